From an optimization exercise on the open Yosys and OpenROAD flow, aimed at a short achievable clock period and few clock cycles per item; shortcuts taken in it are not production practice.
The RTL was checked by simulation tests, not by an equivalence proof against the original design.
Order is by start time. A run may have started before the one above it ended, and the first run may already hold edits.
The series may have gaps, and a smaller design here may also do less where the tests do not look.
Power is estimated from default activity; no workload was simulated.

`design/flow/run.sh`:
```
#!/bin/bash
# synth_recipe.tcl (not shown) runs the flow's synth.tcl, then flattens the netlist and writes it again
# the make line also repeats each setting of config.mk as NAME=value (left out here)
make -C /OpenROAD-flow-scripts/flow DESIGN_CONFIG=/design/flow/config.mk WORK_HOME=/design/flow/orfs CLKGATE_MAP_FILE= SYNTH_SCRIPT=/design/flow/synth_recipe.tcl finish
```
`design/flow/config.mk`:
```
export PLATFORM = sky130hd
export DESIGN_NAME = bilevel_run_length_encoder_unit
export DESIGN_NICKNAME = bilevel_run_length_encoder_unit
export VERILOG_FILES = /design/flow/design.v
export SDC_FILE = /design/flow/constraint.sdc
export NUM_CORES = 4
export LEC_CHECK = 0
export CAP_MARGIN = 20
export CORE_MARGIN = 2
export CORE_UTILIZATION = 35
export PLACE_DENSITY = 0.5
export SLEW_MARGIN = 20
```
`design/flow/constraint.sdc`:
```
create_clock -name core_clock -period 8.0 [get_ports {i_clk}]
set_input_delay 1.6000 -clock core_clock [delete_from_list [all_inputs] [get_ports {i_clk}]]
set_output_delay 1.6000 -clock core_clock [all_outputs]
set_load 0.01 [all_outputs]
```
`design/flow/design.v`:
```
`timescale 1ns / 1ps
`default_nettype none
package blre_pkg;
    localparam int MAX_WIDTH = 1024;
    localparam int COL_W     = $clog2(MAX_WIDTH);
    localparam int WID_W     = 13;
    localparam int HGT_W     = 15;
    localparam int CFG_W     = 15;
    localparam int CFG_IDX_W = 2;
    localparam int RUN_W     = 30;
    localparam int K_W       = 5;
    localparam int HDR_BITS  = 56;
    localparam int HCNT_W    = 6;
    localparam logic [WID_W-1:0] MAX_WIDTH_W = WID_W'(MAX_WIDTH);
    localparam logic [15:0]      HDR_MAGIC   = 16'hBBAD;
    localparam logic [CFG_IDX_W-1:0] CFG_IMAGE_WIDTH   = 2'd0;
    localparam logic [CFG_IDX_W-1:0] CFG_IMAGE_HEIGHT  = 2'd1;
    localparam logic [CFG_IDX_W-1:0] CFG_FILTER_ENABLE = 2'd2;
    typedef struct packed {
        logic [WID_W-1:0] image_width;
        logic [HGT_W-1:0] image_height;
        logic             filter_enable;
    } t_cfg;
    typedef struct packed {
        logic bit_vld;
        logic bit_val;
        logic done;
        logic eoi;
        logic clr;
    } t_pk_req;
    typedef struct packed {
        logic rdy;
        logic empty;
    } t_pk_ack;
endpackage
`default_nettype wire
`timescale 1ns / 1ps
`default_nettype none
module blre_ram #(
    parameter int WIDTH = 1,
    parameter int DEPTH = 2
) (
    input  wire logic                     i_clk,
    input  wire logic                     i_we,
    input  wire logic [$clog2(DEPTH)-1:0] i_waddr,
    input  wire logic [WIDTH-1:0]         i_wdata,
    input  wire logic                     i_re,
    input  wire logic [$clog2(DEPTH)-1:0] i_raddr,
    output logic      [WIDTH-1:0]         o_rdata
);
    logic [WIDTH-1:0] r_mem [DEPTH];
    logic [WIDTH-1:0] r_rdata;
    always_ff @(posedge i_clk) begin
        if (i_we) begin
            r_mem[i_waddr] <= i_wdata;
        end
        if (i_re) begin
            r_rdata <= r_mem[i_raddr];
        end
    end
    assign o_rdata = r_rdata;
endmodule
`default_nettype wire
`timescale 1ns / 1ps
`default_nettype none
import blre_pkg::*;
module blre_ctrl (
    input  wire logic                       i_clk,
    input  wire logic                       i_rst_n,
    input  wire blre_pkg::t_cfg             i_cfg,
    input  wire logic                       i_in_valid,
    output logic                            o_in_stall,
    input  wire logic                       i_pixel,
    output logic                            o_ram_we,
    output logic [blre_pkg::COL_W-1:0]      o_ram_waddr,
    output logic                            o_ram_wdata,
    output logic                            o_ram_re,
    output logic [blre_pkg::COL_W-1:0]      o_ram_raddr,
    input  wire logic                       i_ram_rdata,
    output blre_pkg::t_pk_req               o_req,
    input  wire blre_pkg::t_pk_ack          i_ack
);
    localparam logic [2:0] S_IDLE   = 3'd0;
    localparam logic [2:0] S_PROC   = 3'd1;
    localparam logic [2:0] S_HDR    = 3'd2;
    localparam logic [2:0] S_WSTART = 3'd3;
    localparam logic [2:0] S_WBITS  = 3'd4;
    localparam logic [2:0] S_FLUSH  = 3'd5;
    localparam logic [2:0] S_DONE   = 3'd6;
    function automatic logic [RUN_W-1:0] len_m1(input logic [RUN_W-1:0] len);
        len_m1 = (len == RUN_W'(0)) ? RUN_W'(0) : len - RUN_W'(1);
    endfunction
    logic [2:0]          r_state, n_state;
    logic [COL_W-1:0]    r_col, n_col;
    logic [HGT_W-1:0]    r_row, n_row;
    logic                r_raw;
    logic                r_color, n_color;
    logic [RUN_W-1:0]    r_len, n_len;
    logic [RUN_W-1:0]    r_rem, n_rem;
    logic [RUN_W-1:0]    r_lim, n_lim;
    logic [K_W-1:0]      r_k, n_k;
    logic [K_W-1:0]      r_j, n_j;
    logic                r_last_word, n_last_word;
    logic                r_fin, n_fin;
    logic                r_end, n_end;
    logic [HDR_BITS-1:0] r_hdr, n_hdr;
    logic [HCNT_W-1:0]   r_hcnt, n_hcnt;
    logic [WID_W-1:0]    w_eff;
    logic [HGT_W-1:0]    h_eff;
    logic [COL_W-1:0]    col_eff;
    logic                accept;
    logic                pix;
    logic                first;
    logic                last_col;
    logic                last_row;
    logic                img_end;
    logic [RUN_W-1:0]    len_inc;
    logic                do_post;
    always_comb begin
        if (i_cfg.image_width == '0) begin
            w_eff = WID_W'(1);
        end else if (i_cfg.image_width > MAX_WIDTH_W) begin
            w_eff = MAX_WIDTH_W;
        end else begin
            w_eff = i_cfg.image_width;
        end
        h_eff = (i_cfg.image_height == '0) ? HGT_W'(1) : i_cfg.image_height;
        if (WID_W'(r_col) >= w_eff) begin
            col_eff = COL_W'(w_eff - WID_W'(1));
        end else begin
            col_eff = r_col;
        end
    end
    assign o_in_stall  = (r_state != S_IDLE);
    assign accept      = i_in_valid && (r_state == S_IDLE);
    assign o_ram_re    = accept;
    assign o_ram_raddr = col_eff;
    assign o_ram_we    = (r_state == S_PROC);
    assign o_ram_waddr = r_col;
    assign o_ram_wdata = r_raw;
    always_comb begin
        pix      = r_raw ^ (i_cfg.filter_enable && (r_row != '0) && i_ram_rdata);
        first    = (r_col == '0) && (r_row == '0);
        last_col = (WID_W'(r_col) + WID_W'(1)) >= w_eff;
        last_row = ({1'b0, r_row} + (HGT_W + 1)'(1)) >= {1'b0, h_eff};
        img_end  = last_col && last_row;
        len_inc  = r_len + RUN_W'(1);
    end
    always_comb begin
        n_state     = r_state;
        n_col       = r_col;
        n_row       = r_row;
        n_color     = r_color;
        n_len       = r_len;
        n_rem       = r_rem;
        n_lim       = r_lim;
        n_k         = r_k;
        n_j         = r_j;
        n_last_word = r_last_word;
        n_fin       = r_fin;
        n_end       = r_end;
        n_hdr       = r_hdr;
        n_hcnt      = r_hcnt;
        o_req       = '0;
        do_post     = 1'b0;
        case (r_state)
            S_IDLE: begin
                if (accept) begin
                    n_col   = col_eff;
                    n_state = S_PROC;
                end
            end
            S_PROC: begin
                n_fin = img_end;
                n_end = img_end;
                if (last_col) begin
                    n_col = '0;
                    n_row = last_row ? '0 : r_row + HGT_W'(1);
                end else begin
                    n_col = r_col + COL_W'(1);
                end
                if (first) begin
                    o_req.clr = 1'b1;
                    n_hdr   = {HDR_MAGIC, 3'b000, w_eff, 1'b0, h_eff, 6'b000000,
                               i_cfg.filter_enable, pix};
                    n_hcnt  = '0;
                    n_color = pix;
                    n_len   = RUN_W'(1);
                    n_state = S_HDR;
                end else if (pix != r_color) begin
                    n_rem   = len_m1(r_len);
                    n_color = pix;
                    n_len   = RUN_W'(1);
                    n_lim   = RUN_W'(1);
                    n_k     = K_W'(1);
                    n_state = S_WSTART;
                end else if (img_end) begin
                    n_rem   = len_m1(len_inc);
                    n_fin   = 1'b0;
                    n_len   = '0;
                    n_color = 1'b0;
                    n_lim   = RUN_W'(1);
                    n_k     = K_W'(1);
                    n_state = S_WSTART;
                end else begin
                    n_len   = len_inc;
                    n_state = S_IDLE;
                end
            end
            S_HDR: begin
                o_req.bit_vld = 1'b1;
                o_req.bit_val = r_hdr[HDR_BITS-1];
                if (i_ack.rdy) begin
                    n_hdr  = {r_hdr[HDR_BITS-2:0], 1'b0};
                    n_hcnt = r_hcnt + HCNT_W'(1);
                    if (r_hcnt == HCNT_W'(HDR_BITS - 1)) begin
                        do_post = 1'b1;
                    end
                end
            end
            S_WSTART: begin
                if (r_rem < r_lim) begin
                    n_last_word = 1'b1;
                end else begin
                    n_rem       = r_rem - r_lim;
                    n_last_word = 1'b0;
                end
                n_j     = r_k - K_W'(1);
                n_state = S_WBITS;
            end
            S_WBITS: begin
                o_req.bit_vld = 1'b1;
                o_req.bit_val = r_last_word ? r_rem[r_j] : 1'b1;
                if (i_ack.rdy) begin
                    if (r_j == '0) begin
                        if (r_last_word) begin
                            do_post = 1'b1;
                        end else begin
                            n_lim   = {r_lim[RUN_W-2:0], 1'b1};
                            n_k     = r_k + K_W'(1);
                            n_state = S_WSTART;
                        end
                    end else begin
                        n_j = r_j - K_W'(1);
                    end
                end
            end
            S_FLUSH: begin
                if (i_ack.empty) begin
                    n_state = S_DONE;
                end else begin
                    o_req.bit_vld = 1'b1;
                    o_req.bit_val = 1'b0;
                end
            end
            S_DONE: begin
                o_req.done = 1'b1;
                o_req.eoi  = r_end;
                if (i_ack.rdy) begin
                    n_end   = 1'b0;
                    n_state = S_IDLE;
                end
            end
            default: begin
                n_state = S_IDLE;
            end
        endcase
        if (do_post) begin
            if (r_fin) begin
                n_fin   = 1'b0;
                n_rem   = len_m1(r_len);
                n_len   = '0;
                n_color = 1'b0;
                n_lim   = RUN_W'(1);
                n_k     = K_W'(1);
                n_state = S_WSTART;
            end else if (r_end) begin
                n_state = S_FLUSH;
            end else begin
                n_state = S_DONE;
            end
        end
    end
    always_ff @(posedge i_clk) begin
        if (!i_rst_n) begin
            r_state <= S_IDLE;
            r_col   <= '0;
            r_row   <= '0;
            r_color <= 1'b0;
            r_len   <= '0;
            r_fin   <= 1'b0;
            r_end   <= 1'b0;
        end else begin
            r_state <= n_state;
            r_col   <= n_col;
            r_row   <= n_row;
            r_color <= n_color;
            r_len   <= n_len;
            r_fin   <= n_fin;
            r_end   <= n_end;
        end
    end
    always_ff @(posedge i_clk) begin
        if (accept) begin
            r_raw <= i_pixel;
        end
        r_rem       <= n_rem;
        r_lim       <= n_lim;
        r_k         <= n_k;
        r_j         <= n_j;
        r_last_word <= n_last_word;
        r_hdr       <= n_hdr;
        r_hcnt      <= n_hcnt;
    end
endmodule
`default_nettype wire
`timescale 1ns / 1ps
`default_nettype none
import blre_pkg::*;
module blre_pack (
    input  wire logic             i_clk,
    input  wire logic             i_rst_n,
    input  wire blre_pkg::t_pk_req i_req,
    output blre_pkg::t_pk_ack     o_ack,
    output logic                  o_out_valid,
    input  wire logic             i_out_stall,
    output logic [7:0]            o_out_byte,
    output logic                  o_last_of_batch,
    output logic                  o_end_of_image
);
    logic [7:0] r_acc;
    logic [2:0] r_cnt;
    logic [7:0] r_hold;
    logic       r_hold_vld;
    logic       r_ovld;
    logic [7:0] r_obyte;
    logic       r_olast;
    logic       r_oeoi;
    logic [7:0] n_acc;
    logic [2:0] n_cnt;
    logic       n_hold_vld;
    logic       n_ovld;
    logic       out_free;
    logic       push_bit;
    logic       do_done;
    logic       complete;
    logic       move;
    always_comb begin
        out_free  = !r_ovld || !i_out_stall;
        o_ack.empty = (r_cnt == 3'd0);
        if (i_req.done) begin
            o_ack.rdy = !r_hold_vld || out_free;
        end else begin
            o_ack.rdy = (r_cnt != 3'd7) || !r_hold_vld || out_free;
        end
        push_bit = i_req.bit_vld && o_ack.rdy;
        do_done  = i_req.done && o_ack.rdy;
        complete = push_bit && (r_cnt == 3'd7);
        move     = r_hold_vld && (complete || do_done);
        n_acc = push_bit ? {r_acc[6:0], i_req.bit_val} : r_acc;
        if (i_req.clr) begin
            n_cnt = 3'd0;
        end else begin
            n_cnt = push_bit ? r_cnt + 3'd1 : r_cnt;
        end
        n_hold_vld = r_hold_vld;
        if (complete) begin
            n_hold_vld = 1'b1;
        end else if (do_done) begin
            n_hold_vld = 1'b0;
        end
        if (move) begin
            n_ovld = 1'b1;
        end else if (!i_out_stall) begin
            n_ovld = 1'b0;
        end else begin
            n_ovld = r_ovld;
        end
    end
    always_ff @(posedge i_clk) begin
        if (!i_rst_n) begin
            r_cnt      <= '0;
            r_hold_vld <= 1'b0;
            r_ovld     <= 1'b0;
        end else begin
            r_cnt      <= n_cnt;
            r_hold_vld <= n_hold_vld;
            r_ovld     <= n_ovld;
        end
    end
    always_ff @(posedge i_clk) begin
        r_acc <= n_acc;
        if (complete) begin
            r_hold <= n_acc;
        end
        if (move) begin
            r_obyte <= r_hold;
            r_olast <= do_done;
            r_oeoi  <= do_done && i_req.eoi;
        end
    end
    assign o_out_valid     = r_ovld;
    assign o_out_byte      = r_obyte;
    assign o_last_of_batch = r_olast;
    assign o_end_of_image  = r_oeoi;
endmodule
`default_nettype wire
`timescale 1ns / 1ps
`default_nettype none
import blre_pkg::*;
module bilevel_run_length_encoder_unit (
    input  wire logic                             i_clk,
    input  wire logic                             i_rst_n,
    input  wire logic                             i_cfg_we,
    input  wire logic [blre_pkg::CFG_IDX_W-1:0]   i_cfg_idx,
    input  wire logic [blre_pkg::CFG_W-1:0]       i_cfg_data,
    input  wire logic                             i_in_valid,
    output logic                                  o_in_stall,
    input  wire logic                             i_pixel,
    output logic                                  o_out_valid,
    input  wire logic                             i_out_stall,
    output logic [7:0]                            o_out_byte,
    output logic                                  o_last_of_batch,
    output logic                                  o_end_of_image
);
    blre_pkg::t_cfg             r_cfg, n_cfg;
    blre_pkg::t_pk_req          pk_req;
    blre_pkg::t_pk_ack          pk_ack;
    logic             ram_we;
    logic [COL_W-1:0] ram_waddr;
    logic             ram_wdata;
    logic             ram_re;
    logic [COL_W-1:0] ram_raddr;
    logic             ram_rdata;
    always_comb begin
        n_cfg = r_cfg;
        if (i_cfg_we) begin
            case (i_cfg_idx)
                CFG_IMAGE_WIDTH:   n_cfg.image_width   = i_cfg_data[WID_W-1:0];
                CFG_IMAGE_HEIGHT:  n_cfg.image_height  = i_cfg_data[HGT_W-1:0];
                CFG_FILTER_ENABLE: n_cfg.filter_enable = i_cfg_data[0];
                default: begin
                    n_cfg = r_cfg;
                end
            endcase
        end
    end
    always_ff @(posedge i_clk) begin
        if (!i_rst_n) begin
            r_cfg.image_width   <= WID_W'(1);
            r_cfg.image_height  <= HGT_W'(1);
            r_cfg.filter_enable <= 1'b0;
        end else begin
            r_cfg <= n_cfg;
        end
    end
    blre_ctrl u_ctrl (
        .i_clk       (i_clk),
        .i_rst_n     (i_rst_n),
        .i_cfg       (r_cfg),
        .i_in_valid  (i_in_valid),
        .o_in_stall  (o_in_stall),
        .i_pixel     (i_pixel),
        .o_ram_we    (ram_we),
        .o_ram_waddr (ram_waddr),
        .o_ram_wdata (ram_wdata),
        .o_ram_re    (ram_re),
        .o_ram_raddr (ram_raddr),
        .i_ram_rdata (ram_rdata),
        .o_req       (pk_req),
        .i_ack       (pk_ack)
    );
    blre_ram #(
        .WIDTH (1),
        .DEPTH (MAX_WIDTH)
    ) u_line (
        .i_clk   (i_clk),
        .i_we    (ram_we),
        .i_waddr (ram_waddr),
        .i_wdata (ram_wdata),
        .i_re    (ram_re),
        .i_raddr (ram_raddr),
        .o_rdata (ram_rdata)
    );
    blre_pack u_pack (
        .i_clk           (i_clk),
        .i_rst_n         (i_rst_n),
        .i_req           (pk_req),
        .o_ack           (pk_ack),
        .o_out_valid     (o_out_valid),
        .i_out_stall     (i_out_stall),
        .o_out_byte      (o_out_byte),
        .o_last_of_batch (o_last_of_batch),
        .o_end_of_image  (o_end_of_image)
    );
endmodule
`default_nettype wire
```
==> results of run 1 <==
-- registers in the layout, summed over array words and instances (netlist names), 10 cells and up --
| name | flops |
|---|---|
| u_ctrl.r_rem | 30 |
| u_ctrl.r_col | 10 |
| u_ctrl.r_row | 15 |
| u_ctrl.r_lim | 30 |
| r_cfg | 29 |
| u_line.r_mem | 1024 |
| u_ctrl.r_hdr | 56 |
| u_ctrl.r_len | 30 |
-- logic make-up after synthesis --
| family | after synthesis | share of synthesized area (%) |
|---|---|---|
| AO/OA/AOI/OAI | 787 | 8.678 |
| XOR/XNOR | 151 | 2.153 |
| adder cells (fa/ha/maj) | 83 | 1.703 |
| buffers and inverters | 542 | 3.648 |
| flip-flops | 1280 | 59.83 |
| multiplexers | 564 | 9.691 |
| AND/OR/NAND/NOR | 2088 | 14.30 |
-- per-layer routing --
layer / routed length (um) / vias up / track usage (%)
met2: 87570 / 1066 / 33.29
met5: 0 / - / 0
li1: - / 19471 / -
met1: 81550 / 21279 / 27.35
met3: 9183 / 290 / 2.895
met4: 4988 / 0 / 6.246
-- cell type report --
type,instances,area (um2)
clock buffer,189,3963
clock inverter,75,559.3
fill,17056,105400
inverter,83,312.8
multi-input combinational,3673,22770
sequential,1280,36760
tap,2325,2909
timing repair buffer,155,1519
-- through the flow --
stage | cells | hold slack (ns) | setup slack, ns
after floorplan | 5495 | 0.4003 | -7.904
after global placement | 7512 | 0.4047 | 1.132
after detailed placement | 7514 | 0.4045 | 1.072
after CTS | 7778 | 0.4187 | 1.032
after global routing | 7780 | 0.4203 | 0.6492
final | 7780 | 0.4174 | 1.097
-- path summary, 6_finish.rpt --
| path | from | to |
|---|---|---|
| worst max-delay path | r_cfg[17]$_SDFFE_PN0P_ | u_line.r_rdata$_DFFE_PP_ |
| worst min-delay path | u_pack.r_hold[0]$_DFFE_PP_ | u_pack.r_obyte[0]$_DFFE_PP_ |
| worst min register to register | u_pack.r_hold[0]$_DFFE_PP_ | u_pack.r_obyte[0]$_DFFE_PP_ |
| worst max register to register | r_cfg[17]$_SDFFE_PN0P_ | u_line.r_rdata$_DFFE_PP_ |
-- layout by cell type (no fill, tap or decap), types with 30 or more instances in the layout --
cell	count
a2111oi_0	32
a21boi_0	38
a21o_1	32
a21oi_1	136
a221oi_1	34
a22oi_1	49
and2_1	30
buf_4	98
clkbuf_1	35
clkbuf_16	152
clkdlybuf4s50_1	33
dfxtp_1	168
edfxtp_1	1112
ha_1	82
inv_1	80
mux2_2	146
mux2i_1	401
nand2_1	322
nand2_2	42
nand3_1	64
nand4_1	58
nor2_1	1325
nor2b_1	31
nor3_1	41
o211ai_1	60
o21ai_0	115
o221ai_1	34
o22ai_1	127
xnor2_1	88
xor2_1	63
-- power by group --
part / total, uW / internal [uW] / switching [uW]
combinational: 4830 / 1820 / 3010
sequential: 7560 / 7450 / 115
clock: 6480 / 3670 / 2810
-- worst register-to-register path, stage by stage (launching register included) --
cell	delay [ns]
dfxtp_1	0.34
or4_4	0.57
or4_4	0.53
o41ai_4	0.21
buf_4	0.24
nand2_1	0.13
ha_1	0.32
a21o_1	0.17
a21oi_1	0.13
o21ai_0	0.12
o21ai_2	0.55
mux2i_4	0.44
buf_4	0.24
buf_4	0.33
mux2_2	0.38
a221oi_1	0.39
o211ai_1	0.14
nand4_1	0.21
nand2_1	0.08
nor4bb_1	0.28
a211oi_1	0.13
a211oi_1	0.59
nor4_1	0.12
==> flow_summary.json, run 1 <==
{
  "cp-end-kind": "register",
  "cts_resized": 0,
  "diodes": 0,
  "die_h_um": 423.0,
  "synth-edff-count": 1112,
  "netlist_top_cells_count": "1328 x nor2_1, 1112 x edfxtp_1, 404 x mux2i_1",
  "critical_path_buf_inv_count": 3,
  "grt_start_max_net_pins": 284,
  "yosys_register_bits": 1280,
  "clk_pin_slew_ns": 0.06,
  "wirelength_um": 183300,
  "num_vias": 42106,
  "synthMostInstantiatedCell": "nor2_1",
  "cp_max_fo": 22,
  "vdd_drop_max_uv": 237.7,
  "grtUsageTotal_pct": 20.16,
  "crit_required_ns": 8.51,
  "fin_crit_ns": 6.903,
  "hold_viol_final": 0,
  "rrSetupSlack_ns": 1.10,
  "yosysTopAreaCell": "edfxtp_1",
  "viasPerCell": 5.412,
  "power_density_mw_per_mm2": 274.3,
  "die_area_mm2": 0.1789,
  "yosysSeqAreaShare_pct": 59.83,
  "cts_num_sinks": 1280,
  "cp.depth": 22,
  "antenna_found_initial": 5,
  "crit_type": "reg2reg",
  "drc_errors": 0,
  "maxCapViolations": 0,
  "drt_iter0_markers": 3738,
  "critical-path-slowest-cell": "a211oi_1",
  "initial_core_util_pct": 35.26,
  "synth_warnings": 4,
  "clock_path_buffers": 3,
  "power_uw": 18870,
  "arrival_ns": 7.42,
  "ioPinCount": 35,
  "syn_inst": 5495,
  "tightest_slew_ns": 1.199,
  "synthArstFlopShare_pct": 0,
  "h-tree-depth": 4,
  "grt_pass1_vias": 41224,
  "fin_crit_sh_pct": 86.29,
  "nNetsFinal": 5448,
  "yosys-top-cells-area": "edfxtp_1 54%, nor2_1 8.1%, mux2i_1 6.6%",
  "cts_tree": "built",
  "port_buffers": 34,
  "grt_first_pass_wirelength_um": 272000,
  "utilization_pct": 39.49,
  "syn_to_final_growth_pct": 11.98,
  "postPlaceCellArea_mm2": 0.06417,
  "firstDrtPassIters": 6,
  "critical_path.cell_chain": "or4_4 > or4_4 > o41ai_4 > buf_4 > nand2_1 > ha_1 > a21o_1 > a21oi_1 > o21ai_0 > o21ai_2 > mux2i_4 > buf_4 > buf_4 > mux2_2 > a221oi_1 > o211ai_1 > nand4_1 > nand2_1 > nor4bb_1 > a211oi_1 > a211oi_1 > nor4_1",
  "status": "complete, no violations",
  "cp_slowest_stage_delay_ns": 0.59,
  "final_cell_area_mm2": 0.06879,
  "cts-root-buf": "clkbuf_16",
  "post_cts.repair.setup_buffers": 0,
  "synth-main-ff-cell": "edfxtp_1",
  "grt-ovfl-total": 0,
  "die_x_um": 423.0,
  "fin_skew_ns": 0.03920,
  "synth_top_area_share_pct": 54.36,
  "avgSynthCellArea_um2": 11.18,
  "final-max-slew-violation-count": 0,
  "rr_worst_depth": 22,
  "core_area_mm2": 0.1742,
  "synthesis.area_mm2": 0.06143,
  "clk-insertion-delay-late_ns": 0.81,
  "grt_setup_unrepaired": "no",
  "numCtsBuffers": 149,
  "drive_above_1_share_pct": 10.67,
  "cp_common_cell": "buf_4",
  "setup_viol": 0,
  "fin_tns_setup_ns": 0,
  "syn-num-nets": 5601,
  "cp_top_family": "compound AO/OA/AOI/OAI gates",
  "holdPathStages": 0,
  "num_rows": 153,
  "timing.fmax_mhz": 144.9,
  "wire_per_inst_um": 23.56,
  "max_slew_margin_pct": 19.68,
  "ant_nets": 0,
  "cts_hold_buf": 0,
  "hp-class": "reg2reg",
  "gp_congestion": 0.8089,
  "dp_hpwl_um": 101000,
  "ys_types": 81,
  "start_kind": "register",
  "p_leak_uw": 0.02298
}
Testbench counts, summed over its fixed seeds: cycles 259,293, pixels 86,579.
==> run 2: changes to the inputs <==
==> design/flow/design.v (replaced) <==
`timescale 1ns / 1ps
`default_nettype none
package blre_pkg;
    localparam int MAX_WIDTH = 1024;
    localparam int COL_W     = $clog2(MAX_WIDTH);
    localparam int WID_W     = 13;
    localparam int HGT_W     = 15;
    localparam int CFG_W     = 15;
    localparam int CFG_IDX_W = 2;
    localparam int V_W       = 24;    
    localparam int N_W       = 9;     
    localparam int K_W       = 5;
    localparam int EV_DEPTH  = 8;     
    localparam int EV_AW     = $clog2(EV_DEPTH);
    localparam logic [CFG_IDX_W-1:0] CFG_IMAGE_WIDTH   = 2'd0;
    localparam logic [CFG_IDX_W-1:0] CFG_IMAGE_HEIGHT  = 2'd1;
    localparam logic [CFG_IDX_W-1:0] CFG_FILTER_ENABLE = 2'd2;
    typedef struct packed {
        logic           hdr;     
        logic           fbit;    
        logic           code;    
        logic [N_W-1:0] ones;    
        logic [V_W-1:0] val;     
        logic [N_W-1:0] nbits;   
        logic           pad;     
    } t_ev;
    localparam int EV_W = 4 + 2 * N_W + V_W;
endpackage
`default_nettype wire
`timescale 1ns / 1ps
`default_nettype none
module blre_ram #(
    parameter int DEPTH = 1024
) (
    input  wire logic                     i_clk,
    input  wire logic                     i_en,
    input  wire logic [$clog2(DEPTH)-1:0] i_pos,
    input  wire logic                     i_din,
    output logic                          o_dout
);
    logic [DEPTH-1:0] r_sr;
    always_ff @(posedge i_clk) begin
        if (i_en) begin
            for (int i = 0; i < DEPTH - 1; i++) begin
                r_sr[i] <= (i_pos == ($clog2(DEPTH))'(i)) ? i_din : r_sr[i+1];
            end
            r_sr[DEPTH-1] <= i_din;
        end
    end
    assign o_dout = r_sr[0];
endmodule
`default_nettype wire
`timescale 1ns / 1ps
`default_nettype none
import blre_pkg::*;
module blre_ctrl (
    input  wire logic                       i_clk,
    input  wire logic                       i_rst_n,
    input  wire logic [COL_W-1:0]           i_wm1,       
    input  wire logic [HGT_W-1:0]           i_hm1,       
    input  wire logic                       i_filt,
    input  wire logic                       i_in_valid,
    input  wire logic                       i_in_stall,
    input  wire logic                       i_pixel,
    output logic                            o_ev_vld,
    output blre_pkg::t_ev                   o_ev
);
    logic r0_v, r0_p;
    always_ff @(posedge i_clk) begin
        if (!i_rst_n) begin
            r0_v <= 1'b0;
        end else begin
            r0_v <= i_in_valid && !i_in_stall;
        end
        r0_p <= i_pixel;
    end
    logic [COL_W-1:0] r_col;
    logic [HGT_W-1:0] r_row;
    logic             r_first;
    logic             r_rownz;
    logic             above;
    logic             last_col, last_row;
    logic             r1_v, r1_f, r1_first, r1_last;
    blre_ram #(.DEPTH(MAX_WIDTH)) u_line (
        .i_clk  (i_clk),
        .i_en   (r0_v),
        .i_pos  (i_wm1),
        .i_din  (r0_p),
        .o_dout (above)
    );
    assign last_col = (r_col == i_wm1);
    assign last_row = (r_row == i_hm1);
    always_ff @(posedge i_clk) begin
        if (!i_rst_n) begin
            r_col   <= '0;
            r_row   <= '0;
            r_first <= 1'b1;
            r_rownz <= 1'b0;
            r1_v    <= 1'b0;
        end else begin
            r1_v <= r0_v;
            if (r0_v) begin
                r_first <= last_col && last_row;
                if (last_col) begin
                    r_col <= '0;
                    if (last_row) begin
                        r_row   <= '0;
                        r_rownz <= 1'b0;
                    end else begin
                        r_row   <= r_row + HGT_W'(1);
                        r_rownz <= 1'b1;
                    end
                end else begin
                    r_col <= r_col + COL_W'(1);
                end
            end
        end
    end
    always_ff @(posedge i_clk) begin
        r1_f     <= r0_p ^ (i_filt && r_rownz && above);
        r1_first <= r_first;
        r1_last  <= last_col && last_row;
    end
    logic             r_color;
    logic [V_W-1:0]   r_val, r_unit, r_mask;
    logic [K_W-1:0]   r_k;
    logic [N_W-1:0]   r_ones;     
    logic [N_W-1:0]   r_nb;       
    logic [N_W-1:0]   r_nbn;      
    logic             full;
    logic [V_W-1:0]   i_val, i_unit, i_mask;
    logic [K_W-1:0]   i_k;
    logic [N_W-1:0]   i_ones, i_nb, i_nbn;
    logic             differ;
    localparam logic [V_W-1:0] UNIT1 = {1'b1, {(V_W-1){1'b0}}};
    always_comb begin
        full = (r_val == (r_mask ^ r_unit));
        if (full) begin
            i_val  = '0;
            i_unit = {1'b0, r_unit[V_W-1:1]};
            i_mask = {1'b1, r_mask[V_W-1:1]};
            i_k    = r_k + K_W'(1);
            i_ones = r_nb;
            i_nb   = r_nbn;
            i_nbn  = r_nbn + N_W'(r_k) + N_W'(2);
        end else begin
            i_val  = r_val + r_unit;
            i_unit = r_unit;
            i_mask = r_mask;
            i_k    = r_k;
            i_ones = r_ones;
            i_nb   = r_nb;
            i_nbn  = r_nbn;
        end
        differ = (r1_f != r_color);
    end
    always_ff @(posedge i_clk) begin
        if (r1_v) begin
            if (r1_first || differ) begin
                r_color <= r1_f;
                r_val   <= '0;
                r_unit  <= UNIT1;
                r_mask  <= UNIT1;
                r_k     <= K_W'(1);
                r_ones  <= N_W'(0);
                r_nb    <= N_W'(1);
                r_nbn   <= N_W'(3);
            end else begin
                r_val   <= i_val;
                r_unit  <= i_unit;
                r_mask  <= i_mask;
                r_k     <= i_k;
                r_ones  <= i_ones;
                r_nb    <= i_nb;
                r_nbn   <= i_nbn;
            end
        end
    end
    always_comb begin
        o_ev_vld  = r1_v && (r1_first || r1_last || differ);
        o_ev.hdr  = r1_first;
        o_ev.fbit = r1_f;
        o_ev.pad  = r1_last;
        if (r1_first) begin
            o_ev.code  = r1_last;
            o_ev.ones  = N_W'(0);
            o_ev.val   = '0;
            o_ev.nbits = N_W'(1);
        end else if (differ) begin
            o_ev.code  = 1'b1;
            o_ev.ones  = r_ones;
            o_ev.val   = r_val;
            o_ev.nbits = r1_last ? r_nb + N_W'(1) : r_nb;
        end else begin
            o_ev.code  = 1'b1;
            o_ev.ones  = i_ones;
            o_ev.val   = i_val;
            o_ev.nbits = i_nb;
        end
    end
endmodule
`default_nettype wire
`timescale 1ns / 1ps
`default_nettype none
import blre_pkg::*;
module blre_pack (
    input  wire logic             i_clk,
    input  wire logic             i_rst_n,
    input  wire logic [10:0]      i_we,       
    input  wire logic [HGT_W-1:0] i_he,       
    input  wire logic             i_filt,
    input  wire logic             i_ev_vld,
    input  wire blre_pkg::t_ev    i_ev,
    output logic                  o_in_stall,
    output logic                  o_out_valid,
    input  wire logic             i_out_stall,
    output logic [7:0]            o_out_byte,
    output logic                  o_last_of_batch,
    output logic                  o_end_of_image
);
    logic [EV_W-1:0]  r_q [EV_DEPTH];
    logic [EV_AW-1:0] r_wp, r_rp;
    logic [EV_AW:0]   r_cnt;
    logic             pop;
    blre_pkg::t_ev    head;
    assign head = blre_pkg::t_ev'(r_q[r_rp]);
    always_ff @(posedge i_clk) begin
        if (i_ev_vld) begin
            r_q[r_wp] <= i_ev;
        end
    end
    always_ff @(posedge i_clk) begin
        if (!i_rst_n) begin
            r_wp       <= '0;
            r_rp       <= '0;
            r_cnt      <= '0;
            o_in_stall <= 1'b0;
        end else begin
            if (i_ev_vld) r_wp <= r_wp + EV_AW'(1);
            if (pop)      r_rp <= r_rp + EV_AW'(1);
            r_cnt      <= r_cnt + (EV_AW+1)'(i_ev_vld) - (EV_AW+1)'(pop);
            o_in_stall <= (r_cnt >= (EV_AW+1)'(EV_DEPTH - 4));
        end
    end
    logic             r_busy;
    logic             r_hdr;
    logic [2:0]       r_hcnt;
    logic             r_code;
    logic             r_fbit;
    logic [N_W-1:0]   r_ones;
    logic [V_W-1:0]   r_val;
    logic [N_W-1:0]   r_nb;
    logic             r_pad;
    logic [2:0]       r_fill;
    logic [7:0]       r_acc;
    logic             r_sv;        
    logic             go;
    logic             done;
    logic             push;
    logic [7:0]       p_byte;
    logic             p_last, p_eoi;
    logic [7:0]       hbyte;
    logic [3:0]       avail;
    logic             take_all;
    logic [3:0]       t;
    logic [7:0]       win;
    logic [7:0]       accn;
    logic             complete;
    logic [3:0]       oused;
    logic [3:0]       vsh;
    always_comb begin
        case (r_hcnt)
            3'd0:    hbyte = 8'hBB;
            3'd1:    hbyte = 8'hAD;
            3'd2:    hbyte = {5'b00000, i_we[10:8]};
            3'd3:    hbyte = i_we[7:0];
            3'd4:    hbyte = {1'b0, i_he[14:8]};
            3'd5:    hbyte = i_he[7:0];
            default: hbyte = {6'b000000, i_filt, r_fbit};
        endcase
        avail    = 4'd8 - {1'b0, r_fill};
        take_all = (r_nb <= N_W'(avail));
        t        = take_all ? r_nb[3:0] : avail;
        if (r_ones >= N_W'(8)) begin
            win = 8'hFF;
        end else begin
            win = ~(8'hFF >> r_ones[2:0]) | (r_val[V_W-1 -: 8] >> r_ones[2:0]);
        end
        accn     = r_acc | (win >> r_fill);
        complete = !take_all || (r_nb == N_W'(avail)) || r_pad;
        oused    = (r_ones >= N_W'(t)) ? t : r_ones[3:0];
        vsh      = t - oused;
        go     = r_busy && !r_sv;
        done   = 1'b0;
        push   = 1'b0;
        p_byte = hbyte;
        p_last = 1'b0;
        p_eoi  = 1'b0;
        if (go) begin
            if (r_hdr) begin
                push   = 1'b1;
                p_byte = hbyte;
                p_last = (r_hcnt == 3'd6) && !r_code;
                done   = (r_hcnt == 3'd6) && !r_code;
            end else begin
                push   = complete;
                p_byte = accn;
                p_last = r_pad ? take_all : (take_all || (r_nb < N_W'(avail) + N_W'(8)));
                p_eoi  = r_pad && take_all;
                done   = take_all;
            end
        end
        pop = (!r_busy || done) && (r_cnt != '0);
    end
    always_ff @(posedge i_clk) begin
        if (!i_rst_n) begin
            r_busy <= 1'b0;
            r_fill <= '0;
            r_acc  <= '0;
        end else begin
            if (go && !r_hdr) begin
                if (complete) begin
                    r_fill <= '0;
                    r_acc  <= '0;
                end else begin
                    r_fill <= r_fill + t[2:0];
                    r_acc  <= accn;
                end
            end
            if (pop) begin
                r_busy <= 1'b1;
            end else if (done) begin
                r_busy <= 1'b0;
            end
        end
    end
    always_ff @(posedge i_clk) begin
        if (pop) begin
            r_hdr  <= head.hdr;
            r_hcnt <= '0;
            r_code <= head.code;
            r_fbit <= head.fbit;
            r_ones <= head.ones;
            r_val  <= head.val;
            r_nb   <= head.nbits;
            r_pad  <= head.pad;
        end else if (go) begin
            if (r_hdr) begin
                r_hcnt <= r_hcnt + 3'd1;
                if (r_hcnt == 3'd6) begin
                    r_hdr <= 1'b0;
                end
            end else begin
                r_nb   <= r_nb - N_W'(t);
                r_ones <= r_ones - N_W'(oused);
                r_val  <= r_val << vsh;
            end
        end
    end
    logic       r_ov, r_ol, r_oe;
    logic [7:0] r_ob;
    logic       r_sl, r_se;
    logic [7:0] r_sb;
    always_ff @(posedge i_clk) begin
        if (!i_rst_n) begin
            r_ov <= 1'b0;
            r_sv <= 1'b0;
        end else if (!r_ov || !i_out_stall) begin
            if (r_sv) begin
                r_ov <= 1'b1;
                r_sv <= 1'b0;
            end else begin
                r_ov <= push;
            end
        end else if (push) begin
            r_sv <= 1'b1;
        end
    end
    always_ff @(posedge i_clk) begin
        if (!r_ov || !i_out_stall) begin
            if (r_sv) begin
                r_ob <= r_sb;
                r_ol <= r_sl;
                r_oe <= r_se;
            end else begin
                r_ob <= p_byte;
                r_ol <= p_last;
                r_oe <= p_eoi;
            end
        end
        if (push) begin
            r_sb <= p_byte;
            r_sl <= p_last;
            r_se <= p_eoi;
        end
    end
    assign o_out_valid     = r_ov;
    assign o_out_byte      = r_ob;
    assign o_last_of_batch = r_ol;
    assign o_end_of_image  = r_oe;
endmodule
`default_nettype wire
`timescale 1ns / 1ps
`default_nettype none
import blre_pkg::*;
module bilevel_run_length_encoder_unit (
    input  wire logic                             i_clk,
    input  wire logic                             i_rst_n,
    input  wire logic                             i_cfg_we,
    input  wire logic [blre_pkg::CFG_IDX_W-1:0]   i_cfg_idx,
    input  wire logic [blre_pkg::CFG_W-1:0]       i_cfg_data,
    input  wire logic                             i_in_valid,
    output logic                                  o_in_stall,
    input  wire logic                             i_pixel,
    output logic                                  o_out_valid,
    input  wire logic                             i_out_stall,
    output logic [7:0]                            o_out_byte,
    output logic                                  o_last_of_batch,
    output logic                                  o_end_of_image
);
    logic [WID_W-1:0] r_w;
    logic [HGT_W-1:0] r_h;
    logic             r_f;
    logic [10:0]      r_we;
    logic [COL_W-1:0] r_wm1;
    logic [HGT_W-1:0] r_he;
    logic [HGT_W-1:0] r_hm1;
    logic             ev_vld;
    blre_pkg::t_ev    ev;
    always_ff @(posedge i_clk) begin
        if (!i_rst_n) begin
            r_w <= WID_W'(1);
            r_h <= HGT_W'(1);
            r_f <= 1'b0;
        end else if (i_cfg_we) begin
            case (i_cfg_idx)
                CFG_IMAGE_WIDTH:   r_w <= i_cfg_data[WID_W-1:0];
                CFG_IMAGE_HEIGHT:  r_h <= i_cfg_data[HGT_W-1:0];
                CFG_FILTER_ENABLE: r_f <= i_cfg_data[0];
                default: ;
            endcase
        end
    end
    always_ff @(posedge i_clk) begin
        if (r_w == '0) begin
            r_we  <= 11'd1;
            r_wm1 <= '0;
        end else if (r_w > WID_W'(MAX_WIDTH)) begin
            r_we  <= 11'(MAX_WIDTH);
            r_wm1 <= COL_W'(MAX_WIDTH - 1);
        end else begin
            r_we  <= r_w[10:0];
            r_wm1 <= COL_W'(r_w - WID_W'(1));
        end
        if (r_h == '0) begin
            r_he  <= HGT_W'(1);
            r_hm1 <= '0;
        end else begin
            r_he  <= r_h;
            r_hm1 <= r_h - HGT_W'(1);
        end
    end
    blre_ctrl u_ctrl (
        .i_clk      (i_clk),
        .i_rst_n    (i_rst_n),
        .i_wm1      (r_wm1),
        .i_hm1      (r_hm1),
        .i_filt     (r_f),
        .i_in_valid (i_in_valid),
        .i_in_stall (o_in_stall),
        .i_pixel    (i_pixel),
        .o_ev_vld   (ev_vld),
        .o_ev       (ev)
    );
    blre_pack u_pack (
        .i_clk           (i_clk),
        .i_rst_n         (i_rst_n),
        .i_we            (r_we),
        .i_he            (r_he),
        .i_filt          (r_f),
        .i_ev_vld        (ev_vld),
        .i_ev            (ev),
        .o_in_stall      (o_in_stall),
        .o_out_valid     (o_out_valid),
        .i_out_stall     (i_out_stall),
        .o_out_byte      (o_out_byte),
        .o_last_of_batch (o_last_of_batch),
        .o_end_of_image  (o_end_of_image)
    );
endmodule
`default_nettype wire
==> flow_summary.json, run 2 <==
{
  "rr_worst_depth": 29,
  "drc_errors": 0,
  "numCtsBuffers": 187,
  "die_h_um": 483.3,
  "synthArstFlopShare_pct": 0,
  "synth_xor_area_share_pct": 1.766,
  "synthesis.area_mm2": 0.08042,
  "yosys.area_share.simple_pct": 10.51,
  "clk_pin_slew_ns": 0.06,
  "antenna_found_initial": 5,
  "num_vias": 46763,
  "cts-root-buf": "clkbuf_16",
  "cts_hold_buf": 0,
  "max_slew_margin_pct": 22.02,
  "die_x_um": 483.3,
  "viasPerCell": 5.094,
  "final_common_cell": "edfxtp_1",
  "yosysSeqAreaShare_pct": 61.91,
  "maxCapViolations": 0,
  "synthMostInstantiatedCell": "edfxtp_1",
  "r2r-start": "u_pack.r_fill[1]$_SDFFE_PN0P_",
  "hold_viol_final": 0,
  "wl_met2_um": 92750,
  "fin_tns_setup_ns": 0,
  "wirelength_um": 197700,
  "ioPinCount": 35,
  "synth_comb_area_leader": "multiplexers",
  "post_cts.repair.setup_buffers": 0,
  "avgSynthCellArea_um2": 13.19,
  "dp_hpwl_um": 110800,
  "grt_start_max_net_pins": 279,
  "fin_skew_ns": 0.03547,
  "gp_congestion": 0.7931,
  "reg_top3": "u_ctrl.u_line.r_sr (1024), u_pack.r_q (368)",
  "rrSetupSlack_ns": 0.78,
  "drt_iter0_markers": 3565,
  "cp_max_fo": 21,
  "utilization_pct": 39.54,
  "synth_warnings": 4,
  "crit_type": "reg2reg",
  "synth_top_area_share_pct": 58.33,
  "wire_per_inst_um": 21.53,
  "final_cell_mix": "1562 x edfxtp_1, 1049 x mux2_2, 1041 x nand2_1",
  "pre_cts_slack_ns": 0.5694,
  "netlist_top_cells_count": "1562 x edfxtp_1, 1049 x mux2_2, 1046 x nand2_1",
  "routed-wl-met3_um": 6787,
  "fin_crit_ns": 7.219,
  "grt_setup_unrepaired": "no",
  "final-max-slew-violation-count": 0,
  "arrival_ns": 7.70,
  "finalWorstSetupSlack_ns": 0.7810,
  "muxShareOfSynthArea_pct": 18.32,
  "initial_core_util_pct": 35.28,
  "vdd_drop_max_uv": 182.5,
  "cp-end-kind": "register",
  "cp_slowest_stage_delay_ns": 0.46,
  "start_kind": "register",
  "wl_met1_um": 93840,
  "critical-path-slowest-cell": "a211o_4",
  "p_leak_uw": 0.02894,
  "syn_to_final_growth_pct": 12.08,
  "grt_pass1_vias": 47857,
  "num_rows": 175,
  "syn-num-nets": 6197,
  "synth-edff-count": 1562,
  "holdPathStages": 0,
  "cts_tree": "built",
  "ant_nets": 0,
  "cts_resized": 0,
  "crit_required_ns": 8.48,
  "power_density_mw_per_mm2": 270.7,
  "hold_end": "u_ctrl.r1_first$_DFF_P_",
  "largest_register_ffs": 1024,
  "core_area_mm2": 0.2279,
  "top_register": "u_ctrl.u_line.r_sr",
  "syn_inst": 6097,
  "clock_path_buffers": 3,
  "port_buffers": 34,
  "ys_types": 93,
  "grt-ovfl-total": 0,
  "r2r_end": "u_pack.r_val[23]$_DFFE_PP_",
  "nNetsFinal": 6110,
  "hp-start": "u_ctrl.r_first$_SDFFE_PN1P_",
  "yosys.area_share.adder_pct": 1.245,
  "die_area_mm2": 0.2336,
  "setup_viol": 0,
  "synth_compound_area_share_pct": 3.936,
  "grt_first_pass_wirelength_um": 303200,
  "maxUsedRoutingLayer": "met4",
  "hp-class": "reg2reg",
  "grtUsageTotal_pct": 16.69,
  "fin_crit_sh_pct": 90.24,
  "synth-main-ff-cell": "edfxtp_1",
  "power_uw": 24400,
  "drive_above_1_share_pct": 25.81,
  "yosys_register_bits": 1706,
  "status": "complete, no violations",
  "timing.fmax_mhz": 138.5,
  "yosysTopAreaCell": "edfxtp_1",
  "cts_num_sinks": 1706,
  "h-tree-depth": 4,
  "tightest_slew_ns": 1.163,
  "yosys-top-cells-area": "edfxtp_1 58%, mux2_2 15%, nand2_1 4.9%",
  "firstDrtPassIters": 6,
  "clk-insertion-delay-late_ns": 0.84
}
[run 2: worst max path at each step]
stage / start / endpoint / slack [ns] / depth (start not counted)
after floorplan: u_ctrl.r0_v$_SDFF_PN0_ / u_ctrl.r_row[14]$_SDFFE_PN0P_ / -0.48 / 5
after global placement: u_pack.r_fill[1]$_SDFFE_PN0P_ / u_pack.r_val[7]$_DFFE_PP_ / 0.60 / 29
after detailed placement: u_pack.r_fill[1]$_SDFFE_PN0P_ / u_pack.r_val[12]$_DFFE_PP_ / 0.57 / 29
after CTS: u_pack.r_fill[1]$_SDFFE_PN0P_ / u_pack.r_val[12]$_DFFE_PP_ / 0.55 / 26
after global routing: u_pack.r_fill[1]$_SDFFE_PN0P_ / u_pack.r_val[14]$_DFFE_PP_ / 0.11 / 30
final: u_pack.r_fill[1]$_SDFFE_PN0P_ / u_pack.r_val[23]$_DFFE_PP_ / 0.78 / 29
[run 2: cell type report]
class	count	area, um2
inverters	55	206.4
clock buffers	233	4989
diodes	2	5.005
repair buffers	134	1256
multi-input cells	3926	28950
well taps	3009	3765
flip-flops and latches	1706	49810
fillers	21256	137800
clock inverters	115	1156
[run 2: worst max-delay path: cells and delay by family, from the launching register on]
family | cells | cell delay (ns)
flops | 1 | 0.45
mux | 1 | 0.40
simple gates | 6 | 0.76
fa+ha+maj | 5 | 1.51
compound gates | 10 | 2.43
xor+xnor | 1 | 0.27
buf+inv | 6 | 1.08
[run 2: per-stage QoR]
step / std cells / hold WS, ns / area, um2
final: 9180 / 0.3587 / 90140
after global placement: 8828 / 0.3366 / 83900
after CTS: 9176 / 0.3592 / 90060
after floorplan: 6097 / 0.3311 / 80450
after global routing: 9179 / 0.3642 / 90140
after detailed placement: 8828 / 0.3426 / 83910
[run 2: per-layer routing]
layer | GRT usage, % | up-vias
met5 | 0 | -
met2 | 26.97 | 685
met3 | 2.618 | 251
met1 | 23.36 | 23677
met4 | 4.307 | 0
li1 | - | 22150
[run 2: cell families (layout without fill, tap and decap cells)]
logic type	after synthesis	count (layout)
buffers and inverters	465	537
adder cells (fa/ha/maj)	77	77
AND/OR/NAND/NOR	2000	2000
XOR/XNOR	160	160
flip-flops	1706	1706
other	0	2
multiplexers	1216	1216
AO/OA/AOI/OAI	473	473
[run 2: where the power goes]
group          switching [uW]  internal (uW)  leakage [uW]
Sequential                489          10800        0.0156
Combinational            2720           1680        0.0103
Clock                    3690           5070       0.00300
Total                    6900          17500        0.0289
Testbench counts for the RTL of run 2, summed over its fixed seeds: cycles 86,982, pixels 86,579.
==> run 3: changes to the inputs <==
--- a/design/flow/config.mk
+++ b/design/flow/config.mk
@@ -9,4 +9,5 @@
 export CORE_MARGIN = 2
 export CORE_UTILIZATION = 35
 export PLACE_DENSITY = 0.5
+export SETUP_SLACK_MARGIN = 5.0
 export SLEW_MARGIN = 20
==> flow_summary.json, run 3 <==
{
  "status": "complete, no violations",
  "drc_errors": 0,
  "crit_type": "reg2reg",
  "p_leak_uw": 0.03004,
  "clk_pin_slew_ns": 0.06,
  "yosys_register_bits": 1706,
  "yosys-top-cells-area": "edfxtp_1 58%, mux2_2 15%, nand2_1 4.9%",
  "grt_first_pass_wirelength_um": 305700,
  "die_h_um": 483.3,
  "hold_viol_final": 0,
  "grtUsageTotal_pct": 16.78,
  "finalWorstSetupSlack_ns": 2.612,
  "max_slew_margin_pct": 16.69,
  "drt_iter0_markers": 3664,
  "start_kind": "register",
  "hp-start": "u_ctrl.r_first$_SDFFE_PN1P_",
  "antenna_found_initial": 4,
  "hp-class": "reg2reg",
  "power_density_mw_per_mm2": 276.4,
  "grt_pass1_vias": 48216,
  "syn-num-nets": 6197,
  "pre_cts_slack_ns": 0.5606,
  "crit_start": "u_pack.r_fill[1]$_SDFFE_PN0P_",
  "synthMostInstantiatedCell": "edfxtp_1",
  "grt-ovfl-total": 0,
  "gp_congestion": 0.8035,
  "viasPerCell": 5.139,
  "hold_end": "u_ctrl.r1_first$_DFF_P_",
  "synth-edff-count": 1562,
  "synth-main-ff-cell": "edfxtp_1",
  "stdcell_count": 9309,
  "r2r_end": "u_pack.r_val[18]$_DFFE_PP_",
  "clock_path_buffers": 3,
  "nNetsFinal": 6249,
  "dp_hpwl_um": 110300,
  "yosysTopAreaCell": "edfxtp_1",
  "synthArstFlopShare_pct": 0,
  "rr_worst_depth": 23,
  "die_x_um": 483.3,
  "core_area_mm2": 0.2279,
  "vdd_drop_max_uv": 176.5,
  "synth_top_area_share_pct": 58.33,
  "utilization_pct": 40.86,
  "ioPinCount": 35,
  "num_vias": 47837,
  "ant_nets": 0,
  "yosysSeqAreaShare_pct": 61.91,
  "cp_max_fo": 8,
  "rrSetupSlack_ns": 2.61,
  "grt_setup_unrepaired": "yes",
  "syn_inst": 6097,
  "synth_warnings": 4,
  "h-tree-depth": 4,
  "die_area_mm2": 0.2336,
  "netlist_top_cells_count": "1562 x edfxtp_1, 1049 x mux2_2, 1046 x nand2_1",
  "fin_crit_sh_pct": 67.35,
  "holdPathStages": 0,
  "arrival_ns": 5.95,
  "ys_types": 93,
  "final_cell_mix": "1562 x edfxtp_1, 1041 x mux2_2, 1029 x nand2_1",
  "placed_cells": 8817,
  "num_rows": 175,
  "syn_to_final_growth_pct": 15.81,
  "final-max-slew-violation-count": 0,
  "numCtsBuffers": 186,
  "cp-end-kind": "register",
  "firstDrtPassIters": 5,
  "largest_register_ffs": 1024,
  "wirelength_um": 202800,
  "timing.fmax_mhz": 185.6,
  "final.fill_count": 21039,
  "clk-insertion-delay-late_ns": 0.83,
  "top_register": "u_ctrl.u_line.r_sr",
  "final_common_cell": "edfxtp_1",
  "avgSynthCellArea_um2": 13.19,
  "port_buffers": 34,
  "fin_crit_ns": 5.388,
  "cts_hold_buf": 0,
  "drive_above_1_share_pct": 30.90,
  "r2r-start": "u_pack.r_fill[1]$_SDFFE_PN0P_",
  "cts-root-buf": "clkbuf_16",
  "tightest_slew_ns": 1.250,
  "setup_viol": 0,
  "wire_per_inst_um": 21.78,
  "cts_num_sinks": 1706,
  "grt_start_max_net_pins": 229,
  "initial_core_util_pct": 35.28,
  "crit_required_ns": 8.56,
  "maxCapViolations": 0,
  "synthesis.area_mm2": 0.08042,
  "reg_top3": "u_ctrl.u_line.r_sr (1024), u_pack.r_q (368)",
  "fin_skew_ns": 0.02976,
  "cts_tree": "built"
}
==> run 3: changes by cell type in the layout (fill, tap and decap cells not counted), sizes merged <==
cell,delta
inv,+3
diode,+1
nand2,+2
bufinv,-4
clkinv,-19
buf,+145
clkdlybuf4s50,-12
clkbuf,+10
bufbuf,+2
clkinvlp,+1
==> run 3: repair_timing <==
| action | in CTS | in global routing |
|---|---|---|
| endpoints found under the setup margin | 1241 | 782 |
| gates resized for setup | 312 | 169 |
| setup buffers | 86 | 47 |
| pin swaps | 58 | 88 |
| hold endpoints to repair | 0 | 0 |
| gates cloned | 14 | 5 |
==> run 3: through the flow <==
stage | setup TNS (ns) | area, um2 | hold slack (ns) | total power (uW)
floorplan | -8.798 | 80500 | 0.3311 | 14510
global placement | 0 | 83890 | 0.3406 | 15830
detailed placement | 0 | 83890 | 0.3454 | 15850
CTS | 0 | 91900 | 0.3564 | 25470
global route | 0 | 93130 | 0.3643 | 26830
finish | 0 | 93130 | 0.3538 | 25740
==> run 3: final cells by class <==
cell class / count / area (um2) / area share, %
flip-flops and latches: 1706 / 49830 / 53.50
multi-input cells: 3928 / 30450 / 32.69
clock buffers: 240 / 5014 / 5.383
well taps: 3009 / 3765 / 4.042
repair buffers: 272 / 2923 / 3.138
clock inverters: 96 / 908.4 / 0.9753
inverters: 55 / 241.5 / 0.2593
diodes: 3 / 7.507 / 0.008061
==> run 3: worst max-delay path, cell delays in order (launching register included) <==
cell,delay (ns)
dfxtp_4,0.36
buf_6,0.12
or3_4,0.40
ha_4,0.29
nand4_1,0.19
a211o_4,0.42
nor2_4,0.15
nor2_2,0.07
a21oi_4,0.13
inv_2,0.08
ha_4,0.21
nand2b_4,0.14
a211oi_4,0.29
o21ai_2,0.13
a21oi_2,0.23
ha_4,0.18
inv_4,0.04
ha_4,0.29
buf_8,0.15
mux4_2,0.56
mux2_2,0.28
o32a_1,0.19
a21oi_2,0.16
a221oi_2,0.07
==> run 3: worst max path at each step <==
stage | to | slack (ns) | cells past startpoint
final | u_pack.r_val[18]$_DFFE_PP_ | 2.61 | 23
after global routing | u_pack.r_val[14]$_DFFE_PP_ | 2.36 | 26
after CTS | u_pack.r_val[14]$_DFFE_PP_ | 2.74 | 26
after detailed placement | u_pack.r_val[16]$_DFFE_PP_ | 0.56 | 24
after global placement | u_pack.r_val[16]$_DFFE_PP_ | 0.74 | 24
after floorplan | u_ctrl.r_row[14]$_SDFFE_PN0P_ | -0.48 | 5
==> run 3: kinds of logic (layout without fill, tap and decap cells) <==
kind of cell / after synthesis / in the layout / share of synthesized area (%)
DFF: 1706 / 1706 / 61.91
buffers and inverters: 465 / 663 / 2.307
other: 0 / 3 / 0
adders and majority gates: 77 / 77 / 1.245
AOI/OAI and AO/OA: 473 / 473 / 3.936
and+or+nand+nor: 2000 / 2002 / 10.51
xor gates and xnor gates: 160 / 160 / 1.766
muxes: 1216 / 1216 / 18.32
==> run 3: report_power, final <==
| group | internal (uW) | total, uW | switching, uW | leakage, uW |
|---|---|---|---|---|
| Combinational | 2620 | 5990 | 3370 | 0.0115 |
| Clock | 4920 | 8520 | 3600 | 0.00289 |
| Sequential | 10800 | 11200 | 476 | 0.0156 |
==> run 3: routing by layer <==
layer  GRT usage (%)  vias up  wire length, um
met4           4.175        0             3939
met3           2.045      271             7314
met2           27.51      821            96600
met1           23.61    24357            94920
met5               0        -                0
li1                -    22388                -
==> run 4: changes to the inputs <==
==> design/flow/design.v (replaced) <==
`timescale 1ns / 1ps
`default_nettype none
package blre_pkg;
    localparam int MAX_WIDTH = 1024;
    localparam int COL_W     = $clog2(MAX_WIDTH);
    localparam int WID_W     = 13;
    localparam int HGT_W     = 15;
    localparam int CFG_W     = 15;
    localparam int CFG_IDX_W = 2;
    localparam int V_W       = 24;    
    localparam int N_W       = 9;     
    localparam int K_W       = 5;
    localparam int B_W       = 6;     
    localparam int EV_DEPTH  = 16;    
    localparam int EV_AW     = $clog2(EV_DEPTH);
    localparam logic [CFG_IDX_W-1:0] CFG_IMAGE_WIDTH   = 2'd0;
    localparam logic [CFG_IDX_W-1:0] CFG_IMAGE_HEIGHT  = 2'd1;
    localparam logic [CFG_IDX_W-1:0] CFG_FILTER_ENABLE = 2'd2;
    typedef struct packed {
        logic           hdr;     
        logic           fbit;    
        logic           pad;     
        logic [N_W-1:0] ones;    
        logic [N_W-1:0] nbits;   
        logic [V_W-1:0] val;     
        logic [K_W-1:0] k;       
    } t_code;
    typedef struct packed {
        logic           hdr;
        logic           fbit;
        logic           pad;
        logic [7:0]     m0;      
        logic [31:0]    w;       
        logic [B_W-1:0] ol;      
        logic           inw;     
        logic [B_W-1:0] nby;     
        logic           nz;      
        logic           n1;      
    } t_ev;
    localparam int EV_W = 3 + 8 + 32 + B_W + 1 + B_W + 2;
endpackage
`default_nettype wire
`timescale 1ns / 1ps
`default_nettype none
module blre_ram #(
    parameter int DEPTH = 1024,
    parameter int HALF  = 32
) (
    input  wire logic                  i_clk,
    input  wire logic                  i_en,
    input  wire logic [DEPTH/HALF-1:0] i_pos_hi,
    input  wire logic [HALF-1:0]       i_pos_lo,
    input  wire logic                  i_din,
    output logic                       o_dout
);
    logic [DEPTH-1:0] r_sr;
    always_ff @(posedge i_clk) begin
        if (i_en) begin
            for (int i = 0; i < DEPTH - 1; i++) begin
                r_sr[i] <= (i_pos_hi[i / HALF] && i_pos_lo[i % HALF]) ? i_din : r_sr[i+1];
            end
            r_sr[DEPTH-1] <= i_din;
        end
    end
    assign o_dout = r_sr[0];
endmodule
`default_nettype wire
`timescale 1ns / 1ps
`default_nettype none
import blre_pkg::*;
module blre_ctrl (
    input  wire logic                       i_clk,
    input  wire logic                       i_rst_n,
    input  wire logic [COL_W-1:0]           i_wm1,       
    input  wire logic [31:0]                i_pos_hi,    
    input  wire logic [31:0]                i_pos_lo,    
    input  wire logic [HGT_W-1:0]           i_hm1,       
    input  wire logic                       i_filt,
    input  wire logic                       i_in_valid,
    input  wire logic                       i_in_stall,
    input  wire logic                       i_pixel,
    output logic                            o_code_vld,
    output blre_pkg::t_code                 o_code
);
    logic r0_v, r0_p;
    always_ff @(posedge i_clk) begin
        if (!i_rst_n) begin
            r0_v <= 1'b0;
        end else begin
            r0_v <= i_in_valid && !i_in_stall;
        end
        r0_p <= i_pixel;
    end
    logic [COL_W-1:0] r_col;
    logic [HGT_W-1:0] r_row;
    logic             r_first;
    logic             r_rownz;
    logic             above;
    logic             last_col, last_row;
    logic             r1_v, r1_f, r1_first, r1_last;
    blre_ram #(.DEPTH(MAX_WIDTH), .HALF(32)) u_line (
        .i_clk    (i_clk),
        .i_en     (r0_v),
        .i_pos_hi (i_pos_hi),
        .i_pos_lo (i_pos_lo),
        .i_din    (r0_p),
        .o_dout   (above)
    );
    assign last_col = (r_col == i_wm1);
    assign last_row = (r_row == i_hm1);
    always_ff @(posedge i_clk) begin
        if (!i_rst_n) begin
            r_col   <= '0;
            r_row   <= '0;
            r_first <= 1'b1;
            r_rownz <= 1'b0;
            r1_v    <= 1'b0;
        end else begin
            r1_v <= r0_v;
            if (r0_v) begin
                r_first <= last_col && last_row;
                if (last_col) begin
                    r_col <= '0;
                    if (last_row) begin
                        r_row   <= '0;
                        r_rownz <= 1'b0;
                    end else begin
                        r_row   <= r_row + HGT_W'(1);
                        r_rownz <= 1'b1;
                    end
                end else begin
                    r_col <= r_col + COL_W'(1);
                end
            end
        end
    end
    always_ff @(posedge i_clk) begin
        r1_f     <= r0_p ^ (i_filt && r_rownz && above);
        r1_first <= r_first;
        r1_last  <= last_col && last_row;
    end
    logic             r_color;
    logic [V_W-1:0]   r_val;      
    logic [V_W-1:0]   r_mask;     
    logic             r_full;     
    logic [K_W-1:0]   r_k;
    logic [N_W-1:0]   r_ones;     
    logic [N_W-1:0]   r_nb;       
    logic [N_W-1:0]   r_nbn;      
    logic [V_W-1:0]   i_val, i_mask;
    logic             i_full;
    logic [K_W-1:0]   i_k;
    logic [N_W-1:0]   i_ones, i_nb, i_nbn;
    logic             differ, restart;
    always_comb begin
        if (r_full) begin
            i_val  = '0;
            i_mask = {r_mask[V_W-2:0], 1'b1};
            i_full = 1'b0;
            i_k    = r_k + K_W'(1);
            i_ones = r_nb;
            i_nb   = r_nbn;
            i_nbn  = r_nbn + N_W'(r_k) + N_W'(2);
        end else begin
            i_val  = r_val + V_W'(1);
            i_mask = r_mask;
            i_full = (r_val == (r_mask ^ V_W'(2)));
            i_k    = r_k;
            i_ones = r_ones;
            i_nb   = r_nb;
            i_nbn  = r_nbn;
        end
        differ  = (r1_f != r_color);
        restart = r1_first || differ;
    end
    always_ff @(posedge i_clk) begin
        if (r1_v) begin
            r_color <= r1_f;
            if (restart) begin
                r_val   <= '0;
                r_mask  <= V_W'(1);
                r_full  <= 1'b1;
                r_k     <= K_W'(1);
                r_ones  <= N_W'(0);
                r_nb    <= N_W'(1);
                r_nbn   <= N_W'(3);
            end else begin
                r_val   <= i_val;
                r_mask  <= i_mask;
                r_full  <= i_full;
                r_k     <= i_k;
                r_ones  <= i_ones;
                r_nb    <= i_nb;
                r_nbn   <= i_nbn;
            end
        end
    end
    always_ff @(posedge i_clk) begin
        if (!i_rst_n) begin
            o_code_vld <= 1'b0;
        end else begin
            o_code_vld <= r1_v && (r1_first || r1_last || differ);
        end
        o_code.hdr  <= r1_first;
        o_code.fbit <= r1_f;
        o_code.pad  <= r1_last;
        if (r1_first) begin
            o_code.ones  <= N_W'(0);
            o_code.nbits <= r1_last ? N_W'(1) : N_W'(0);
            o_code.val   <= '0;
            o_code.k     <= K_W'(1);
        end else if (differ) begin
            o_code.ones  <= r_ones;
            o_code.nbits <= r1_last ? r_nb + N_W'(1) : r_nb;
            o_code.val   <= r_val;
            o_code.k     <= r_k;
        end else begin
            o_code.ones  <= i_ones;
            o_code.nbits <= i_nb;
            o_code.val   <= i_val;
            o_code.k     <= i_k;
        end
    end
endmodule
`default_nettype wire
`timescale 1ns / 1ps
`default_nettype none
import blre_pkg::*;
module blre_pack (
    input  wire logic             i_clk,
    input  wire logic             i_rst_n,
    input  wire logic [10:0]      i_we,       
    input  wire logic [HGT_W-1:0] i_he,       
    input  wire logic             i_filt,
    input  wire logic             i_code_vld,
    input  wire blre_pkg::t_code  i_code,
    output logic                  o_in_stall,
    output logic                  o_out_valid,
    input  wire logic             i_out_stall,
    output logic [7:0]            o_out_byte,
    output logic                  o_last_of_batch,
    output logic                  o_end_of_image
);
    logic [2:0]     r_fch;        
    logic           a_v, a_hdr, a_fbit, a_pad;
    logic [2:0]     a_f;
    logic [N_W-1:0] a_q;          
    logic [B_W-1:0] a_nby;
    logic [V_W-1:0] a_val;        
    always_ff @(posedge i_clk) begin
        if (!i_rst_n) begin
            r_fch <= '0;
            a_v   <= 1'b0;
        end else begin
            a_v <= i_code_vld;
            if (i_code_vld) begin
                r_fch <= i_code.pad ? 3'd0 : (r_fch + i_code.nbits[2:0]);
            end
        end
        a_hdr  <= i_code.hdr;
        a_fbit <= i_code.fbit;
        a_pad  <= i_code.pad;
        a_f    <= r_fch;
        a_q    <= {6'd0, r_fch} + i_code.ones;
        a_nby  <= B_W'(({6'd0, r_fch} + i_code.nbits + (i_code.pad ? N_W'(7) : N_W'(0))) >> 3);
        a_val  <= i_code.val << (K_W'(V_W) - i_code.k);
    end
    logic           b_v, b_hdr, b_fbit, b_pad;
    logic [2:0]     b_f;
    logic [31:0]    b_w;
    logic [B_W-1:0] b_qb;
    logic           b_qbz, b_qb1;
    logic [B_W-1:0] b_nby;
    logic           b_nz, b_n1;
    always_ff @(posedge i_clk) begin
        if (!i_rst_n) begin
            b_v <= 1'b0;
        end else begin
            b_v <= a_v;
        end
        b_hdr  <= a_hdr;
        b_fbit <= a_fbit;
        b_pad  <= a_pad;
        b_f    <= a_f;
        b_w    <= ~(32'hFFFF_FFFF >> a_q[2:0]) | ({a_val, 8'h00} >> a_q[2:0]);
        b_qb   <= a_q[N_W-1:3];
        b_qbz  <= (a_q[N_W-1:3] == '0);
        b_qb1  <= (a_q[N_W-1:3] == B_W'(1));
        b_nby  <= a_nby;
        b_nz   <= (a_nby == '0);
        b_n1   <= (a_nby == B_W'(1));
    end
    blre_pkg::t_ev c_ev;
    always_comb begin
        c_ev.hdr  = b_hdr;
        c_ev.fbit = b_fbit;
        c_ev.pad  = b_pad;
        c_ev.m0   = (b_qbz ? b_w[31:24] : 8'hFF) & (8'hFF >> b_f);
        c_ev.w    = b_qbz ? {b_w[23:0], 8'h00} : b_w;
        c_ev.ol   = b_qbz ? '0 : b_qb - B_W'(1);
        c_ev.inw  = b_qbz || b_qb1;
        c_ev.nby  = b_nby;
        c_ev.nz   = b_nz;
        c_ev.n1   = b_n1;
    end
    logic [EV_W-1:0]  r_q [EV_DEPTH];
    logic [EV_AW-1:0] r_wp, r_rp;
    logic [EV_AW:0]   r_cnt;
    logic             pop;
    blre_pkg::t_ev    head;
    assign head = blre_pkg::t_ev'(r_q[r_rp]);
    always_ff @(posedge i_clk) begin
        if (b_v) begin
            r_q[r_wp] <= c_ev;
        end
    end
    always_ff @(posedge i_clk) begin
        if (!i_rst_n) begin
            r_wp       <= '0;
            r_rp       <= '0;
            r_cnt      <= '0;
            o_in_stall <= 1'b0;
        end else begin
            if (b_v) r_wp <= r_wp + EV_AW'(1);
            if (pop) r_rp <= r_rp + EV_AW'(1);
            r_cnt      <= r_cnt + (EV_AW+1)'(b_v) - (EV_AW+1)'(pop);
            o_in_stall <= (r_cnt >= (EV_AW+1)'(EV_DEPTH - 7));
        end
    end
    logic             r_busy;
    logic             r_hdr;
    logic [2:0]       r_hcnt;
    logic             r_fbit;
    logic             r_pad;
    logic             r_first;
    logic [7:0]       r_m0;
    logic [31:0]      r_w;
    logic [B_W-1:0]   r_ol;
    logic             r_inw;
    logic [B_W-1:0]   r_nby;
    logic             r_nz, r_n1;
    logic [7:0]       r_acc;
    logic             r_sv;        
    logic             go;
    logic             done;
    logic             push;
    logic [7:0]       p_byte;
    logic             p_last, p_eoi;
    logic [7:0]       hbyte;
    always_comb begin
        case (r_hcnt)
            3'd0:    hbyte = 8'hBB;
            3'd1:    hbyte = 8'hAD;
            3'd2:    hbyte = {5'b00000, i_we[10:8]};
            3'd3:    hbyte = i_we[7:0];
            3'd4:    hbyte = {1'b0, i_he[14:8]};
            3'd5:    hbyte = i_he[7:0];
            default: hbyte = {6'b000000, i_filt, r_fbit};
        endcase
        go     = r_busy && !r_sv;
        done   = 1'b0;
        push   = 1'b0;
        p_last = 1'b0;
        p_eoi  = 1'b0;
        if (r_hdr) begin
            p_byte = hbyte;
        end else if (r_first) begin
            p_byte = r_acc | r_m0;
        end else if (r_inw) begin
            p_byte = r_w[31:24];
        end else begin
            p_byte = 8'hFF;
        end
        if (go) begin
            if (r_hdr) begin
                push   = 1'b1;
                p_last = (r_hcnt == 3'd6) && r_nz;
                done   = (r_hcnt == 3'd6) && r_nz;
            end else begin
                push   = !r_nz;
                p_last = r_n1;
                p_eoi  = r_n1 && r_pad;
                done   = r_nz || r_n1;
            end
        end
        pop = (!r_busy || done) && (r_cnt != '0);
    end
    always_ff @(posedge i_clk) begin
        if (!i_rst_n) begin
            r_busy <= 1'b0;
            r_acc  <= '0;
        end else begin
            if (go && !r_hdr) begin
                if (r_nz) begin
                    r_acc <= r_acc | r_m0;
                end else if (r_n1) begin
                    if (r_pad) begin
                        r_acc <= '0;
                    end else if (!r_first && r_inw) begin
                        r_acc <= r_w[23:16];
                    end else begin
                        r_acc <= r_w[31:24];
                    end
                end
            end
            if (pop) begin
                r_busy <= 1'b1;
            end else if (done) begin
                r_busy <= 1'b0;
            end
        end
    end
    always_ff @(posedge i_clk) begin
        if (pop) begin
            r_hdr   <= head.hdr;
            r_hcnt  <= '0;
            r_fbit  <= head.fbit;
            r_pad   <= head.pad;
            r_first <= 1'b1;
            r_m0    <= head.m0;
            r_w     <= head.w;
            r_ol    <= head.ol;
            r_inw   <= head.inw;
            r_nby   <= head.nby;
            r_nz    <= head.nz;
            r_n1    <= head.n1;
        end else if (go) begin
            if (r_hdr) begin
                r_hcnt <= r_hcnt + 3'd1;
                if (r_hcnt == 3'd6) begin
                    r_hdr <= 1'b0;
                end
            end else begin
                r_first <= 1'b0;
                if (!r_first) begin
                    if (r_inw) begin
                        r_w <= {r_w[23:0], 8'h00};
                    end else begin
                        r_ol  <= r_ol - B_W'(1);
                        r_inw <= (r_ol == B_W'(1));
                    end
                end
                r_nby <= r_nby - B_W'(1);
                r_n1  <= (r_nby == B_W'(2));
            end
        end
    end
    logic       r_ov, r_ol_o, r_oe;
    logic [7:0] r_ob;
    logic       r_sl, r_se;
    logic [7:0] r_sb;
    always_ff @(posedge i_clk) begin
        if (!i_rst_n) begin
            r_ov <= 1'b0;
            r_sv <= 1'b0;
        end else if (!r_ov || !i_out_stall) begin
            if (r_sv) begin
                r_ov <= 1'b1;
                r_sv <= 1'b0;
            end else begin
                r_ov <= push;
            end
        end else if (push) begin
            r_sv <= 1'b1;
        end
    end
    always_ff @(posedge i_clk) begin
        if (!r_ov || !i_out_stall) begin
            if (r_sv) begin
                r_ob   <= r_sb;
                r_ol_o <= r_sl;
                r_oe   <= r_se;
            end else begin
                r_ob   <= p_byte;
                r_ol_o <= p_last;
                r_oe   <= p_eoi;
            end
        end
        if (push) begin
            r_sb <= p_byte;
            r_sl <= p_last;
            r_se <= p_eoi;
        end
    end
    assign o_out_valid     = r_ov;
    assign o_out_byte      = r_ob;
    assign o_last_of_batch = r_ol_o;
    assign o_end_of_image  = r_oe;
endmodule
`default_nettype wire
`timescale 1ns / 1ps
`default_nettype none
import blre_pkg::*;
module bilevel_run_length_encoder_unit (
    input  wire logic                             i_clk,
    input  wire logic                             i_rst_n,
    input  wire logic                             i_cfg_we,
    input  wire logic [blre_pkg::CFG_IDX_W-1:0]   i_cfg_idx,
    input  wire logic [blre_pkg::CFG_W-1:0]       i_cfg_data,
    input  wire logic                             i_in_valid,
    output logic                                  o_in_stall,
    input  wire logic                             i_pixel,
    output logic                                  o_out_valid,
    input  wire logic                             i_out_stall,
    output logic [7:0]                            o_out_byte,
    output logic                                  o_last_of_batch,
    output logic                                  o_end_of_image
);
    logic [WID_W-1:0] r_w;
    logic [HGT_W-1:0] r_h;
    logic             r_f;
    logic [10:0]      r_we;
    logic [COL_W-1:0] r_wm1;
    logic [HGT_W-1:0] r_he;
    logic [HGT_W-1:0] r_hm1;
    logic [31:0]      r_pos_hi, r_pos_lo;
    logic [COL_W-1:0] wm1;
    logic             code_vld;
    blre_pkg::t_code  code;
    always_ff @(posedge i_clk) begin
        if (!i_rst_n) begin
            r_w <= WID_W'(1);
            r_h <= HGT_W'(1);
            r_f <= 1'b0;
        end else if (i_cfg_we) begin
            case (i_cfg_idx)
                CFG_IMAGE_WIDTH:   r_w <= i_cfg_data[WID_W-1:0];
                CFG_IMAGE_HEIGHT:  r_h <= i_cfg_data[HGT_W-1:0];
                CFG_FILTER_ENABLE: r_f <= i_cfg_data[0];
                default: ;
            endcase
        end
    end
    always_comb begin
        if (r_w == '0) begin
            wm1 = '0;
        end else if (r_w > WID_W'(MAX_WIDTH)) begin
            wm1 = COL_W'(MAX_WIDTH - 1);
        end else begin
            wm1 = COL_W'(r_w - WID_W'(1));
        end
    end
    always_ff @(posedge i_clk) begin
        r_wm1    <= wm1;
        r_we     <= {1'b0, wm1} + 11'd1;
        r_pos_hi <= 32'd1 << wm1[9:5];
        r_pos_lo <= 32'd1 << wm1[4:0];
        if (r_h == '0) begin
            r_he  <= HGT_W'(1);
            r_hm1 <= '0;
        end else begin
            r_he  <= r_h;
            r_hm1 <= r_h - HGT_W'(1);
        end
    end
    blre_ctrl u_ctrl (
        .i_clk      (i_clk),
        .i_rst_n    (i_rst_n),
        .i_wm1      (r_wm1),
        .i_pos_hi   (r_pos_hi),
        .i_pos_lo   (r_pos_lo),
        .i_hm1      (r_hm1),
        .i_filt     (r_f),
        .i_in_valid (i_in_valid),
        .i_in_stall (o_in_stall),
        .i_pixel    (i_pixel),
        .o_code_vld (code_vld),
        .o_code     (code)
    );
    blre_pack u_pack (
        .i_clk           (i_clk),
        .i_rst_n         (i_rst_n),
        .i_we            (r_we),
        .i_he            (r_he),
        .i_filt          (r_f),
        .i_code_vld      (code_vld),
        .i_code          (code),
        .o_in_stall      (o_in_stall),
        .o_out_valid     (o_out_valid),
        .i_out_stall     (i_out_stall),
        .o_out_byte      (o_out_byte),
        .o_last_of_batch (o_last_of_batch),
        .o_end_of_image  (o_end_of_image)
    );
endmodule
`default_nettype wire
==> flow_summary.json, run 4 <==
{
  "arrival_ns": 1.45,
  "dp_hpwl_um": 136500,
  "setup_viol": 0,
  "synthArstFlopShare_pct": 0,
  "max_slew_margin_pct": 21.15,
  "syn-num-nets": 6976,
  "critical_path.cell_chain": "buf_2",
  "yosysTopAreaCell": "edfxtp_1",
  "core_area_mm2": 0.2963,
  "synthMostInstantiatedCell": "edfxtp_1",
  "port_buffers": 34,
  "viasPerCell": 5.056,
  "cp_max_fo": 1,
  "clk_pin_slew_ns": 0.06,
  "finalWorstSetupSlack_ns": 4.950,
  "grtUsageMet1_pct": 22.39,
  "hp-class": "reg2reg",
  "hold_end": "u_pack.b_hdr$_DFF_P_",
  "synthesis.area_mm2": 0.1040,
  "r2r_end": "r_pos_hi[5]$_SDFF_PP0_",
  "final-max-slew-violation-count": 0,
  "final_common_cell": "edfxtp_1",
  "ioPinCount": 35,
  "grt_pass1_vias": 56460,
  "reg_top3": "u_ctrl.u_line.r_sr (1024), u_pack.r_q (912), u_ctrl.o_code (50)",
  "ys_types": 71,
  "largest_register_ffs": 1024,
  "num_vias": 55606,
  "synth-edff-count": 2094,
  "cp-end-kind": "output port",
  "initial_core_util_pct": 35.09,
  "top_register": "u_ctrl.u_line.r_sr",
  "num_rows": 200,
  "final.fill_count": 27244,
  "antenna_found_initial": 14,
  "crit_type": "reg2out",
  "die_h_um": 549.0,
  "drive_above_1_share_pct": 28.65,
  "cp_slowest_stage_delay_ns": 0.45,
  "clk-insertion-delay-late_ns": 0.86,
  "drc_errors": 0,
  "cts_hold_buf": 0,
  "clock_path_buffers": 4,
  "firstDrtPassIters": 5,
  "p_leak_uw": 0.03808,
  "grt_setup_unrepaired": "yes",
  "h-tree-depth": 5,
  "seq_area_mm2": 0.07028,
  "rrSetupSlack_ns": 5.11,
  "grt_first_pass_wirelength_um": 380500,
  "pre_cts_slack_ns": 3.820,
  "critical-path-slowest-cell": "edfxtp_1",
  "power_density_mw_per_mm2": 277.0,
  "holdPathStages": 0,
  "cp_top_family": "flip-flops",
  "multi_input_area_mm2": 0.03184,
  "syn_to_final_growth_pct": 13.10,
  "timing.fmax_mhz": 327.9,
  "final_cell_mix": "2094 x edfxtp_1, 1315 x nand2_1, 1069 x mux2_2",
  "syn_inst": 6892,
  "numCtsBuffers": 278,
  "critical_path_buf_inv_count": 1,
  "fin_crit_ns": 3.050,
  "cts_tree": "built",
  "synth_top_area_share_pct": 60.49,
  "wirelength_um": 258300,
  "yosysSeqAreaShare_pct": 67.50,
  "hp-start": "u_pack.a_hdr$_DFF_P_",
  "synth_comb_area_leader": "multiplexers",
  "status": "complete, no violations",
  "wire_per_inst_um": 23.48,
  "r2r-start": "r_w[0]$_SDFFE_PN1P_",
  "die_x_um": 549.0,
  "nNetsFinal": 6927,
  "fin_skew_ns": 0.05658,
  "muxShareOfSynthArea_pct": 18.69,
  "grtUsageTotal_pct": 16.84,
  "synth_warnings": 4,
  "synth_xor_area_share_pct": 1.407,
  "yosys_register_bits": 2458,
  "yosys.area_share.simple_pct": 7.430,
  "avgSynthCellArea_um2": 15.08,
  "rr_worst_depth": 8,
  "fin_tns_setup_ns": 0,
  "top_usage_layer": "met2",
  "cts_num_sinks": 2458,
  "grt-ovfl-total": 0,
  "maxCapViolations": 0,
  "vdd_drop_max_uv": 175.0,
  "crit_required_ns": 6.40,
  "met2_usage_pct": 27.84,
  "synth_compound_area_share_pct": 2.047,
  "synth-main-ff-cell": "edfxtp_1",
  "yosys.area_share.adder_pct": 0.7775,
  "stdcell_count": 10999,
  "tightest_slew_ns": 1.183,
  "yosys-top-cells-area": "edfxtp_1 60%, mux2_2 12%, dfxtp_1 7.0%",
  "start_kind": "register",
  "placed_cells": 10489,
  "grt_util_met3_pct": 2.049,
  "netlist_top_cells_count": "2094 x edfxtp_1, 1318 x nand2_1, 1069 x mux2_2",
  "cts-root-buf": "clkbuf_16",
  "gp_congestion": 0.7809,
  "fin_crit_sh_pct": 38.13,
  "drt_iter0_markers": 4537,
  "grt_start_max_net_pins": 216,
  "hold_viol_final": 0,
  "ant_nets": 0,
  "die_area_mm2": 0.3014
}
## run 4: layout make-up
cell class,instances,area share (%)
clock buffers,377,6.549
inverters,84,0.2905
well taps,3939,4.192
flip-flops and latches,2458,59.77
repair buffers,164,1.265
multi-input cells,3857,27.08
diodes,10,0.02128
clock inverters,110,0.8290
## run 4: worst max path at each step
stage	startpoint	to	slack, ns	depth (start not counted)
3_3_place_gp	u_pack.r_cnt[2]$_SDFF_PN0_	u_pack.r_cnt[4]$_SDFF_PN0_	3.73	17
6_report	u_pack.r_ob[6]$_DFFE_PP_	o_out_byte[6]	4.95	1
2_1_floorplan	u_ctrl.r0_v$_SDFF_PN0_	u_ctrl.r_row[12]$_SDFFE_PN0P_	-0.54	5
5_1_grt	u_pack.r_ob[5]$_DFFE_PP_	o_out_byte[5]	4.89	1
3_5_place_dp	u_pack.r_cnt[2]$_SDFF_PN0_	u_pack.r_cnt[4]$_SDFF_PN0_	3.82	17
4_1_cts	u_pack.r_ob[5]$_DFFE_PP_	o_out_byte[5]	4.87	1
## run 4: cells by family after synthesis
family                     count (synthesis)
DFF                                     2458
and+or+nand+nor                         1854
muxes                                   1439
buffers and inverters                    577
AOI/OAI and AO/OA                        336
xor gates and xnor gates                 167
adders and majority gates                 61
## run 4: where the power goes
part           total, uW  switching (uW)  internal, uW  leakage (uW)
Combinational       4350            2490          1860        0.0115
Clock              12300            5130          7160       0.00426
Sequential         15900             677         15300        0.0223
Total              32600            8300         24300        0.0381
## run 4: metrics by stage
step                area [um2]  util (%)  hold slack [ns]  power (uW)
floorplan               104100         -           0.3096       19060
global placement        108500     36.63           0.3177       20410
detailed placement      108500     36.63           0.3157       20460
CTS                     117300     39.60           0.3296       32950
global route            117600     39.68           0.3314       33900
finish                  117600     39.68           0.3267       32570
## run 4: repair_timing
action / CTS / global route
setup buffers: 3 / 6
resized for setup: 79 / 19
endpoints found under the setup margin: 304 / 207
pin swaps: 0 / 3
gates cloned: 1 / 1
## run 4: routing by layer
metal  share of wire [%]  routed length, um
met4                 4.2              10970
met1                  43             112300
met3                 3.8               9862
met2                  48             125100
met5              0.0089                 23
Testbench counts for the RTL of run 4, summed over its fixed seeds: cycles 87,121, pixels 86,579.
==> run 5: changes to the inputs <==
--- a/design/flow/design.v
+++ b/design/flow/design.v
@@ -11,7 +11,7 @@
     localparam int N_W       = 9;     
     localparam int K_W       = 5;
     localparam int B_W       = 6;     
-    localparam int EV_DEPTH  = 16;    
+    localparam int EV_DEPTH  = 10;    
     localparam int EV_AW     = $clog2(EV_DEPTH);
     localparam logic [CFG_IDX_W-1:0] CFG_IMAGE_WIDTH   = 2'd0;
     localparam logic [CFG_IDX_W-1:0] CFG_IMAGE_HEIGHT  = 2'd1;
@@ -79,17 +79,22 @@
     input  wire logic                       i_in_valid,
     input  wire logic                       i_in_stall,
     input  wire logic                       i_pixel,
+    output logic [2:0]                      o_pix_vld,   
     output logic                            o_code_vld,
     output blre_pkg::t_code                 o_code
 );
+    logic r00_v, r00_p;
     logic r0_v, r0_p;
     always_ff @(posedge i_clk) begin
         if (!i_rst_n) begin
-            r0_v <= 1'b0;
+            r00_v <= 1'b0;
+            r0_v  <= 1'b0;
         end else begin
-            r0_v <= i_in_valid && !i_in_stall;
+            r00_v <= i_in_valid && !i_in_stall;
+            r0_v  <= r00_v;
         end
-        r0_p <= i_pixel;
+        r00_p <= i_pixel;
+        r0_p  <= r00_p;
     end
     logic [COL_W-1:0] r_col;
     logic [HGT_W-1:0] r_row;
@@ -139,6 +144,7 @@
         r1_first <= r_first;
         r1_last  <= last_col && last_row;
     end
+    assign o_pix_vld = {r00_v, r0_v, r1_v};
     logic             r_color;
     logic [V_W-1:0]   r_val;      
     logic [V_W-1:0]   r_mask;     
@@ -232,6 +238,7 @@
     input  wire logic [10:0]      i_we,       
     input  wire logic [HGT_W-1:0] i_he,       
     input  wire logic             i_filt,
+    input  wire logic [2:0]       i_pix_vld,
     input  wire logic             i_code_vld,
     input  wire blre_pkg::t_code  i_code,
     output logic                  o_in_stall,
@@ -303,28 +310,52 @@
         c_ev.nz   = b_nz;
         c_ev.n1   = b_n1;
     end
-    logic [EV_W-1:0]  r_q [EV_DEPTH];
-    logic [EV_AW-1:0] r_wp, r_rp;
-    logic [EV_AW:0]   r_cnt;
-    logic             pop;
-    blre_pkg::t_ev    head;
-    assign head = blre_pkg::t_ev'(r_q[r_rp]);
+    logic [EV_DEPTH*EV_W-1:0] r_q;
+    logic [EV_DEPTH-1:0]      r_wp, r_rp;      
+    logic [EV_AW:0]           r_cnt;
+    logic                     r_ne;            
+    logic                     pop;
+    logic [EV_W-1:0]          head_bits;
+    blre_pkg::t_ev            head;
+    logic [2:0]               infl;
+    logic [EV_AW:0]           owed;
+    always_comb begin
+        head_bits = '0;
+        for (int i = 0; i < EV_DEPTH; i++) begin
+            head_bits = head_bits | (r_q[i*EV_W +: EV_W] & {EV_W{r_rp[i]}});
+        end
+    end
+    assign head = blre_pkg::t_ev'(head_bits);
     always_ff @(posedge i_clk) begin
-        if (b_v) begin
-            r_q[r_wp] <= c_ev;
+        for (int i = 0; i < EV_DEPTH; i++) begin
+            if (r_wp[i]) begin
+                r_q[i*EV_W +: EV_W] <= c_ev;
+            end
         end
     end
+    always_comb begin
+        infl = 3'(i_pix_vld[0]) + 3'(i_pix_vld[1]) + 3'(i_pix_vld[2])
+             + 3'(i_code_vld) + 3'(a_v) + 3'(b_v);
+        owed = r_cnt + (EV_AW+1)'(infl);
+    end
     always_ff @(posedge i_clk) begin
         if (!i_rst_n) begin
-            r_wp       <= '0;
-            r_rp       <= '0;
+            r_wp       <= (EV_DEPTH)'(1);
+            r_rp       <= (EV_DEPTH)'(1);
             r_cnt      <= '0;
+            r_ne       <= 1'b0;
             o_in_stall <= 1'b0;
         end else begin
-            if (b_v) r_wp <= r_wp + EV_AW'(1);
-            if (pop) r_rp <= r_rp + EV_AW'(1);
-            r_cnt      <= r_cnt + (EV_AW+1)'(b_v) - (EV_AW+1)'(pop);
-            o_in_stall <= (r_cnt >= (EV_AW+1)'(EV_DEPTH - 7));
+            if (b_v) r_wp <= {r_wp[EV_DEPTH-2:0], r_wp[EV_DEPTH-1]};
+            if (pop) r_rp <= {r_rp[EV_DEPTH-2:0], r_rp[EV_DEPTH-1]};
+            if (b_v && !pop) begin
+                r_cnt <= r_cnt + (EV_AW+1)'(1);
+                r_ne  <= 1'b1;
+            end else if (!b_v && pop) begin
+                r_cnt <= r_cnt - (EV_AW+1)'(1);
+                r_ne  <= (r_cnt != (EV_AW+1)'(1));
+            end
+            o_in_stall <= (owed >= (EV_AW+1)'(EV_DEPTH - 2));
         end
     end
     logic             r_busy;
@@ -383,7 +414,7 @@
                 done   = r_nz || r_n1;
             end
         end
-        pop = (!r_busy || done) && (r_cnt != '0);
+        pop = (!r_busy || done) && r_ne;
     end
     always_ff @(posedge i_clk) begin
         if (!i_rst_n) begin
@@ -447,35 +478,28 @@
     end
     logic       r_ov, r_ol_o, r_oe;
     logic [7:0] r_ob;
+    logic       r_cl, r_ce;
+    logic [7:0] r_cb;
     logic       r_sl, r_se;
     logic [7:0] r_sb;
+    logic       free;
+    logic [9:0] o_new;
+    always_comb begin
+        free  = !r_ov || !i_out_stall;
+        o_new = r_sv ? {r_se, r_sl, r_sb} : {p_eoi, p_last, p_byte};
+    end
     always_ff @(posedge i_clk) begin
         if (!i_rst_n) begin
             r_ov <= 1'b0;
             r_sv <= 1'b0;
-        end else if (!r_ov || !i_out_stall) begin
-            if (r_sv) begin
-                r_ov <= 1'b1;
-                r_sv <= 1'b0;
-            end else begin
-                r_ov <= push;
-            end
-        end else if (push) begin
-            r_sv <= 1'b1;
+        end else begin
+            r_ov <= (r_ov && i_out_stall) || r_sv || push;
+            r_sv <= !free && (r_sv || push);
         end
     end
     always_ff @(posedge i_clk) begin
-        if (!r_ov || !i_out_stall) begin
-            if (r_sv) begin
-                r_ob   <= r_sb;
-                r_ol_o <= r_sl;
-                r_oe   <= r_se;
-            end else begin
-                r_ob   <= p_byte;
-                r_ol_o <= p_last;
-                r_oe   <= p_eoi;
-            end
-        end
+        {r_oe, r_ol_o, r_ob} <= free ? o_new : {r_ce, r_cl, r_cb};
+        {r_ce, r_cl, r_cb}   <= free ? o_new : {r_oe, r_ol_o, r_ob};
         if (push) begin
             r_sb <= p_byte;
             r_sl <= p_last;
@@ -514,7 +538,7 @@
     logic [HGT_W-1:0] r_he;
     logic [HGT_W-1:0] r_hm1;
     logic [31:0]      r_pos_hi, r_pos_lo;
-    logic [COL_W-1:0] wm1;
+    logic [2:0]       pix_vld;
     logic             code_vld;
     blre_pkg::t_code  code;
     always_ff @(posedge i_clk) begin
@@ -531,27 +555,23 @@
             endcase
         end
     end
-    always_comb begin
+    always_ff @(posedge i_clk) begin
         if (r_w == '0) begin
-            wm1 = '0;
+            r_wm1 <= '0;
         end else if (r_w > WID_W'(MAX_WIDTH)) begin
-            wm1 = COL_W'(MAX_WIDTH - 1);
+            r_wm1 <= COL_W'(MAX_WIDTH - 1);
         end else begin
-            wm1 = COL_W'(r_w - WID_W'(1));
+            r_wm1 <= COL_W'(r_w - WID_W'(1));
         end
-    end
-    always_ff @(posedge i_clk) begin
-        r_wm1    <= wm1;
-        r_we     <= {1'b0, wm1} + 11'd1;
-        r_pos_hi <= 32'd1 << wm1[9:5];
-        r_pos_lo <= 32'd1 << wm1[4:0];
         if (r_h == '0) begin
-            r_he  <= HGT_W'(1);
             r_hm1 <= '0;
         end else begin
-            r_he  <= r_h;
             r_hm1 <= r_h - HGT_W'(1);
         end
+        r_we     <= {1'b0, r_wm1} + 11'd1;
+        r_he     <= r_hm1 + HGT_W'(1);
+        r_pos_hi <= 32'd1 << r_wm1[9:5];
+        r_pos_lo <= 32'd1 << r_wm1[4:0];
     end
     blre_ctrl u_ctrl (
         .i_clk      (i_clk),
@@ -564,6 +584,7 @@
         .i_in_valid (i_in_valid),
         .i_in_stall (o_in_stall),
         .i_pixel    (i_pixel),
+        .o_pix_vld  (pix_vld),
         .o_code_vld (code_vld),
         .o_code     (code)
     );
@@ -573,6 +594,7 @@
         .i_we            (r_we),
         .i_he            (r_he),
         .i_filt          (r_f),
+        .i_pix_vld       (pix_vld),
         .i_code_vld      (code_vld),
         .i_code          (code),
         .o_in_stall      (o_in_stall),
==> flow_summary.json, run 5 <==
{
  "status": "complete, no violations",
  "final-max-slew-violation-count": 0,
  "postPlaceCellArea_mm2": 0.09410,
  "final.fill_count": 23758,
  "max_slew_margin_pct": 28.56,
  "drc_errors": 0,
  "final_common_cell": "edfxtp_1",
  "fin_crit_ns": 3.034,
  "critical_path.cell_chain": "ha_4 > inv_2 > fa_1 > fa_2 > fa_1 > inv_2 > fa_2 > a31o_2 > a22o_1 > a21oi_1",
  "cp-end-kind": "register",
  "synth-main-ff-cell": "edfxtp_1",
  "ys_types": 74,
  "p_leak_uw": 0.03341,
  "setup_viol": 0,
  "firstDrtPassIters": 6,
  "wire_per_inst_um": 22.80,
  "die_area_mm2": 0.2621,
  "yosysTopAreaCell": "edfxtp_1",
  "yosysSeqAreaShare_pct": 66.68,
  "pre_cts_slack_ns": 4.287,
  "yosys-top-cells-area": "edfxtp_1 58%, mux2_2 13%, dfxtp_1 8.8%",
  "wirelength_um": 231400,
  "critical-path-slowest-cell": "fa_1",
  "grtUsageTotal_pct": 17.24,
  "start_kind": "register",
  "drt_iter0_markers": 4362,
  "clock_path_buffers": 3,
  "cp_slowest_stage_delay_ns": 0.50,
  "reg_top3": "u_ctrl.u_line.r_sr (1024), u_pack.r_q (570), u_ctrl.o_code (50)",
  "r2r-start": "u_ctrl.r0_v$_SDFF_PN0_",
  "crit_type": "reg2reg",
  "synth-edff-count": 1742,
  "drive_above_1_share_pct": 24.83,
  "die_x_um": 512.0,
  "numCtsBuffers": 229,
  "timing.fmax_mhz": 329.6,
  "h-tree-depth": 4,
  "power_density_mw_per_mm2": 244.9,
  "cts_num_sinks": 2137,
  "dp_hpwl_um": 122200,
  "hold_viol_final": 0,
  "port_buffers": 34,
  "initial_core_util_pct": 35.18,
  "syn-num-nets": 6736,
  "antenna_found_initial": 14,
  "vdd_drop_max_uv": 243.8,
  "synth_top_area_share_pct": 57.93,
  "hp-class": "reg2reg",
  "clk_pin_slew_ns": 0.06,
  "finalWorstSetupSlack_ns": 4.966,
  "synthArstFlopShare_pct": 0,
  "num_vias": 52291,
  "maxCapViolations": 0,
  "largest_register_ffs": 1024,
  "fin_tns_setup_ns": 0,
  "grt_setup_unrepaired": "yes",
  "tightest_slew_ns": 1.060,
  "rrSetupSlack_ns": 4.97,
  "avgSynthCellArea_um2": 13.57,
  "clk-insertion-delay-late_ns": 0.90,
  "grt_start_max_net_pins": 207,
  "syn_to_final_growth_pct": 12.92,
  "final_cell_mix": "1742 x edfxtp_1, 1288 x nand2_1, 1057 x mux2_2",
  "syn_inst": 6654,
  "cts-root-buf": "clkbuf_16",
  "ant_nets": 0,
  "arrival_ns": 3.82,
  "core_area_mm2": 0.2567,
  "die_h_um": 512.0,
  "power_uw": 24980,
  "grt_first_pass_wirelength_um": 345000,
  "grt_pass1_vias": 51654,
  "final_cell_area_mm2": 0.1020,
  "cts_tree": "built",
  "viasPerCell": 5.152,
  "fin_skew_ns": 0.07790,
  "netlist_top_cells_count": "1742 x edfxtp_1, 1292 x nand2_1, 1057 x mux2_2",
  "yosys_register_bits": 2137,
  "synth_warnings": 4,
  "gp_congestion": 0.7725,
  "ioPinCount": 35,
  "fin_crit_sh_pct": 37.92,
  "crit_required_ns": 8.79,
  "num_rows": 186,
  "top_register": "u_ctrl.u_line.r_sr",
  "nNetsFinal": 6642,
  "cp_max_fo": 2,
  "grt-ovfl-total": 0,
  "synthMostInstantiatedCell": "edfxtp_1",
  "crit_start": "u_ctrl.r0_v$_SDFF_PN0_",
  "hp-start": "u_ctrl.o_code[49]$_DFF_P_",
  "synthesis.area_mm2": 0.09031
}
[run 5: changes by cell type in the layout (fill, tap and decap cells not counted), sizes merged, moves of 56 or more]
| cell | previous run | this run |
|---|---|---|
| edfxtp | 2094 | 1742 |
| mux4 | 295 | 16 |
| a22oi | 2 | 160 |
| nor2 | 223 | 309 |
| a221oi | 3 | 82 |
| clkbuf | 380 | 315 |
| a21oi | 70 | 126 |
[run 5: cell type report]
class,instances,area [um2],area share (%)
multi-input combinational,3934,27990,27.45
timing repair buffer,162,1496,1.467
sequential,2137,60360,59.19
clock inverter,118,1139,1.117
antenna,5,12.51,0.01227
tap,3384,4234,4.152
inverter,96,364.1,0.3571
clock buffer,314,6375,6.251
[run 5: routing by layer]
layer,wire [um],global-route usage (%),up-vias
met5,0,0,-
met4,4813,4.281,0
met3,10750,2.339,294
met2,104400,26.55,1169
met1,111400,25.54,26726
li1,-,-,24102
[run 5: worst paths after layout]
check,to,cells after the start
worst max-delay path,u_pack.o_in_stall$_SDFF_PN0_,10
worst min-delay path,u_pack.a_hdr$_DFF_P_,0
worst max register to register,u_pack.o_in_stall$_SDFF_PN0_,10
worst min register to register,u_pack.a_hdr$_DFF_P_,0
[run 5: through the flow]
step | utilization (%) | hold slack [ns] | std cells
6_report | 39.73 | 0.3255 | 10150
5_1_grt | 39.73 | 0.3308 | 10149
4_1_cts | 39.68 | 0.3256 | 10141
3_5_place_dp | 36.66 | 0.3121 | 9697
3_3_place_gp | 36.66 | 0.3113 | 9697
2_1_floorplan | - | 0.3096 | 6654
[run 5: cell families (layout without fill, tap and decap cells)]
group                      after synthesis  count (layout)  synth area share, %
AOI/OAI and AO/OA                      698             698                5.367
DFF                                   2137            2137                66.68
other                                    0               5                    0
xor gates and xnor gates               170             170                1.657
buffers and inverters                  583             690                2.529
adders and majority gates               59              59               0.8923
and+or+nand+nor                       1860            1860                8.474
muxes                                 1147            1147                14.40
[run 5: what timing repair did]
item | 4_1_cts | 5_1_grt
setup buffers | 11 | 1
endpoints found under the setup margin | 338 | 188
resized for setup | 93 | 12
pin swaps | 5 | 3
gates cloned | 1 | 0
hold buffers | 0 | 0
[run 5: where the power goes]
group	switching [uW]	total (uW)	internal (uW)	leakage, uW
Combinational	1090	1650	560	0.0104
Sequential	287	12800	12500	0.0194
Clock	4590	10600	5980	0.00368
[run 5: critical path: cells and delay by family, from the launching register on]
kind / cells / cell delay, ns
flip-flops: 1 / 0.35
adder cells (fa/ha/maj): 5 / 1.93
buffers and inverters: 2 / 0.09
AO/OA/AOI/OAI: 3 / 0.58
Testbench counts for the RTL of run 5, summed over its fixed seeds: cycles 87,171, pixels 86,579.
==> run 6: changes to the inputs <==
--- a/design/flow/config.mk
+++ b/design/flow/config.mk
@@ -7,7 +7,7 @@
 export LEC_CHECK = 0
 export CAP_MARGIN = 20
 export CORE_MARGIN = 2
-export CORE_UTILIZATION = 35
-export PLACE_DENSITY = 0.5
+export CORE_UTILIZATION = 60
+export PLACE_DENSITY = 0.75
 export SETUP_SLACK_MARGIN = 5.0
 export SLEW_MARGIN = 20
==> flow_summary.json, run 6 <==
{
  "cts_hold_buf": 0,
  "drc_errors": 0,
  "cp_slowest_stage_delay_ns": 0.52,
  "cts_tree": "built",
  "reg_top3": "u_ctrl.u_line.r_sr (1024), u_pack.r_q (570), u_ctrl.o_code (50)",
  "finalWorstSetupSlack_ns": 4.912,
  "max_slew_margin_pct": 25.96,
  "crit_type": "reg2reg",
  "hold_viol_final": 0,
  "crit_required_ns": 8.76,
  "hold_end": "u_ctrl.r0_p$_DFF_P_",
  "grt_first_pass_wirelength_um": 306400,
  "cp_top_family": "adder cells",
  "r2r-start": "u_ctrl.r0_v$_SDFF_PN0_",
  "rrSetupSlack_ns": 4.91,
  "hp-start": "u_ctrl.r00_p$_DFF_P_",
  "gp_congestion": 0.8476,
  "status": "complete, no violations",
  "synth_top_area_share_pct": 57.93,
  "holdPathStages": 0,
  "r2r_end": "u_pack.o_in_stall$_SDFF_PN0_",
  "fin_crit_sh_pct": 38.60,
  "power_uw": 24120,
  "synth-edff-count": 1742,
  "ys_types": 74,
  "die_x_um": 392.0,
  "nNetsFinal": 6601,
  "p_leak_uw": 0.03295,
  "synthArstFlopShare_pct": 0,
  "largest_register_ffs": 1024,
  "hp-class": "reg2reg",
  "cts_num_sinks": 2137,
  "start_kind": "register",
  "avgSynthCellArea_um2": 13.57,
  "maxCapViolations": 0,
  "utilization_pct": 66.42,
  "fin_skew_ns": 0.08159,
  "arrival_ns": 3.85,
  "p_comb_share_pct": 6.2,
  "vdd_drop_max_uv": 232.6,
  "clk_pin_slew_ns": 0.06,
  "syn_inst": 6654,
  "grt-ovfl-total": 0,
  "syn-num-nets": 6736,
  "clk-insertion-delay-late_ns": 0.85,
  "die_area_mm2": 0.1536,
  "final_cell_area_mm2": 0.09936,
  "critical_path.cell_chain": "ha_1 > inv_2 > fa_1 > fa_2 > fa_1 > inv_2 > ha_4 > a21oi_2 > nor2b_1 > a31o_2 > a22o_1 > a21oi_2",
  "grt_pass1_vias": 51113,
  "final_common_cell": "edfxtp_1",
  "h-tree-depth": 4,
  "synthesis.area_mm2": 0.09031,
  "fin_crit_ns": 3.088,
  "numCtsBuffers": 206,
  "wire_per_inst_um": 23.14,
  "grt_setup_unrepaired": "yes",
  "p_int_uw": 18530,
  "critical-path-slowest-cell": "fa_1",
  "netlist_top_cells_count": "1742 x edfxtp_1, 1292 x nand2_1, 1057 x mux2_2",
  "timing.fmax_mhz": 323.8,
  "grt_start_max_net_pins": 244,
  "cp_max_fo": 4,
  "synthMostInstantiatedCell": "edfxtp_1",
  "grtUsageTotal_pct": 26.09,
  "drt_iter0_markers": 5478,
  "port_buffers": 34,
  "syn_to_final_growth_pct": 10.02,
  "critical_path_buf_inv_count": 2,
  "synth_warnings": 4,
  "top_register": "u_ctrl.u_line.r_sr",
  "yosys_register_bits": 2137,
  "ioPinCount": 35,
  "num_rows": 142,
  "final.fill_count": 10389,
  "ant_nets": 0,
  "die_h_um": 392.0,
  "yosys-top-cells-area": "edfxtp_1 58%, mux2_2 13%, dfxtp_1 8.8%",
  "drive_above_1_share_pct": 24.31,
  "clockPowerShare_pct": 40.7,
  "cp-end-kind": "register",
  "pre_cts_slack_ns": 3.893,
  "clock_path_buffers": 3,
  "switchingPower_uw": 5588,
  "diodes": 0,
  "p_sw_share_pct": 23.17,
  "wirelength_um": 201700,
  "cts-root-buf": "clkbuf_16",
  "num_vias": 52785,
  "viasPerCell": 6.055,
  "firstDrtPassIters": 8,
  "antenna_found_initial": 4,
  "initial_core_util_pct": 60.37,
  "power_frac_seq_pct": 53.1,
  "rr_worst_depth": 12,
  "final-max-slew-violation-count": 0,
  "postPlaceCellArea_mm2": 0.09225,
  "tightest_slew_ns": 1.111,
  "core_area_mm2": 0.1496,
  "synth-main-ff-cell": "edfxtp_1",
  "yosysSeqAreaShare_pct": 66.68,
  "dp_hpwl_um": 109800,
  "final_cell_mix": "1742 x edfxtp_1, 1288 x nand2_1, 1057 x mux2_2",
  "setup_viol": 0,
  "power_density_mw_per_mm2": 242.7,
  "yosysTopAreaCell": "edfxtp_1"
}
run 6: cell counts after synthesis:
Identical to the previous run, type by type.
run 6: layer usage:
layer | track usage [%] | routed length (um) | up-vias
met1 | 37.75 | 85720 | 26440
met2 | 41.17 | 95000 | 2020
met5 | 0 | 0 | -
li1 | - | - | 24016
met3 | 4.266 | 16250 | 309
met4 | 7.224 | 4755 | 0
run 6: timing repair:
item / in CTS / in global routing
pin swaps: 1 / 1
setup endpoints to repair: 749 / 209
setup buffers: 5 / 4
gates resized for setup: 71 / 7
run 6: logic make-up after synthesis:
group                      share of synthesized area (%)
muxes                                              14.40
DFF                                                66.68
adders and majority gates                         0.8923
buffers and inverters                              2.529
xor gates and xnor gates                           1.657
and+or+nand+nor                                    8.474
AOI/OAI and AO/OA                                  5.367
run 6: worst max path at each step:
stage                            from  cells after the start                                 to  slack (ns)
6_report       u_ctrl.r0_v$_SDFF_PN0_                     12       u_pack.o_in_stall$_SDFF_PN0_        4.91
5_1_grt        u_ctrl.r0_v$_SDFF_PN0_                     10       u_pack.o_in_stall$_SDFF_PN0_        4.84
4_1_cts        u_ctrl.r0_v$_SDFF_PN0_                     10       u_pack.o_in_stall$_SDFF_PN0_        4.92
3_5_place_dp   u_ctrl.r0_v$_SDFF_PN0_                      3  u_ctrl.u_line.r_sr[606]$_DFFE_PP_        3.89
3_3_place_gp   u_ctrl.r0_v$_SDFF_PN0_                      3  u_ctrl.u_line.r_sr[349]$_DFFE_PP_        3.93
2_1_floorplan  u_ctrl.r0_v$_SDFF_PN0_                     10       u_pack.o_in_stall$_SDFF_PN0_       -2.47
run 6: worst reg2reg max path: cells and delay by family (launching register included):
family                   cells  cell delay (ns)
buffers and inverters        2             0.11
flip-flops                   1             0.36
AO/OA/AOI/OAI                4             0.66
AND/OR/NAND/NOR              1             0.07
adder cells (fa/ha/maj)      5             1.85
run 6: final cells by class:
cell class,count,area [um2],area share [%]
Clock inverter,91,1180,1.187
Inverter,96,366.6,0.3690
Sequential cell,2137,60330,60.72
Timing Repair Buffer,144,1247,1.255
Multi-Input combinational cell,3934,27950,28.13
Clock buffer,299,5757,5.794
Tap cell,2016,2522,2.539
run 6: power by group through the flow:
stage | Combinational, uW | Sequential [uW] | Clock (uW)
5_1_grt | 1620 | 12800 | 10400
3_5_place_dp | 1470 | 13000 | 0
4_1_cts | 1480 | 12800 | 9950
6_report | 1490 | 12800 | 9820
2_1_floorplan | 1020 | 13000 | 0
3_3_place_gp | 1440 | 13000 | 0
run 6: per-stage QoR:
stage | setup TNS [ns] | instances | hold WS (ns)
3_5_place_dp | 0 | 8317 | 0.3121
6_report | 0 | 8717 | 0.3245
4_1_cts | 0 | 8712 | 0.3247
2_1_floorplan | -24.42 | 6654 | 0.3096
3_3_place_gp | 0 | 8316 | 0.3100
5_1_grt | 0 | 8717 | 0.3294
==> run 7: changes to the inputs <==
--- a/design/flow/design.v
+++ b/design/flow/design.v
@@ -11,7 +11,7 @@
     localparam int N_W       = 9;     
     localparam int K_W       = 5;
     localparam int B_W       = 6;     
-    localparam int EV_DEPTH  = 10;    
+    localparam int EV_DEPTH  = 12;    
     localparam int EV_AW     = $clog2(EV_DEPTH);
     localparam logic [CFG_IDX_W-1:0] CFG_IMAGE_WIDTH   = 2'd0;
     localparam logic [CFG_IDX_W-1:0] CFG_IMAGE_HEIGHT  = 2'd1;
@@ -23,7 +23,7 @@
         logic [N_W-1:0] ones;    
         logic [N_W-1:0] nbits;   
         logic [V_W-1:0] val;     
-        logic [K_W-1:0] k;       
+        logic [K_W-1:0] sh;      
     } t_code;
     typedef struct packed {
         logic           hdr;
@@ -75,11 +75,14 @@
     input  wire logic [31:0]                i_pos_hi,    
     input  wire logic [31:0]                i_pos_lo,    
     input  wire logic [HGT_W-1:0]           i_hm1,       
+    input  wire logic                       i_w1,        
+    input  wire logic                       i_w2,        
+    input  wire logic                       i_h1,        
+    input  wire logic                       i_h2,        
     input  wire logic                       i_filt,
     input  wire logic                       i_in_valid,
     input  wire logic                       i_in_stall,
     input  wire logic                       i_pixel,
-    output logic [2:0]                      o_pix_vld,   
     output logic                            o_code_vld,
     output blre_pkg::t_code                 o_code
 );
@@ -96,8 +99,9 @@
         r00_p <= i_pixel;
         r0_p  <= r00_p;
     end
-    logic [COL_W-1:0] r_col;
-    logic [HGT_W-1:0] r_row;
+    logic [COL_W-1:0] r_cl, cl;
+    logic [HGT_W-1:0] r_rl, rl;
+    logic             r_lc, r_lr;
     logic             r_first;
     logic             r_rownz;
     logic             above;
@@ -111,12 +115,14 @@
         .i_din    (r0_p),
         .o_dout   (above)
     );
-    assign last_col = (r_col == i_wm1);
-    assign last_row = (r_row == i_hm1);
+    always_comb begin
+        cl       = r_first ? i_wm1 : r_cl;
+        rl       = r_first ? i_hm1 : r_rl;
+        last_col = r_first ? i_w1 : r_lc;
+        last_row = r_first ? i_h1 : r_lr;
+    end
     always_ff @(posedge i_clk) begin
         if (!i_rst_n) begin
-            r_col   <= '0;
-            r_row   <= '0;
             r_first <= 1'b1;
             r_rownz <= 1'b0;
             r1_v    <= 1'b0;
@@ -125,37 +131,43 @@
             if (r0_v) begin
                 r_first <= last_col && last_row;
                 if (last_col) begin
-                    r_col <= '0;
-                    if (last_row) begin
-                        r_row   <= '0;
-                        r_rownz <= 1'b0;
-                    end else begin
-                        r_row   <= r_row + HGT_W'(1);
-                        r_rownz <= 1'b1;
-                    end
-                end else begin
-                    r_col <= r_col + COL_W'(1);
+                    r_rownz <= !last_row;
                 end
             end
         end
     end
     always_ff @(posedge i_clk) begin
+        if (r0_v) begin
+            if (last_col) begin
+                r_cl <= i_wm1;
+                r_lc <= i_w1;
+                r_rl <= rl - HGT_W'(1);
+                r_lr <= r_first ? i_h2 : (r_rl == HGT_W'(1));
+            end else begin
+                r_cl <= cl - COL_W'(1);
+                r_lc <= r_first ? i_w2 : (r_cl == COL_W'(1));
+                r_rl <= rl;
+                r_lr <= last_row;
+            end
+        end
+    end
+    always_ff @(posedge i_clk) begin
         r1_f     <= r0_p ^ (i_filt && r_rownz && above);
         r1_first <= r_first;
         r1_last  <= last_col && last_row;
     end
-    assign o_pix_vld = {r00_v, r0_v, r1_v};
     logic             r_color;
     logic [V_W-1:0]   r_val;      
     logic [V_W-1:0]   r_mask;     
     logic             r_full;     
     logic [K_W-1:0]   r_k;
+    logic [K_W-1:0]   r_sh;       
     logic [N_W-1:0]   r_ones;     
     logic [N_W-1:0]   r_nb;       
     logic [N_W-1:0]   r_nbn;      
     logic [V_W-1:0]   i_val, i_mask;
     logic             i_full;
-    logic [K_W-1:0]   i_k;
+    logic [K_W-1:0]   i_k, i_sh;
     logic [N_W-1:0]   i_ones, i_nb, i_nbn;
     logic             differ, restart;
     always_comb begin
@@ -164,6 +176,7 @@
             i_mask = {r_mask[V_W-2:0], 1'b1};
             i_full = 1'b0;
             i_k    = r_k + K_W'(1);
+            i_sh   = r_sh - K_W'(1);
             i_ones = r_nb;
             i_nb   = r_nbn;
             i_nbn  = r_nbn + N_W'(r_k) + N_W'(2);
@@ -172,6 +185,7 @@
             i_mask = r_mask;
             i_full = (r_val == (r_mask ^ V_W'(2)));
             i_k    = r_k;
+            i_sh   = r_sh;
             i_ones = r_ones;
             i_nb   = r_nb;
             i_nbn  = r_nbn;
@@ -187,6 +201,7 @@
                 r_mask  <= V_W'(1);
                 r_full  <= 1'b1;
                 r_k     <= K_W'(1);
+                r_sh    <= K_W'(V_W - 1);
                 r_ones  <= N_W'(0);
                 r_nb    <= N_W'(1);
                 r_nbn   <= N_W'(3);
@@ -195,6 +210,7 @@
                 r_mask  <= i_mask;
                 r_full  <= i_full;
                 r_k     <= i_k;
+                r_sh    <= i_sh;
                 r_ones  <= i_ones;
                 r_nb    <= i_nb;
                 r_nbn   <= i_nbn;
@@ -214,17 +230,17 @@
             o_code.ones  <= N_W'(0);
             o_code.nbits <= r1_last ? N_W'(1) : N_W'(0);
             o_code.val   <= '0;
-            o_code.k     <= K_W'(1);
+            o_code.sh    <= K_W'(V_W - 1);
         end else if (differ) begin
             o_code.ones  <= r_ones;
             o_code.nbits <= r1_last ? r_nb + N_W'(1) : r_nb;
             o_code.val   <= r_val;
-            o_code.k     <= r_k;
+            o_code.sh    <= r_sh;
         end else begin
             o_code.ones  <= i_ones;
             o_code.nbits <= i_nb;
             o_code.val   <= i_val;
-            o_code.k     <= i_k;
+            o_code.sh    <= i_sh;
         end
     end
 endmodule
@@ -238,7 +254,6 @@
     input  wire logic [10:0]      i_we,       
     input  wire logic [HGT_W-1:0] i_he,       
     input  wire logic             i_filt,
-    input  wire logic [2:0]       i_pix_vld,
     input  wire logic             i_code_vld,
     input  wire blre_pkg::t_code  i_code,
     output logic                  o_in_stall,
@@ -270,7 +285,7 @@
         a_f    <= r_fch;
         a_q    <= {6'd0, r_fch} + i_code.ones;
         a_nby  <= B_W'(({6'd0, r_fch} + i_code.nbits + (i_code.pad ? N_W'(7) : N_W'(0))) >> 3);
-        a_val  <= i_code.val << (K_W'(V_W) - i_code.k);
+        a_val  <= i_code.val << i_code.sh;
     end
     logic           b_v, b_hdr, b_fbit, b_pad;
     logic [2:0]     b_f;
@@ -312,13 +327,10 @@
     end
     logic [EV_DEPTH*EV_W-1:0] r_q;
     logic [EV_DEPTH-1:0]      r_wp, r_rp;      
-    logic [EV_AW:0]           r_cnt;
-    logic                     r_ne;            
+    logic [EV_DEPTH-1:0]      r_cnt;           
     logic                     pop;
     logic [EV_W-1:0]          head_bits;
     blre_pkg::t_ev            head;
-    logic [2:0]               infl;
-    logic [EV_AW:0]           owed;
     always_comb begin
         head_bits = '0;
         for (int i = 0; i < EV_DEPTH; i++) begin
@@ -333,34 +345,27 @@
             end
         end
     end
-    always_comb begin
-        infl = 3'(i_pix_vld[0]) + 3'(i_pix_vld[1]) + 3'(i_pix_vld[2])
-             + 3'(i_code_vld) + 3'(a_v) + 3'(b_v);
-        owed = r_cnt + (EV_AW+1)'(infl);
-    end
     always_ff @(posedge i_clk) begin
         if (!i_rst_n) begin
             r_wp       <= (EV_DEPTH)'(1);
             r_rp       <= (EV_DEPTH)'(1);
             r_cnt      <= '0;
-            r_ne       <= 1'b0;
             o_in_stall <= 1'b0;
         end else begin
             if (b_v) r_wp <= {r_wp[EV_DEPTH-2:0], r_wp[EV_DEPTH-1]};
             if (pop) r_rp <= {r_rp[EV_DEPTH-2:0], r_rp[EV_DEPTH-1]};
             if (b_v && !pop) begin
-                r_cnt <= r_cnt + (EV_AW+1)'(1);
-                r_ne  <= 1'b1;
+                r_cnt <= {r_cnt[EV_DEPTH-2:0], 1'b1};
             end else if (!b_v && pop) begin
-                r_cnt <= r_cnt - (EV_AW+1)'(1);
-                r_ne  <= (r_cnt != (EV_AW+1)'(1));
+                r_cnt <= {1'b0, r_cnt[EV_DEPTH-1:1]};
             end
-            o_in_stall <= (owed >= (EV_AW+1)'(EV_DEPTH - 2));
+            o_in_stall <= r_cnt[EV_DEPTH-9];
         end
     end
     logic             r_busy;
     logic             r_hdr;
     logic [2:0]       r_hcnt;
+    logic             r_h6;        
     logic             r_fbit;
     logic             r_pad;
     logic             r_first;
@@ -405,8 +410,8 @@
         if (go) begin
             if (r_hdr) begin
                 push   = 1'b1;
-                p_last = (r_hcnt == 3'd6) && r_nz;
-                done   = (r_hcnt == 3'd6) && r_nz;
+                p_last = r_h6 && r_nz;
+                done   = r_h6 && r_nz;
             end else begin
                 push   = !r_nz;
                 p_last = r_n1;
@@ -414,7 +419,7 @@
                 done   = r_nz || r_n1;
             end
         end
-        pop = (!r_busy || done) && r_ne;
+        pop = (!r_busy || done) && r_cnt[0];
     end
     always_ff @(posedge i_clk) begin
         if (!i_rst_n) begin
@@ -445,6 +450,7 @@
         if (pop) begin
             r_hdr   <= head.hdr;
             r_hcnt  <= '0;
+            r_h6    <= 1'b0;
             r_fbit  <= head.fbit;
             r_pad   <= head.pad;
             r_first <= 1'b1;
@@ -458,7 +464,8 @@
         end else if (go) begin
             if (r_hdr) begin
                 r_hcnt <= r_hcnt + 3'd1;
-                if (r_hcnt == 3'd6) begin
+                r_h6   <= (r_hcnt == 3'd5);
+                if (r_h6) begin
                     r_hdr <= 1'b0;
                 end
             end else begin
@@ -538,7 +545,7 @@
     logic [HGT_W-1:0] r_he;
     logic [HGT_W-1:0] r_hm1;
     logic [31:0]      r_pos_hi, r_pos_lo;
-    logic [2:0]       pix_vld;
+    logic             r_w1, r_w2, r_h1, r_h2;    
     logic             code_vld;
     blre_pkg::t_code  code;
     always_ff @(posedge i_clk) begin
@@ -572,6 +579,10 @@
         r_he     <= r_hm1 + HGT_W'(1);
         r_pos_hi <= 32'd1 << r_wm1[9:5];
         r_pos_lo <= 32'd1 << r_wm1[4:0];
+        r_w1     <= (r_wm1 == COL_W'(0));
+        r_w2     <= (r_wm1 == COL_W'(1));
+        r_h1     <= (r_hm1 == HGT_W'(0));
+        r_h2     <= (r_hm1 == HGT_W'(1));
     end
     blre_ctrl u_ctrl (
         .i_clk      (i_clk),
@@ -580,11 +591,14 @@
         .i_pos_hi   (r_pos_hi),
         .i_pos_lo   (r_pos_lo),
         .i_hm1      (r_hm1),
+        .i_w1       (r_w1),
+        .i_w2       (r_w2),
+        .i_h1       (r_h1),
+        .i_h2       (r_h2),
         .i_filt     (r_f),
         .i_in_valid (i_in_valid),
         .i_in_stall (o_in_stall),
         .i_pixel    (i_pixel),
-        .o_pix_vld  (pix_vld),
         .o_code_vld (code_vld),
         .o_code     (code)
     );
@@ -594,7 +608,6 @@
         .i_we            (r_we),
         .i_he            (r_he),
         .i_filt          (r_f),
-        .i_pix_vld       (pix_vld),
         .i_code_vld      (code_vld),
         .i_code          (code),
         .o_in_stall      (o_in_stall),
--- a/design/flow/config.mk
+++ b/design/flow/config.mk
@@ -7,7 +7,9 @@
 export LEC_CHECK = 0
 export CAP_MARGIN = 20
 export CORE_MARGIN = 2
-export CORE_UTILIZATION = 60
-export PLACE_DENSITY = 0.75
+export CORE_UTILIZATION = 70
+export CTS_CLUSTER_DIAMETER = 100
+export CTS_CLUSTER_SIZE = 30
+export PLACE_DENSITY = 0.85
 export SETUP_SLACK_MARGIN = 5.0
 export SLEW_MARGIN = 20
==> flow_summary.json, run 7 <==
{
  "grt_start_max_net_pins": 292,
  "arrival_ns": 1.37,
  "grt_first_pass_wirelength_um": 322400,
  "holdPathStages": 0,
  "ioPinCount": 35,
  "fin_skew_ns": 0.03927,
  "top_register": "u_ctrl.u_line.r_sr",
  "ant_nets": 0,
  "critical_path_buf_inv_count": 1,
  "grtUsageTotal_pct": 30.06,
  "firstDrtPassIters": 6,
  "maxUsedRoutingLayer": "met4",
  "final-max-slew-violation-count": 0,
  "cts-root-buf": "clkbuf_16",
  "synth-main-ff-cell": "edfxtp_1",
  "stdcell_count": 8455,
  "setup_viol": 0,
  "critical_path.cell_chain": "clkdlybuf4s15_2",
  "die_area_mm2": 0.1399,
  "h-tree-depth": 3,
  "wirelength_um": 214400,
  "num_vias": 56350,
  "cp_max_fo": 2,
  "wl_met1_um": 84010,
  "fin_crit_ns": 2.968,
  "wl_met2_um": 99370,
  "critical-path-slowest-cell": "dfxtp_4",
  "maxCapViolations": 0,
  "max_slew_margin_pct": 8.136,
  "rrSetupSlack_ns": 5.18,
  "nNetsFinal": 6677,
  "r2r-start": "u_pack.r_hcnt[1]$_SDFFE_PP0P_",
  "clk-insertion-delay-late_ns": 0.76,
  "dp_hpwl_um": 117100,
  "syn_to_final_growth_pct": 4.247,
  "cp_slowest_stage_delay_ns": 0.39,
  "routed-wl-met3_um": 24910,
  "tightest_slew_ns": 1.378,
  "grt_pass1_vias": 53336,
  "core_area_mm2": 0.1356,
  "synth-edff-count": 1888,
  "num_rows": 135,
  "syn_inst": 6913,
  "r2r_end": "u_pack.r_ob[6]$_DFF_P_",
  "hold_end": "u_pack.b_pad$_DFF_P_",
  "rr_worst_depth": 7,
  "largest_register_ffs": 1024,
  "pre_cts_slack_ns": 4.311,
  "initial_core_util_pct": 70.66,
  "antenna_found_initial": 3,
  "reg_top3": "u_ctrl.u_line.r_sr (1024), u_pack.r_q (684), u_ctrl.o_code (50)",
  "die_h_um": 374.0,
  "power_density_mw_per_mm2": 204.3,
  "crit_type": "reg2out",
  "synth_top_area_share_pct": 59.15,
  "placed_cells": 8289,
  "clk_pin_slew_ns": 0.11,
  "timing.fmax_mhz": 336.9,
  "synth_warnings": 4,
  "yosys-top-cells-area": "edfxtp_1 59%, mux2_2 13%, dfxtp_1 8.0%",
  "grt-ovfl-total": 0,
  "ys_types": 79,
  "start_kind": "register",
  "vdd_drop_max_uv": 262.9,
  "grt_setup_unrepaired": "no",
  "fin_crit_sh_pct": 37.10,
  "avgSynthCellArea_um2": 13.86,
  "synthArstFlopShare_pct": 0,
  "hold_viol_final": 0,
  "cp-end-kind": "output port",
  "status": "complete, no violations",
  "cts_num_sinks": 2273,
  "p_leak_uw": 0.03233,
  "wire_per_inst_um": 25.36,
  "hp-start": "u_pack.a_pad$_DFF_P_",
  "final_cell_mix": "1888 x edfxtp_1, 1246 x nand2_1, 1065 x mux2_2",
  "final_common_cell": "edfxtp_1",
  "yosysSeqAreaShare_pct": 67.19,
  "yosys_register_bits": 2273,
  "cp.depth": 1,
  "viasPerCell": 6.665,
  "crit_required_ns": 6.40,
  "finalWorstSetupSlack_ns": 5.032,
  "clock_path_buffers": 3,
  "drive_above_1_share_pct": 21.18,
  "cp_top_family": "flip-flops",
  "drc_errors": 0,
  "netlist_top_cells_count": "1888 x edfxtp_1, 1246 x nand2_1, 1065 x mux2_2",
  "cts_tree": "built",
  "numCtsBuffers": 86,
  "synthMostInstantiatedCell": "edfxtp_1",
  "hp-class": "reg2reg",
  "final.fill_count": 8094,
  "die_x_um": 374.0,
  "port_buffers": 34,
  "synthesis.area_mm2": 0.09585,
  "syn-num-nets": 6986,
  "gp_congestion": 0.9085,
  "yosysTopAreaCell": "edfxtp_1",
  "drt_iter0_markers": 8337
}
## run 7: cell types whose count changed in the layout (fill, tap and decap cells not counted), sizes merged, moves of 31 or more
cell,delta
a22oi,-156
clkbuf,-149
edfxtp,+146
a22o,+122
a221oi,+94
clkinv,-71
nand3,+66
nand2,-45
nor2,-38
nand4,-36
mux2i,+34
mux2,+31
## run 7: how the worst max path moves through the flow
| stage | startpoint | end | slack, ns |
|---|---|---|---|
| after global routing | u_pack.r_ob[0]$_DFF_P_ | o_out_byte[0] | 5.02 |
| after floorplan | u_ctrl.r0_v$_SDFF_PN0_ | u_ctrl.r_first$_SDFFE_PN1P_ | -0.27 |
| after detailed placement | u_pack.r_hdr$_DFFE_PP_ | u_pack.r_w[21]$_DFFE_PP_ | 4.31 |
| after CTS | u_pack.r_ob[0]$_DFF_P_ | o_out_byte[0] | 5.00 |
| final | u_pack.r_ob[0]$_DFF_P_ | o_out_byte[0] | 5.03 |
| after global placement | u_pack.r_hdr$_DFFE_PP_ | u_pack.r_w[30]$_DFFE_PP_ | 4.43 |
## run 7: power by group
group / internal [uW] / switching [uW]
Combinational: 453 / 850
Sequential: 13100 / 396
Clock: 2140 / 3430
Total: 15700 / 4680
## run 7: cell type report
type	instances	area, um2	area share [%]
antenna	3	7.507	0.007514
clock buffer	151	2460	2.462
clock inverter	4	47.55	0.04759
inverter	81	309.0	0.3093
multi-input combinational	4039	29150	29.18
sequential	2273	64590	64.65
tap	1781	2228	2.230
timing repair buffer	123	1119	1.120
## run 7: logic make-up after synthesis
group                      share of synthesized area (%)
muxes                                              14.38
adders and majority gates                         0.6919
DFF                                                67.19
AOI/OAI and AO/OA                                  5.693
and+or+nand+nor                                    8.160
buffers and inverters                              2.456
xor gates and xnor gates                           1.426
## run 7: layer usage
metal / track usage (%) / up-vias
met5: 0 / -
met4: 8.830 / 0
met3: 5.323 / 413
met2: 46.39 / 3136
met1: 44.38 / 28054
li1: - / 24747
## run 7: timing repair
action	4_1_cts	5_1_grt
gates cloned	1	1
endpoints found under the setup margin	118	65
gates resized for setup	75	1
setup buffers	1	1
hold buffers	0	0
pin swaps	1	1
## run 7: metrics by stage
stage / area [um2] / total power [uW] / hold slack, ns / TNS (ns) / util, %
floorplan: 95850 / 14530 / 0.3096 / -0.4117 / -
global placement: 97180 / 14970 / 0.3110 / 0 / 71.65
detailed placement: 97220 / 15040 / 0.3128 / 0 / 71.68
CTS: 99760 / 20400 / 0.3361 / 0 / 73.55
global route: 99910 / 20920 / 0.3416 / 0 / 73.66
finish: 99920 / 20410 / 0.3329 / 0 / 73.66
Testbench counts for the RTL of run 7, summed over its fixed seeds: cycles 87,169, pixels 86,579.
==> run 8: changes to the inputs <==
--- a/design/flow/config.mk
+++ b/design/flow/config.mk
@@ -7,9 +7,9 @@
 export LEC_CHECK = 0
 export CAP_MARGIN = 20
 export CORE_MARGIN = 2
-export CORE_UTILIZATION = 70
+export CORE_UTILIZATION = 60
 export CTS_CLUSTER_DIAMETER = 100
 export CTS_CLUSTER_SIZE = 30
-export PLACE_DENSITY = 0.85
+export PLACE_DENSITY = 0.75
 export SETUP_SLACK_MARGIN = 5.0
 export SLEW_MARGIN = 20
==> flow_summary.json, run 8 <==
{
  "holdPathStages": 0,
  "num_vias": 55117,
  "top_register": "u_ctrl.u_line.r_sr",
  "synth-edff-count": 1888,
  "power_frac_seq_pct": 66.1,
  "yosys.area_share.simple_pct": 8.160,
  "rrSetupSlack_ns": 5.06,
  "cp-end-kind": "register",
  "hp-start": "u_pack.a_f[1]$_DFF_P_",
  "postPlaceCellArea_mm2": 0.09761,
  "grt_setup_unrepaired": "no",
  "fin_crit_sh_pct": 36.76,
  "synthMostInstantiatedCell": "edfxtp_1",
  "crit_type": "reg2reg",
  "drt_iter0_markers": 6865,
  "drive_above_1_share_pct": 21.30,
  "clockPowerShare_pct": 27.5,
  "yosys_register_bits": 2273,
  "ioPinCount": 35,
  "tightest_slew_ns": 1.351,
  "clk_pin_slew_ns": 0.11,
  "netlist_top_cells_count": "1888 x edfxtp_1, 1246 x nand2_1, 1065 x mux2_2",
  "rr_worst_depth": 6,
  "syn_to_final_growth_pct": 4.636,
  "wl_met1_um": 91940,
  "p_int_uw": 15750,
  "power_uw": 20450,
  "port_buffers": 34,
  "cts-root-buf": "clkbuf_16",
  "maxUsedRoutingLayer": "met5",
  "firstDrtPassIters": 8,
  "syn-num-nets": 6986,
  "timing.fmax_mhz": 340.1,
  "synth_compound_area_share_pct": 5.693,
  "wire_per_inst_um": 24.77,
  "power_density_mw_per_mm2": 203.9,
  "r2r_end": "u_pack.r_cb[4]$_DFF_P_",
  "synth-main-ff-cell": "edfxtp_1",
  "muxShareOfSynthArea_pct": 14.38,
  "cp_max_fo": 13,
  "switchingPower_uw": 4699,
  "ys_types": 79,
  "maxCapViolations": 0,
  "p_comb_share_pct": 6.5,
  "reg_top3": "u_ctrl.u_line.r_sr (1024), u_pack.r_q (684), u_ctrl.o_code (50)",
  "arrival_ns": 3.57,
  "final_common_cell": "edfxtp_1",
  "grtUsageTotal_pct": 26.14,
  "synth_xor_area_share_pct": 1.426,
  "dp_hpwl_um": 116200,
  "die_x_um": 403.7,
  "status": "complete, no violations",
  "final-max-slew-violation-count": 0,
  "wirelength_um": 216800,
  "utilization_pct": 63.25,
  "numCtsBuffers": 86,
  "antenna_found_initial": 5,
  "grt_first_pass_wirelength_um": 325300,
  "start_kind": "register",
  "vdd_drop_max_uv": 215.8,
  "initial_core_util_pct": 60.45,
  "hold_viol_final": 0,
  "yosys.area_share.adder_pct": 0.6919,
  "grt_start_max_net_pins": 289,
  "gp_congestion": 0.8703,
  "cts_hold_buf": 0,
  "clock_path_buffers": 3,
  "hold_end": "u_pack.b_f[1]$_DFF_P_",
  "wl_met2_um": 98540,
  "avgSynthCellArea_um2": 13.86,
  "synthArstFlopShare_pct": 0,
  "synth_top_area_share_pct": 59.15,
  "fin_skew_ns": 0.03264,
  "grt-ovfl-total": 0,
  "routed-wl-met3_um": 21670,
  "die_area_mm2": 0.1630,
  "final_cell_mix": "1888 x edfxtp_1, 1246 x nand2_1, 1065 x mux2_2",
  "yosysSeqAreaShare_pct": 67.19,
  "synth_warnings": 4,
  "r2r-start": "u_pack.r_hcnt[2]$_SDFFE_PP0P_",
  "core_area_mm2": 0.1586,
  "h-tree-depth": 3,
  "hp-class": "reg2reg",
  "ant_nets": 0,
  "drc_errors": 0,
  "clk-insertion-delay-late_ns": 0.74,
  "p_leak_uw": 0.03236,
  "cts_tree": "built",
  "largest_register_ffs": 1024,
  "nNetsFinal": 6680,
  "max_slew_margin_pct": 9.953,
  "grt_pass1_vias": 52083,
  "viasPerCell": 6.300,
  "cts_num_sinks": 2273,
  "p_sw_share_pct": 22.98,
  "syn_inst": 6913,
  "yosysTopAreaCell": "edfxtp_1",
  "die_h_um": 403.7,
  "final_cell_area_mm2": 0.1003,
  "crit_required_ns": 8.63,
  "setup_viol": 0,
  "synth_comb_area_leader": "multiplexers",
  "yosys-top-cells-area": "edfxtp_1 59%, mux2_2 13%, dfxtp_1 8.0%",
  "synthesis.area_mm2": 0.09585,
  "num_rows": 146,
  "fin_crit_ns": 2.941
}
## run 8: cell counts after synthesis
Identical to the previous run, type by type.
## run 8: kinds of logic after synthesis
kind of cell,after synthesis
DFF,2273
and+or+nand+nor,1870
muxes,1216
AOI/OAI and AO/OA,745
buffers and inverters,603
xor gates and xnor gates,156
adders and majority gates,50
## run 8: worst max-delay path by stage
stage / from / end / slack, ns / cells past startpoint
floorplan: u_ctrl.r0_v$_SDFF_PN0_ / u_ctrl.r_first$_SDFFE_PN1P_ / -0.27 / 3
global placement: u_pack.r_hdr$_DFFE_PP_ / u_pack.r_w[27]$_DFFE_PP_ / 4.29 / 7
detailed placement: u_pack.r_hdr$_DFFE_PP_ / u_pack.r_w[25]$_DFFE_PP_ / 4.09 / 7
CTS: u_pack.r_hdr$_DFFE_PP_ / u_pack.r_w[25]$_DFFE_PP_ / 5.03 / 7
global route: u_pack.r_hcnt[2]$_SDFFE_PP0P_ / u_pack.r_cb[4]$_DFF_P_ / 5.00 / 6
finish: u_pack.r_hcnt[2]$_SDFFE_PP0P_ / u_pack.r_cb[4]$_DFF_P_ / 5.06 / 6
## run 8: what timing repair did
item                                    in CTS  in global routing
pin swaps                                    2                  1
endpoints found under the setup margin     118                 85
gates cloned                                 2                  0
gates resized for setup                     76                  4
setup buffers                                2                  2
## run 8: routing by layer
metal	GRT usage, %	vias to the layer above
met5	0	-
met4	6.088	12
met3	4.605	268
met2	39.71	2379
met1	39.58	27703
li1	-	24755
## run 8: critical path, stage by stage, from the launching register on
cell and delay [ns]:
dfxtp_1 0.64, inv_1 0.17, ha_1 0.33, a222oi_1 0.84, o32ai_1 0.39, o21a_1 0.30, a21o_1 0.16
## run 8: final cells by class
cell class,instances,area (um2)
clock inverters,2,38.79
flip-flops and latches,2273,64600
clock buffers,155,2495
fillers,11403,58270
inverters,81,314.1
repair buffers,126,1079
multi-input cells,4039,29170
well taps,2072,2592
diodes,1,2.502
## run 8: per-stage QoR
stage	hold slack [ns]	setup WS (ns)	setup TNS (ns)	cells
after floorplan	0.3096	-0.2736	-0.4117	6913
final	0.3372	5.059	0	8749
after global routing	0.3531	5.000	0	8748
after detailed placement	0.3121	4.088	0	8580
after CTS	0.3400	5.034	0	8741
after global placement	0.3107	4.287	0	8580
## run 8: power groups by stage
stage          Clock [uW]  Combinational (uW)  Sequential, uW
5_1_grt              6060                1420           13600
2_1_floorplan           0                 916           13600
3_5_place_dp            0                1300           13800
4_1_cts              5710                1290           13500
3_3_place_gp            0                1260           13800
6_report             5620                1320           13500
==> run 9: changes to the inputs <==
--- a/design/flow/design.v
+++ b/design/flow/design.v
@@ -366,6 +366,7 @@
     logic             r_hdr;
     logic [2:0]       r_hcnt;
     logic             r_h6;        
+    logic             r_L;         
     logic             r_fbit;
     logic             r_pad;
     logic             r_first;
@@ -411,13 +412,12 @@
             if (r_hdr) begin
                 push   = 1'b1;
                 p_last = r_h6 && r_nz;
-                done   = r_h6 && r_nz;
             end else begin
                 push   = !r_nz;
                 p_last = r_n1;
                 p_eoi  = r_n1 && r_pad;
-                done   = r_nz || r_n1;
             end
+            done = r_L;
         end
         pop = (!r_busy || done) && r_cnt[0];
     end
@@ -451,6 +451,7 @@
             r_hdr   <= head.hdr;
             r_hcnt  <= '0;
             r_h6    <= 1'b0;
+            r_L     <= !head.hdr && (head.nz || head.n1);
             r_fbit  <= head.fbit;
             r_pad   <= head.pad;
             r_first <= 1'b1;
@@ -465,6 +466,7 @@
             if (r_hdr) begin
                 r_hcnt <= r_hcnt + 3'd1;
                 r_h6   <= (r_hcnt == 3'd5);
+                r_L    <= r_h6 ? r_n1 : ((r_hcnt == 3'd5) && r_nz);
                 if (r_h6) begin
                     r_hdr <= 1'b0;
                 end
@@ -480,6 +482,7 @@
                 end
                 r_nby <= r_nby - B_W'(1);
                 r_n1  <= (r_nby == B_W'(2));
+                r_L   <= (r_nby == B_W'(2));
             end
         end
     end
==> design/flow/flow/run.sh (new file) <==
#!/bin/bash
set -euo pipefail
W=$(pwd)
make -C "$FLOW_HOME" DESIGN_CONFIG="$W/config.mk" WORK_HOME="$W/orfs" CLKGATE_MAP_FILE= \
    SYNTH_SCRIPT="$W/synth_recipe.tcl" \
    CORE_UTILIZATION=70 CORE_MARGIN=2 PLACE_DENSITY=0.85 CAP_MARGIN=20 SLEW_MARGIN=20 \
    CTS_CLUSTER_SIZE=30 CTS_CLUSTER_DIAMETER=100 \
    SETUP_SLACK_MARGIN=5.6 finish > "$W/make_finish.log" 2>&1
R="$W/orfs/results/$FLOW_PLATFORM/bilevel_run_length_encoder_unit/base"
: # left out here: write the final layout as DEF
==> design/flow/standard.sh (new file) <==
#!/bin/bash
# synth_recipe.tcl (not shown) runs the flow's synth.tcl, then flattens the netlist and writes it again
# the make line also repeats each setting of config.mk as NAME=value (left out here)
make -C /OpenROAD-flow-scripts/flow DESIGN_CONFIG=/design/flow/config.mk WORK_HOME=/design/flow/orfs CLKGATE_MAP_FILE= SYNTH_SCRIPT=/design/flow/synth_recipe.tcl "${@:-finish}"
--- a/design/flow/config.mk
+++ b/design/flow/config.mk
@@ -7,9 +7,9 @@
 export LEC_CHECK = 0
 export CAP_MARGIN = 20
 export CORE_MARGIN = 2
-export CORE_UTILIZATION = 60
+export CORE_UTILIZATION = 70
 export CTS_CLUSTER_DIAMETER = 100
 export CTS_CLUSTER_SIZE = 30
-export PLACE_DENSITY = 0.75
+export PLACE_DENSITY = 0.85
 export SETUP_SLACK_MARGIN = 5.0
 export SLEW_MARGIN = 20
removed: design/flow/run.sh
==> flow_summary.json, run 9 <==
{
  "status": "complete, no violations",
  "muxShareOfSynthArea_pct": 14.12,
  "fin_tns_setup_ns": 0,
  "finalWorstSetupSlack_ns": 5.132,
  "wire_per_inst_um": 26.13,
  "ant_nets": 0,
  "port_buffers": 34,
  "yosysSeqAreaShare_pct": 67.20,
  "wirelength_um": 223300,
  "cp_top_family": "flip-flops",
  "ys_types": 77,
  "switchingPower_uw": 4810,
  "max_slew_margin_pct": 18.14,
  "grt_pass1_vias": 54230,
  "grt_start_max_net_pins": 180,
  "largest_register_ffs": 1024,
  "num_vias": 56933,
  "h-tree-depth": 3,
  "core_area_mm2": 0.1356,
  "syn_inst": 6952,
  "hold_viol_final": 0,
  "cp_slowest_stage_delay_ns": 0.40,
  "die_h_um": 374.1,
  "firstDrtPassIters": 6,
  "critical_path.cell_chain": "buf_6",
  "numCtsBuffers": 86,
  "clk-insertion-delay-late_ns": 0.76,
  "netlist_top_cells_count": "1889 x edfxtp_1, 1276 x nand2_1, 1075 x mux2_2",
  "rrSetupSlack_ns": 5.35,
  "placed_cells": 8333,
  "timing.fmax_mhz": 348.7,
  "start_kind": "register",
  "arrival_ns": 1.27,
  "synth_xor_area_share_pct": 1.416,
  "yosysTopAreaCell": "edfxtp_1",
  "p_sw_share_pct": 23.35,
  "synthArstFlopShare_pct": 0,
  "num_rows": 135,
  "fin_crit_ns": 2.868,
  "cp-end-kind": "output port",
  "pre_cts_slack_ns": 4.482,
  "viasPerCell": 6.663,
  "setup_viol": 0,
  "grt-ovfl-total": 0,
  "cts-root-buf": "clkbuf_16",
  "syn_to_final_growth_pct": 5.260,
  "antenna_found_initial": 10,
  "initial_core_util_pct": 70.69,
  "grtUsageTotal_pct": 31.23,
  "drt_iter0_markers": 7893,
  "yosys_register_bits": 2274,
  "drive_above_1_share_pct": 22.08,
  "clock_path_buffers": 3,
  "cts_tree": "built",
  "synth_comb_area_leader": "multiplexers",
  "final-max-slew-violation-count": 0,
  "clockPowerShare_pct": 27.3,
  "yosys.area_share.simple_pct": 8.152,
  "crit_required_ns": 6.40,
  "final_common_cell": "edfxtp_1",
  "gp_congestion": 0.9070,
  "die_x_um": 374.1,
  "fin_crit_sh_pct": 35.85,
  "stdcell_count": 8545,
  "synth_warnings": 4,
  "cts_hold_buf": 0,
  "power_density_mw_per_mm2": 204.1,
  "syn-num-nets": 7025,
  "nNetsFinal": 6757,
  "critical_path_buf_inv_count": 1,
  "reg_top3": "u_ctrl.u_line.r_sr (1024), u_pack.r_q (684), u_ctrl.o_code (50)",
  "avgSynthCellArea_um2": 13.79,
  "tightest_slew_ns": 1.228,
  "synth-edff-count": 1889,
  "grt_first_pass_wirelength_um": 333900,
  "maxCapViolations": 0,
  "p_int_uw": 15790,
  "dp_hpwl_um": 120500,
  "synth-main-ff-cell": "edfxtp_1",
  "yosys-top-cells-area": "edfxtp_1 59%, mux2_2 13%, dfxtp_1 8.0%",
  "p_comb_share_pct": 7.1,
  "hp-class": "reg2reg",
  "grt_setup_unrepaired": "yes",
  "synth_compound_area_share_pct": 5.973,
  "synth_top_area_share_pct": 59.16,
  "p_leak_uw": 0.03290,
  "die_area_mm2": 0.1399,
  "cp_max_fo": 2,
  "ioPinCount": 35,
  "yosys.area_share.adder_pct": 0.6916,
  "synthesis.area_mm2": 0.09588,
  "power_frac_seq_pct": 65.5,
  "top_register": "u_ctrl.u_line.r_sr",
  "crit_type": "reg2out",
  "cts_num_sinks": 2274,
  "fin_skew_ns": 0.03327,
  "critical-path-slowest-cell": "dfxtp_4",
  "drc_errors": 0,
  "vdd_drop_max_uv": 185.3,
  "synthMostInstantiatedCell": "edfxtp_1",
  "final_cell_mix": "1889 x edfxtp_1, 1274 x nand2_1, 1075 x mux2_2",
  "clk_pin_slew_ns": 0.11
}
run 9: cell count changes in the layout (fill, tap and decap cells not counted), moves of 13 or more:
| cell | delta |
|---|---|
| nand3_1 | -40 |
| a21o_1 | +22 |
| mux2_1 | -23 |
| a21oi_1 | -18 |
| nor2_1 | +30 |
| buf_2 | -13 |
| mux2i_1 | +16 |
| buf_6 | +21 |
| a31oi_1 | +25 |
| nand2_1 | +28 |
run 9: power groups by stage:
stage               logic, uW  clock network (uW)  registers [uW]
global placement         1260                   0           13700
global route             1560                6020           13500
floorplan                 899                   0           13600
CTS                      1390                5650           13500
detailed placement       1310                   0           13700
finish                   1470                5630           13500
run 9: final timing paths:
check | end | cells after the start | startpoint
worst min register to register | u_ctrl.r0_p$_DFF_P_ | 0 | u_ctrl.r00_p$_DFF_P_
worst max register to register | u_pack.r_ob[6]$_DFF_P_ | 7 | u_pack.r_hcnt[0]$_SDFFE_PP0P_
worst min-delay path | u_ctrl.r0_p$_DFF_P_ | 0 | u_ctrl.r00_p$_DFF_P_
worst max-delay path | o_out_byte[3] | 1 | u_pack.r_ob[3]$_DFF_P_
run 9: kinds of logic after synthesis:
group | Yosys count
flops | 2274
simple gates | 1879
mux | 1208
compound gates | 786
buf+inv | 600
xor+xnor | 155
fa+ha+maj | 50
run 9: stage by stage:
| step | hold WS [ns] | cell area, um2 | total power (uW) | utilization (%) |
|---|---|---|---|---|
| 2_1_floorplan | 0.3096 | 95980 | 14520 | - |
| 3_3_place_gp | 0.3114 | 97260 | 14990 | 71.71 |
| 3_5_place_dp | 0.3151 | 97300 | 15060 | 71.73 |
| 4_1_cts | 0.3385 | 100500 | 20540 | 74.08 |
| 5_1_grt | 0.3431 | 100900 | 21110 | 74.41 |
| 6_report | 0.3346 | 100900 | 20600 | 74.41 |
run 9: routing by layer:
layer | global-route usage [%] | up-vias | part of all wire [%]
li1 | - | 24982 | -
met3 | 4.900 | 463 | 10
met2 | 50.33 | 3178 | 48
met4 | 11.04 | 4 | 3.8
met1 | 43.76 | 28306 | 38
met5 | 0 | - | 0.0094
run 9: layout make-up:
class / instances / area, um2
Antenna cell: 7 / 17.52
Clock buffer: 151 / 2417
Clock inverter: 10 / 132.6
Fill cell: 7983 / 34710
Inverter: 81 / 317.8
Multi-Input combinational cell: 4079 / 29350
Sequential cell: 2274 / 64640
Tap cell: 1781 / 2228
Timing Repair Buffer: 160 / 1809
Timing Repair inverter: 2 / 10.01
run 9: what timing repair did:
item / 4_1_cts / 5_1_grt
setup buffers: 14 / 14
pin swaps: 9 / 9
setup endpoints to repair: 1366 / 804
resized for setup: 156 / 28
hold endpoints to repair: 0 / 0
gates cloned: 7 / 3
Testbench counts for the RTL of run 9, summed over its fixed seeds: cycles 87,169, pixels 86,579.
==> run 10: changes to the inputs <==
--- a/design/flow/design.v
+++ b/design/flow/design.v
@@ -81,7 +81,7 @@
     input  wire logic                       i_h2,        
     input  wire logic                       i_filt,
     input  wire logic                       i_in_valid,
-    input  wire logic                       i_in_stall,
+    input  wire logic                       i_in_ready,
     input  wire logic                       i_pixel,
     output logic                            o_code_vld,
     output blre_pkg::t_code                 o_code
@@ -93,7 +93,7 @@
             r00_v <= 1'b0;
             r0_v  <= 1'b0;
         end else begin
-            r00_v <= i_in_valid && !i_in_stall;
+            r00_v <= i_in_valid && i_in_ready;
             r0_v  <= r00_v;
         end
         r00_p <= i_pixel;
@@ -257,6 +257,7 @@
     input  wire logic             i_code_vld,
     input  wire blre_pkg::t_code  i_code,
     output logic                  o_in_stall,
+    output logic                  o_in_ready,     
     output logic                  o_out_valid,
     input  wire logic             i_out_stall,
     output logic [7:0]            o_out_byte,
@@ -351,6 +352,7 @@
             r_rp       <= (EV_DEPTH)'(1);
             r_cnt      <= '0;
             o_in_stall <= 1'b0;
+            o_in_ready <= 1'b1;
         end else begin
             if (b_v) r_wp <= {r_wp[EV_DEPTH-2:0], r_wp[EV_DEPTH-1]};
             if (pop) r_rp <= {r_rp[EV_DEPTH-2:0], r_rp[EV_DEPTH-1]};
@@ -360,6 +362,7 @@
                 r_cnt <= {1'b0, r_cnt[EV_DEPTH-1:1]};
             end
             o_in_stall <= r_cnt[EV_DEPTH-9];
+            o_in_ready <= !r_cnt[EV_DEPTH-9];
         end
     end
     logic             r_busy;
@@ -488,28 +491,35 @@
     end
     logic       r_ov, r_ol_o, r_oe;
     logic [7:0] r_ob;
+    logic       r_nov;
     logic       r_cl, r_ce;
     logic [7:0] r_cb;
     logic       r_sl, r_se;
     logic [7:0] r_sb;
     logic       free;
+    logic       ov_next;
     logic [9:0] o_new;
     always_comb begin
-        free  = !r_ov || !i_out_stall;
-        o_new = r_sv ? {r_se, r_sl, r_sb} : {p_eoi, p_last, p_byte};
+        free    = r_nov || !i_out_stall;
+        o_new   = r_sv ? {r_se, r_sl, r_sb} : {p_eoi, p_last, p_byte};
+        ov_next = (!r_nov && i_out_stall) || r_sv || push;
     end
     always_ff @(posedge i_clk) begin
         if (!i_rst_n) begin
-            r_ov <= 1'b0;
-            r_sv <= 1'b0;
-        end else begin
-            r_ov <= (r_ov && i_out_stall) || r_sv || push;
-            r_sv <= !free && (r_sv || push);
+            r_ov  <= 1'b0;
+            r_nov <= 1'b1;
+            r_sv  <= 1'b0;
+        end else begin
+            r_ov  <= ov_next;
+            r_nov <= !ov_next;
+            r_sv  <= !free && (r_sv || push);
         end
     end
     always_ff @(posedge i_clk) begin
         {r_oe, r_ol_o, r_ob} <= free ? o_new : {r_ce, r_cl, r_cb};
-        {r_ce, r_cl, r_cb}   <= free ? o_new : {r_oe, r_ol_o, r_ob};
+        if (free) begin
+            {r_ce, r_cl, r_cb} <= o_new;
+        end
         if (push) begin
             r_sb <= p_byte;
             r_sl <= p_last;
@@ -550,6 +560,7 @@
     logic [31:0]      r_pos_hi, r_pos_lo;
     logic             r_w1, r_w2, r_h1, r_h2;    
     logic             code_vld;
+    logic             in_ready;
     blre_pkg::t_code  code;
     always_ff @(posedge i_clk) begin
         if (!i_rst_n) begin
@@ -600,7 +611,7 @@
         .i_h2       (r_h2),
         .i_filt     (r_f),
         .i_in_valid (i_in_valid),
-        .i_in_stall (o_in_stall),
+        .i_in_ready (in_ready),
         .i_pixel    (i_pixel),
         .o_code_vld (code_vld),
         .o_code     (code)
@@ -614,6 +625,7 @@
         .i_code_vld      (code_vld),
         .i_code          (code),
         .o_in_stall      (o_in_stall),
+        .o_in_ready      (in_ready),
         .o_out_valid     (o_out_valid),
         .i_out_stall     (i_out_stall),
         .o_out_byte      (o_out_byte),
==> flow_summary.json, run 10 <==
{
  "status": "complete, no violations",
  "syn-num-nets": 6968,
  "power_density_mw_per_mm2": 203.9,
  "yosysSeqAreaShare_pct": 67.31,
  "start_kind": "register",
  "largest_register_ffs": 1024,
  "grt_pass1_vias": 53349,
  "maxCapViolations": 0,
  "dp_hpwl_um": 120300,
  "die_x_um": 374.2,
  "grt_start_max_net_pins": 251,
  "cp_max_fo": 1,
  "syn_inst": 6895,
  "crit_required_ns": 6.40,
  "initial_core_util_pct": 70.64,
  "firstDrtPassIters": 6,
  "placed_cells": 8279,
  "wirelength_um": 219100,
  "synthArstFlopShare_pct": 0,
  "cp_slowest_stage_delay_ns": 0.39,
  "cts_num_sinks": 2276,
  "crit_type": "reg2out",
  "num_vias": 56595,
  "synthesis.area_mm2": 0.09593,
  "synth-main-ff-cell": "edfxtp_1",
  "synth_top_area_share_pct": 59.44,
  "numCtsBuffers": 85,
  "tightest_slew_ns": 1.221,
  "grtUsageTotal_pct": 30.53,
  "max_slew_margin_pct": 18.57,
  "num_rows": 135,
  "final_common_cell": "edfxtp_1",
  "avgSynthCellArea_um2": 13.91,
  "critical-path-slowest-cell": "dfxtp_2",
  "grt_first_pass_wirelength_um": 327400,
  "die_h_um": 374.2,
  "ys_types": 85,
  "core_area_mm2": 0.1358,
  "p_leak_uw": 0.03244,
  "critical_path.cell_chain": "buf_6",
  "viasPerCell": 6.693,
  "cp-end-kind": "output port",
  "nNetsFinal": 6675,
  "synthMostInstantiatedCell": "edfxtp_1",
  "hp-class": "reg2reg",
  "arrival_ns": 1.24,
  "vdd_drop_max_uv": 171.6,
  "final-max-slew-violation-count": 0,
  "drc_errors": 0,
  "ioPinCount": 35,
  "critical_path_buf_inv_count": 1,
  "stdcell_count": 8456,
  "ant_nets": 0,
  "wire_per_inst_um": 25.91,
  "yosys_register_bits": 2276,
  "yosysTopAreaCell": "edfxtp_1",
  "final_cell_mix": "1899 x edfxtp_1, 1258 x nand2_1, 1075 x mux2_2",
  "h-tree-depth": 3,
  "clk_pin_slew_ns": 0.11,
  "port_buffers": 34,
  "grt_setup_unrepaired": "yes",
  "die_area_mm2": 0.1400,
  "yosys-top-cells-area": "edfxtp_1 59%, mux2_2 13%, dfxtp_1 7.9%",
  "drive_above_1_share_pct": 21.92,
  "hold_viol_final": 0,
  "cts_tree": "built",
  "syn_to_final_growth_pct": 4.653,
  "pre_cts_slack_ns": 4.482,
  "synth-edff-count": 1899,
  "netlist_top_cells_count": "1899 x edfxtp_1, 1260 x nand2_1, 1080 x mux2_2",
  "fin_crit_sh_pct": 35.47,
  "fin_tns_setup_ns": 0,
  "clock_path_buffers": 3,
  "grtUsageMet1_pct": 46.98,
  "reg_top3": "u_ctrl.u_line.r_sr (1024), u_pack.r_q (684), u_ctrl.o_code (50)",
  "gp_congestion": 0.8852,
  "setup_viol": 0,
  "grt_util_met3_pct": 5.365,
  "timing.fmax_mhz": 352.4,
  "cp_top_family": "flip-flops",
  "top_register": "u_ctrl.u_line.r_sr",
  "fin_skew_ns": 0.04137,
  "cts_hold_buf": 0,
  "antenna_found_initial": 11,
  "fin_crit_ns": 2.838,
  "met2_usage_pct": 46.00,
  "synth_warnings": 4,
  "finalWorstSetupSlack_ns": 5.162,
  "drt_iter0_markers": 8022,
  "grt-ovfl-total": 0,
  "cts-root-buf": "clkbuf_16",
  "top_usage_layer": "met1",
  "clk-insertion-delay-late_ns": 0.76
}
run 10: cell count changes after synthesis, sizes merged, moves of 10 or more:
cell	before	now
nor3	44	60
or3	9	19
mux2i	125	104
edfxtp	1889	1899
mux4	8	20
nor2	304	260
a21oi	120	138
nand2	1276	1261
a31oi	47	37
run 10: logic make-up (layout without fill, tap and decap cells):
kind of cell / count (synthesis) / in the layout / synth area share [%]
DFF: 2276 / 2276 / 67.31
and+or+nand+nor: 1840 / 1841 / 8.042
muxes: 1204 / 1204 / 14.23
AOI/OAI and AO/OA: 776 / 776 / 5.901
buffers and inverters: 597 / 374 / 2.426
xor gates and xnor gates: 152 / 153 / 1.396
adders and majority gates: 50 / 50 / 0.6913
other: 0 / 1 / 0
run 10: worst paths after layout:
check	start	to	slack, ns	cells after the start
min	u_pack.a_f[0]$_DFF_P_	u_pack.b_f[0]$_DFF_P_	0.32	0
min reg2reg	u_pack.a_f[0]$_DFF_P_	u_pack.b_f[0]$_DFF_P_	0.32	0
max reg2reg	u_pack.r_rp[6]$_SDFFE_PN0P_	u_pack.r_w[16]$_DFFE_PP_	5.60	5
max	u_pack.r_ob[2]$_DFF_P_	o_out_byte[2]	5.16	1
run 10: repair_timing:
action,in CTS,in global routing
setup buffers,2,8
gates resized for setup,102,45
setup endpoints to repair,1004,544
pin swaps,1,2
gates cloned,4,1
hold endpoints to repair,0,0
run 10: routing by layer:
layer  share of wire [%]  routed length, um
met5               0.035                 77
met4                 2.4               5327
met3                  12              25410
met2                  45              99240
met1                  41              89030
run 10: final cells by class:
class,instances,area (um2)
Clock inverter,4,50.05
Fill cell,8127,35410
Multi-Input combinational cell,4024,29260
Sequential cell,2276,64710
Antenna cell,1,2.502
Clock buffer,155,2454
Timing Repair inverter,1,5.005
Timing Repair Buffer,126,1324
Tap cell,1781,2228
Inverter,88,361.6
run 10: metrics by stage:
stage	util, %	area (um2)	power, uW	hold WS (ns)
floorplan	-	96020	14580	0.3096
global placement	71.65	97310	14990	0.3127
detailed placement	71.66	97320	15050	0.3205
CTS	73.70	100100	20420	0.3404
global route	73.92	100400	20970	0.3398
finish	73.92	100400	20470	0.3238
run 10: power by group:
part / internal, uW / leakage, uW / switching [uW]
Sequential: 13200 / 0.0207 / 371
Clock: 2130 / 0.00119 / 3460
Combinational: 496 / 0.0106 / 848
Testbench counts for the RTL of run 10, summed over its fixed seeds: cycles 87,169, pixels 86,579.
==> run 11: changes to the inputs <==
--- a/design/flow/design.v
+++ b/design/flow/design.v
@@ -11,7 +11,7 @@
     localparam int N_W       = 9;     
     localparam int K_W       = 5;
     localparam int B_W       = 6;     
-    localparam int EV_DEPTH  = 12;    
+    localparam int EV_DEPTH  = 11;    
     localparam int EV_AW     = $clog2(EV_DEPTH);
     localparam logic [CFG_IDX_W-1:0] CFG_IMAGE_WIDTH   = 2'd0;
     localparam logic [CFG_IDX_W-1:0] CFG_IMAGE_HEIGHT  = 2'd1;
@@ -86,18 +86,14 @@
     output logic                            o_code_vld,
     output blre_pkg::t_code                 o_code
 );
-    logic r00_v, r00_p;
     logic r0_v, r0_p;
     always_ff @(posedge i_clk) begin
         if (!i_rst_n) begin
-            r00_v <= 1'b0;
-            r0_v  <= 1'b0;
+            r0_v <= 1'b0;
         end else begin
-            r00_v <= i_in_valid && i_in_ready;
-            r0_v  <= r00_v;
+            r0_v <= i_in_valid && i_in_ready;
         end
-        r00_p <= i_pixel;
-        r0_p  <= r00_p;
+        r0_p <= i_pixel;
     end
     logic [COL_W-1:0] r_cl, cl;
     logic [HGT_W-1:0] r_rl, rl;
@@ -361,8 +357,8 @@
             end else if (!b_v && pop) begin
                 r_cnt <= {1'b0, r_cnt[EV_DEPTH-1:1]};
             end
-            o_in_stall <= r_cnt[EV_DEPTH-9];
-            o_in_ready <= !r_cnt[EV_DEPTH-9];
+            o_in_stall <= r_cnt[EV_DEPTH-8];
+            o_in_ready <= !r_cnt[EV_DEPTH-8];
         end
     end
     logic             r_busy;
@@ -559,6 +555,8 @@
     logic [HGT_W-1:0] r_hm1;
     logic [31:0]      r_pos_hi, r_pos_lo;
     logic             r_w1, r_w2, r_h1, r_h2;    
+    logic             w_zero, w_big;
+    logic [4:0]       lo_idx, hi_idx;
     logic             code_vld;
     logic             in_ready;
     blre_pkg::t_code  code;
@@ -576,27 +574,37 @@
             endcase
         end
     end
-    always_ff @(posedge i_clk) begin
-        if (r_w == '0) begin
-            r_wm1 <= '0;
-        end else if (r_w > WID_W'(MAX_WIDTH)) begin
-            r_wm1 <= COL_W'(MAX_WIDTH - 1);
-        end else begin
-            r_wm1 <= COL_W'(r_w - WID_W'(1));
+    always_comb begin
+        w_zero = (r_w == '0);
+        w_big  = (r_w > WID_W'(MAX_WIDTH));
+        lo_idx = r_w[4:0] - 5'd1;
+        hi_idx = r_w[9:5] - {4'd0, (r_w[4:0] == 5'd0)};
+    end
+    always_ff @(posedge i_clk) begin
+        if (w_zero) begin
+            r_wm1    <= '0;
+            r_pos_hi <= 32'd1;
+            r_pos_lo <= 32'd1;
+        end else if (w_big) begin
+            r_wm1    <= COL_W'(MAX_WIDTH - 1);
+            r_pos_hi <= 32'h8000_0000;
+            r_pos_lo <= 32'h8000_0000;
+        end else begin
+            r_wm1    <= COL_W'(r_w - WID_W'(1));
+            r_pos_hi <= 32'd1 << hi_idx;
+            r_pos_lo <= 32'd1 << lo_idx;
         end
         if (r_h == '0) begin
             r_hm1 <= '0;
         end else begin
             r_hm1 <= r_h - HGT_W'(1);
         end
-        r_we     <= {1'b0, r_wm1} + 11'd1;
-        r_he     <= r_hm1 + HGT_W'(1);
-        r_pos_hi <= 32'd1 << r_wm1[9:5];
-        r_pos_lo <= 32'd1 << r_wm1[4:0];
-        r_w1     <= (r_wm1 == COL_W'(0));
-        r_w2     <= (r_wm1 == COL_W'(1));
-        r_h1     <= (r_hm1 == HGT_W'(0));
-        r_h2     <= (r_hm1 == HGT_W'(1));
+        r_w1 <= (r_w == WID_W'(0)) || (r_w == WID_W'(1));
+        r_w2 <= (r_w == WID_W'(2));
+        r_h1 <= (r_h == HGT_W'(0)) || (r_h == HGT_W'(1));
+        r_h2 <= (r_h == HGT_W'(2));
+        r_we <= {1'b0, r_wm1} + 11'd1;
+        r_he <= r_hm1 + HGT_W'(1);
     end
     blre_ctrl u_ctrl (
         .i_clk      (i_clk),
==> flow_summary.json, run 11 <==
{
  "status": "complete, no violations",
  "netlist_top_cells_count": "1842 x edfxtp_1, 1261 x nand2_1, 1081 x mux2_2",
  "clk-insertion-delay-late_ns": 0.78,
  "drt_iter0_markers": 7806,
  "cp_max_fo": 1,
  "ioPinCount": 35,
  "routed-wl-met3_um": 22300,
  "nNetsFinal": 6643,
  "whs_ns": 0.3392,
  "synth_top_area_share_pct": 58.84,
  "max_slew_margin_pct": 19.47,
  "die_h_um": 370.5,
  "yosys_register_bits": 2214,
  "placed_cells": 8199,
  "grt_first_pass_wirelength_um": 323200,
  "fin_crit_sh_pct": 36.52,
  "vdd_drop_max_uv": 190.6,
  "drc_errors": 0,
  "viasPerCell": 6.665,
  "syn-num-nets": 6890,
  "reg_top3": "u_ctrl.u_line.r_sr (1024), u_pack.r_q (627), u_ctrl.o_code (50)",
  "cts-root-buf": "clkbuf_16",
  "ys_types": 82,
  "cp-end-kind": "output port",
  "grt_setup_unrepaired": "yes",
  "hp-class": "reg2reg",
  "ant_nets": 0,
  "critical-path-slowest-cell": "dfxtp_4",
  "fin_skew_ns": 0.05316,
  "wl_met2_um": 103000,
  "syn_to_final_growth_pct": 5.319,
  "setup_viol": 0,
  "stdcell_count": 8409,
  "numCtsBuffers": 83,
  "final_common_cell": "edfxtp_1",
  "wl_met1_um": 84060,
  "multi_input_area_mm2": 0.02930,
  "num_vias": 56048,
  "top_register": "u_ctrl.u_line.r_sr",
  "avgSynthCellArea_um2": 13.79,
  "synth-main-ff-cell": "edfxtp_1",
  "cts_hold_buf": 0,
  "crit_type": "reg2out",
  "synthArstFlopShare_pct": 0,
  "h-tree-depth": 3,
  "gp_congestion": 0.8581,
  "seq_area_mm2": 0.06296,
  "final.fill_count": 7907,
  "clk_pin_slew_ns": 0.11,
  "fin_crit_ns": 2.922,
  "synth-edff-count": 1842,
  "yosys-top-cells-area": "edfxtp_1 59%, mux2_2 13%, dfxtp_1 7.9%",
  "antenna_found_initial": 4,
  "rrSetupSlack_ns": 5.43,
  "start_kind": "register",
  "critical_path.cell_chain": "buf_6",
  "power_uw": 20520,
  "clock_path_buffers": 3,
  "power_density_mw_per_mm2": 207.2,
  "final_cell_mix": "1842 x edfxtp_1, 1258 x nand2_1, 1072 x mux2_2",
  "syn_inst": 6815,
  "firstDrtPassIters": 6,
  "crit_required_ns": 6.40,
  "arrival_ns": 1.32,
  "core_area_mm2": 0.1333,
  "grt_start_max_net_pins": 280,
  "cp_top_family": "flip-flops",
  "grt-ovfl-total": 0,
  "cp_slowest_stage_delay_ns": 0.43,
  "hold_viol_final": 0,
  "cts_num_sinks": 2214,
  "synthesis.area_mm2": 0.09400,
  "initial_core_util_pct": 70.52,
  "yosysSeqAreaShare_pct": 66.77,
  "timing.fmax_mhz": 342.2,
  "final-max-slew-violation-count": 0,
  "largest_register_ffs": 1024,
  "die_area_mm2": 0.1372,
  "p_leak_uw": 0.03233,
  "yosysTopAreaCell": "edfxtp_1",
  "critical_path_buf_inv_count": 1,
  "port_buffers": 34,
  "wirelength_um": 216500,
  "synth_warnings": 4,
  "die_x_um": 370.5,
  "tightest_slew_ns": 1.208,
  "grtUsageTotal_pct": 30.95,
  "drive_above_1_share_pct": 23.03,
  "dp_hpwl_um": 118300,
  "maxUsedRoutingLayer": "met5",
  "grt_pass1_vias": 53713,
  "wire_per_inst_um": 25.74,
  "maxCapViolations": 0,
  "synthMostInstantiatedCell": "edfxtp_1",
  "cts_tree": "built",
  "num_rows": 134,
  "fin_tns_setup_ns": 0
}
## run 11: changes by cell type after synthesis, sizes merged, moves of 20 or more
cell,previous run,this run
xnor2,80,104
a22oi,15,35
a22o,172,104
a221oi,169,104
nor2,260,289
edfxtp,1899,1842
a222oi,0,59
## run 11: final cells by class
cell class,count,area share (%)
diodes,2,0.005055
clock buffers,148,2.344
clock inverters,8,0.1226
inverters,79,0.3349
multi-input cells,4015,29.59
flip-flops and latches,2214,63.59
well taps,1768,2.234
repair buffers,174,1.768
repair inverters,1,0.005055
## run 11: cells by family after synthesis
logic type	synth area share, %
fa+ha+maj	0.7321
mux	14.60
buf+inv	2.461
compound gates	5.569
simple gates	8.322
xor+xnor	1.547
flops	66.77
## run 11: repair_timing
item | 4_1_cts | 5_1_grt
pin swaps | 12 | 14
gates resized for setup | 144 | 53
setup buffers | 25 | 21
gates cloned | 3 | 1
setup endpoints to repair | 1203 | 686
## run 11: per-layer routing
layer / track usage [%] / vias to the layer above
met5: 0.6294 / -
met4: 9.818 / 4
met3: 4.778 / 429
met2: 49.42 / 3052
met1: 44.31 / 28026
li1: - / 24537
## run 11: final timing paths
kind | from | end | cells past startpoint
worst max-delay path | u_pack.r_ol_o$_DFF_P_ | o_last_of_batch | 1
worst min-delay path | u_ctrl.o_code[48]$_DFF_P_ | u_pack.a_fbit$_DFF_P_ | 0
worst max register to register | u_pack.r_hcnt[0]$_SDFFE_PP0P_ | u_pack.r_ob[7]$_DFF_P_ | 6
worst min register to register | u_ctrl.o_code[48]$_DFF_P_ | u_pack.a_fbit$_DFF_P_ | 0
## run 11: metrics by stage
stage | instance area [um2] | worst slack (ns) | utilization (%)
floorplan | 94120 | -0.1348 | -
global placement | 95440 | 4.460 | 71.61
detailed placement | 95480 | 4.400 | 71.63
CTS | 98500 | 5.053 | 73.90
global route | 99000 | 5.058 | 74.27
finish | 99000 | 5.078 | 74.27
## run 11: power by group
group          internal, uW  switching, uW
Sequential            13000            396
Combinational           681           1000
Clock                  2040           3380
Total                 15700           4780
Testbench counts for the RTL of run 11, summed over its fixed seeds: cycles 87,121, pixels 86,579.
==> run 12: changes to the inputs <==
--- a/design/flow/design.v
+++ b/design/flow/design.v
@@ -11,7 +11,7 @@
     localparam int N_W       = 9;     
     localparam int K_W       = 5;
     localparam int B_W       = 6;     
-    localparam int EV_DEPTH  = 11;    
+    localparam int EV_DEPTH  = 9;     
     localparam int EV_AW     = $clog2(EV_DEPTH);
     localparam logic [CFG_IDX_W-1:0] CFG_IMAGE_WIDTH   = 2'd0;
     localparam logic [CFG_IDX_W-1:0] CFG_IMAGE_HEIGHT  = 2'd1;
@@ -83,6 +83,7 @@
     input  wire logic                       i_in_valid,
     input  wire logic                       i_in_ready,
     input  wire logic                       i_pixel,
+    output logic [1:0]                      o_pix_vld,   
     output logic                            o_code_vld,
     output blre_pkg::t_code                 o_code
 );
@@ -152,6 +153,7 @@
         r1_first <= r_first;
         r1_last  <= last_col && last_row;
     end
+    assign o_pix_vld = {r0_v, r1_v};
     logic             r_color;
     logic [V_W-1:0]   r_val;      
     logic [V_W-1:0]   r_mask;     
@@ -250,6 +252,7 @@
     input  wire logic [10:0]      i_we,       
     input  wire logic [HGT_W-1:0] i_he,       
     input  wire logic             i_filt,
+    input  wire logic [1:0]       i_pix_vld,      
     input  wire logic             i_code_vld,
     input  wire blre_pkg::t_code  i_code,
     output logic                  o_in_stall,
@@ -326,6 +329,8 @@
     logic [EV_DEPTH-1:0]      r_wp, r_rp;      
     logic [EV_DEPTH-1:0]      r_cnt;           
     logic                     pop;
+    logic [2:0]               infl;
+    logic                     owed_hi;
     logic [EV_W-1:0]          head_bits;
     blre_pkg::t_ev            head;
     always_comb begin
@@ -342,6 +347,10 @@
             end
         end
     end
+    always_comb begin
+        infl    = 3'(i_pix_vld[0]) + 3'(i_pix_vld[1]) + 3'(i_code_vld) + 3'(a_v) + 3'(b_v);
+        owed_hi = r_cnt[EV_DEPTH - 3 - infl];
+    end
     always_ff @(posedge i_clk) begin
         if (!i_rst_n) begin
             r_wp       <= (EV_DEPTH)'(1);
@@ -357,8 +366,8 @@
             end else if (!b_v && pop) begin
                 r_cnt <= {1'b0, r_cnt[EV_DEPTH-1:1]};
             end
-            o_in_stall <= r_cnt[EV_DEPTH-8];
-            o_in_ready <= !r_cnt[EV_DEPTH-8];
+            o_in_stall <= owed_hi;
+            o_in_ready <= !owed_hi;
         end
     end
     logic             r_busy;
@@ -557,6 +566,7 @@
     logic             r_w1, r_w2, r_h1, r_h2;    
     logic             w_zero, w_big;
     logic [4:0]       lo_idx, hi_idx;
+    logic [1:0]       pix_vld;
     logic             code_vld;
     logic             in_ready;
     blre_pkg::t_code  code;
@@ -621,6 +631,7 @@
         .i_in_valid (i_in_valid),
         .i_in_ready (in_ready),
         .i_pixel    (i_pixel),
+        .o_pix_vld  (pix_vld),
         .o_code_vld (code_vld),
         .o_code     (code)
     );
@@ -630,6 +641,7 @@
         .i_we            (r_we),
         .i_he            (r_he),
         .i_filt          (r_f),
+        .i_pix_vld       (pix_vld),
         .i_code_vld      (code_vld),
         .i_code          (code),
         .o_in_stall      (o_in_stall),
==> flow_summary.json, run 12 <==
{
  "final_common_cell": "edfxtp_1",
  "netlist_top_cells_count": "1728 x edfxtp_1, 1286 x nand2_1, 1084 x mux2_2",
  "core_area_mm2": 0.1274,
  "cp_max_fo": 2,
  "wirelength_um": 203500,
  "crit_required_ns": 8.63,
  "syn_to_final_growth_pct": 5.653,
  "yosys-top-cells-area": "edfxtp_1 58%, mux2_2 14%, dfxtp_1 8.2%",
  "ioPinCount": 35,
  "wire_per_inst_um": 25.19,
  "fin_crit_sh_pct": 39.09,
  "numCtsBuffers": 79,
  "cp-end-kind": "register",
  "gp_congestion": 0.8602,
  "viasPerCell": 6.562,
  "grt_first_pass_wirelength_um": 305200,
  "start_kind": "register",
  "cts-root-buf": "clkbuf_16",
  "num_vias": 53002,
  "synth-main-ff-cell": "edfxtp_1",
  "timing.fmax_mhz": 319.7,
  "die_x_um": 361.8,
  "ys_types": 79,
  "final-max-slew-violation-count": 0,
  "crit_type": "reg2reg",
  "top_register": "u_ctrl.u_line.r_sr",
  "grt_setup_unrepaired": "yes",
  "synth-edff-count": 1728,
  "yosysTopAreaCell": "edfxtp_1",
  "drc_errors": 0,
  "drive_above_1_share_pct": 24.25,
  "nNetsFinal": 6429,
  "ant_nets": 0,
  "die_h_um": 361.8,
  "arrival_ns": 3.76,
  "whs_ns": 0.3383,
  "hp-class": "reg2reg",
  "hold_viol_final": 0,
  "port_buffers": 34,
  "grt_start_max_net_pins": 266,
  "antenna_found_initial": 2,
  "grt-ovfl-total": 0,
  "vdd_drop_max_uv": 190.9,
  "grt_pass1_vias": 51095,
  "synth_top_area_share_pct": 57.91,
  "clk_pin_slew_ns": 0.12,
  "cts_num_sinks": 2094,
  "clock_path_buffers": 3,
  "power_density_mw_per_mm2": 204.5,
  "synth_warnings": 4,
  "avgSynthCellArea_um2": 13.60,
  "h-tree-depth": 3,
  "yosysSeqAreaShare_pct": 66.09,
  "synthesis.area_mm2": 0.08960,
  "cts_tree": "built",
  "p_leak_uw": 0.03127,
  "status": "complete, no violations",
  "maxCapViolations": 0,
  "drt_iter0_markers": 6824,
  "power_uw": 19360,
  "syn-num-nets": 6671,
  "setup_viol": 0,
  "largest_register_ffs": 1024,
  "initial_core_util_pct": 70.35,
  "grtUsageTotal_pct": 30.35,
  "tightest_slew_ns": 1.316,
  "firstDrtPassIters": 14,
  "synthMostInstantiatedCell": "edfxtp_1",
  "dp_hpwl_um": 112700,
  "synthArstFlopShare_pct": 0,
  "syn_inst": 6590,
  "final_cell_mix": "1728 x edfxtp_1, 1283 x nand2_1, 1082 x mux2_2",
  "die_area_mm2": 0.1309,
  "num_rows": 131,
  "max_slew_margin_pct": 12.29,
  "yosys_register_bits": 2094,
  "fin_skew_ns": 0.03951,
  "reg_top3": "u_ctrl.u_line.r_sr (1024), u_pack.r_q (513), u_ctrl.o_code (50)",
  "clk-insertion-delay-late_ns": 0.73,
  "fin_crit_ns": 3.128
}
==> run 12: path summary, 6_finish.rpt <==
path	start	to	slack [ns]	depth (start not counted)
worst max-delay path	u_ctrl.r1_v$_SDFF_PN0_	u_pack.o_in_stall$_SDFF_PN0_	4.87	11
worst min-delay path	u_ctrl.o_code[49]$_DFF_P_	u_pack.a_hdr$_DFF_P_	0.34	0
worst max register to register	u_ctrl.r1_v$_SDFF_PN0_	u_pack.o_in_stall$_SDFF_PN0_	4.87	11
worst min register to register	u_ctrl.o_code[49]$_DFF_P_	u_pack.a_hdr$_DFF_P_	0.34	0
==> run 12: cell families after synthesis <==
family                     share of synthesized area, %
and+or+nand+nor                                   8.696
buffers and inverters                             2.501
adders and majority gates                        0.8686
DFF                                               66.09
xor gates and xnor gates                          1.545
AOI/OAI and AO/OA                                 4.910
muxes                                             15.39
==> run 12: final cells by class <==
class                           count  area (um2)
Timing Repair Buffer              180        1977
Clock buffer                      141        2231
Clock inverter                      5       51.30
Multi-Input combinational cell   3921       28680
Timing Repair inverter              2       10.01
Fill cell                        7510       32690
Antenna cell                        2       5.005
Inverter                           70       280.3
Tap cell                         1662        2079
Sequential cell                  2094       59350
==> run 12: repair_timing <==
| action | 4_1_cts | 5_1_grt |
|---|---|---|
| setup endpoints to repair | 1112 | 475 |
| hold buffers | 0 | 0 |
| cloned | 7 | 2 |
| endpoints found under the hold margin | 0 | 0 |
| gates resized for setup | 172 | 62 |
| pin swaps | 23 | 8 |
| setup buffers | 34 | 7 |
==> run 12: critical path, cell delays in order, from the launching register on <==
cell     delay [ns]
dfxtp_4        0.37
buf_12         0.12
ha_4           0.26
inv_2          0.03
fa_1           0.47
inv_1          0.05
ha_2           0.19
fa_2           0.58
ha_4           0.22
mux4_2         0.29
mux2_4         0.28
and3_4         0.17
==> run 12: power by group <==
group          switching, uW  internal (uW)
clock network           3160           1940
registers                323          12300
logic                    990            626
==> run 12: metrics by stage <==
stage	area [um2]	setup WS (ns)	setup TNS, ns	utilization [%]	instances
2_1_floorplan	89730	-2.559	-5.382	-	6590
3_5_place_dp	91090	3.914	0	71.53	7879
6_report	94660	4.872	0	74.33	8077
5_1_grt	94660	4.830	0	74.33	8077
4_1_cts	94300	4.879	0	74.05	8066
3_3_place_gp	91040	3.947	0	71.48	7877
==> run 12: metal layers <==
| layer | share of wire [%] | GRT usage [%] | up-vias |
|---|---|---|---|
| met4 | 4.6 | 13.17 | 0 |
| li1 | - | - | 23545 |
| met5 | 0 | 0 | - |
| met3 | 7.5 | 3.346 | 453 |
| met1 | 38 | 40.41 | 26513 |
| met2 | 50 | 51.15 | 2491 |
Testbench counts for the RTL of run 12, summed over its fixed seeds: cycles 87,123, pixels 86,579.

-- afterwards: timing with drivers on the ports --
How much do the figures lean on ideal ports? The routed layouts below were timed once more, with nothing changed but the port constraints.
Step 1, drivers: a clkbuf_16 drives i_clk and a buf_2 each remaining input, both assumed.
Step 2, shift: input delay + t, output delay - t, t = (earliest + latest rising clock arrival at the registers) / 2. This alone moves slack from input paths to output paths.
a / b / c = ideal ports / drivers / drivers and shift; a / b = the first two.
| run | t, ns | slack for setup (ns) | worst setup path after step 2 | cell pins on the clock port's net |
|---|---|---|---|---|
| run 1 | 0.869 | 1.097 / 1.097 / 1.097 | register to register | 1 |
| run 2 | 0.905 | 0.781 / 0.781 / 0.781 | register to register | 1 |
| run 3 | 0.900 | 2.612 / 2.612 / 2.612 | register to register | 1 |
| run 4 | 0.919 | 4.950 / 4.855 / 4.621 | input to register | 1 |
| run 5 | 0.947 | 4.966 / 4.928 / 4.569 | input to register | 1 |
| run 6 | 0.900 | 4.912 / 4.912 / 4.441 | input to register | 1 |
| run 7 | 0.834 | 5.032 / 4.943 / 4.490 | input to register | 1 |
| run 8 | 0.804 | 5.059 / 5.011 / 4.472 | input to register | 1 |
| run 9 | 0.828 | 5.132 / 5.050 / 4.844 | input to register | 1 |
| run 10 | 0.826 | 5.162 / 5.079 / 4.728 | input to register | 1 |
| run 11 | 0.831 | 5.078 / 4.998 / 4.797 | input to register | 1 |
| run 12 | 0.788 | 4.872 / 4.872 / 4.872 | register to register | 1 |
After both steps every run listed still meets setup and hold. The setup slack of run 8, which loses most, moves by -0.048 ns with the drivers and by -0.587 ns with both steps.
